This is an optimization exercise on Yosys and OpenROAD, whose aim is small area, a short achievable clock period and few clock cycles per item, not a production implementation. RTL that was checked went through simulation tests only; none was proved equivalent to the original. The runs stand in the order in which they began. Some may have run side by side, so a run need not build on the results above it, and the first need not be the original design. Not every run is shown, and edits may drop behaviour that the tests do not exercise. The RTL of runs 1 to 9, 11, 15 and 16 was laid out without a check of its function. Power and IR drop assume default switching activity.

==> design/flow/design.v <==
`timescale 1ns/10ps
package sme_pkg;
    localparam int STR_LEN = 32;
    localparam int PTN_LEN = 8;
    typedef logic [7:0] char_t;
    localparam char_t CHR_START = 8'h5E;    
    localparam char_t CHR_END   = 8'h24;    
    localparam char_t CHR_ANY   = 8'h2E;    
    localparam char_t CHR_SPACE = 8'h20;
    typedef logic [5:0] str_len_t;
    typedef logic [3:0] ptn_len_t;
    typedef logic [5:0] pos_t;
    typedef struct packed {
        char_t [STR_LEN-1:0] chars;
        str_len_t            len;
    } string_image_t;
    typedef struct packed {
        char_t [PTN_LEN-1:0] chars;
        ptn_len_t            len;
    } pattern_image_t;
    typedef struct packed {
        logic found;
        pos_t offset;
    } scan_result_t;
endpackage
`timescale 1ns/10ps
`timescale 1ns/10ps
`timescale 1ns/10ps
`timescale 1ns/10ps
`timescale 1ns/10ps
`timescale 1ns/10ps
module sme_top (
    input  logic           clk,
    input  logic           rst_n,
    input  sme_pkg::char_t chardata,
    input  logic           isstring,
    input  logic           ispattern,
    output logic           out_valid,
    output logic           match,
    output logic [4:0]     match_index
);
    localparam int NS = 34;    
    logic       isstring_d, ispattern_d;
    logic [4:0] len_q;                       
    sme_pkg::char_t chars_q [0:31];          
    logic [NS-1:0] m_q;                      
    logic [4:0] c_q;                         
    wire first = ~ispattern_d;
    wire is_dot  = (chardata == sme_pkg::CHR_ANY);
    wire is_car  = (chardata == sme_pkg::CHR_START);
    wire is_dol  = (chardata == sme_pkg::CHR_END);
    wire is_anc  = is_car | is_dol;
    logic [5:0]  len6;
    logic [31:0] valid;         
    assign len6 = {len_q == 5'd0, len_q};
    always_comb begin
        for (int i = 0; i < 32; i++) valid[i] = (len6 >= 6'(32 - i));
    end
    logic [NS-1:0] ok;
    always_comb begin
        ok[0] = valid[0] & first & is_car;
        for (int i = 0; i < 32; i++) begin
            logic eq, sp, st;
            eq = (chars_q[i] == chardata);
            sp = (chars_q[i] == sme_pkg::CHR_SPACE);
            st = (i == 31) ? 1'b0 : (~valid[i] & valid[i+1]);
            if (valid[i]) ok[i+1] = is_dot | (is_anc ? sp : eq);
            else          ok[i+1] = st & first & is_car;
        end
        ok[NS-1] = is_dol;
    end
    logic [NS-1:0] m_next;
    always_comb begin
        m_next[0] = ok[0];
        for (int s = 1; s < NS; s++) m_next[s] = ok[s] & (first | m_q[s-1]);
    end
    always_ff @(posedge clk or negedge rst_n) begin
        if (!rst_n) begin
            isstring_d  <= 1'b0;
            ispattern_d <= 1'b0;
        end else begin
            isstring_d  <= isstring;
            ispattern_d <= ispattern;
        end
    end
    always_ff @(posedge clk) begin
        if (isstring) begin
            for (int i = 0; i < 31; i++) chars_q[i] <= chars_q[i+1];
            chars_q[31] <= chardata;
            len_q <= isstring_d ? len_q + 5'd1 : 5'd1;
        end
    end
    always_ff @(posedge clk) begin
        m_q <= m_next;
        c_q <= first ? (len_q - 5'd1 + {4'd0, is_car}) : (c_q - 5'd1);
    end
    logic       found;
    logic [4:0] enc;
    always_comb begin
        found = |m_q;
        enc   = '0;
        for (int s = NS-1; s >= 0; s--) if (m_q[s]) enc = 5'(s);
    end
    wire done = ispattern_d & ~ispattern;
    always_ff @(posedge clk or negedge rst_n) begin
        if (!rst_n) begin
            out_valid   <= 1'b0;
            match       <= 1'b0;
            match_index <= '0;
        end else begin
            out_valid   <= done;
            match       <= done & found;
            match_index <= (done & found) ? enc + c_q : 5'd0;
        end
    end
endmodule
==> design/flow/run.sh <==
#!/bin/bash
# synth_recipe.tcl (not shown) runs the flow's synth.tcl, then flattens the netlist and writes it again
# the make line also repeats each setting of config.mk as NAME=value (left out here)
make -C /OpenROAD-flow-scripts/flow DESIGN_CONFIG=/design/flow/config.mk WORK_HOME=/design/flow/orfs CLKGATE_MAP_FILE= SYNTH_SCRIPT=/design/flow/synth_recipe.tcl finish
==> design/flow/config.mk <==
export PLATFORM = sky130hd
export DESIGN_NAME = sme_top
export DESIGN_NICKNAME = sme_top
export VERILOG_FILES = /design/flow/design.v
export SDC_FILE = /design/flow/constraint.sdc
export NUM_CORES = 4
export LEC_CHECK = 0
export CAP_MARGIN = 20
export CORE_MARGIN = 2
export CORE_UTILIZATION = 40
export SLEW_MARGIN = 20
==> design/flow/constraint.sdc <==
create_clock -name core_clock -period 8.0 [get_ports {clk}]
set_input_delay 1.6000 -clock core_clock [delete_from_list [all_inputs] [get_ports {clk}]]
set_output_delay 1.6000 -clock core_clock [all_outputs]
set_load 0.01 [all_outputs]
==> reports/metrics.cfg, run 1 <==
[floorplan]
coreArea_sq_um=36430
rows=70
die_h_um=196.1
fp.dieW_um=196.1
dieArea_sq_um=38450
start_util_pct=40.50
io_pins=19

[detailed_routing]
firstDrtPassIters=6
viasPerCell=5.970
vias=10230
antenna_left=0
drcViolationCount=0
totalWireLength_um=41280
wl_per_cell_um=24.10
drtIter0Drc=1177

[clocking]
postCtsSetupRepairBufs=0
cts_buffer_depth=3
cts_made_buffers=36
clk_latency_ns=0.53
tritoncts=done
clkSinkCount=309
cts.hold.buffers_added=0
clkTransAtPathRegs_ns=0.07
clockRootBuffer=clkbuf_16
htreeDepth=2
ctsResizeCount=0

[setup_path]
crit_fanout=18
critPathCaptureType=flop
worstSetupPathType=input pin to flop
cp-startpoint=chardata[5]
r2r_slack_ns=4.38
worstPathRequired_ns=8.44
timing.rr.start=m_q[30]
arrival_ns=5.48
critPathLaunchType=input pin

[timing]
hold_viol=0
worstMarginPinSlew_ns=1.136
clock.fmax_mhz=198.6
fin_setup_tns_ns=0
period_needed_ns=5.036
slew_headroom_pct=24.10
clock_skew_ns=0.02388
rsz0062_at_grt=false
post-route-period-util_pct=62.95
slew_violations=0
final-setup-viol-count=0

[layout]
area_delta_synth_final_pct=12.52
n_antenna_cell=0
multi_input_area_sq_um=5544
fillers=3324
register_area_sq_um=8843
nets=1242
drive_above_1_share_pct=7.711

[logic_synthesis]
ys_types=71
syn_area_per_cell_sq_um=12.22
synth.cell_area_sq_um=14760
synthFlopType=edfxtp_1
async_flop_share_pct=2.913
syn_nets=1233
ys_seq_elements=309
syn_inst=1208
ys_seq_area_share_pct=59.92
ys_warn_count=2
synth_edf_count=261

[global_route]
globalRouteTotalUtil_pct=21.39
grt_first_pass_wirelength_um=62130
overflow=0
grt_max_degree=133
grt_pass1_vias=9833
antenna_found_initial=1

[hold_path]
worstHoldStart=chars_q[22][3]
hp-class=flop to flop

[placement]
dp_hpwl_um=27380
port_buffers=18
gp_congestion=0.9307

[status]
status=timing/DRC/antenna clean

[pwr]
power.total_mw=4.066
power.density_nw_per_um2=244.8
leakagePower_nw=5.518
peakVddDrop_mv=0.1701

[run]
drv_cap=0

==> power breakdown <==
group          leakage, nW  internal (mW)  switching, mW
combinational         1.95          0.159          0.249
clock                0.579           1.03          0.683
sequential            2.99           1.85         0.0887
==> layer usage <==
layer,vias to the layer above,part of all wire (%),global-route usage [%]
met5,-,0.031,0
li1,4591,-,-
met3,95,8.5,4.246
met4,2,3.5,7.211
met1,5041,43,30.18
met2,498,45,33.08
==> final cells by class <==
class / instances / share of cell area [%]
sequential: 309 / 53.26
timing repair buffer: 38 / 1.929
multi-input combinational: 804 / 33.39
clock buffer: 51 / 5.952
inverter: 28 / 0.6329
tap: 468 / 3.526
clock inverter: 15 / 1.319
==> cells in the mapped netlist, drive strengths merged, types with 3 or more instances <==
library cell / instances / area share (%)
a2111oi: 4 / 0.24
a21o: 4 / 0.20
a21oi: 64 / 2.2
a221oi: 6 / 0.36
a311oi: 6 / 0.36
a31oi: 35 / 1.5
a32oi: 13 / 0.77
and2: 11 / 0.47
and3: 4 / 0.20
buf: 31 / 1.1
clkbuf: 36 / 0.92
dfrtp: 9 / 1.5
dfxtp: 39 / 5.3
edfxtp: 261 / 53
ha: 12 / 1.0
inv: 27 / 0.69
mux2i: 4 / 0.27
nand2: 58 / 1.5
nand2b: 7 / 0.30
nand3: 15 / 0.51
nand3b: 6 / 0.31
nand4: 30 / 1.3
nor2: 80 / 2.0
nor2b: 20 / 0.85
nor3: 26 / 0.92
nor3b: 4 / 0.20
nor4: 29 / 1.2
nor4b: 3 / 0.18
o211ai: 4 / 0.20
o21ai: 45 / 1.5
o21bai: 3 / 0.15
o221ai: 7 / 0.42
o22ai: 4 / 0.17
o31ai: 12 / 0.86
o32a: 8 / 0.54
o32ai: 35 / 2.1
or3: 5 / 0.21
or4: 3 / 0.15
xnor2: 113 / 6.7
xor2: 98 / 5.8
==> through the flow <==
stage / utilization [%] / std cells / hold slack (ns) / area, sq um / setup slack, ns
global route: 45.58 / 1713 / 0.4760 / 16610 / 2.728
finish: 45.58 / 1713 / 0.4663 / 16610 / 2.964
floorplan: - / 1208 / 0.4264 / 14760 / 4.124
global placement: 42.23 / 1646 / 0.4416 / 15390 / 2.362
detailed placement: 42.23 / 1646 / 0.4556 / 15390 / 2.317
CTS: 45.55 / 1712 / 0.4640 / 16590 / 2.811
==> logic make-up (layout without fill, tap and decap cells) <==
family | count (synthesis) | after routing | synth area share [%]
AO/OA/AOI/OAI | 265 | 265 | 12.49
adder cells (fa/ha/maj) | 13 | 13 | 1.153
flip-flops | 309 | 309 | 59.92
buffers and inverters | 95 | 132 | 2.713
multiplexers | 5 | 5 | 0.3476
XOR/XNOR | 211 | 211 | 12.52
AND/OR/NAND/NOR | 310 | 310 | 10.85
==> worst max-delay path, stage by stage <==
cell             delay (ns)
clkdlybuf4s50_1        0.81
buf_4                  0.43
or3_1                  0.41
o22ai_1                0.42
nand2_1                0.64
o32ai_1                0.81
a31oi_1                0.15
o21ai_0                0.19
==> cell usage in the layout, fill, tap and decap left out, types with 7 or more instances in the layout <==
| cell type | n |
|---|---|
| dfxtp_1 | 39 |
| o21ai_0 | 45 |
| nand2_1 | 57 |
| buf_4 | 18 |
| clkbuf_16 | 37 |
| nor3_1 | 25 |
| and2_1 | 11 |
| nor4_1 | 28 |
| nand4_1 | 30 |
| clkbuf_1 | 13 |
| a32oi_1 | 13 |
| nand2b_1 | 7 |
| xnor2_1 | 113 |
| a21oi_1 | 62 |
| a31oi_1 | 35 |
| xor2_1 | 98 |
| o31ai_1 | 8 |
| nand3_1 | 15 |
| inv_1 | 27 |
| edfxtp_1 | 261 |
| nor2b_1 | 20 |
| ha_1 | 12 |
| o32a_1 | 8 |
| dfrtp_1 | 9 |
| clkdlybuf4s50_1 | 12 |
| nor2_1 | 80 |
| o32ai_1 | 34 |
| o221ai_1 | 7 |
==> final timing paths <==
kind,endpoint,cells past startpoint
max,m_q[8],8
min,chars_q[21][3],0
max reg2reg,match_index[3],12
min reg2reg,chars_q[21][3],0
max in group asynchronous,match_index[1],1
min in group asynchronous,out_valid,1
==> registers in the layout (all words and copies together), names as in the netlist <==
register and flops:
len_q 5, m_q 34, out_valid 1, isstring_d 1
match_index 5, chars_q 256, match 1, c_q 5
ispattern_d 1
==> inputs of run 2 (changes only) <==
--- a/design/flow/config.mk
+++ b/design/flow/config.mk
@@ -5,7 +5,9 @@
 export SDC_FILE = /design/flow/constraint.sdc
 export NUM_CORES = 4
 export LEC_CHECK = 0
+export ABC_CLOCK_PERIOD_IN_PS = 2500
 export CAP_MARGIN = 20
 export CORE_MARGIN = 2
 export CORE_UTILIZATION = 40
+export SETUP_SLACK_MARGIN = 5
 export SLEW_MARGIN = 20
==> reports/metrics.cfg, run 2 <==
[logic_synthesis]
synthMostInstantiatedCell=edfxtp_1
synth_largest_area_cell=edfxtp_1
synth_common_cells=edfxtp_1, xnor2_1, xor2_1, nor2_1, a21oi_1
synthFlopType=edfxtp_1
netlist.area_leader.share_pct=53.11
syn_area_per_cell_sq_um=12.22
synthTopCellsByArea=edfxtp_1, xnor2_1, xor2_1
ys_seq_elements=309
synth.cell_area_sq_um=14760
syn_nets=1233
ys_seq_area_share_pct=59.92
async_flop_share_pct=2.913
ys_types=71
syn_inst=1208
ys_warn_count=2
synth_edf_count=261

[timing]
fin_setup_tns_ns=0
slew_violations=0
final-setup-viol-count=0
clock_skew_ns=0.01430
hold_viol=0
worstMarginPinSlew_ns=1.224
post-route-period-util_pct=44.96
clock.fmax_mhz=278.0
period_needed_ns=3.597
slew_headroom_pct=18.03
fin_ws_ns=4.403
rsz0062_at_grt=true

[pwr]
switchingPower_mw=1.062
pwr-share-comb_pct=13.1
pwr-share-clk_pct=40.5
p_seq_share_pct=46.4
switching_share_pct=25.25
leakagePower_nw=6.579
power.density_nw_per_um2=221.4
p_int_mw=3.145
peakVddDrop_mv=0.1294

[run]
drv_cap=0

[setup_path]
worstPathRequired_ns=8.41
critPathCaptureType=flop
worstSetupPathType=input pin to flop
critPathLaunchType=input pin
arrival_ns=4.00
crit_fanout=5

[layout]
area_delta_synth_final_pct=28.76
nets=1350
fin_cells=1818
final_common_cell=edfxtp_1
reg_top3=chars_q x256, m_q x34
final_cell_area_sq_um=19000
drive_above_1_share_pct=22.30
top_register=chars_q
layout_common_cells=edfxtp_1, xnor2_1, xor2_1, nor2_1, buf_4
largest_reg_flops=256
post-route-util_pct=52.15
n_antenna_cell=0

[floorplan]
die_h_um=196.1
dieArea_sq_um=38450
start_util_pct=40.50
fp.dieW_um=196.1
rows=70
coreArea_sq_um=36430
io_pins=19

[global_route]
grt_pass1_vias=10970
grt_first_pass_wirelength_um=70380
globalRouteTotalUtil_pct=24.72
overflow=0
antenna_found_initial=1
grt_max_degree=150

[detailed_routing]
vias=11340
antenna_left=0
firstDrtPassIters=9
drtIter0Drc=1349
totalWireLength_um=48710
wl_per_cell_um=26.79
drcViolationCount=0
viasPerCell=6.240

[placement]
place_ws_ns=2.573
gp_congestion=0.9041
place_area_sq_um=15430
post-place-cells=1650
dp_hpwl_um=26760
port_buffers=18

[status]
status=timing/DRC/antenna clean

[clocking]
clkTransAtPathRegs_ns=0.06
cts.hold.buffers_added=0
clockRootBuffer=clkbuf_16
cts_buffer_depth=3
tritoncts=done
htreeDepth=2
clkSinkCount=309
cts_made_buffers=34
clk_latency_ns=0.52

[hold_path]
hp-class=flop to flop

run 2: cell type report:
class,instances,area [sq um]
Clock buffer,47,1013
Timing Repair Buffer,146,1826
Tap cell,468,585.6
Inverter,28,117.6
Clock inverter,14,195.2
Multi-Input combinational cell,806,6416
Fill cell,3006,17430
Sequential cell,309,8848
run 2: logic make-up (layout without fill, tap and decap cells):
kind of cell | count (synthesis) | in the layout | share of synthesized area [%]
buffers and inverters | 95 | 235 | 2.713
and+or+nand+nor | 310 | 311 | 10.85
DFF | 309 | 309 | 59.92
muxes | 5 | 5 | 0.3476
xor gates and xnor gates | 211 | 211 | 12.52
AOI/OAI and AO/OA | 265 | 266 | 12.49
adders and majority gates | 13 | 13 | 1.153
run 2: power groups by stage:
stage / combinational [mW] / sequential [mW] / clock (mW)
6_report: 0.551 / 1.95 / 1.70
4_1_cts: 0.504 / 1.95 / 1.71
5_1_grt: 0.583 / 1.96 / 1.78
2_1_floorplan: 0.270 / 1.94 / 0
3_3_place_gp: 0.400 / 1.97 / 0
3_5_place_dp: 0.402 / 1.98 / 0
run 2: final timing paths:
| check | start | cells after the start | end | slack [ns] |
|---|---|---|---|---|
| setup reg to reg | len_q[1] | 8 | m_q[5] | 4.53 |
| hold / removal | chars_q[30][5] | 0 | chars_q[29][5] | 0.46 |
| hold reg to reg | chars_q[30][5] | 0 | chars_q[29][5] | 0.46 |
| min in group asynchronous | rst_n | 1 | match_index[1] | 1.38 |
| setup / recovery | chardata[4] | 10 | m_q[22] | 4.40 |
| max in group asynchronous | rst_n | 1 | match_index[3] | 6.33 |
run 2: layer usage:
layer	up-vias	GRT usage (%)	share of wire [%]
li1	4827	-	-
met1	5564	31.90	38
met2	729	39.55	45
met3	224	5.312	11
met4	0	12.35	6.3
met5	-	0	0
run 2: through the flow:
| stage | hold slack [ns] | total power, mW |
|---|---|---|
| global placement | 0.4339 | 2.374 |
| detailed placement | 0.4404 | 2.378 |
| CTS | 0.4551 | 4.163 |
| floorplan | 0.4264 | 2.211 |
| global route | 0.4618 | 4.323 |
| finish | 0.4570 | 4.207 |
run 2: what timing repair did:
action,CTS,global route
endpoints found under the hold margin,0,0
setup buffers,79,15
cloned,13,0
endpoints found under the setup margin,48,39
pin swaps,66,48
resized for setup,181,61
run 2: worst max-delay path: stages:
cell      delay [ns]
buf_8           0.11
buf_12          0.12
buf_4           0.13
and4_1          0.27
a31oi_1         0.94
o32a_1          0.26
o31ai_1         0.10
o211ai_1        0.17
o31ai_1         0.12
and2_1          0.18
==> inputs of run 3 (changes only) <==
--- a/design/flow/design.v
+++ b/design/flow/design.v
@@ -45,10 +45,22 @@
     sme_pkg::char_t chars_q [0:31];          
     logic [NS-1:0] m_q;                      
     logic [4:0] c_q;                         
+    logic           ip_q, is_q;
+    sme_pkg::char_t cd_q;
+    always_ff @(posedge clk or negedge rst_n) begin
+        if (!rst_n) begin
+            ip_q <= 1'b0;
+            is_q <= 1'b0;
+        end else begin
+            ip_q <= ispattern;
+            is_q <= isstring;
+        end
+    end
+    always_ff @(posedge clk) cd_q <= chardata;
     wire first = ~ispattern_d;
-    wire is_dot  = (chardata == sme_pkg::CHR_ANY);
-    wire is_car  = (chardata == sme_pkg::CHR_START);
-    wire is_dol  = (chardata == sme_pkg::CHR_END);
+    wire is_dot  = (cd_q == sme_pkg::CHR_ANY);
+    wire is_car  = (cd_q == sme_pkg::CHR_START);
+    wire is_dol  = (cd_q == sme_pkg::CHR_END);
     wire is_anc  = is_car | is_dol;
     logic [5:0]  len6;
     logic [31:0] valid;         
@@ -61,7 +73,7 @@
         ok[0] = valid[0] & first & is_car;
         for (int i = 0; i < 32; i++) begin
             logic eq, sp, st;
-            eq = (chars_q[i] == chardata);
+            eq = (chars_q[i] == cd_q);
             sp = (chars_q[i] == sme_pkg::CHR_SPACE);
             st = (i == 31) ? 1'b0 : (~valid[i] & valid[i+1]);
             if (valid[i]) ok[i+1] = is_dot | (is_anc ? sp : eq);
@@ -79,14 +91,14 @@
             isstring_d  <= 1'b0;
             ispattern_d <= 1'b0;
         end else begin
-            isstring_d  <= isstring;
-            ispattern_d <= ispattern;
+            isstring_d  <= is_q;
+            ispattern_d <= ip_q;
         end
     end
     always_ff @(posedge clk) begin
-        if (isstring) begin
+        if (is_q) begin
             for (int i = 0; i < 31; i++) chars_q[i] <= chars_q[i+1];
-            chars_q[31] <= chardata;
+            chars_q[31] <= cd_q;
             len_q <= isstring_d ? len_q + 5'd1 : 5'd1;
         end
     end
@@ -101,7 +113,7 @@
         enc   = '0;
         for (int s = NS-1; s >= 0; s--) if (m_q[s]) enc = 5'(s);
     end
-    wire done = ispattern_d & ~ispattern;
+    wire done = ispattern_d & ~ip_q;
     always_ff @(posedge clk or negedge rst_n) begin
         if (!rst_n) begin
             out_valid   <= 1'b0;
==> reports/metrics.cfg, run 3 <==
[floorplan]
dieArea_sq_um=39460
fp.dieW_um=198.6
die_h_um=198.6
coreArea_sq_um=37490
start_util_pct=40.42
io_pins=19
rows=71

[setup_path]
path_common_cell=or3_1
critPathLaunchType=flop
worstSetupPathType=flop to flop
crit_fanout=16
critPathCaptureType=flop
worst-path-buf-inv=1
cp-startpoint=cd_q[2]
crit_chain=inv_1, or3_1, or2_2, or3_1, o31ai_1, a21oi_1, o21ai_1
worstPathRequired_ns=8.45
arrival_ns=3.41
cp_top_family=simple AND/OR/NAND/NOR gates
cpMaxStageDelayCell=dfxtp_1
slowest_delay_ns=0.69
timing.rr.start=cd_q[2]

[pwr]
power.total_mw=4.108
peakVddDrop_mv=0.1199
leakagePower_nw=5.863
power.density_nw_per_um2=234.6

[global_route]
antenna_found_initial=0
overflow=0
grt_max_degree=75
grt_first_pass_wirelength_um=64180
globalRouteTotalUtil_pct=21.71
grt_pass1_vias=10360

[timing]
post-route-period-util_pct=37.08
clock_skew_ns=0.007044
period_needed_ns=2.966
worstMarginPinSlew_ns=1.042
hold_viol=0
clock.fmax_mhz=337.1
final-setup-viol-count=0
fin_setup_tns_ns=0
slew_violations=0
slew_headroom_pct=30.56
rsz0062_at_grt=true
fin_ws_ns=5.034

[detailed_routing]
firstDrtPassIters=6
drcViolationCount=0
drtIter0Drc=1197
wl_per_cell_um=23.39
antenna_left=0
viasPerCell=5.876
totalWireLength_um=42550
vias=10690

[run]
drv_cap=0

[layout]
n_antenna_cell=0
nets=1306
reg_top3=chars_q x256, m_q x34, cd_q x8
post-route-util_pct=46.71
layout_common_cells=edfxtp_1, xnor2_1, xor2_1, a21oi_1, o21ai_0
drive_above_1_share_pct=11.85
area_delta_synth_final_pct=15.55
largest_reg_flops=256
top_register=chars_q
final_common_cell=edfxtp_1
fin_cells=1819

[clocking]
cts_buffer_depth=3
tritoncts=done
htreeDepth=2
cts.hold.buffers_added=0
clkTransAtPathRegs_ns=0.06
clkSinkCount=319
cts_made_buffers=36
clk_latency_ns=0.52
clockRootBuffer=clkbuf_16

[logic_synthesis]
synth.cell_area_sq_um=15150
ys_warn_count=2
syn_area_per_cell_sq_um=12.08
syn_inst=1254
async_flop_share_pct=3.448
ys_seq_area_share_pct=59.75
synthMostInstantiatedCell=edfxtp_1
synth_largest_area_cell=edfxtp_1
ys_types=80
synth_common_cells=edfxtp_1, xnor2_1, xor2_1, a21oi_1, o21ai_0
netlist.area_leader.share_pct=51.72
synthFlopType=edfxtp_1
ys_seq_elements=319
synthTopCellsByArea=edfxtp_1, xnor2_1, dfxtp_1
synth_edf_count=261
syn_nets=1279

[hold_path]
worstHoldStart=ip_q
hp-class=flop to flop

[placement]
port_buffers=18
gp_congestion=0.9372
dp_hpwl_um=27970
place_ws_ns=4.466
post-place-cells=1737

[status]
status=timing/DRC/antenna clean

==> run 3: cell types whose count changed after synthesis, sizes merged, moves of 10 or more <==
cell	previous run	this run
a32oi	13	3
o21ai	45	74
nor3	26	45
nor2b	20	3
o32ai	35	18
nor2	80	65
o22ai	4	16
xor2	98	74
nand4	30	14
nor3b	4	21
==> run 3: kinds of logic after synthesis <==
family / Yosys count / share of synthesized area [%]
adders and majority gates: 13 / 1.123
AOI/OAI and AO/OA: 318 / 13.82
xor gates and xnor gates: 188 / 10.87
DFF: 319 / 59.75
muxes: 7 / 0.4707
buffers and inverters: 100 / 3.030
and+or+nand+nor: 309 / 10.94
==> run 3: report_power, final <==
group / internal (mW) / switching (mW) / total [mW]
Sequential: 1.90 / 0.0966 / 2.00
Combinational: 0.152 / 0.222 / 0.374
Clock: 1.05 / 0.680 / 1.73
==> run 3: per-stage QoR <==
stage	hold slack, ns	area (sq um)
CTS	0.3851	17270
global route	0.3927	17510
detailed placement	0.3713	15820
floorplan	0.3546	15160
global placement	0.3728	15820
finish	0.3819	17510
==> run 3: routing by layer <==
| layer | share of wire, % | vias up | global-route usage (%) |
|---|---|---|---|
| li1 | - | 4824 | - |
| met1 | 44 | 5277 | 30.66 |
| met2 | 45 | 499 | 33.81 |
| met3 | 8.2 | 89 | 3.798 |
| met4 | 3.2 | 0 | 7.297 |
| met5 | 0 | - | 0 |
==> run 3: repair_timing <==
action / 4_1_cts / 5_1_grt
cloned: 1 / 0
pin swaps: 2 / 13
gates resized for setup: 34 / 47
setup endpoints to repair: 34 / 21
setup buffers: 4 / 12
==> run 3: worst register-to-register path, cell delays in order, from the launching register on <==
cell	delay, ns
dfxtp_1	0.69
inv_1	0.40
or3_1	0.53
or2_2	0.51
or3_1	0.43
o31ai_1	0.11
a21oi_1	0.09
o21ai_1	0.14
==> run 3: cell type report <==
class / instances / area, sq um
timing repair buffer: 59 / 629.4
clock buffer: 48 / 1051
inverter: 30 / 112.6
tap: 511 / 639.4
multi-input combinational: 835 / 5811
fill: 3426 / 19980
clock inverter: 17 / 192.7
sequential: 319 / 9074
==> run 3: final timing paths <==
| path | slack (ns) | to | cells past startpoint |
|---|---|---|---|
| max | 5.03 | m_q[15] | 7 |
| min | 0.38 | ispattern_d | 0 |
| max reg2reg | 5.03 | m_q[15] | 7 |
| min reg2reg | 0.38 | ispattern_d | 0 |
| max in group asynchronous | 6.24 | is_q | 1 |
| min in group asynchronous | 1.41 | match | 1 |
==> inputs of run 4 (changes only) <==
--- a/design/flow/design.v
+++ b/design/flow/design.v
@@ -39,13 +39,13 @@
     output logic           match,
     output logic [4:0]     match_index
 );
-    localparam int NS = 34;    
+    localparam int NS = 34;
     logic       isstring_d, ispattern_d;
     logic [4:0] len_q;                       
     sme_pkg::char_t chars_q [0:31];          
     logic [NS-1:0] m_q;                      
     logic [4:0] c_q;                         
-    logic           ip_q, is_q;
+    logic           ip_q, is_q, dot_q, car_q, dol_q;
     sme_pkg::char_t cd_q;
     always_ff @(posedge clk or negedge rst_n) begin
         if (!rst_n) begin
@@ -56,35 +56,41 @@
             is_q <= isstring;
         end
     end
-    always_ff @(posedge clk) cd_q <= chardata;
+    always_ff @(posedge clk) begin
+        cd_q  <= chardata;
+        dot_q <= (chardata == sme_pkg::CHR_ANY);
+        car_q <= (chardata == sme_pkg::CHR_START);
+        dol_q <= (chardata == sme_pkg::CHR_END);
+    end
     wire first = ~ispattern_d;
-    wire is_dot  = (cd_q == sme_pkg::CHR_ANY);
-    wire is_car  = (cd_q == sme_pkg::CHR_START);
-    wire is_dol  = (cd_q == sme_pkg::CHR_END);
-    wire is_anc  = is_car | is_dol;
-    logic [5:0]  len6;
     logic [31:0] valid;         
-    assign len6 = {len_q == 5'd0, len_q};
+    logic [31:0] sp;            
+    logic [31:0] stb;           
+    logic [NS-1:0] live;        
     always_comb begin
-        for (int i = 0; i < 32; i++) valid[i] = (len6 >= 6'(32 - i));
+        for (int i = 0; i < 32; i++) begin
+            valid[i] = ({len_q == 5'd0, len_q} >= 6'(32 - i));
+            sp[i]    = (chars_q[i] == sme_pkg::CHR_SPACE);
+        end
+        for (int i = 0; i < 31; i++) stb[i] = ~valid[i] & valid[i+1];
+        stb[31] = 1'b0;
+        live[0] = 1'b0;
+        for (int s = 1; s < NS; s++) live[s] = first | m_q[s-1];
     end
-    logic [NS-1:0] ok;
-    always_comb begin
-        ok[0] = valid[0] & first & is_car;
-        for (int i = 0; i < 32; i++) begin
-            logic eq, sp, st;
-            eq = (chars_q[i] == cd_q);
-            sp = (chars_q[i] == sme_pkg::CHR_SPACE);
-            st = (i == 31) ? 1'b0 : (~valid[i] & valid[i+1]);
-            if (valid[i]) ok[i+1] = is_dot | (is_anc ? sp : eq);
-            else          ok[i+1] = st & first & is_car;
-        end
-        ok[NS-1] = is_dol;
-    end
+    wire is_dot = dot_q;
+    wire is_car = car_q;
+    wire is_dol = dol_q;
+    wire is_anc = is_car | is_dol;
     logic [NS-1:0] m_next;
     always_comb begin
-        m_next[0] = ok[0];
-        for (int s = 1; s < NS; s++) m_next[s] = ok[s] & (first | m_q[s-1]);
+        m_next[0] = valid[0] & first & is_car;
+        for (int i = 0; i < 32; i++) begin
+            logic eq;
+            eq = (chars_q[i] == cd_q);
+            m_next[i+1] = (valid[i] & live[i+1] & (is_dot | (is_anc ? sp[i] : eq)))
+                        | (stb[i] & first & is_car);
+        end
+        m_next[NS-1] = live[NS-1] & is_dol;
     end
     always_ff @(posedge clk or negedge rst_n) begin
         if (!rst_n) begin
==> reports/metrics.cfg, run 4 <==
[status]
status=timing/DRC/antenna clean

[setup_path]
cpMaxStageDelayCell=fa_2
timing.rr.start=m_q[32]
worstSetupPathType=flop to flop
critPathCaptureType=flop
worst-path-buf-inv=2
r2r_slack_ns=4.99
arrival_ns=3.42
rr_worst_depth=15
crit_chain=nand2b_4, a21oi_2, o21ai_1, a221oi_2, o21ai_2, a221oi_2, ha_2, inv_2, fa_2, inv_2, a21o_1, a21oi_2, xor2_1, mux2i_2, nor3_2
cp_top_family=compound AO/OA/AOI/OAI gates
rr_endpoint=match_index[4]
worstPathRequired_ns=8.40
critPathLaunchType=flop
slowest_delay_ns=0.37
crit_fanout=2

[pwr]
p_int_mw=3.194
p_seq_share_pct=47.5
pwr-share-comb_pct=10.0
switchingPower_mw=1.088
leakagePower_nw=5.816
pwr-share-clk_pct=42.5
peakVddDrop_mv=0.2623
switching_share_pct=25.40
power.density_nw_per_um2=235.7

[detailed_routing]
antenna_left=0
firstDrtPassIters=5
drtIter0Drc=1279
wl_per_cell_um=26.57
drcViolationCount=0
vias=12170
totalWireLength_um=50290
viasPerCell=6.431

[hold_path]
hold_path_end=ispattern_d
hp-class=flop to flop
worstHoldStart=ip_q
whs_path_depth=0

[global_route]
antenna_found_initial=3
grt_first_pass_wirelength_um=74640
grt_pass1_vias=11370
grt_max_degree=79
globalRouteTotalUtil_pct=23.96
overflow=0

[clocking]
clkSinkCount=322
cts_buffer_depth=3
tritoncts=done
clockRootBuffer=clkbuf_16
clkTransAtPathRegs_ns=0.05
cts.hold.buffers_added=0
cts_made_buffers=38
clk_latency_ns=0.57
htreeDepth=2

[timing]
fin_ws_ns=4.985
rsz0062_at_grt=true
fin_setup_tns_ns=0
final-setup-viol-count=0
clock_skew_ns=0.02842
clock.fmax_mhz=331.7
slew_violations=0
hold_viol=0
fin_hold_ws_ns=0.4282
worstMarginPinSlew_ns=1.032
post-route-period-util_pct=37.68
slew_headroom_pct=31.22
period_needed_ns=3.015

[logic_synthesis]
ys_seq_elements=322
ys_warn_count=2
synthMostInstantiatedCell=edfxtp_1
async_flop_share_pct=3.416
synth_edf_count=261
synthTopCellsByArea=edfxtp_1, o32ai_1, xnor2_1
ys_types=74
netlist.area_leader.share_pct=48.55
synthFlopType=edfxtp_1
synth_largest_area_cell=edfxtp_1
synth_common_cells=edfxtp_1, o32ai_1, xnor2_1, a31oi_1, nor2_1
synth.cell_area_sq_um=16140
syn_nets=1368
syn_area_per_cell_sq_um=12.01
ys_seq_area_share_pct=56.46
syn_inst=1344

[floorplan]
io_pins=19
rows=73
die_h_um=204.9
start_util_pct=40.53
fp.dieW_um=204.9
dieArea_sq_um=41980
coreArea_sq_um=39820

[layout]
reg_top3=chars_q x256, m_q x34, cd_q x8
n_antenna_cell=0
layout_common_cells=edfxtp_1, o32ai_1, xnor2_1, a31oi_1, nor2_1
post-route-util_pct=45.62
final_common_cell=edfxtp_1
drive_above_1_share_pct=10.09
top_register=chars_q
largest_reg_flops=256
nets=1363
area_delta_synth_final_pct=12.56

[placement]
port_buffers=18
dp_hpwl_um=32080
gp_congestion=0.8945
place_ws_ns=4.661

[run]
drv_cap=0

run 4: power by group through the flow:
stage / clock network, mW / logic, mW / registers (mW)
floorplan: 0 / 0.287 / 2.04
detailed placement: 0 / 0.410 / 2.07
finish: 1.82 / 0.428 / 2.03
global placement: 0 / 0.406 / 2.06
global route: 1.90 / 0.461 / 2.05
CTS: 1.84 / 0.415 / 2.03
run 4: repair_timing:
item / in CTS / in global routing
pin swaps: 7 / 12
setup buffers: 1 / 3
gates cloned: 1 / 0
endpoints found under the hold margin: 0 / 0
endpoints found under the setup margin: 29 / 20
resized for setup: 24 / 22
run 4: worst max-delay path by stage:
| stage | from | endpoint | slack, ns | depth (start not counted) |
|---|---|---|---|---|
| 3_3_place_gp | m_q[32] | match_index[4] | 4.70 | 15 |
| 6_report | m_q[32] | match_index[4] | 4.99 | 15 |
| 2_1_floorplan | m_q[32] | match_index[4] | 5.35 | 15 |
| 5_1_grt | m_q[32] | match_index[4] | 4.87 | 15 |
| 4_1_cts | m_q[32] | match_index[4] | 4.92 | 15 |
| 3_5_place_dp | m_q[32] | match_index[4] | 4.66 | 15 |
run 4: worst register-to-register path: stages, from the launching register on:
cell and delay (ns):
dfxtp_4 0.33, nand2b_4 0.13, a21oi_2 0.12, o21ai_1 0.09
a221oi_2 0.29, o21ai_2 0.12, a221oi_2 0.32, ha_2 0.24
inv_2 0.04, fa_2 0.37, inv_2 0.05, a21o_1 0.12
a21oi_2 0.07, xor2_1 0.21, mux2i_2 0.31, nor3_2 0.06
run 4: routing by layer:
layer / GRT usage, % / routed length (um) / share of wire [%]
met1: 32.89 / 21320 / 42
met2: 37.68 / 23140 / 46
met3: 4.104 / 3836 / 7.6
met4: 9.712 / 1983 / 3.9
met5: 0 / 12 / 0.024
run 4: final cells by class:
type                    instances  area, sq um
fillers                      3618        21650
flip-flops and latches        322         9140
multi-input cells             879         6472
clock buffers                  54         1082
well taps                     525        656.9
repair buffers                 43        404.1
inverters                      55        210.2
clock inverters                15        202.7
run 4: cells by family (layout without fill, tap and decap cells):
group,count (synthesis),after routing,synth area share [%]
muxes,3,3,0.1860
buffers and inverters,143,167,4.271
AOI/OAI and AO/OA,409,409,18.81
and+or+nand+nor,317,317,11.81
xor gates and xnor gates,138,138,7.488
adders and majority gates,12,12,0.9767
DFF,322,322,56.46
run 4: through the flow:
step                      area [sq um]  cells  total power, mW
after floorplan                  16150   1344            2.327
after global placement           16680   1819            2.469
after detailed placement         16680   1819            2.476
after CTS                        18070   1890            4.284
after global routing             18170   1893            4.404
final                            18170   1893            4.282
==> inputs of run 5 (changes only) <==
--- a/design/flow/design.v
+++ b/design/flow/design.v
@@ -45,23 +45,6 @@
     sme_pkg::char_t chars_q [0:31];          
     logic [NS-1:0] m_q;                      
     logic [4:0] c_q;                         
-    logic           ip_q, is_q, dot_q, car_q, dol_q;
-    sme_pkg::char_t cd_q;
-    always_ff @(posedge clk or negedge rst_n) begin
-        if (!rst_n) begin
-            ip_q <= 1'b0;
-            is_q <= 1'b0;
-        end else begin
-            ip_q <= ispattern;
-            is_q <= isstring;
-        end
-    end
-    always_ff @(posedge clk) begin
-        cd_q  <= chardata;
-        dot_q <= (chardata == sme_pkg::CHR_ANY);
-        car_q <= (chardata == sme_pkg::CHR_START);
-        dol_q <= (chardata == sme_pkg::CHR_END);
-    end
     wire first = ~ispattern_d;
     logic [31:0] valid;         
     logic [31:0] sp;            
@@ -77,16 +60,16 @@
         live[0] = 1'b0;
         for (int s = 1; s < NS; s++) live[s] = first | m_q[s-1];
     end
-    wire is_dot = dot_q;
-    wire is_car = car_q;
-    wire is_dol = dol_q;
+    wire is_dot = (chardata == sme_pkg::CHR_ANY);
+    wire is_car = (chardata == sme_pkg::CHR_START);
+    wire is_dol = (chardata == sme_pkg::CHR_END);
     wire is_anc = is_car | is_dol;
     logic [NS-1:0] m_next;
     always_comb begin
         m_next[0] = valid[0] & first & is_car;
         for (int i = 0; i < 32; i++) begin
             logic eq;
-            eq = (chars_q[i] == cd_q);
+            eq = (chars_q[i] == chardata);
             m_next[i+1] = (valid[i] & live[i+1] & (is_dot | (is_anc ? sp[i] : eq)))
                         | (stb[i] & first & is_car);
         end
@@ -97,14 +80,14 @@
             isstring_d  <= 1'b0;
             ispattern_d <= 1'b0;
         end else begin
-            isstring_d  <= is_q;
-            ispattern_d <= ip_q;
+            isstring_d  <= isstring;
+            ispattern_d <= ispattern;
         end
     end
     always_ff @(posedge clk) begin
-        if (is_q) begin
+        if (isstring) begin
             for (int i = 0; i < 31; i++) chars_q[i] <= chars_q[i+1];
-            chars_q[31] <= cd_q;
+            chars_q[31] <= chardata;
             len_q <= isstring_d ? len_q + 5'd1 : 5'd1;
         end
     end
@@ -119,7 +102,7 @@
         enc   = '0;
         for (int s = NS-1; s >= 0; s--) if (m_q[s]) enc = 5'(s);
     end
-    wire done = ispattern_d & ~ip_q;
+    wire done = ispattern_d & ~ispattern;
     always_ff @(posedge clk or negedge rst_n) begin
         if (!rst_n) begin
             out_valid   <= 1'b0;
==> reports/metrics.cfg, run 5 <==
[status]
status=timing/DRC/antenna clean

[timing]
final-setup-viol-count=0
worstMarginPinSlew_ns=0.9867
post-route-period-util_pct=40.39
fin_setup_tns_ns=0
rsz0062_at_grt=true
period_needed_ns=3.231
fin_hold_ws_ns=0.4694
clock_skew_ns=0.02092
fin_ws_ns=4.769
hold_viol=0
slew_headroom_pct=34.22
slew_violations=0
clock.fmax_mhz=309.5

[logic_synthesis]
synthFlopType=edfxtp_1
async_flop_share_pct=2.913
syn_area_per_cell_sq_um=11.95
synth_edf_count=261
syn_inst=1244
synthMostInstantiatedCell=edfxtp_1
ys_types=68
ys_seq_area_share_pct=59.51
ys_seq_elements=309
synthTopCellsByArea=edfxtp_1, xor2_1, xnor2_1
syn_nets=1268
synth.cell_area_sq_um=14860
netlist.area_leader.share_pct=52.74
ys_warn_count=2
synth_common_cells=edfxtp_1, xor2_1, xnor2_1, nor2_1, nand2_1
synth_largest_area_cell=edfxtp_1

[clocking]
cts_buffer_depth=3
tritoncts=done
cts_made_buffers=35
cts.hold.buffers_added=0
clkTransAtPathRegs_ns=0.06
clockRootBuffer=clkbuf_16
clk_latency_ns=0.52
clkSinkCount=309
htreeDepth=2

[setup_path]
worstSetupPathType=input pin to flop
critPathCaptureType=flop
cp-startpoint=chardata[0]
path_common_cell=buf_12
cpMaxStageDelayCell=nor3_4
rr_worst_depth=9
timing.rr.start=len_q[1]
crit_fanout=8
slowest_delay_ns=0.30
arrival_ns=3.67
worstPathRequired_ns=8.43
crit_chain=buf_8, buf_12, nand4b_1, buf_4, nor2_4, buf_12, clkinvlp_4, buf_6, clkbuf_16, nor3_4, a21o_1, nand2_2, o221ai_2
critPathLaunchType=input pin

[floorplan]
start_util_pct=40.59
coreArea_sq_um=36610
fp.dieW_um=196.7
dieArea_sq_um=38710
io_pins=19
rows=70
die_h_um=196.7

[layout]
final_common_cell=edfxtp_1
final_cell_area_sq_um=18360
multi_input_area_sq_um=6012
fin_cells=1829
reg_top3=chars_q x256, m_q x34
n_antenna_cell=0
drive_above_1_share_pct=18.37
register_area_sq_um=8848
area_delta_synth_final_pct=23.52
fillers=3117
top_register=chars_q
layout_common_cells=edfxtp_1, xor2_1, xnor2_1, nor2_1, nand2_1
largest_reg_flops=256
post-route-util_pct=50.14
nets=1362

[pwr]
leakagePower_nw=6.364
power.density_nw_per_um2=216.9
peakVddDrop_mv=0.1840
power.total_mw=3.982

[detailed_routing]
drtIter0Drc=1222
viasPerCell=5.972
antenna_left=0
drcViolationCount=0
wl_per_cell_um=24.51
firstDrtPassIters=6
vias=10920
totalWireLength_um=44840

[global_route]
grt_first_pass_wirelength_um=65760
overflow=0
grt_pass1_vias=10560
globalRouteTotalUtil_pct=22.64
antenna_found_initial=1
grt_max_degree=171

[hold_path]
whs_path_depth=0
hp-class=flop to flop
worstHoldStart=chars_q[10][7]

[placement]
port_buffers=18
place_area_sq_um=15510
post-place-cells=1680
place_ws_ns=2.999
dp_hpwl_um=25040
gp_congestion=0.9336

[run]
drv_cap=0

-- run 5: changes by cell type after synthesis, sizes merged, moves of 26 or more --
cell	change
a31oi	-70
buf	-33
nand2	+37
nor3	+31
nor3b	-26
nor4bb	-26
o21ai	+28
o32ai	-87
xor2	+82
-- run 5: where the power goes --
part | internal [mW] | total [mW] | leakage, nW | switching, mW
registers | 1.85 | 1.94 | 2.99 | 0.0847
logic | 0.210 | 0.476 | 2.85 | 0.266
clock network | 0.921 | 1.57 | 0.522 | 0.649
total | 2.98 | 3.98 | 6.36 | 1.00
-- run 5: cell families (layout without fill, tap and decap cells) --
group           Yosys count  in the layout  synth area share, %
compound gates          268            268                12.38
simple gates            346            346                11.90
flops                   309            309                59.51
xor+xnor                201            201                11.85
mux                       4              4               0.2694
fa+ha+maj                12             12                1.061
buf+inv                 104            221                3.039
-- run 5: worst max-delay path, delay by kind of cell --
family	cells	cell delay (ns)
buf+inv	7	1.07
compound gates	2	0.23
simple gates	4	0.75
-- run 5: final timing paths --
path,endpoint,slack (ns)
worst max-delay path,m_q[28],4.77
worst min-delay path,chars_q[9][7],0.47
worst max register to register,m_q[4],4.97
max in group asynchronous,isstring_d,6.31
worst min register to register,chars_q[9][7],0.47
min in group asynchronous,match_index[0],1.39
-- run 5: cell type report --
cell class	instances	share of cell area (%)
clock buffer	45	5.085
clock inverter	15	0.8656
inverter	32	0.6748
multi-input combinational	831	32.75
sequential	309	48.20
tap	468	3.190
timing repair buffer	129	9.229
-- run 5: routing by layer --
| metal | track usage (%) | vias to the layer above | wire, um |
|---|---|---|---|
| li1 | - | 4877 | - |
| met1 | 30.89 | 5368 | 18650 |
| met2 | 35.11 | 570 | 20250 |
| met3 | 5.749 | 108 | 4247 |
| met4 | 8.020 | 0 | 1692 |
| met5 | 0 | - | 0 |
-- run 5: what timing repair did --
action / CTS / global route
gates resized for setup: 110 / 61
pin swaps: 30 / 38
setup buffers: 41 / 32
cloned: 12 / 4
setup endpoints to repair: 39 / 55
endpoints found under the hold margin: 0 / 0
==> inputs of run 6 (changes only) <==
--- a/design/flow/design.v
+++ b/design/flow/design.v
@@ -47,18 +47,25 @@
     logic [4:0] c_q;                         
     wire first = ~ispattern_d;
     logic [31:0] valid;         
-    logic [31:0] sp;            
     logic [31:0] stb;           
     logic [NS-1:0] live;        
+    logic [31:0] g_any;         
+    logic [31:0] g_anc;         
+    logic [31:0] g_lit;         
     always_comb begin
         for (int i = 0; i < 32; i++) begin
             valid[i] = ({len_q == 5'd0, len_q} >= 6'(32 - i));
-            sp[i]    = (chars_q[i] == sme_pkg::CHR_SPACE);
         end
         for (int i = 0; i < 31; i++) stb[i] = ~valid[i] & valid[i+1];
         stb[31] = 1'b0;
         live[0] = 1'b0;
         for (int s = 1; s < NS; s++) live[s] = first | m_q[s-1];
+        for (int i = 0; i < 32; i++) begin
+            g_any[i] = valid[i] & live[i+1];
+            g_anc[i] = g_any[i] & (chars_q[i] == sme_pkg::CHR_SPACE);
+            g_lit[i] = g_any[i] & (chars_q[i] != sme_pkg::CHR_START)
+                                & (chars_q[i] != sme_pkg::CHR_END);
+        end
     end
     wire is_dot = (chardata == sme_pkg::CHR_ANY);
     wire is_car = (chardata == sme_pkg::CHR_START);
@@ -70,7 +77,7 @@
         for (int i = 0; i < 32; i++) begin
             logic eq;
             eq = (chars_q[i] == chardata);
-            m_next[i+1] = (valid[i] & live[i+1] & (is_dot | (is_anc ? sp[i] : eq)))
+            m_next[i+1] = (g_any[i] & is_dot) | (g_anc[i] & is_anc) | (g_lit[i] & eq)
                         | (stb[i] & first & is_car);
         end
         m_next[NS-1] = live[NS-1] & is_dol;
==> reports/metrics.cfg, run 6 <==
[status]
status=timing/DRC/antenna clean

[clocking]
htreeDepth=2
cts_buffer_depth=3
clkSinkCount=309
clk_latency_ns=0.52
clkTransAtPathRegs_ns=0.06
clockRootBuffer=clkbuf_16
cts_made_buffers=35
cts.hold.buffers_added=0
tritoncts=done

[logic_synthesis]
synth_largest_area_cell=edfxtp_1
ys_seq_area_share_pct=57.68
synth_edf_count=261
synth_common_cells=edfxtp_1, xnor2_1, nor2_1, xor2_1
ys_seq_elements=309
synthFlopType=edfxtp_1
syn_nets=1298
synthMostInstantiatedCell=edfxtp_1
syn_inst=1273
syn_area_per_cell_sq_um=12.04
synth.cell_area_sq_um=15330
synthTopCellsByArea=edfxtp_1, xnor2_1, dfxtp_1
ys_warn_count=2
async_flop_share_pct=2.913
ys_types=67
netlist.area_leader.share_pct=51.12

[setup_path]
crit_fanout=4
worstSetupPathType=input pin to flop
critPathLaunchType=input pin
crit_chain=buf_8, buf_12, or4b_4, o22a_4, nor2_4, buf_6, a31oi_1, a21oi_1, nor2_1, a221oi_1
r2r_slack_ns=5.00
arrival_ns=3.54
cp_top_family=simple AND/OR/NAND/NOR gates
cpMaxStageDelayCell=or4b_4
critPathCaptureType=flop
slowest_delay_ns=0.54
worstPathRequired_ns=8.42
worst-path-buf-inv=3

[global_route]
overflow=0
grt_first_pass_wirelength_um=62380
antenna_found_initial=0
globalRouteTotalUtil_pct=20.68
grt_max_degree=159
grt_pass1_vias=10650

[layout]
top_register=chars_q
largest_reg_flops=256
n_antenna_cell=0
drive_above_1_share_pct=15.13
reg_top3=chars_q x256, m_q x34
nets=1377
area_delta_synth_final_pct=19.71
fin_cells=1886
register_area_sq_um=8845
layout_common_cells=edfxtp_1, xnor2_1, nor2_1, xor2_1
multi_input_area_sq_um=6629
final_common_cell=edfxtp_1
post-route-util_pct=48.72
fillers=3303

[detailed_routing]
drtIter0Drc=1031
viasPerCell=5.786
wl_per_cell_um=22.04
firstDrtPassIters=5
totalWireLength_um=41560
vias=10910
antenna_left=0
drcViolationCount=0

[timing]
slew_headroom_pct=32.74
fin_ws_ns=4.874
rsz0062_at_grt=true
clock_skew_ns=0.01236
clock.fmax_mhz=319.8
final-setup-viol-count=0
fin_setup_tns_ns=0
slew_violations=0
hold_viol=0
period_needed_ns=3.126
worstMarginPinSlew_ns=1.008
post-route-period-util_pct=39.08

[hold_path]
hp-class=flop to flop

[pwr]
leakagePower_nw=6.171
power.total_mw=3.840
peakVddDrop_mv=0.1685
power.density_nw_per_um2=209.2

[floorplan]
rows=71
io_pins=19
dieArea_sq_um=39910
fp.dieW_um=199.8
start_util_pct=40.70
die_h_um=199.8
coreArea_sq_um=37670

[placement]
dp_hpwl_um=23810
post-place-cells=1761
port_buffers=18
gp_congestion=0.8587
place_ws_ns=3.424

[run]
drv_cap=0

## run 6: final timing paths
check | from | end | depth (start not counted)
max | chardata[0] | m_q[32] | 10
min | chars_q[13][2] | chars_q[12][2] | 0
max reg2reg | m_q[30] | match_index[4] | 14
min reg2reg | chars_q[13][2] | chars_q[12][2] | 0
max in group asynchronous | rst_n | match_index[3] | 1
min in group asynchronous | rst_n | match_index[4] | 1
## run 6: final cells by class
class                   count  area share, %
flip-flops and latches    309          48.19
inverters                  24         0.5113
repair buffers             93          5.931
well taps                 511          3.484
multi-input cells         889          36.12
clock buffers              43          5.168
clock inverters            17         0.5931
## run 6: logic make-up after synthesis
| group | synth area share, % |
|---|---|
| AOI/OAI and AO/OA | 9.491 |
| xor gates and xnor gates | 14.91 |
| adders and majority gates | 1.110 |
| buffers and inverters | 2.057 |
| DFF | 57.68 |
| muxes | 0.3918 |
| and+or+nand+nor | 14.36 |
## run 6: stage by stage
stage / cell area [sq um] / hold WS [ns]
after CTS: 17870 / 0.4711
after detailed placement: 16060 / 0.4545
after global routing: 18350 / 0.4876
final: 18350 / 0.4709
after floorplan: 15450 / 0.4380
after global placement: 16060 / 0.4547
## run 6: report_power, final
| part | switching [mW] | internal [mW] | total, mW |
|---|---|---|---|
| registers | 0.0987 | 1.85 | 1.95 |
| clock network | 0.632 | 0.872 | 1.50 |
| logic | 0.215 | 0.172 | 0.387 |
| total | 0.946 | 2.89 | 3.84 |
## run 6: repair_timing
action / CTS / global route
resized for setup: 68 / 55
pin swaps: 19 / 30
setup endpoints to repair: 40 / 38
setup buffers: 35 / 21
gates cloned: 7 / 2
## run 6: routing by layer
| metal | track usage (%) | share of wire, % | up-vias |
|---|---|---|---|
| li1 | - | - | 4980 |
| met1 | 28.09 | 42 | 5388 |
| met2 | 32.66 | 46 | 439 |
| met3 | 3.898 | 7.6 | 105 |
| met4 | 8.532 | 4.1 | 0 |
| met5 | 0 | 0 | - |
==> inputs of run 7 (changes only) <==
--- a/design/flow/config.mk
+++ b/design/flow/config.mk
@@ -5,7 +5,7 @@
 export SDC_FILE = /design/flow/constraint.sdc
 export NUM_CORES = 4
 export LEC_CHECK = 0
-export ABC_CLOCK_PERIOD_IN_PS = 2500
+export ABC_AREA = 1
 export CAP_MARGIN = 20
 export CORE_MARGIN = 2
 export CORE_UTILIZATION = 40
==> reports/metrics.cfg, run 7 <==
[floorplan]
rows=71
fp.dieW_um=200.5
dieArea_sq_um=40210
start_util_pct=40.82
die_h_um=200.5
io_pins=19
coreArea_sq_um=37840

[pwr]
peakVddDrop_mv=0.1790
leakagePower_nw=6.614
power.total_mw=3.903
power.density_nw_per_um2=216.7

[logic_synthesis]
async_flop_share_pct=2.913
ys_seq_elements=309
synthTopCellsByArea=edfxtp_1, xor2_1, dfxtp_1
synthFlopType=edfxtp_1
syn_area_per_cell_sq_um=10.60
netlist.area_leader.share_pct=50.73
ys_warn_count=2
synth_largest_area_cell=edfxtp_1
syn_inst=1458
syn_nets=1483
synth_common_cells=edfxtp_1, nand2_1, inv_1, xor2_1, nor2_1
ys_seq_area_share_pct=57.24
synth_edf_count=261
synthMostInstantiatedCell=edfxtp_1
ys_types=54
synth.cell_area_sq_um=15450

[timing]
clock.fmax_mhz=289.9
rsz0062_at_grt=true
fin_setup_tns_ns=0
slew_headroom_pct=28.22
hold_viol=0
period_needed_ns=3.449
post-route-period-util_pct=43.12
slew_violations=0
fin_ws_ns=4.551
clock_skew_ns=0.01633
final-setup-viol-count=0
worstMarginPinSlew_ns=1.077

[layout]
final_cell_area_sq_um=18010
n_antenna_cell=0
area_delta_synth_final_pct=16.60
nets=1542
layout_common_cells=edfxtp_1, nand2_1, inv_1, xor2_1, nor2_1
post-route-util_pct=47.60
fillers=3463
largest_reg_flops=256
top_register=chars_q
final_common_cell=edfxtp_1
reg_top3=chars_q x256, m_q x34
drive_above_1_share_pct=12.01

[setup_path]
slowest_delay_ns=0.34
crit_fanout=2
worstSetupPathType=flop to flop
worstPathRequired_ns=8.40
path_common_cell=nand2_1
critPathCaptureType=flop
cpMaxStageDelayCell=fa_2
critPathLaunchType=flop
arrival_ns=3.85

[placement]
place_area_sq_um=16120
dp_hpwl_um=25990
gp_congestion=0.8580
place_ws_ns=2.975
port_buffers=18

[detailed_routing]
firstDrtPassIters=6
vias=11600
drcViolationCount=0
antenna_left=0
wl_per_cell_um=21.10
drtIter0Drc=1085
viasPerCell=5.653
totalWireLength_um=43280

[clocking]
htreeDepth=2
cts.hold.buffers_added=0
clkSinkCount=309
cts_made_buffers=34
cts_buffer_depth=3
clkTransAtPathRegs_ns=0.06
clk_latency_ns=0.52
clockRootBuffer=clkbuf_16
tritoncts=done

[global_route]
grt_first_pass_wirelength_um=65920
grt_max_degree=135
globalRouteTotalUtil_pct=21.02
antenna_found_initial=1
overflow=0
grt_pass1_vias=11350

[hold_path]
hp-class=flop to flop

[run]
drv_cap=0

[status]
status=timing/DRC/antenna clean

-- run 7: changes by cell type in the layout (fill, tap and decap cells not counted), sizes merged, moves of 22 or more --
cell and delta:
nand2 +135, xnor2 -123, inv +112, xor2 +56
nand3 +35, or2 +32, nand2b -27, buf -25
a21oi +22, nor4 +22
-- run 7: through the flow --
step | std cells | hold WS (ns)
4_1_cts | 2047 | 0.4613
6_report | 2051 | 0.4692
3_3_place_gp | 1950 | 0.4595
2_1_floorplan | 1458 | 0.4264
3_5_place_dp | 1950 | 0.4577
5_1_grt | 2051 | 0.4882
-- run 7: critical path, delay by kind of cell (launching register included) --
kind	cells	cell delay, ns
xor+xnor	1	0.20
simple gates	31	1.63
compound gates	5	0.56
buf+inv	2	0.08
fa+ha+maj	2	0.54
flops	1	0.32
-- run 7: final timing paths --
check	end	cells after the start	slack, ns	startpoint
worst max-delay path	match_index[4]	41	4.55	m_q[32]
worst min-delay path	chars_q[9][5]	0	0.47	chars_q[10][5]
worst max register to register	match_index[4]	41	4.55	m_q[32]
worst min register to register	chars_q[9][5]	0	0.47	chars_q[10][5]
max in group asynchronous	match	1	6.28	rst_n
min in group asynchronous	match_index[1]	1	1.40	rst_n
-- run 7: repair_timing --
action,CTS,global route
setup endpoints to repair,45,34
pin swaps,6,13
gates cloned,6,1
setup buffers,32,3
resized for setup,50,45
-- run 7: kinds of logic (layout without fill, tap and decap cells) --
kind of cell               Yosys count  in the layout  share of synthesized area, %
AOI/OAI and AO/OA                  217            217                         9.039
and+or+nand+nor                    532            533                         16.62
xor gates and xnor gates           194            194                         11.00
DFF                                309            309                         57.24
muxes                                1              1                       0.06480
adders and majority gates           13             13                         1.101
buffers and inverters              192            273                         4.932
-- run 7: layout make-up --
| class | instances | area, sq um | area share, % |
|---|---|---|---|
| Timing Repair inverter | 1 | 7.507 | 0.04168 |
| Clock inverter | 14 | 136.4 | 0.7571 |
| Timing Repair Buffer | 68 | 784.5 | 4.355 |
| Inverter | 145 | 584.3 | 3.244 |
| Clock buffer | 45 | 955.9 | 5.307 |
| Multi-Input combinational cell | 958 | 6061 | 33.65 |
| Sequential cell | 309 | 8845 | 49.10 |
| Tap cell | 511 | 639.4 | 3.549 |
-- run 7: metal layers --
layer	GRT usage, %	vias to the layer above	part of all wire [%]
met1	28.47	5644	42
met2	33.74	476	46
met3	3.425	127	7.9
met4	8.545	0	4.2
met5	0	-	0
li1	-	5348	-
-- run 7: report_power, final --
part	leakage, nW	internal, mW	switching [mW]
logic	3.09	0.153	0.236
clock network	0.534	0.934	0.626
registers	2.99	1.85	0.103
==> inputs of run 8 (changes only) <==
==> design/flow/flow/run.sh (new file) <==
#!/bin/bash
# Standard layout with a tighter setup repair target and stronger port buffers.
set -uo pipefail
bash standard.sh SETUP_SLACK_MARGIN=5.6 \
    "BUFFER_PORTS_ARGS=-buffer_cell sky130_fd_sc_hd__buf_4" \
    finish > standard.log 2>&1
==> design/flow/standard.sh (new file) <==
#!/bin/bash
# synth_recipe.tcl (not shown) runs the flow's synth.tcl, then flattens the netlist and writes it again
# the make line also repeats each setting of config.mk as NAME=value (left out here)
make -C /OpenROAD-flow-scripts/flow DESIGN_CONFIG=/design/flow/config.mk WORK_HOME=/design/flow/orfs CLKGATE_MAP_FILE= SYNTH_SCRIPT=/design/flow/synth_recipe.tcl "${@:-finish}"
--- a/design/flow/config.mk
+++ b/design/flow/config.mk
@@ -5,7 +5,6 @@
 export SDC_FILE = /design/flow/constraint.sdc
 export NUM_CORES = 4
 export LEC_CHECK = 0
-export ABC_AREA = 1
 export CAP_MARGIN = 20
 export CORE_MARGIN = 2
 export CORE_UTILIZATION = 40
removed: design/flow/run.sh
==> reports/metrics.cfg, run 8 <==
[pwr]
peakVddDrop_mv=0.1841
leakagePower_nw=6.160
power.density_nw_per_um2=209.9

[clocking]
cts_buffer_depth=3
cts.hold.buffers_added=0
clkSinkCount=309
tritoncts=done
cts_made_buffers=35
clkTransAtPathRegs_ns=0.06
clk_latency_ns=0.54
clockRootBuffer=clkbuf_16
htreeDepth=2

[logic_synthesis]
synth_edf_count=261
synth_common_cells=edfxtp_1, xnor2_1, nor2_1, xor2_1
ys_seq_elements=309
async_flop_share_pct=2.913
synthTopCellsByArea=edfxtp_1, xnor2_1, dfxtp_1
ys_warn_count=2
synthFlopType=edfxtp_1
synthMostInstantiatedCell=edfxtp_1
synth.cell_area_sq_um=15330
syn_nets=1298
syn_area_per_cell_sq_um=12.04
syn_inst=1273
ys_seq_area_share_pct=57.68
netlist.area_leader.share_pct=51.12
ys_types=67
synth_largest_area_cell=edfxtp_1

[floorplan]
rows=71
start_util_pct=40.70
fp.dieW_um=199.8
dieArea_sq_um=39910
io_pins=19
coreArea_sq_um=37670
die_h_um=199.8

[layout]
largest_reg_flops=256
nets=1368
fillers=3279
final_common_cell=edfxtp_1
top_register=chars_q
reg_top3=chars_q x256, m_q x34
n_antenna_cell=0
area_delta_synth_final_pct=21.02
drive_above_1_share_pct=17.30
layout_common_cells=edfxtp_1, xnor2_1, nor2_1, xor2_1

[setup_path]
critPathLaunchType=input pin
worstPathRequired_ns=8.46
worstSetupPathType=input pin to flop
arrival_ns=3.47
slowest_delay_ns=0.55
cpMaxStageDelayCell=or4b_4
critPathCaptureType=flop
crit_fanout=7
crit_chain=buf_16, or4b_4, o22a_4, buf_4, a2111oi_4, o21ai_2, a22oi_2, nand2_1, a21oi_2

[timing]
worstMarginPinSlew_ns=1.064
clock.fmax_mhz=332.0
final-setup-viol-count=0
slew_headroom_pct=28.96
fin_ws_ns=4.988
slew_violations=0
fin_setup_tns_ns=0
clock_skew_ns=0.02418
hold_viol=0
rsz0062_at_grt=true
post-route-period-util_pct=37.65
period_needed_ns=3.012

[detailed_routing]
firstDrtPassIters=5
totalWireLength_um=43570
drtIter0Drc=1159
viasPerCell=5.885
vias=11070
wl_per_cell_um=23.16
antenna_left=0
drcViolationCount=0

[global_route]
grt_pass1_vias=10960
antenna_found_initial=0
overflow=0
globalRouteTotalUtil_pct=21.86
grt_first_pass_wirelength_um=65580
grt_max_degree=121

[placement]
dp_hpwl_um=23750
gp_congestion=0.8572
port_buffers=18
place_ws_ns=3.425

[hold_path]
hp-class=flop to flop

[run]
drv_cap=0

[status]
status=timing/DRC/antenna clean

[run 8: changes by cell type after synthesis, moves of 20 or more]
cell | before | now
inv_1 | 143 | 24
xnor2_1 | 79 | 202
a21oi_1 | 73 | 53
nand2_1 | 186 | 53
nand2b_1 | 0 | 27
nand3_1 | 53 | 18
or2_2 | 34 | 2
nor4_1 | 68 | 46
xor2_1 | 115 | 59
[run 8: per-layer routing]
layer,wire length (um),up-vias,track usage [%]
met2,20110,501,35.29
met3,3672,119,4.856
met4,1548,0,7.791
li1,-,4962,-
met5,0,-,0
met1,18240,5487,29.06
[run 8: cells by family (layout without fill, tap and decap cells)]
logic type      after synthesis  in the layout  synth area share (%)
simple gates                393            395                 14.36
fa+ha+maj                    13             13                 1.110
mux                           6              6                0.3918
xor+xnor                    261            261                 14.91
buf+inv                      77            172                 2.057
compound gates              214            214                 9.491
flops                       309            309                 57.68
[run 8: final cells by class]
type                    instances  area (sq um)  area share (%)
clock buffers                  48         945.9           5.098
well taps                     511         639.4           3.446
flip-flops and latches        309          8867           47.79
clock inverters                16         138.9          0.7485
multi-input cells             889          6739           36.32
repair buffers                 84          1122           6.049
inverters                      24         101.3          0.5462
[run 8: timing repair]
action / in CTS / in global routing
gates cloned: 9 / 1
resized for setup: 121 / 58
pin swaps: 58 / 44
setup buffers: 42 / 11
setup endpoints to repair: 194 / 50
[run 8: path summary, 6_finish.rpt]
| check | from | end | slack [ns] | cells past startpoint |
|---|---|---|---|---|
| min in group asynchronous | rst_n | match_index[4] | 0.88 | 1 |
| worst min-delay path | chars_q[29][2] | chars_q[28][2] | 0.48 | 0 |
| worst max-delay path | chardata[0] | m_q[13] | 4.99 | 9 |
| worst max register to register | m_q[23] | match_index[4] | 5.20 | 14 |
| worst min register to register | chars_q[29][2] | chars_q[28][2] | 0.48 | 0 |
| max in group asynchronous | rst_n | match_index[2] | 6.97 | 1 |
[run 8: worst max-delay path, delay by kind of cell]
family,cells,cell delay (ns)
buffers and inverters,2,0.26
and+or+nand+nor,2,0.66
AOI/OAI and AO/OA,5,0.95
[run 8: stage by stage]
| step | hold WS, ns | util (%) | area [sq um] | total power [mW] | instances |
|---|---|---|---|---|---|
| 5_1_grt | 0.4918 | 49.26 | 18550 | 4.018 | 1881 |
| 2_1_floorplan | 0.4380 | - | 15480 | 2.189 | 1273 |
| 3_5_place_dp | 0.4643 | 42.52 | 16020 | 2.308 | 1754 |
| 3_3_place_gp | 0.4667 | 42.52 | 16020 | 2.302 | 1754 |
| 6_report | 0.4839 | 49.26 | 18550 | 3.894 | 1881 |
| 4_1_cts | 0.4792 | 48.29 | 18190 | 3.903 | 1869 |
[run 8: report_power, final]
group	internal [mW]	total, mW	switching, mW
Clock	0.897	1.54	0.647
Combinational	0.181	0.401	0.221
Sequential	1.85	1.95	0.100
==> inputs of run 9 (changes only) <==
==> design/flow/design.v: back to that of run 4 <==
==> reports/metrics.cfg, run 9 <==
[layout]
final_common_cell=edfxtp_1
largest_reg_flops=256
drive_above_1_share_pct=14.41
final_cell_area_sq_um=18570
area_delta_synth_final_pct=15.02
top_register=chars_q
reg_top3=chars_q x256, m_q x34, cd_q x8
layout_common_cells=edfxtp_1, o32ai_1, xnor2_1, a31oi_1, nor2_1
fillers=3582
register_area_sq_um=9166
n_antenna_cell=0
multi_input_area_sq_um=6578
nets=1390

[detailed_routing]
viasPerCell=6.421
antenna_left=0
vias=12330
wl_per_cell_um=25.91
totalWireLength_um=49740
drtIter0Drc=1538
drcViolationCount=0
firstDrtPassIters=7

[pwr]
switching_share_pct=25.42
power.total_mw=4.169
p_seq_share_pct=49.1
peakVddDrop_mv=0.1410
pwr-share-comb_pct=10.4
power.density_nw_per_um2=224.5
switchingPower_mw=1.060
leakagePower_nw=5.967
pwr-share-clk_pct=40.6
p_int_mw=3.109

[timing]
fin_setup_tns_ns=0
fin_ws_ns=5.144
hold_viol=0
final-setup-viol-count=0
post-route-period-util_pct=35.69
period_needed_ns=2.856
clock.fmax_mhz=350.2
slew_violations=0
slew_headroom_pct=21.93
rsz0062_at_grt=true
worstMarginPinSlew_ns=1.171
clock_skew_ns=0.01512

[setup_path]
worstSetupPathType=flop to flop
cpMaxStageDelayCell=fa_2
rr_worst_depth=15
crit_fanout=2
rr_endpoint=match_index[4]
worst-path-buf-inv=2
cp.depth=15
arrival_ns=3.24
r2r_slack_ns=5.14
critPathCaptureType=flop
timing.rr.start=m_q[32]
slowest_delay_ns=0.34
worstPathRequired_ns=8.39
critPathLaunchType=flop
crit_chain=nand2b_4, a21oi_2, o21ai_2, a221oi_2, o21ai_2, a221oi_2, ha_2, inv_2, fa_2, inv_2, a21o_1, a21oi_2, xor2_1, mux2i_1, nor3_1
cp_top_family=compound AO/OA/AOI/OAI gates

[placement]
dp_hpwl_um=30920
gp_congestion=0.8682
place_area_sq_um=16640
place_ws_ns=4.601
port_buffers=18

[logic_synthesis]
ys_seq_elements=322
netlist.area_leader.share_pct=48.55
async_flop_share_pct=3.416
synthMostInstantiatedCell=edfxtp_1
synth_edf_count=261
ys_warn_count=2
synthTopCellsByArea=edfxtp_1, o32ai_1, xnor2_1
syn_area_per_cell_sq_um=12.01
ys_types=74
synth_largest_area_cell=edfxtp_1
ys_seq_area_share_pct=56.46
synth_common_cells=edfxtp_1, o32ai_1, xnor2_1, a31oi_1, nor2_1
synthFlopType=edfxtp_1
syn_nets=1368
synth.cell_area_sq_um=16140
syn_inst=1344

[floorplan]
rows=73
dieArea_sq_um=41980
coreArea_sq_um=39820
io_pins=19
start_util_pct=40.53
fp.dieW_um=204.9
die_h_um=204.9

[global_route]
overflow=0
grt_max_degree=188
globalRouteTotalUtil_pct=23.31
grt_first_pass_wirelength_um=73710
grt_pass1_vias=11350
antenna_found_initial=0

[clocking]
clk_latency_ns=0.53
htreeDepth=2
clkSinkCount=322
cts.hold.buffers_added=0
clockRootBuffer=clkbuf_16
clkTransAtPathRegs_ns=0.06
cts_made_buffers=37
tritoncts=done
cts_buffer_depth=3

[hold_path]
worstHoldStart=ip_q
hold_path_end=ispattern_d
whs_path_depth=0
hp-class=flop to flop

[status]
status=timing/DRC/antenna clean

[run]
drv_cap=0

-- run 9: changes by cell type in the layout (fill, tap and decap cells not counted), moves of 18 or more --
cell,previous run,this run
a32oi_1,0,23
nor2_1,85,67
o32ai_1,4,125
xnor2_1,201,118
nand4_1,50,15
nor4_1,38,19
nor4bb_1,5,26
a31oi_1,21,109
nor3b_1,3,30
inv_1,18,45
nand2_1,50,28
xor2_1,58,20
-- run 9: worst max path at each step --
stage / startpoint / end / slack [ns]
after floorplan: m_q[32] / match_index[4] / 5.40
after global placement: car_q / m_q[21] / 4.63
after detailed placement: car_q / m_q[21] / 4.60
after CTS: m_q[32] / match_index[4] / 5.12
after global routing: m_q[32] / match_index[4] / 4.96
final: m_q[32] / match_index[4] / 5.14
-- run 9: stage by stage --
| stage | hold WS, ns | instances | utilization, % |
|---|---|---|---|
| after CTS | 0.4110 | 1905 | 45.99 |
| after global routing | 0.4307 | 1920 | 46.62 |
| after global placement | 0.3799 | 1817 | 41.79 |
| after floorplan | 0.3756 | 1344 | - |
| final | 0.4043 | 1920 | 46.62 |
| after detailed placement | 0.3967 | 1817 | 41.79 |
-- run 9: area by class of cell --
type / instances / area share [%]
flip-flops and latches: 322 / 49.37
well taps: 525 / 3.538
repair buffers: 69 / 3.922
clock buffers: 55 / 6.025
multi-input cells: 881 / 35.43
clock inverters: 13 / 0.5122
inverters: 55 / 1.206
-- run 9: power groups by stage --
stage               registers [mW]  clock network, mW  logic (mW)
floorplan                     2.04                  0       0.289
global placement              2.08                  0       0.378
detailed placement            2.08                  0       0.384
CTS                           2.04               1.71       0.413
global route                  2.06               1.78       0.467
finish                        2.04               1.69       0.432
-- run 9: kinds of logic after synthesis --
group           Yosys count  share of synthesized area [%]
fa+ha+maj                12                         0.9767
buf+inv                 143                          4.271
xor+xnor                138                          7.488
simple gates            317                          11.81
flops                   322                          56.46
mux                       3                         0.1860
compound gates          409                          18.81
-- run 9: worst register-to-register path, cell delays in order (launching register included) --
cell and delay [ns]:
dfxtp_4 0.33, nand2b_4 0.13, a21oi_2 0.12, o21ai_2 0.07, a221oi_2 0.27, o21ai_2 0.12, a221oi_2 0.32, ha_2 0.23
inv_2 0.04, fa_2 0.34, inv_2 0.05, a21o_1 0.11, a21oi_2 0.05, xor2_1 0.19, mux2i_1 0.26, nor3_1 0.08
-- run 9: repair_timing --
item,CTS,global route
pin swaps,13,8
gates resized for setup,75,24
endpoints found under the setup margin,226,34
gates cloned,2,1
hold endpoints to repair,0,0
setup buffers,18,14
-- run 9: routing by layer --
metal	GRT usage (%)	share of wire, %	vias to the layer above
li1	-	-	5470
met1	34.18	43	6103
met2	34.34	44	643
met3	3.738	8.7	113
met4	9.327	3.9	0
met5	0	0	-
==> inputs of run 10 (changes only) <==
==> design/flow/design.v (replaced) <==
`timescale 1ns/10ps
package sme_pkg;
    localparam int STR_LEN = 32;
    localparam int PTN_LEN = 8;
    typedef logic [7:0] char_t;
    localparam char_t CHR_START = 8'h5E;    
    localparam char_t CHR_END   = 8'h24;    
    localparam char_t CHR_ANY   = 8'h2E;    
    localparam char_t CHR_SPACE = 8'h20;
    typedef logic [5:0] str_len_t;
    typedef logic [3:0] ptn_len_t;
    typedef logic [5:0] pos_t;
    typedef struct packed {
        char_t [STR_LEN-1:0] chars;
        str_len_t            len;
    } string_image_t;
    typedef struct packed {
        char_t [PTN_LEN-1:0] chars;
        ptn_len_t            len;
    } pattern_image_t;
    typedef struct packed {
        logic found;
        pos_t offset;
    } scan_result_t;
endpackage
`timescale 1ns/10ps
`timescale 1ns/10ps
`timescale 1ns/10ps
`timescale 1ns/10ps
`timescale 1ns/10ps
`timescale 1ns/10ps
module sme_top (
    input  logic           clk,
    input  logic           rst_n,
    input  sme_pkg::char_t chardata,
    input  logic           isstring,
    input  logic           ispattern,
    output logic           out_valid,
    output logic           match,
    output logic [4:0]     match_index
);
    localparam int NS = 34;
    logic           ip_q, is_q, dot_q, car_q, dol_q;
    sme_pkg::char_t key_q;
    wire in_car = (chardata == sme_pkg::CHR_START);
    wire in_dol = (chardata == sme_pkg::CHR_END);
    always_ff @(posedge clk or negedge rst_n) begin
        if (!rst_n) begin
            ip_q <= 1'b0;
            is_q <= 1'b0;
        end else begin
            ip_q <= ispattern;
            is_q <= isstring;
        end
    end
    always_ff @(posedge clk) begin
        key_q <= (in_car | in_dol) ? sme_pkg::CHR_SPACE : chardata;
        dot_q <= (chardata == sme_pkg::CHR_ANY);
        car_q <= in_car;
        dol_q <= in_dol;
    end
    logic       is_d;
    logic [4:0] len_q;                       
    sme_pkg::char_t chars_q [0:31];          
    always_ff @(posedge clk or negedge rst_n) begin
        if (!rst_n) is_d <= 1'b0;
        else        is_d <= is_q;
    end
    sme_pkg::char_t raw;
    assign raw = car_q ? sme_pkg::CHR_START : dol_q ? sme_pkg::CHR_END : key_q;
    always_ff @(posedge clk) begin
        if (is_q) begin
            for (int i = 0; i < 31; i++) chars_q[i] <= chars_q[i+1];
            chars_q[31] <= raw;
            len_q <= is_d ? len_q + 5'd1 : 5'd1;
        end
    end
    logic [31:0] valid;         
    logic [31:0] stb;           
    always_comb begin
        for (int i = 0; i < 32; i++) valid[i] = ({len_q == 5'd0, len_q} >= 6'(32 - i));
        for (int i = 0; i < 31; i++) stb[i] = ~valid[i] & valid[i+1];
        stb[31] = 1'b0;
    end
    logic          ip_d;
    logic [NS-1:0] m_q;                      
    logic [4:0]    c_q;                      
    wire first = ~ip_d;
    logic [NS-1:0] m_next;
    always_comb begin
        m_next[0] = valid[0] & first & car_q;
        for (int i = 0; i < 32; i++) begin
            m_next[i+1] = (valid[i] & (first | m_q[i]) & (dot_q | (chars_q[i] == key_q)))
                        | (stb[i] & first & car_q);
        end
        m_next[NS-1] = (first | m_q[NS-2]) & dol_q;
    end
    always_ff @(posedge clk or negedge rst_n) begin
        if (!rst_n) ip_d <= 1'b0;
        else        ip_d <= ip_q;
    end
    always_ff @(posedge clk) begin
        m_q <= m_next;
        c_q <= first ? (len_q - 5'd1 + {4'd0, car_q}) : (c_q - 5'd1);
    end
    logic       found;
    logic [4:0] idx;
    always_comb begin
        logic [4:0] any;
        logic [4:0] gidx [0:4];
        for (int g = 0; g < 5; g++) begin
            logic [2:0] loc;
            logic [3:0] lo;
            logic [1:0] hi;
            loc = '0;
            any[g] = 1'b0;
            for (int b = 7; b >= 0; b--) begin
                if (8*g + b < NS && m_q[8*g + b]) begin
                    loc    = 3'(b);
                    any[g] = 1'b1;
                end
            end
            lo = {1'b0, loc} + {1'b0, c_q[2:0]};
            hi = c_q[4:3] + 2'(g) + {1'b0, lo[3]};
            gidx[g] = {hi, lo[2:0]};
        end
        found = |any;
        idx   = '0;
        for (int g = 4; g >= 0; g--) if (any[g]) idx = gidx[g];
    end
    wire done = ip_d & ~ip_q;
    always_ff @(posedge clk or negedge rst_n) begin
        if (!rst_n) begin
            out_valid   <= 1'b0;
            match       <= 1'b0;
            match_index <= '0;
        end else begin
            out_valid   <= done;
            match       <= done & found;
            match_index <= (done & found) ? idx : 5'd0;
        end
    end
endmodule
==> reports/metrics.cfg, run 10 <==
[layout]
n_antenna_cell=0
largest_reg_flops=256
layout_common_cells=edfxtp_1, xnor2_1, xor2_1, nor2_1
reg_top3=chars_q x256, m_q x34, key_q x8
nets=1152
top_register=chars_q
final_cell_area_sq_um=16440
fillers=3162
drive_above_1_share_pct=12.15
final_common_cell=edfxtp_1
area_delta_synth_final_pct=13.37

[hold_path]
hp-class=flop to flop

[timing]
slew_headroom_pct=29.00
period_needed_ns=2.602
clock_skew_ns=0.01787
final-setup-viol-count=0
hold_viol=0
worstMarginPinSlew_ns=1.065
fin_setup_tns_ns=0
rsz0062_at_grt=true
clock.fmax_mhz=384.3
slew_violations=0
post-route-period-util_pct=32.53

[global_route]
grt_first_pass_wirelength_um=48270
overflow=0
antenna_found_initial=0
globalRouteTotalUtil_pct=16.24
grt_max_degree=85
grt_pass1_vias=8698

[floorplan]
io_pins=19
rows=69
start_util_pct=40.66
die_h_um=194.4
fp.dieW_um=194.4
dieArea_sq_um=37790
coreArea_sq_um=35660

[placement]
port_buffers=18
gp_congestion=0.8733
dp_hpwl_um=18730
place_area_sq_um=15110

[detailed_routing]
drcViolationCount=0
antenna_left=0
vias=8390
drtIter0Drc=707
totalWireLength_um=30160
wl_per_cell_um=18.89
firstDrtPassIters=5
viasPerCell=5.254

[setup_path]
arrival_ns=1.00
worstSetupPathType=flop to output pin
cp_top_family=flip-flops
crit_chain=buf_6
critPathLaunchType=flop
slowest_delay_ns=0.38
critPathCaptureType=output pin
cpMaxStageDelayCell=dfrtp_1
crit_fanout=1
worst-path-buf-inv=1
worstPathRequired_ns=6.40

[logic_synthesis]
synthMostInstantiatedCell=edfxtp_1
synth_edf_count=261
syn_area_per_cell_sq_um=13.41
ys_seq_elements=322
synth_comb_area_leader=XOR/XNOR gates
synth_fa_ha_area_share_pct=2.796
synthSimpleGateAreaFrac_pct=8.845
syn_inst=1081
synth_common_cells=edfxtp_1, xnor2_1, xor2_1, nor2_1, dfxtp_1
synthTopCellsByArea=edfxtp_1, xnor2_1, xor2_1
async_flop_share_pct=3.416
netlist.area_leader.share_pct=54.06
synth_largest_area_cell=edfxtp_1
ys_types=62
ys_seq_area_share_pct=62.86
synth_compound_area_share_pct=6.507
synthXorXnorAreaFrac_pct=16.25
synthFlopType=edfxtp_1
synthMuxAreaShare_pct=0.5523
synth.cell_area_sq_um=14500
syn_nets=1123
ys_warn_count=9

[pwr]
switching_share_pct=23.33
power.density_nw_per_um2=231.0
pwr-share-comb_pct=8.2
leakagePower_nw=5.842
p_seq_share_pct=52.7
peakVddDrop_mv=0.1380
switchingPower_mw=0.8860
pwr-share-clk_pct=39.1
p_int_mw=2.912

[clocking]
clockRootBuffer=clkbuf_16
clkTransAtPathRegs_ns=0.06
tritoncts=done
clkSinkCount=322
cts_made_buffers=35
cts_buffer_depth=3
htreeDepth=2
clk_latency_ns=0.51
cts.hold.buffers_added=0

[run]
drv_cap=0

[status]
status=timing/DRC/antenna clean

## run 10: layout make-up
type / count / area, sq um / area share [%]
Clock buffer: 53 / 996.0 / 6.059
Clock inverter: 10 / 41.29 / 0.2512
Inverter: 22 / 82.58 / 0.5024
Multi-Input combinational cell: 685 / 5228 / 31.80
Sequential cell: 322 / 9136 / 55.58
Tap cell: 461 / 576.8 / 3.509
Timing Repair Buffer: 44 / 376.6 / 2.291
## run 10: through the flow
| step | worst slack (ns) | instances | util (%) | power, mW | hold WS (ns) |
|---|---|---|---|---|---|
| finish | 5.398 | 1597 | 46.10 | 3.798 | 0.3776 |
| global route | 5.363 | 1597 | 46.10 | 3.950 | 0.3871 |
| CTS | 5.372 | 1587 | 45.62 | 3.826 | 0.3818 |
| floorplan | 5.397 | 1081 | - | 2.246 | 0.3546 |
| detailed placement | 5.124 | 1521 | 42.38 | 2.334 | 0.3756 |
| global placement | 5.161 | 1521 | 42.38 | 2.327 | 0.3754 |
## run 10: worst paths after layout
kind / from / end / slack (ns) / depth (start not counted)
min in group asynchronous: rst_n / out_valid / 0.92 / 1
worst max-delay path: match_index[1] / match_index[1] / 5.40 / 1
worst max register to register: m_q[22] / match_index[4] / 5.71 / 8
worst min-delay path: ip_q / ip_d / 0.38 / 0
max in group asynchronous: rst_n / is_q / 6.91 / 1
worst min register to register: ip_q / ip_d / 0.38 / 0
## run 10: cell families (layout without fill, tap and decap cells)
| group | Yosys count | in the layout |
|---|---|---|
| simple gates | 240 | 240 |
| buf+inv | 74 | 129 |
| mux | 8 | 8 |
| xor+xnor | 269 | 269 |
| compound gates | 138 | 138 |
| fa+ha+maj | 30 | 30 |
| flops | 322 | 322 |
## run 10: timing repair
action / 4_1_cts / 5_1_grt
pin swaps: 2 / 12
endpoints found under the hold margin: 0 / 0
gates resized for setup: 19 / 25
setup buffers: 3 / 10
endpoints found under the setup margin: 71 / 21
cloned: 0 / 0
## run 10: layer usage
metal	global-route usage, %	wire (um)	up-vias
li1	-	-	3997
met3	2.568	1274	66
met2	26.94	14400	160
met4	5.185	818	0
met1	21.94	13670	4167
met5	0	0	-
## run 10: power groups by stage
stage / registers, mW / clock network [mW] / logic (mW)
floorplan: 2.02 / 0 / 0.229
global placement: 2.04 / 0 / 0.291
detailed placement: 2.04 / 0 / 0.295
CTS: 2.00 / 1.52 / 0.304
global route: 2.01 / 1.59 / 0.351
finish: 2.00 / 1.48 / 0.313
Testbench counts for the RTL of run 10, summed over its fixed seeds: cycles 7,731, queries 512.
==> inputs of run 11 (changes only) <==
--- a/design/flow/design.v
+++ b/design/flow/design.v
@@ -104,29 +104,11 @@
         c_q <= first ? (len_q - 5'd1 + {4'd0, car_q}) : (c_q - 5'd1);
     end
     logic       found;
-    logic [4:0] idx;
+    logic [4:0] enc;
     always_comb begin
-        logic [4:0] any;
-        logic [4:0] gidx [0:4];
-        for (int g = 0; g < 5; g++) begin
-            logic [2:0] loc;
-            logic [3:0] lo;
-            logic [1:0] hi;
-            loc = '0;
-            any[g] = 1'b0;
-            for (int b = 7; b >= 0; b--) begin
-                if (8*g + b < NS && m_q[8*g + b]) begin
-                    loc    = 3'(b);
-                    any[g] = 1'b1;
-                end
-            end
-            lo = {1'b0, loc} + {1'b0, c_q[2:0]};
-            hi = c_q[4:3] + 2'(g) + {1'b0, lo[3]};
-            gidx[g] = {hi, lo[2:0]};
-        end
-        found = |any;
-        idx   = '0;
-        for (int g = 4; g >= 0; g--) if (any[g]) idx = gidx[g];
+        found = |m_q;
+        enc   = '0;
+        for (int s = NS-1; s >= 0; s--) if (m_q[s]) enc = 5'(s);
     end
     wire done = ip_d & ~ip_q;
     always_ff @(posedge clk or negedge rst_n) begin
@@ -137,7 +119,7 @@
         end else begin
             out_valid   <= done;
             match       <= done & found;
-            match_index <= (done & found) ? idx : 5'd0;
+            match_index <= (done & found) ? enc + c_q : 5'd0;
         end
     end
 endmodule
==> reports/metrics.cfg, run 11 <==
[clocking]
clk_latency_ns=0.52
htreeDepth=2
clkSinkCount=322
clkTransAtPathRegs_ns=0.06
cts_buffer_depth=3
clockRootBuffer=clkbuf_16
tritoncts=done
cts.hold.buffers_added=0
cts_made_buffers=36

[logic_synthesis]
async_flop_share_pct=3.416
synth_edf_count=261
ys_types=63
syn_inst=1033
synth_common_cells=edfxtp_1, xor2_1, nor4_1, dfxtp_1, xnor2_1
synthFlopType=edfxtp_1
synth_largest_area_cell=edfxtp_1
synth.cell_area_sq_um=14130
syn_nets=1057
netlist.area_leader.share_pct=55.48
ys_seq_area_share_pct=64.52
synthMostInstantiatedCell=edfxtp_1
ys_warn_count=2
ys_seq_elements=322
synthTopCellsByArea=edfxtp_1, xor2_1, dfxtp_1
syn_area_per_cell_sq_um=13.67

[layout]
fin_cells=1539
multi_input_area_sq_um=4771
area_delta_synth_final_pct=13.42
top_register=chars_q
post-route-util_pct=46.27
final_cell_area_sq_um=16020
layout_common_cells=edfxtp_1, xor2_1, nor4_1, xnor2_1, nor2_1
n_antenna_cell=0
register_area_sq_um=9133
nets=1080
final_common_cell=edfxtp_1
drive_above_1_share_pct=12.55
fillers=3063
largest_reg_flops=256
reg_top3=chars_q x256, m_q x34, key_q x8

[setup_path]
cpMaxStageDelayCell=or3_4
slowest_delay_ns=0.37
critPathLaunchType=flop
worstSetupPathType=flop to flop
crit_chain=or3_4, a221o_1, a21oi_2, o221ai_2, a221oi_2, ha_2, inv_2, fa_2, nand2b_4, a21oi_2, xor2_1, o21ai_1, o221a_2
crit_fanout=2
rr_worst_depth=13
cp.depth=13
worstPathRequired_ns=8.40
worst-path-buf-inv=1
arrival_ns=3.49
path_common_cell=a21oi_2
critPathCaptureType=flop
cp_top_family=compound AO/OA/AOI/OAI gates

[global_route]
antenna_found_initial=0
globalRouteTotalUtil_pct=16.87
grt_max_degree=135
overflow=0
grt_use_met2_pct=27.80
top_usage_layer=met2
use_met1_pct=22.69
grt_pass1_vias=8304
grt_first_pass_wirelength_um=47840
use_met3_pct=2.942

[floorplan]
die_h_um=191.9
start_util_pct=40.79
io_pins=19
coreArea_sq_um=34630
dieArea_sq_um=36840
rows=68
fp.dieW_um=191.9

[detailed_routing]
vias=8052
antenna_left=0
drtIter0Drc=587
wl_per_cell_um=19.72
viasPerCell=5.232
firstDrtPassIters=5
drcViolationCount=0
totalWireLength_um=30350

[timing]
clock_skew_ns=0.01620
fin_setup_tns_ns=0
slew_headroom_pct=47.78
worstMarginPinSlew_ns=0.7833
rsz0062_at_grt=true
post-route-period-util_pct=38.57
fin_hold_ws_ns=0.3732
clock.fmax_mhz=324.1
period_needed_ns=3.086
hold_viol=0
slew_violations=0
final-setup-viol-count=0
fin_ws_ns=4.914

[placement]
dp_hpwl_um=19180
port_buffers=18
post-place-cells=1465
gp_congestion=0.9175
place_ws_ns=4.698
place_area_sq_um=14740

[pwr]
power.total_mw=3.873
switchingPower_mw=0.9085
p_seq_share_pct=51.4
leakagePower_nw=5.727
peakVddDrop_mv=0.1885
pwr-share-comb_pct=7.6
switching_share_pct=23.46
power.density_nw_per_um2=241.7
pwr-share-clk_pct=41.0
p_int_mw=2.964

[hold_path]
hp-class=flop to flop
whs_path_depth=0

[run]
drv_cap=0

[status]
status=timing/DRC/antenna clean

## run 11: area by class of cell
cell class,count,area share [%]
Clock buffer,45,6.029
Clock inverter,21,0.9996
Inverter,20,0.4686
Multi-Input combinational cell,637,29.78
Sequential cell,322,57.00
Tap cell,455,3.553
Timing Repair Buffer,39,2.171
## run 11: cell families after synthesis
group                      share of synthesized area [%]
muxes                                             0.2834
buffers and inverters                              2.347
AOI/OAI and AO/OA                                  6.448
xor gates and xnor gates                           16.55
DFF                                                64.52
adders and majority gates                          1.116
and+or+nand+nor                                    8.734
## run 11: metal layers
metal | share of wire [%] | up-vias
met5 | 0 | -
met4 | 2.6 | 0
met3 | 3.9 | 53
met2 | 49 | 154
met1 | 45 | 4019
li1 | - | 3826
## run 11: path summary, 6_finish.rpt
kind	start	endpoint	slack [ns]
min reg2reg	ip_q	ip_d	0.37
max reg2reg	m_q[22]	match_index[4]	4.91
min	ip_q	ip_d	0.37
min in group asynchronous	rst_n	match	0.91
max	m_q[22]	match_index[4]	4.91
max in group asynchronous	rst_n	ip_d	6.92
## run 11: power by group through the flow
stage                     clock, mW  sequential [mW]  combinational (mW)
after global routing           1.70             2.00               0.325
after detailed placement          0             2.03               0.282
after floorplan                   0             2.01               0.212
after CTS                      1.62             2.00               0.290
final                          1.59             1.99               0.293
after global placement            0             2.03               0.279
## run 11: what timing repair did
action | CTS | global route
resized for setup | 15 | 5
setup buffers | 6 | 2
setup endpoints to repair | 13 | 14
pin swaps | 5 | 1
==> inputs of run 12 (changes only) <==
--- a/design/flow/design.v
+++ b/design/flow/design.v
@@ -104,11 +104,29 @@
         c_q <= first ? (len_q - 5'd1 + {4'd0, car_q}) : (c_q - 5'd1);
     end
     logic       found;
-    logic [4:0] enc;
+    logic [4:0] idx;
     always_comb begin
-        found = |m_q;
-        enc   = '0;
-        for (int s = NS-1; s >= 0; s--) if (m_q[s]) enc = 5'(s);
+        logic [4:0] any;
+        logic [4:0] gidx [0:4];
+        for (int g = 0; g < 5; g++) begin
+            logic [2:0] loc;
+            logic [3:0] lo;
+            logic [1:0] hi;
+            loc = '0;
+            any[g] = 1'b0;
+            for (int b = 7; b >= 0; b--) begin
+                if (8*g + b < NS && m_q[8*g + b]) begin
+                    loc    = 3'(b);
+                    any[g] = 1'b1;
+                end
+            end
+            lo = {1'b0, loc} + {1'b0, c_q[2:0]};
+            hi = c_q[4:3] + 2'(g) + {1'b0, lo[3]};
+            gidx[g] = {hi, lo[2:0]};
+        end
+        found = |any;
+        idx   = '0;
+        for (int g = 4; g >= 0; g--) if (any[g]) idx = gidx[g];
     end
     wire done = ip_d & ~ip_q;
     always_ff @(posedge clk or negedge rst_n) begin
@@ -119,7 +137,7 @@
         end else begin
             out_valid   <= done;
             match       <= done & found;
-            match_index <= (done & found) ? enc + c_q : 5'd0;
+            match_index <= (done & found) ? idx : 5'd0;
         end
     end
 endmodule
--- a/design/flow/config.mk
+++ b/design/flow/config.mk
@@ -8,5 +8,7 @@
 export CAP_MARGIN = 20
 export CORE_MARGIN = 2
 export CORE_UTILIZATION = 40
+export CTS_CLUSTER_DIAMETER = 120
+export CTS_CLUSTER_SIZE = 24
 export SETUP_SLACK_MARGIN = 5
 export SLEW_MARGIN = 20
==> reports/metrics.cfg, run 12 <==
[status]
status=timing/DRC/antenna clean

[pwr]
peakVddDrop_mv=0.1499
p_int_mw=2.463
switching_share_pct=24.27
power.density_nw_per_um2=204.9
leakagePower_nw=5.567
pwr-share-comb_pct=9.6
p_seq_share_pct=61.4
pwr-share-clk_pct=29.1
switchingPower_mw=0.7893

[timing]
clock.fmax_mhz=380.2
fin_setup_tns_ns=0
worstMarginPinSlew_ns=1.056
rsz0062_at_grt=true
slew_headroom_pct=29.59
post-route-period-util_pct=32.88
clock_skew_ns=0.02475
hold_viol=0
slew_violations=0
final-setup-viol-count=0
period_needed_ns=2.630
fin_ws_ns=5.370

[detailed_routing]
totalWireLength_um=29540
viasPerCell=5.258
wl_per_cell_um=18.87
vias=8228
antenna_left=0
firstDrtPassIters=5
drtIter0Drc=575
drcViolationCount=0

[global_route]
grt_pass1_vias=8506
globalRouteTotalUtil_pct=15.81
antenna_found_initial=0
overflow=0
grt_max_degree=85
grt_first_pass_wirelength_um=47450

[setup_path]
arrival_ns=1.03
crit_chain=buf_6
critPathLaunchType=flop
cp.depth=1
slowest_delay_ns=0.39
worstPathRequired_ns=6.40
critPathCaptureType=output pin
worstSetupPathType=flop to output pin
rr_worst_depth=11
crit_fanout=1
worst-path-buf-inv=1
cpMaxStageDelayCell=dfrtp_1
cp_top_family=flip-flops

[logic_synthesis]
ys_types=62
ys_seq_elements=322
synth_largest_area_cell=edfxtp_1
netlist.area_leader.share_pct=54.06
ys_warn_count=9
async_flop_share_pct=3.416
synthFlopType=edfxtp_1
ys_seq_area_share_pct=62.86
synth_common_cells=edfxtp_1, xnor2_1, xor2_1, nor2_1, dfxtp_1
syn_nets=1123
synth.cell_area_sq_um=14500
synthTopCellsByArea=edfxtp_1, xnor2_1, xor2_1
synth_edf_count=261
syn_area_per_cell_sq_um=13.41
synthMostInstantiatedCell=edfxtp_1
syn_inst=1081

[layout]
fin_cells=1565
layout_common_cells=edfxtp_1, xnor2_1, xor2_1, nor2_1, dfxtp_1
nets=1135
final_common_cell=edfxtp_1
fillers=3208
register_area_sq_um=9138
multi_input_area_sq_um=5194
largest_reg_flops=256
drive_above_1_share_pct=10.24
top_register=chars_q
n_antenna_cell=0
area_delta_synth_final_pct=9.475
reg_top3=chars_q x256, m_q x34, key_q x8

[placement]
port_buffers=18
gp_congestion=0.8733
dp_hpwl_um=18730
place_ws_ns=5.124
post-place-cells=1521

[floorplan]
rows=69
io_pins=19
coreArea_sq_um=35660
start_util_pct=40.66
die_h_um=194.4
fp.dieW_um=194.4
dieArea_sq_um=37790

[clocking]
tritoncts=done
clockRootBuffer=clkbuf_16
cts_made_buffers=17
clkTransAtPathRegs_ns=0.10
clkSinkCount=322
clk_latency_ns=0.53
htreeDepth=1
cts_buffer_depth=3

[hold_path]
hp-class=flop to flop
whs_path_depth=0

[run]
drv_cap=0

run 12: logic make-up after synthesis:
| group | Yosys count | synth area share (%) |
|---|---|---|
| DFF | 322 | 62.86 |
| xor gates and xnor gates | 269 | 16.25 |
| and+or+nand+nor | 240 | 8.845 |
| AOI/OAI and AO/OA | 138 | 6.507 |
| buffers and inverters | 74 | 2.192 |
| adders and majority gates | 30 | 2.796 |
| muxes | 8 | 0.5523 |
run 12: what timing repair did:
| action | CTS | global route |
|---|---|---|
| cloned | 0 | 0 |
| hold endpoints to repair | 0 | 0 |
| endpoints found under the setup margin | 71 | 81 |
| hold buffers | 0 | 0 |
| resized for setup | 16 | 23 |
| pin swaps | 1 | 11 |
| setup buffers | 2 | 12 |
run 12: power by group through the flow:
stage | Clock [mW] | Sequential (mW) | Combinational, mW
floorplan | 0 | 2.02 | 0.229
global placement | 0 | 2.04 | 0.291
detailed placement | 0 | 2.04 | 0.295
CTS | 0.972 | 2.00 | 0.303
global route | 1.03 | 2.01 | 0.350
finish | 0.945 | 2.00 | 0.312
run 12: routing by layer:
layer / GRT usage (%) / vias up / routed length [um]
met4: 4.330 / 0 / 730
met1: 21.77 / 4096 / 13540
met5: 0 / - / 0
met3: 1.701 / 43 / 923
li1: - / 3944 / -
met2: 26.69 / 145 / 14340
run 12: layout make-up:
cell class                      instances  share of cell area [%]
Tap cell                              461                   3.634
Sequential cell                       322                   57.57
Inverter                               22                  0.5203
Clock inverter                          2                  0.1577
Timing Repair Buffer                   45                   2.459
Clock buffer                           28                   2.940
Multi-Input combinational cell        685                   32.72
run 12: final timing paths:
kind / startpoint / endpoint / slack, ns
worst max-delay path: match_index[4] / match_index[4] / 5.37
worst min-delay path: ip_q / ip_d / 0.39
worst max register to register: m_q[29] / match_index[4] / 5.69
worst min register to register: ip_q / ip_d / 0.39
max in group asynchronous: rst_n / is_q / 6.92
min in group asynchronous: rst_n / match_index[4] / 0.89
run 12: through the flow:
stage | total power, mW | cell area (sq um) | utilization, % | hold slack, ns
after floorplan | 2.246 | 14530 | - | 0.3546
after global placement | 2.327 | 15110 | 42.38 | 0.3754
after detailed placement | 2.334 | 15110 | 42.38 | 0.3756
after CTS | 3.273 | 15700 | 44.02 | 0.3907
after global routing | 3.389 | 15870 | 44.52 | 0.3978
final | 3.252 | 15870 | 44.52 | 0.3872
Testbench counts for the RTL of run 12, summed over its fixed seeds: cycles 7,731, queries 512.
==> inputs of run 13 (changes only) <==
--- a/design/flow/config.mk
+++ b/design/flow/config.mk
@@ -8,7 +8,8 @@
 export CAP_MARGIN = 20
 export CORE_MARGIN = 2
 export CORE_UTILIZATION = 40
+export CTS_BUF_LIST = sky130_fd_sc_hd__clkbuf_16
 export CTS_CLUSTER_DIAMETER = 120
-export CTS_CLUSTER_SIZE = 24
+export CTS_CLUSTER_SIZE = 30
 export SETUP_SLACK_MARGIN = 5
 export SLEW_MARGIN = 20
==> reports/metrics.cfg, run 13 <==
[placement]
place_area_sq_um=15110
dp_hpwl_um=18730
gp_congestion=0.8733
post-place-cells=1521
port_buffers=18

[timing]
rsz0062_at_grt=true
slew_violations=0
slew_headroom_pct=29.89
clock.fmax_mhz=381.7
post-route-period-util_pct=32.75
final-setup-viol-count=0
fin_setup_tns_ns=0
hold_viol=0
period_needed_ns=2.620
worstMarginPinSlew_ns=1.052
clock_skew_ns=0.01840

[pwr]
power.density_nw_per_um2=199.9
switchingPower_mw=0.7585
power.total_mw=3.157
pwr-share-clk_pct=26.9
peakVddDrop_mv=0.1228
pwr-share-comb_pct=9.9
p_int_mw=2.398
switching_share_pct=24.03
p_seq_share_pct=63.2
leakagePower_nw=5.564

[setup_path]
arrival_ns=1.02
crit_chain=buf_6
cp_top_family=flip-flops
critPathCaptureType=output pin
worstSetupPathType=flop to output pin
crit_fanout=1
worstPathRequired_ns=6.40
critPathLaunchType=flop
slowest_delay_ns=0.40
cpMaxStageDelayCell=dfrtp_1
worst-path-buf-inv=1

[logic_synthesis]
ys_seq_elements=322
async_flop_share_pct=3.416
syn_nets=1123
ys_seq_area_share_pct=62.86
synthTopCellsByArea=edfxtp_1, xnor2_1, xor2_1
syn_inst=1081
ys_types=62
synthMostInstantiatedCell=edfxtp_1
synth_common_cells=edfxtp_1, xnor2_1, xor2_1, nor2_1, dfxtp_1
synth.cell_area_sq_um=14500
synthFlopType=edfxtp_1
ys_warn_count=9
netlist.area_leader.share_pct=54.06
synth_largest_area_cell=edfxtp_1
synth_edf_count=261
syn_area_per_cell_sq_um=13.41

[floorplan]
io_pins=19
fp.dieW_um=194.4
rows=69
coreArea_sq_um=35660
start_util_pct=40.66
dieArea_sq_um=37790
die_h_um=194.4

[clocking]
cts.hold.buffers_added=0
clk_latency_ns=0.51
clkTransAtPathRegs_ns=0.11
tritoncts=done
clockRootBuffer=clkbuf_16
clkSinkCount=322
cts_buffer_depth=3
htreeDepth=1
cts_made_buffers=14

[layout]
area_delta_synth_final_pct=8.940
layout_common_cells=edfxtp_1, xnor2_1, xor2_1, nor2_1, dfxtp_1
fillers=3215
fin_cells=1559
register_area_sq_um=9138
final_cell_area_sq_um=15800
largest_reg_flops=256
multi_input_area_sq_um=5194
top_register=chars_q
final_common_cell=edfxtp_1
reg_top3=chars_q x256, m_q x34, key_q x8
nets=1132
drive_above_1_share_pct=10.02
n_antenna_cell=0

[global_route]
overflow=0
grt_max_degree=85
antenna_found_initial=0
grt_pass1_vias=8439
grt_first_pass_wirelength_um=47440
globalRouteTotalUtil_pct=15.80

[status]
status=timing/DRC/antenna clean

[hold_path]
hp-class=flop to flop

[detailed_routing]
wl_met2_um=14330
firstDrtPassIters=5
antenna_left=0
wl_met1_um=13630
viasPerCell=5.254
dr.max_layer_used=met4
totalWireLength_um=29450
drcViolationCount=0
vias=8191
wl_per_cell_um=18.89
met3_length_um=877
drtIter0Drc=712

[run]
drv_cap=0

## run 13: area by class of cell
cell class | instances | share of cell area [%]
Clock buffer | 15 | 2.376
Multi-Input combinational cell | 685 | 32.88
Clock inverter | 9 | 0.2456
Timing Repair Buffer | 45 | 2.471
Inverter | 22 | 0.5228
Sequential cell | 322 | 57.85
Tap cell | 461 | 3.652
## run 13: final timing paths
check	start	to	slack, ns	cells past startpoint
min in group asynchronous	rst_n	out_valid	0.91	1
min reg2reg	ip_q	ip_d	0.39	0
max	match_index[1]	match_index[1]	5.38	1
max in group asynchronous	rst_n	is_q	6.92	1
min	ip_q	ip_d	0.39	0
max reg2reg	m_q[29]	match_index[4]	5.69	11
## run 13: logic make-up after synthesis
| group | synth area share [%] |
|---|---|
| adders and majority gates | 2.796 |
| muxes | 0.5523 |
| buffers and inverters | 2.192 |
| xor gates and xnor gates | 16.25 |
| and+or+nand+nor | 8.845 |
| AOI/OAI and AO/OA | 6.507 |
| DFF | 62.86 |
## run 13: stage by stage
stage / hold WS [ns] / utilization, % / worst slack [ns]
6_report: 0.3922 / 44.30 / 5.380
5_1_grt: 0.4033 / 44.30 / 5.333
4_1_cts: 0.3965 / 43.81 / 5.352
3_5_place_dp: 0.3756 / 42.38 / 5.124
3_3_place_gp: 0.3754 / 42.38 / 5.161
2_1_floorplan: 0.3546 / - / 5.397
## run 13: repair_timing
item | CTS | global route
gates cloned | 0 | 0
resized for setup | 17 | 22
setup buffers | 2 | 12
endpoints found under the setup margin | 86 | 21
pin swaps | 1 | 11
## run 13: routing by layer
metal | up-vias | GRT usage, %
li1 | 3929 | -
met4 | 0 | 3.504
met3 | 38 | 1.753
met5 | - | 0
met2 | 147 | 26.73
met1 | 4077 | 22.00
## run 13: worst register-to-register path, delay by kind of cell (launching register included)
kind	cells	cell delay, ns
AOI/OAI and AO/OA	3	0.37
and+or+nand+nor	6	1.02
adders and majority gates	2	0.46
DFF	1	0.38
## run 13: power groups by stage
stage                     registers [mW]  logic (mW)  clock network, mW
after global routing                2.01       0.351              0.938
after detailed placement            2.04       0.295                  0
final                               2.00       0.312              0.850
after global placement              2.04       0.291                  0
after floorplan                     2.02       0.229                  0
after CTS                           2.00       0.303              0.883
==> inputs of run 14 (changes only) <==
--- a/design/flow/config.mk
+++ b/design/flow/config.mk
@@ -5,6 +5,7 @@
 export SDC_FILE = /design/flow/constraint.sdc
 export NUM_CORES = 4
 export LEC_CHECK = 0
+export ABC_AREA = 1
 export CAP_MARGIN = 20
 export CORE_MARGIN = 2
 export CORE_UTILIZATION = 40
==> reports/metrics.cfg, run 14 <==
[clocking]
clkTransAtPathRegs_ns=0.12
tritoncts=done
clkSinkCount=322
cts.hold.buffers_added=0
clockRootBuffer=clkbuf_16
cts_made_buffers=14
htreeDepth=1
cts_buffer_depth=3
clk_latency_ns=0.52

[pwr]
switching_share_pct=25.19
peakVddDrop_mv=0.1774
power.density_nw_per_um2=192.2
leakagePower_nw=6.700
p_seq_share_pct=62.5
p_int_mw=2.394
pwr-share-clk_pct=27.1
switchingPower_mw=0.8059
pwr-share-comb_pct=10.5

[detailed_routing]
antenna_left=0
viasPerCell=4.989
vias=10290
wl_per_cell_um=16.91
totalWireLength_um=34860
drcViolationCount=0
drtIter0Drc=755
firstDrtPassIters=5

[setup_path]
worstSetupEndpoint=match_index[1]
cp-startpoint=match_index[1]
rr_endpoint=match_index[4]
timing.rr.start=m_q[31]
worstPathRequired_ns=6.40
cp_top_family=flip-flops
slowest_delay_ns=0.40
rr_worst_depth=16
worstSetupPathType=flop to output pin
crit_chain=buf_6
r2r_slack_ns=5.72
worst-path-buf-inv=1
critPathCaptureType=output pin
cpMaxStageDelayCell=dfrtp_1
crit_fanout=1
critPathLaunchType=flop
arrival_ns=1.04
cp.depth=1

[layout]
largest_reg_flops=256
reg_top3=chars_q x256, m_q x34, key_q x8
top_register=chars_q
drive_above_1_share_pct=11.08
nets=1578
final_common_cell=nand2_1
layout_common_cells=nand2_1, edfxtp_1, nor2_1, inv_1, xnor2_1
n_antenna_cell=0
area_delta_synth_final_pct=7.177

[logic_synthesis]
syn_nets=1585
synthFlopType=edfxtp_1
synth_largest_area_cell=edfxtp_1
ys_types=41
synthTopCellsByArea=edfxtp_1, nand2_1, xnor2_1
ys_seq_area_share_pct=58.67
synth_edf_count=261
ys_warn_count=9
synth_common_cells=nand2_1, edfxtp_1, nor2_1, inv_1, xnor2_1
ys_seq_elements=322
synth.cell_area_sq_um=15530
syn_area_per_cell_sq_um=10.07
netlist.area_leader.share_pct=50.46
synthMostInstantiatedCell=nand2_1
syn_inst=1543
async_flop_share_pct=3.416

[global_route]
globalRouteTotalUtil_pct=17.16
grt_first_pass_wirelength_um=55060
overflow=0
grt_pass1_vias=10160
grt_max_degree=153
antenna_found_initial=0

[floorplan]
rows=72
dieArea_sq_um=40430
fp.dieW_um=201.1
die_h_um=201.1
coreArea_sq_um=38470
start_util_pct=40.38
io_pins=19

[timing]
clock.fmax_mhz=378.8
final-setup-viol-count=0
hold_viol=0
worstMarginPinSlew_ns=0.9747
clock_skew_ns=0.02647
post-route-period-util_pct=33.00
slew_violations=0
fin_setup_tns_ns=0
slew_headroom_pct=35.02
period_needed_ns=2.640
rsz0062_at_grt=true
fin_hold_ws_ns=0.4372

[status]
status=timing/DRC/antenna clean

[hold_path]
worstHoldStart=ip_q
whs_path_depth=0
hp-class=flop to flop

[run]
drv_cap=0

[placement]
dp_hpwl_um=23880
gp_congestion=0.8953
port_buffers=18

-- run 14: cell types whose count changed in the layout (fill, tap and decap cells not counted), sizes merged, moves of 9 or more --
cell    change
a21o       -10
buf        -12
inv       +110
nand2     +335
nand3      +95
nor2       +80
nor2b       -9
nor4       -35
o21ai      +22
o221ai     -12
or2        +77
xnor2      -12
xor2      -107
-- run 14: area by class of cell --
cell class,instances,area (sq um)
Fill cell,3668,21820
Sequential cell,322,9131
Multi-Input combinational cell,1032,5645
Tap cell,518,648.1
Inverter,133,503.0
Clock buffer,15,375.4
Timing Repair Buffer,32,299.0
Clock inverter,9,38.79
Timing Repair inverter,1,7.507
-- run 14: what timing repair did --
item,CTS,global route
cloned,0,1
setup endpoints to repair,31,14
gates resized for setup,12,24
endpoints found under the hold margin,0,0
pin swaps,0,12
setup buffers,0,3
-- run 14: routing by layer --
metal / wire [um] / vias to the layer above / track usage, %
met5: 0 / - / 0
met4: 1323 / 0 / 5.979
met3: 1346 / 66 / 1.769
met2: 16630 / 238 / 29.05
met1: 15560 / 4930 / 23.02
li1: - / 5054 / -
-- run 14: worst min path at each step --
stage           end  slack [ns]
2_1_floorplan  ip_d        0.35
3_3_place_gp   ip_d        0.41
3_5_place_dp   ip_d        0.40
4_1_cts        ip_d        0.43
5_1_grt        ip_d        0.45
6_report       ip_d        0.44
-- run 14: cell families (layout without fill, tap and decap cells) --
family	count (synthesis)	in the layout	share of synthesized area (%)
AND/OR/NAND/NOR	749	749	21.30
flip-flops	322	322	58.67
buffers and inverters	189	190	5.308
XOR/XNOR	150	150	8.458
AO/OA/AOI/OAI	102	102	3.584
adder cells (fa/ha/maj)	30	30	2.610
multiplexers	1	1	0.06444
-- run 14: through the flow --
step | cells | cell area, sq um | setup WS [ns] | utilization, % | total power [mW]
after floorplan | 1543 | 15540 | 5.488 | - | 2.269
after global placement | 2033 | 16090 | 5.450 | 41.82 | 2.361
after detailed placement | 2033 | 16090 | 5.334 | 41.82 | 2.371
after CTS | 2057 | 16540 | 5.341 | 42.99 | 3.223
after global routing | 2062 | 16650 | 5.318 | 43.28 | 3.332
final | 2062 | 16650 | 5.360 | 43.28 | 3.200
-- run 14: power groups by stage --
stage                     clock [mW]  sequential (mW)  combinational (mW)
after floorplan                    0             2.01               0.256
after global placement             0             2.03               0.328
after detailed placement           0             2.04               0.334
after CTS                      0.887             2.00               0.336
after global routing           0.939             2.01               0.380
final                          0.866             2.00               0.335
==> inputs of run 15 (changes only) <==
--- a/design/flow/design.v
+++ b/design/flow/design.v
@@ -39,7 +39,6 @@
     output logic           match,
     output logic [4:0]     match_index
 );
-    localparam int NS = 34;
     logic           ip_q, is_q, dot_q, car_q, dol_q;
     sme_pkg::char_t key_q;
     wire in_car = (chardata == sme_pkg::CHR_START);
@@ -59,74 +58,99 @@
         car_q <= in_car;
         dol_q <= in_dol;
     end
-    logic       is_d;
-    logic [4:0] len_q;                       
-    sme_pkg::char_t chars_q [0:31];          
+    sme_pkg::char_t raw;
+    assign raw = car_q ? sme_pkg::CHR_START : dol_q ? sme_pkg::CHR_END : key_q;
+    logic           is_d;
+    sme_pkg::char_t ring_q [0:31];
+    logic [4:0]     f_q;           
+    logic [4:0]     e_q;           
+    logic           full_q;        
     always_ff @(posedge clk or negedge rst_n) begin
         if (!rst_n) is_d <= 1'b0;
         else        is_d <= is_q;
     end
-    sme_pkg::char_t raw;
-    assign raw = car_q ? sme_pkg::CHR_START : dol_q ? sme_pkg::CHR_END : key_q;
     always_ff @(posedge clk) begin
-        if (is_q) begin
-            for (int i = 0; i < 31; i++) chars_q[i] <= chars_q[i+1];
-            chars_q[31] <= raw;
-            len_q <= is_d ? len_q + 5'd1 : 5'd1;
+        for (int i = 0; i < 31; i++) ring_q[i] <= ring_q[i+1];
+        ring_q[31] <= is_q ? raw : ring_q[0];
+        f_q    <= (is_q & ~is_d) ? 5'd31 : f_q - 5'd1;
+        e_q    <= is_q ? 5'd0 : e_q - 5'd1;
+        full_q <= is_q ? (is_d & (f_q == 5'd1)) : full_q;
+    end
+    logic [31:0] ge_f;          
+    logic [31:0] valid;         
+    logic [31:0] fc;            
+    logic [31:0] ec;            
+    always_comb begin
+        logic wrap;
+        wrap = (e_q <= f_q);
+        for (int i = 0; i < 32; i++) begin
+            ge_f[i]  = (5'(i) >= f_q);
+            valid[i] = full_q | (wrap ? (ge_f[i] | (5'(i) < e_q))
+                                      : (ge_f[i] & (5'(i) < e_q)));
+        end
+        for (int i = 0; i < 32; i++) begin
+            fc[i] = ge_f[i] & ((i == 0) ? 1'b1 : ~ge_f[i-1]);
+            ec[i] = ~valid[i] & valid[(i+31)%32];
         end
     end
-    logic [31:0] valid;         
-    logic [31:0] stb;           
+    logic        ip_d;
+    logic [31:0] m_q;
+    logic        ms_q;          
+    logic        me_q;          
+    logic [4:0]  k_q;           
+    wire first = ~ip_d;
+    logic [31:0] m_next;
+    logic        m_last;        
     always_comb begin
-        for (int i = 0; i < 32; i++) valid[i] = ({len_q == 5'd0, len_q} >= 6'(32 - i));
-        for (int i = 0; i < 31; i++) stb[i] = ~valid[i] & valid[i+1];
-        stb[31] = 1'b0;
-    end
-    logic          ip_d;
-    logic [NS-1:0] m_q;                      
-    logic [4:0]    c_q;                      
-    wire first = ~ip_d;
-    logic [NS-1:0] m_next;
-    always_comb begin
-        m_next[0] = valid[0] & first & car_q;
+        m_last = 1'b0;
         for (int i = 0; i < 32; i++) begin
-            m_next[i+1] = (valid[i] & (first | m_q[i]) & (dot_q | (chars_q[i] == key_q)))
-                        | (stb[i] & first & car_q);
+            logic ok, live;
+            ok   = (valid[i] & (dot_q | (ring_q[i] == key_q))) | (ec[i] & dol_q);
+            live = first | (fc[i] ? ms_q : m_q[(i+31)%32]);
+            m_next[(i+31)%32] = live & ok;
+            m_last = m_last | (m_q[(i+31)%32] & fc[i]);
         end
-        m_next[NS-1] = (first | m_q[NS-2]) & dol_q;
     end
     always_ff @(posedge clk or negedge rst_n) begin
         if (!rst_n) ip_d <= 1'b0;
         else        ip_d <= ip_q;
     end
     always_ff @(posedge clk) begin
-        m_q <= m_next;
-        c_q <= first ? (len_q - 5'd1 + {4'd0, car_q}) : (c_q - 5'd1);
+        m_q  <= m_next;
+        ms_q <= first & car_q;
+        me_q <= full_q & dol_q & (first | m_last);
+        k_q  <= first ? (5'd1 + {4'd0, car_q} - f_q) : k_q;
     end
     logic       found;
     logic [4:0] idx;
     always_comb begin
-        logic [4:0] any;
-        logic [4:0] gidx [0:4];
-        for (int g = 0; g < 5; g++) begin
+        logic [63:0] d;             
+        logic [7:0]  any;
+        logic [4:0]  gidx [0:7];
+        d = {m_q, m_q & ge_f};
+        for (int g = 0; g < 8; g++) begin
             logic [2:0] loc;
             logic [3:0] lo;
             logic [1:0] hi;
             loc = '0;
             any[g] = 1'b0;
             for (int b = 7; b >= 0; b--) begin
-                if (8*g + b < NS && m_q[8*g + b]) begin
+                if (d[8*g + b]) begin
                     loc    = 3'(b);
                     any[g] = 1'b1;
                 end
             end
-            lo = {1'b0, loc} + {1'b0, c_q[2:0]};
-            hi = c_q[4:3] + 2'(g) + {1'b0, lo[3]};
+            lo = {1'b0, loc} + {1'b0, k_q[2:0]};
+            hi = k_q[4:3] + 2'(g % 4) + {1'b0, lo[3]};
             gidx[g] = {hi, lo[2:0]};
         end
-        found = |any;
-        idx   = '0;
-        for (int g = 4; g >= 0; g--) if (any[g]) idx = gidx[g];
+        found = ms_q | (|any) | me_q;
+        if (ms_q)          idx = 5'd0;
+        else if (|any) begin
+            idx = '0;
+            for (int g = 7; g >= 0; g--) if (any[g]) idx = gidx[g];
+        end
+        else               idx = f_q + k_q;
     end
     wire done = ip_d & ~ip_q;
     always_ff @(posedge clk or negedge rst_n) begin
--- a/design/flow/config.mk
+++ b/design/flow/config.mk
@@ -5,7 +5,6 @@
 export SDC_FILE = /design/flow/constraint.sdc
 export NUM_CORES = 4
 export LEC_CHECK = 0
-export ABC_AREA = 1
 export CAP_MARGIN = 20
 export CORE_MARGIN = 2
 export CORE_UTILIZATION = 40
==> reports/metrics.cfg, run 15 <==
[logic_synthesis]
ys_warn_count=3
synth_common_cells=dfxtp_1, xor2_1, nor2_1, nand2_1, nor4_1
syn_inst=1516
synth.cell_area_sq_um=14890
netlist.area_leader.share_pct=41.80
ys_types=75
syn_nets=1586
synthFlopType=dfxtp_1
synth_largest_area_cell=dfxtp_1
ys_seq_elements=328
ys_seq_area_share_pct=44.86
synthTopCellsByArea=dfxtp_1, xor2_1, ha_1
async_flop_share_pct=3.354
syn_area_per_cell_sq_um=9.825
synthMostInstantiatedCell=dfxtp_1
synth_edf_count=6

[clocking]
clkTransAtPathRegs_ns=0.11
htreeDepth=1
cts_buffer_depth=3
cts_made_buffers=15
clockRootBuffer=clkbuf_16
clkSinkCount=328
clk_latency_ns=0.51
tritoncts=done

[detailed_routing]
antenna_left=0
wl_per_cell_um=21.71
viasPerCell=5.663
drcViolationCount=0
firstDrtPassIters=5
drtIter0Drc=779
totalWireLength_um=43660
vias=11390

[layout]
final_common_cell=dfxtp_1
fin_cells=2011
drive_above_1_share_pct=21.26
reg_top3=ring_q x256, m_q x32, key_q x8
top_register=ring_q
largest_reg_flops=256
area_delta_synth_final_pct=16.48
layout_common_cells=dfxtp_1, xor2_1, nand2_1, buf_4, nor2_1
n_antenna_cell=0
nets=1612

[setup_path]
worst-path-buf-inv=3
arrival_ns=3.58
slowest_delay_ns=0.43
worstPathRequired_ns=8.40
crit_chain=inv_6, ha_4, buf_4, buf_4, nor4bb_2, a211o_1, nand2_1, a21oi_4, ha_1, a21o_1, a21o_1, ha_1, o2111ai_1, a211oi_2, a21o_1
timing.rr.start=f_q[1]
cp_top_family=compound AO/OA/AOI/OAI gates
worstSetupPathType=flop to flop
crit_fanout=6
path_common_cell=a21o_1
critPathLaunchType=flop
critPathCaptureType=flop
cp-startpoint=f_q[1]
cpMaxStageDelayCell=dfxtp_4

[timing]
clock.fmax_mhz=315.3
fin_setup_tns_ns=0
slew_violations=0
slew_headroom_pct=38.60
post-route-period-util_pct=39.65
final-setup-viol-count=0
fin_hold_ws_ns=0.3614
worstMarginPinSlew_ns=0.9210
period_needed_ns=3.172
hold_viol=0
clock_skew_ns=0.01632
fin_ws_ns=4.828
rsz0062_at_grt=true

[global_route]
grt_pass1_vias=11400
overflow=0
globalRouteTotalUtil_pct=22.35
antenna_found_initial=1
grt_first_pass_wirelength_um=67580
grt_max_degree=39

[pwr]
power.total_mw=4.927
pwr-share-clk_pct=17.5
pwr-share-comb_pct=40.9
switching_share_pct=37.77
p_seq_share_pct=41.5
switchingPower_mw=1.861
p_int_mw=3.066
peakVddDrop_mv=0.1276
leakagePower_nw=7.115
power.density_nw_per_um2=284.0

[floorplan]
coreArea_sq_um=36610
io_pins=19
start_util_pct=40.68
fp.dieW_um=197.0
dieArea_sq_um=38800
die_h_um=197.0
rows=70

[placement]
gp_congestion=1.030
port_buffers=18
place_ws_ns=4.162
dp_hpwl_um=29960
post-place-cells=1926

[run]
drv_cap=0

[hold_path]
worstHoldStart=ring_q[14][1]
hp-class=flop to flop

[status]
status=timing/DRC/antenna clean

-- run 15: power by group through the flow --
stage	Clock, mW	Sequential [mW]	Combinational (mW)
after global routing	0.948	2.06	2.18
after CTS	0.886	2.04	1.92
final	0.865	2.05	2.02
after detailed placement	0	2.10	1.50
after floorplan	0	1.97	1.19
after global placement	0	2.10	1.49
-- run 15: logic make-up after synthesis --
group,after synthesis,synth area share (%)
simple gates,407,13.47
fa+ha+maj,89,7.409
flops,328,44.86
mux,34,2.302
buf+inv,125,3.352
compound gates,252,12.08
xor+xnor,281,16.52
-- run 15: final cells by class --
cell class / instances / area, sq um
multi-input cells: 1063 / 8446
flip-flops and latches: 328 / 6733
fillers: 3387 / 19260
clock inverters: 3 / 38.79
repair buffers: 103 / 1036
well taps: 468 / 585.6
inverters: 31 / 135.1
clock buffers: 15 / 375.4
-- run 15: worst reg2reg max path, stage by stage (launching register included) --
cell and delay [ns]:
dfxtp_4 0.43, inv_6 0.07, ha_4 0.19, buf_4 0.13
buf_4 0.13, nor4bb_2 0.26, a211o_1 0.19, nand2_1 0.11
a21oi_4 0.20, ha_1 0.26, a21o_1 0.18, a21o_1 0.17
ha_1 0.30, o2111ai_1 0.24, a211oi_2 0.05, a21o_1 0.17
-- run 15: path summary, 6_finish.rpt --
check / to / slack [ns] / depth (start not counted)
max: match_index[3] / 4.83 / 15
min: ring_q[13][1] / 0.36 / 0
max reg2reg: match_index[3] / 4.83 / 15
min reg2reg: ring_q[13][1] / 0.36 / 0
max in group asynchronous: match_index[1] / 6.95 / 1
min in group asynchronous: out_valid / 0.91 / 1
-- run 15: what timing repair did --
item                       4_1_cts  5_1_grt
gates resized for setup        190       35
pin swaps                       54       11
cloned                           5        0
setup endpoints to repair       46       46
hold buffers                     0        0
setup buffers                   56        6
-- run 15: per-stage QoR --
stage	instance area, sq um	util, %
detailed placement	15530	42.41
global route	17350	47.39
CTS	17170	46.90
finish	17350	47.39
global placement	15530	42.41
floorplan	15110	-
-- run 15: per-layer routing --
layer / wire length (um) / vias to the layer above / global-route usage, % / share of wire (%)
met5: 0 / - / 0 / 0
met4: 1401 / 0 / 6.043 / 3.2
met3: 2802 / 104 / 3.371 / 6.4
met2: 19860 / 437 / 36.80 / 45
met1: 19590 / 5500 / 30.57 / 45
li1: - / 5347 / - / -
==> inputs of run 16 (changes only) <==
--- a/design/flow/design.v
+++ b/design/flow/design.v
@@ -124,33 +124,18 @@
     logic       found;
     logic [4:0] idx;
     always_comb begin
-        logic [63:0] d;             
-        logic [7:0]  any;
-        logic [4:0]  gidx [0:7];
-        d = {m_q, m_q & ge_f};
-        for (int g = 0; g < 8; g++) begin
-            logic [2:0] loc;
-            logic [3:0] lo;
-            logic [1:0] hi;
-            loc = '0;
-            any[g] = 1'b0;
-            for (int b = 7; b >= 0; b--) begin
-                if (d[8*g + b]) begin
-                    loc    = 3'(b);
-                    any[g] = 1'b1;
-                end
-            end
-            lo = {1'b0, loc} + {1'b0, k_q[2:0]};
-            hi = k_q[4:3] + 2'(g % 4) + {1'b0, lo[3]};
-            gidx[g] = {hi, lo[2:0]};
-        end
-        found = ms_q | (|any) | me_q;
-        if (ms_q)          idx = 5'd0;
-        else if (|any) begin
-            idx = '0;
-            for (int g = 7; g >= 0; g--) if (any[g]) idx = gidx[g];
-        end
-        else               idx = f_q + k_q;
+        logic [31:0] hi;
+        logic [4:0]  e;
+        logic        any;
+        hi  = m_q & ge_f;
+        any = |m_q;
+        e   = '0;
+        for (int i = 31; i >= 0; i--) if (m_q[i]) e = 5'(i);
+        for (int i = 31; i >= 0; i--) if (hi[i])  e = 5'(i);
+        found = ms_q | any | me_q;
+        if (ms_q)     idx = 5'd0;
+        else if (any) idx = e + k_q;
+        else          idx = f_q + k_q;
     end
     wire done = ip_d & ~ip_q;
     always_ff @(posedge clk or negedge rst_n) begin
==> reports/metrics.cfg, run 16 <==
[status]
status=timing/DRC/antenna clean

[clocking]
clkTransAtPathRegs_ns=0.11
clk_latency_ns=0.51
cts_made_buffers=15
tritoncts=done
clkSinkCount=328
cts.hold.buffers_added=0
cts_buffer_depth=3
clockRootBuffer=clkbuf_16
htreeDepth=1

[floorplan]
rows=68
coreArea_sq_um=34630
dieArea_sq_um=36800
start_util_pct=40.75
fp.dieW_um=191.8
io_pins=19
die_h_um=191.8

[placement]
place_ws_ns=3.592
port_buffers=18
gp_congestion=0.9764
dp_hpwl_um=31280

[setup_path]
worstPathRequired_ns=8.36
r2r_slack_ns=4.27
crit_fanout=7
critPathLaunchType=flop
cp-startpoint=m_q[19]
rr_endpoint=match_index[4]
worstSetupPathType=flop to flop
rr_worst_depth=16
critPathCaptureType=flop
arrival_ns=4.09
worstSetupEndpoint=match_index[4]
timing.rr.start=m_q[19]

[logic_synthesis]
synthSimpleGateAreaFrac_pct=13.76
synthFlopType=dfxtp_1
ys_types=83
synthMuxAreaShare_pct=2.500
synthMostInstantiatedCell=dfxtp_1
syn_nets=1460
synth_comb_area_leader=XOR/XNOR gates
syn_area_per_cell_sq_um=9.869
synth_edf_count=6
synth_compound_area_share_pct=12.00
syn_inst=1430
ys_seq_area_share_pct=47.34
synth_fa_ha_area_share_pct=3.848
netlist.area_leader.share_pct=44.12
synthXorXnorAreaFrac_pct=16.51
async_flop_share_pct=3.354
ys_seq_elements=328
synth.cell_area_sq_um=14110
synth_largest_area_cell=dfxtp_1
ys_warn_count=2
synthTopCellsByArea=dfxtp_1, xor2_1, nor4_1
synth_common_cells=dfxtp_1, xor2_1, nor2_1, nand2_1, nor4_1

[detailed_routing]
totalWireLength_um=46210
drtIter0Drc=653
vias=10890
drcViolationCount=0
viasPerCell=5.645
firstDrtPassIters=5
antenna_left=0
wl_per_cell_um=23.94

[timing]
fin_setup_tns_ns=0
worstMarginPinSlew_ns=1.084
final-setup-viol-count=0
post-route-period-util_pct=46.62
clock_skew_ns=0.02518
slew_violations=0
rsz0062_at_grt=true
fin_ws_ns=4.270
hold_viol=0
period_needed_ns=3.730
clock.fmax_mhz=268.1
slew_headroom_pct=27.70

[global_route]
antenna_found_initial=0
overflow=0
grt_pass1_vias=10790
globalRouteTotalUtil_pct=24.88
grt_first_pass_wirelength_um=68940
grt_max_degree=39

[layout]
layout_common_cells=dfxtp_1, xor2_1, buf_4, nand2_1, nor4_1
largest_reg_flops=256
final_common_cell=dfxtp_1
n_antenna_cell=0
area_delta_synth_final_pct=20.00
top_register=ring_q
reg_top3=ring_q x256, m_q x32, key_q x8
nets=1503
drive_above_1_share_pct=23.80

[run]
drv_cap=0

[hold_path]
hp-class=flop to flop

[pwr]
peakVddDrop_mv=0.1786
leakagePower_nw=6.696
power.density_nw_per_um2=287.8

==> run 16: changes by cell type after synthesis, moves of 7 or more <==
cell      delta
nor3_1      -14
nand2_1     -10
a211oi_1     -7
clkbuf_1     -8
o211ai_1     +7
nor2_1      -10
fa_1         -8
ha_1        -32
xnor2_1     -14
a21o_1      -19
==> run 16: worst min-delay path by stage <==
stage / start / to / cells past startpoint
after floorplan: ip_q / ip_d / 0
after global routing: ring_q[2][3] / ring_q[1][3] / 0
after global placement: ip_q / ip_d / 0
after detailed placement: ring_q[30][0] / ring_q[29][0] / 0
after CTS: ring_q[25][5] / ring_q[24][5] / 0
final: ring_q[27][5] / ring_q[26][5] / 0
==> run 16: area by class of cell <==
class | instances | area (sq um)
multi-input cells | 971 | 7823
repair buffers | 124 | 1239
well taps | 455 | 569.3
clock buffers | 15 | 375.4
flip-flops and latches | 328 | 6723
clock inverters | 4 | 62.56
fillers | 3199 | 17690
inverters | 33 | 143.9
==> run 16: timing repair <==
| action | CTS | global route |
|---|---|---|
| cloned | 6 | 0 |
| pin swaps | 38 | 60 |
| setup endpoints to repair | 45 | 45 |
| resized for setup | 186 | 69 |
| setup buffers | 55 | 22 |
==> run 16: layer usage <==
layer,vias up,track usage (%),part of all wire [%]
met5,-,0,0
met4,0,10.89,5.1
met3,144,2.832,5.4
met2,369,39.63,45
met1,5328,34.01,45
li1,5053,-,-
==> run 16: cells by family after synthesis <==
| group | Yosys count |
|---|---|
| compound gates | 241 |
| xor+xnor | 266 |
| fa+ha+maj | 49 |
| buf+inv | 131 |
| flops | 328 |
| mux | 35 |
| simple gates | 380 |
==> run 16: power by group <==
| group | total, mW | leakage (nW) | switching, mW | internal [mW] |
|---|---|---|---|---|
| Sequential | 2.06 | 2.81 | 0.239 | 1.82 |
| Combinational | 1.91 | 3.67 | 1.07 | 0.843 |
| Clock | 0.903 | 0.216 | 0.519 | 0.385 |
| Total | 4.87 | 6.70 | 1.83 | 3.04 |
==> run 16: through the flow <==
step / instances / util, % / total power, mW / hold slack, ns / instance area [sq um]
final: 1930 / 48.91 / 4.873 / 0.3595 / 16940
after global routing: 1930 / 48.91 / 5.090 / 0.3682 / 16940
after CTS: 1908 / 47.38 / 4.725 / 0.3636 / 16410
after detailed placement: 1828 / 42.35 / 3.458 / 0.3533 / 14660
after global placement: 1828 / 42.35 / 3.470 / 0.3505 / 14660
after floorplan: 1430 / - / 2.978 / 0.3456 / 14230
==> run 16: worst max-delay path: stages (launching register included) <==
cell       delay (ns)
dfxtp_1          0.67
inv_1            0.21
a221oi_1         0.31
o21ai_1          0.14
o2111ai_1        0.17
a2111oi_1        0.13
or4_4            0.46
a41oi_4          0.19
ha_4             0.17
inv_2            0.04
fa_2             0.36
nor2b_2          0.14
o21ai_1          0.08
nand2b_1         0.09
xnor2_1          0.14
nand3_1          0.10
nor3b_2          0.17
==> inputs of run 17 (changes only) <==
==> design/flow/design.v: back to that of run 10 <==
--- a/design/flow/config.mk
+++ b/design/flow/config.mk
@@ -7,9 +7,10 @@
 export LEC_CHECK = 0
 export CAP_MARGIN = 20
 export CORE_MARGIN = 2
-export CORE_UTILIZATION = 40
+export CORE_UTILIZATION = 55
 export CTS_BUF_LIST = sky130_fd_sc_hd__clkbuf_16
 export CTS_CLUSTER_DIAMETER = 120
 export CTS_CLUSTER_SIZE = 30
+export PLACE_DENSITY = 0.65
 export SETUP_SLACK_MARGIN = 5
 export SLEW_MARGIN = 20
==> reports/metrics.cfg, run 17 <==
[clocking]
cts.hold.buffers_added=0
tritoncts=done
clkTransAtPathRegs_ns=0.11
clkSinkCount=322
clockRootBuffer=clkbuf_16
cts_made_buffers=14
htreeDepth=1
clk_latency_ns=0.51
cts_buffer_depth=3

[floorplan]
start_util_pct=55.80
die_h_um=166.4
dieArea_sq_um=27680
rows=59
io_pins=19
coreArea_sq_um=25980
fp.dieW_um=166.4

[logic_synthesis]
synth.cell_area_sq_um=14500
synth_common_cells=edfxtp_1, xnor2_1, xor2_1, nor2_1, dfxtp_1
synth_largest_area_cell=edfxtp_1
async_flop_share_pct=3.416
synth_edf_count=261
ys_warn_count=9
netlist.area_leader.share_pct=54.06
syn_inst=1081
ys_seq_area_share_pct=62.86
synthTopCellsByArea=edfxtp_1, xnor2_1, xor2_1
syn_area_per_cell_sq_um=13.41
ys_seq_elements=322
synthFlopType=edfxtp_1
syn_nets=1123
ys_types=62
synthMostInstantiatedCell=edfxtp_1

[timing]
final-setup-viol-count=0
period_needed_ns=2.655
slew_violations=0
clock.fmax_mhz=376.7
slew_headroom_pct=27.07
fin_setup_tns_ns=0
rsz0062_at_grt=true
hold_viol=0
clock_skew_ns=0.02184
post-route-period-util_pct=33.19
worstMarginPinSlew_ns=1.094

[global_route]
overflow=0
top_usage_layer=met2
globalRouteTotalUtil_pct=20.91
grt_use_met2_pct=36.29
grt_pass1_vias=8295
use_met1_pct=28.45
use_met3_pct=2.574
grt_first_pass_wirelength_um=45680
antenna_found_initial=0
grt_max_degree=197

[detailed_routing]
vias=8195
drtIter0Drc=715
wl_per_cell_um=20.63
totalWireLength_um=29400
viasPerCell=5.751
drcViolationCount=0
firstDrtPassIters=5
antenna_left=0

[layout]
reg_top3=chars_q x256, m_q x34, key_q x8
largest_reg_flops=256
nets=1126
area_delta_synth_final_pct=7.378
post-route-util_pct=59.91
top_register=chars_q
final_common_cell=edfxtp_1
n_antenna_cell=0
drive_above_1_share_pct=8.991
layout_common_cells=edfxtp_1, xnor2_1, xor2_1, nor2_1, dfxtp_1

[pwr]
pwr-share-comb_pct=9.8
leakagePower_nw=5.503
switching_share_pct=24.01
pwr-share-clk_pct=26.9
peakVddDrop_mv=0.1984
switchingPower_mw=0.7560
p_seq_share_pct=63.3
p_int_mw=2.392
power.density_nw_per_um2=202.2

[run]
drv_cap=0

[setup_path]
cpMaxStageDelayCell=dfrtp_1
cp_top_family=flip-flops
worstPathRequired_ns=6.40
worst-path-buf-inv=1
critPathLaunchType=flop
crit_fanout=1
worstSetupPathType=flop to output pin
crit_chain=buf_6
slowest_delay_ns=0.42
arrival_ns=1.05
critPathCaptureType=output pin

[placement]
gp_congestion=0.8870
port_buffers=18
dp_hpwl_um=18750

[status]
status=timing/DRC/antenna clean

[hold_path]
hp-class=flop to flop

==> run 17: cell types whose count changed in the layout (fill, tap and decap cells not counted), sizes merged, moves of 31 or more <==
| cell | previous run | this run |
|---|---|---|
| dfxtp | 311 | 50 |
| edfxtp | 6 | 261 |
| xnor2 | 15 | 136 |
| xor2 | 251 | 133 |
| buf | 122 | 38 |
| nand2 | 82 | 35 |
| nor2 | 102 | 63 |
| nor4 | 76 | 37 |
| a221oi | 35 | 2 |
| maj3 | 31 | 0 |
==> run 17: power by group through the flow <==
stage | Clock [mW] | Sequential, mW | Combinational (mW)
floorplan | 0 | 2.02 | 0.229
global placement | 0 | 2.03 | 0.291
detailed placement | 0 | 2.04 | 0.297
CTS | 0.871 | 2.00 | 0.300
global route | 0.920 | 2.01 | 0.343
finish | 0.847 | 1.99 | 0.308
==> run 17: logic make-up after synthesis <==
logic type / synth area share, %
adders and majority gates: 2.796
AOI/OAI and AO/OA: 6.507
DFF: 62.86
muxes: 0.5523
and+or+nand+nor: 8.845
buffers and inverters: 2.192
xor gates and xnor gates: 16.25
==> run 17: area by class of cell <==
type	instances	area, sq um
Fill cell	2087	10420
Sequential cell	322	9139
Multi-Input combinational cell	685	5164
Tap cell	335	419.2
Clock buffer	15	375.4
Timing Repair Buffer	39	357.8
Inverter	22	82.58
Clock inverter	7	31.28
==> run 17: timing repair <==
item / in CTS / in global routing
cloned: 0 / 0
setup endpoints to repair: 11 / 216
pin swaps: 0 / 8
resized for setup: 12 / 19
setup buffers: 0 / 10
==> run 17: through the flow <==
| step | cells | setup slack, ns | instance area [sq um] | hold slack, ns | power, mW |
|---|---|---|---|---|---|
| floorplan | 1081 | 5.397 | 14530 | 0.3546 | 2.246 |
| global placement | 1393 | 5.243 | 14950 | 0.4296 | 2.325 |
| detailed placement | 1393 | 5.215 | 14950 | 0.4228 | 2.334 |
| CTS | 1415 | 5.336 | 15400 | 0.4690 | 3.171 |
| global route | 1425 | 5.312 | 15570 | 0.4782 | 3.270 |
| finish | 1425 | 5.345 | 15570 | 0.4600 | 3.148 |
==> run 17: final timing paths <==
path	startpoint	cells after the start	end	slack, ns
max reg2reg	m_q[7]	9	match_index[4]	5.50
min reg2reg	chars_q[13][1]	0	chars_q[12][1]	0.46
min	chars_q[13][1]	0	chars_q[12][1]	0.46
min in group asynchronous	rst_n	1	is_q	0.91
max in group asynchronous	rst_n	1	is_q	6.91
max	match_index[0]	1	match_index[0]	5.35
==> run 17: per-layer routing <==
metal	up-vias	part of all wire (%)
met3	27	3.2
met5	-	0
met4	0	1.8
met1	4099	44
li1	3918	-
met2	151	51
Testbench counts for the RTL of run 17, summed over its fixed seeds: cycles 7,731, queries 512.
==> inputs of run 18 (changes only) <==
==> design/flow/flow/run.sh (replaced) <==
#!/bin/bash
# Standard layout with a tighter setup repair target and stronger port buffers.
set -uo pipefail
bash standard.sh SETUP_SLACK_MARGIN=5.45 \
    "BUFFER_PORTS_ARGS=-buffer_cell sky130_fd_sc_hd__buf_4" \
    finish > standard.log 2>&1
--- a/design/flow/config.mk
+++ b/design/flow/config.mk
@@ -7,10 +7,9 @@
 export LEC_CHECK = 0
 export CAP_MARGIN = 20
 export CORE_MARGIN = 2
-export CORE_UTILIZATION = 55
+export CORE_UTILIZATION = 40
 export CTS_BUF_LIST = sky130_fd_sc_hd__clkbuf_16
 export CTS_CLUSTER_DIAMETER = 120
 export CTS_CLUSTER_SIZE = 30
-export PLACE_DENSITY = 0.65
 export SETUP_SLACK_MARGIN = 5
 export SLEW_MARGIN = 20
==> reports/metrics.cfg, run 18 <==
[clocking]
clockRootBuffer=clkbuf_16
clkTransAtPathRegs_ns=0.12
cts_made_buffers=14
htreeDepth=1
clkSinkCount=322
cts_buffer_depth=3
clk_latency_ns=0.51
tritoncts=done

[floorplan]
fp.dieW_um=194.4
coreArea_sq_um=35660
die_h_um=194.4
io_pins=19
start_util_pct=40.66
dieArea_sq_um=37790
rows=69

[setup_path]
timing.rr.start=m_q[22]
slowest_delay_ns=0.39
cp_top_family=flip-flops
crit_fanout=1
rr_worst_depth=10
r2r_slack_ns=5.56
worstSetupPathType=flop to output pin
crit_chain=buf_6
rr_endpoint=match_index[3]
cpMaxStageDelayCell=dfrtp_1
worst-path-buf-inv=1
arrival_ns=1.03
critPathLaunchType=flop
critPathCaptureType=output pin
worstPathRequired_ns=6.40

[run]
drv_cap=0

[pwr]
leakagePower_nw=5.462
power.density_nw_per_um2=202.1
peakVddDrop_mv=0.1554
power.total_mw=3.151

[logic_synthesis]
ys_warn_count=9
ys_seq_area_share_pct=62.86
synth_largest_area_cell=edfxtp_1
synth_common_cells=edfxtp_1, xnor2_1, xor2_1, nor2_1, dfxtp_1
syn_inst=1081
synthMuxAreaShare_pct=0.5523
synth_comb_area_leader=XOR/XNOR gates
synthTopCellsByArea=edfxtp_1, xnor2_1, xor2_1
synth.cell_area_sq_um=14500
synth_fa_ha_area_share_pct=2.796
synthSimpleGateAreaFrac_pct=8.845
synthFlopType=edfxtp_1
synth_edf_count=261
synth_compound_area_share_pct=6.507
synthXorXnorAreaFrac_pct=16.25
ys_seq_elements=322
netlist.area_leader.share_pct=54.06
syn_area_per_cell_sq_um=13.41
ys_types=62
async_flop_share_pct=3.416
syn_nets=1123
synthMostInstantiatedCell=edfxtp_1

[placement]
post-place-cells=1519
port_buffers=18
gp_congestion=0.8402
dp_hpwl_um=18700
place_area_sq_um=15090

[global_route]
grt_first_pass_wirelength_um=46440
grt_max_degree=191
grt_pass1_vias=8404
overflow=0
globalRouteTotalUtil_pct=15.49
antenna_found_initial=0

[timing]
clock.fmax_mhz=380.4
post-route-period-util_pct=32.86
fin_setup_tns_ns=0
slew_violations=0
clock_skew_ns=0.02011
period_needed_ns=2.629
slew_headroom_pct=22.21
rsz0062_at_grt=true
hold_viol=0
final-setup-viol-count=0
worstMarginPinSlew_ns=1.167

[detailed_routing]
vias=8147
firstDrtPassIters=5
met3_length_um=1003
drcViolationCount=0
wl_met2_um=14350
wl_per_cell_um=18.88
drtIter0Drc=637
wl_met1_um=13260
dr.max_layer_used=met4
antenna_left=0
viasPerCell=5.273
totalWireLength_um=29170

[layout]
area_delta_synth_final_pct=7.543
layout_common_cells=edfxtp_1, xnor2_1, xor2_1, nor2_1, dfxtp_1
n_antenna_cell=0
nets=1118
largest_reg_flops=256
fillers=3240
drive_above_1_share_pct=6.919
top_register=chars_q
reg_top3=chars_q x256, m_q x34, key_q x8
fin_cells=1545
final_cell_area_sq_um=15590
final_common_cell=edfxtp_1

[hold_path]
hp-class=flop to flop
whs_path_depth=0
worstHoldStart=ip_q
hold_path_end=ip_d

[status]
status=timing/DRC/antenna clean

[run 18: cell counts after synthesis]
No cell type changed its count.
[run 18: final cells by class]
cell class              instances  area (sq um)  share of cell area, %
flip-flops and latches        322          9129                  58.55
clock buffers                  15         375.4                  2.407
clock inverters                 9         38.79                 0.2488
well taps                     461         576.8                  3.699
repair buffers                 31         275.3                  1.765
inverters                      22         82.58                 0.5296
multi-input cells             685          5115                  32.80
[run 18: metal layers]
metal	GRT usage, %	up-vias
li1	-	3903
met1	20.78	4080
met2	26.81	131
met3	2.030	33
met4	3.561	0
met5	0	-
[run 18: cell families after synthesis]
logic type               after synthesis
multiplexers                           8
adder cells (fa/ha/maj)               30
AND/OR/NAND/NOR                      240
AO/OA/AOI/OAI                        138
buffers and inverters                 74
flip-flops                           322
XOR/XNOR                             269
[run 18: metrics by stage]
step	hold slack, ns	setup WS, ns	utilization [%]
2_1_floorplan	0.3546	5.397	-
3_3_place_gp	0.3755	5.218	42.33
3_5_place_dp	0.3728	5.197	42.33
4_1_cts	0.4151	5.354	43.58
5_1_grt	0.4245	5.333	43.73
6_report	0.4125	5.371	43.73
[run 18: where the power goes]
group / total [mW] / switching (mW) / internal, mW
registers: 2.00 / 0.0867 / 1.91
clock network: 0.856 / 0.508 / 0.348
logic: 0.296 / 0.166 / 0.130
total: 3.15 / 0.760 / 2.39
[run 18: worst max path at each step]
stage	to	startpoint	cells after the start	slack [ns]
detailed placement	key_q[2]	chardata[4]	4	5.20
finish	match_index[4]	match_index[4]	1	5.37
floorplan	key_q[2]	chardata[4]	3	5.40
global route	match_index[4]	m_q[14]	12	5.33
CTS	match_index[4]	match_index[4]	1	5.35
global placement	key_q[2]	chardata[4]	4	5.22
[run 18: repair_timing]
| item | in CTS | in global routing |
|---|---|---|
| setup endpoints to repair | 8 | 12 |
| hold endpoints to repair | 0 | 0 |
| hold buffers | 0 | 0 |
| pin swaps | 0 | 1 |
| setup buffers | 0 | 2 |
| resized for setup | 8 | 7 |
| cloned | 0 | 0 |
==> inputs of run 19 (changes only) <==
--- a/design/flow/design.v
+++ b/design/flow/design.v
@@ -106,27 +106,25 @@
     logic       found;
     logic [4:0] idx;
     always_comb begin
-        logic [4:0] any;
-        logic [4:0] gidx [0:4];
-        for (int g = 0; g < 5; g++) begin
-            logic [2:0] loc;
-            logic [3:0] lo;
-            logic [1:0] hi;
+        logic [2:0] any;
+        logic [4:0] gidx [0:2];
+        for (int g = 0; g < 3; g++) begin
+            logic [3:0] loc;
+            logic [4:0] lo;
             loc = '0;
             any[g] = 1'b0;
-            for (int b = 7; b >= 0; b--) begin
-                if (8*g + b < NS && m_q[8*g + b]) begin
-                    loc    = 3'(b);
+            for (int b = 15; b >= 0; b--) begin
+                if (16*g + b < NS && m_q[16*g + b]) begin
+                    loc    = 4'(b);
                     any[g] = 1'b1;
                 end
             end
-            lo = {1'b0, loc} + {1'b0, c_q[2:0]};
-            hi = c_q[4:3] + 2'(g) + {1'b0, lo[3]};
-            gidx[g] = {hi, lo[2:0]};
+            lo = {1'b0, loc} + {1'b0, c_q[3:0]};
+            gidx[g] = {c_q[4] ^ g[0] ^ lo[4], lo[3:0]};
         end
         found = |any;
         idx   = '0;
-        for (int g = 4; g >= 0; g--) if (any[g]) idx = gidx[g];
+        for (int g = 2; g >= 0; g--) if (any[g]) idx = gidx[g];
     end
     wire done = ip_d & ~ip_q;
     always_ff @(posedge clk or negedge rst_n) begin
==> design/flow/flow/run.sh (replaced) <==
#!/bin/bash
# Standard layout with a tighter setup repair target and stronger port buffers.
set -uo pipefail
bash standard.sh SETUP_SLACK_MARGIN=5.3 \
    "BUFFER_PORTS_ARGS=-buffer_cell sky130_fd_sc_hd__buf_4" \
    finish > standard.log 2>&1
==> reports/metrics.cfg, run 19 <==
[logic_synthesis]
synth_largest_area_cell=edfxtp_1
ys_seq_area_share_pct=63.94
syn_area_per_cell_sq_um=13.50
synth_common_cells=edfxtp_1, xor2_1, xnor2_1, nor4_1, dfxtp_1
ys_types=59
synthMostInstantiatedCell=edfxtp_1
ys_warn_count=17
async_flop_share_pct=3.416
syn_nets=1087
synth_edf_count=261
synth.cell_area_sq_um=14250
synthFlopType=edfxtp_1
netlist.area_leader.share_pct=54.99
syn_inst=1056
ys_seq_elements=322
synthTopCellsByArea=edfxtp_1, xor2_1, dfxtp_1

[global_route]
top_usage_layer=met2
grt_pass1_vias=8103
grt_max_degree=78
antenna_found_initial=0
grt_use_met2_pct=27.82
use_met3_pct=1.873
grt_first_pass_wirelength_um=46530
overflow=0
use_met1_pct=21.98
globalRouteTotalUtil_pct=16.14

[setup_path]
crit_chain=buf_4
critPathCaptureType=output pin
critPathLaunchType=flop
slowest_delay_ns=0.38
crit_fanout=1
worstSetupPathType=flop to output pin
cpMaxStageDelayCell=dfrtp_1
timing.rr.start=ip_d
r2r_slack_ns=5.45
cp_top_family=flip-flops
arrival_ns=1.03
rr_worst_depth=5
worstPathRequired_ns=6.40
worst-path-buf-inv=1
rr_endpoint=m_q[27]

[clocking]
clk_latency_ns=0.51
clkSinkCount=322
cts_made_buffers=14
htreeDepth=1
clkTransAtPathRegs_ns=0.12
tritoncts=done
cts.hold.buffers_added=0
cts_buffer_depth=3
clockRootBuffer=clkbuf_16

[placement]
dp_hpwl_um=19140
place_ws_ns=5.046
gp_congestion=0.8949
port_buffers=18
post-place-cells=1495
place_area_sq_um=14840

[layout]
reg_top3=chars_q x256, m_q x34, key_q x8
area_delta_synth_final_pct=7.312
fin_cells=1520
drive_above_1_share_pct=7.271
layout_common_cells=edfxtp_1, xor2_1, xnor2_1, nor4_1, a21oi_1
n_antenna_cell=0
post-route-util_pct=43.32
final_cell_area_sq_um=15300
top_register=chars_q
final_common_cell=edfxtp_1
largest_reg_flops=256
nets=1082

[pwr]
leakagePower_nw=5.338
power.total_mw=3.144
power.density_nw_per_um2=205.5
peakVddDrop_mv=0.1713

[run]
drv_cap=0

[timing]
clock.fmax_mhz=380.7
rsz0062_at_grt=false
fin_hold_ws_ns=0.4450
clock_skew_ns=0.01172
post-route-period-util_pct=32.83
period_needed_ns=2.627
hold_viol=0
final-setup-viol-count=0
fin_ws_ns=5.373
slew_violations=0
slew_headroom_pct=35.48
fin_setup_tns_ns=0
worstMarginPinSlew_ns=0.9678

[floorplan]
io_pins=19
dieArea_sq_um=37160
coreArea_sq_um=35310
die_h_um=192.8
rows=69
fp.dieW_um=192.8
start_util_pct=40.37

[hold_path]
hp-class=flop to flop
worstHoldStart=ip_q
hold_path_end=ip_d
whs_path_depth=0

[detailed_routing]
vias=8000
totalWireLength_um=29430
drcViolationCount=0
firstDrtPassIters=5
wl_per_cell_um=19.36
antenna_left=0
drtIter0Drc=656
viasPerCell=5.263

[status]
status=timing/DRC/antenna clean

==> run 19: worst max-delay path by stage <==
stage / startpoint / cells after the start / end / slack [ns]
2_1_floorplan: chardata[4] / 3 / key_q[2] / 5.31
3_3_place_gp: is_q / 2 / chars_q[9][3] / 5.09
3_5_place_dp: is_q / 2 / chars_q[9][3] / 5.05
4_1_cts: ip_d / 4 / m_q[2] / 5.32
5_1_grt: m_q[14] / 11 / match_index[4] / 5.30
6_report: out_valid / 1 / out_valid / 5.37
==> run 19: where the power goes <==
part	internal, mW	leakage (nW)	total, mW	switching [mW]
combinational	0.122	2.00	0.294	0.172
sequential	1.91	3.11	1.99	0.0782
clock	0.347	0.228	0.858	0.511
total	2.38	5.34	3.14	0.761
==> run 19: logic make-up after synthesis <==
family	after synthesis	synth area share, %
xor+xnor	273	16.77
compound gates	161	6.961
simple gates	205	8.076
fa+ha+maj	19	1.773
flops	322	63.94
mux	3	0.2107
buf+inv	73	2.265
==> run 19: what timing repair did <==
action,CTS,global route
setup buffers,0,1
gates resized for setup,4,8
pin swaps,0,4
endpoints found under the setup margin,78,11
==> run 19: layout make-up <==
class | count | area [sq um]
clock inverters | 9 | 38.79
clock buffers | 15 | 375.4
flip-flops and latches | 322 | 9131
multi-input cells | 661 | 4840
inverters | 18 | 71.32
well taps | 461 | 576.8
fillers | 3201 | 20010
repair buffers | 34 | 262.8
==> run 19: per-layer routing <==
metal  wire, um  vias to the layer above
li1           -                     3825
met3        920                       28
met2      14530                      144
met1      13460                     4003
met5          0                        -
met4        520                        0
Testbench counts for the RTL of run 19, summed over its fixed seeds: cycles 7,731, queries 512.
==> inputs of run 20 (changes only) <==
==> design/flow/flow/run.sh (replaced) <==
#!/bin/bash
# Standard layout with a tighter setup repair target and stronger port buffers.
set -uo pipefail
bash standard.sh SETUP_SLACK_MARGIN=5.45 \
    "BUFFER_PORTS_ARGS=-buffer_cell sky130_fd_sc_hd__buf_4" \
    finish > standard.log 2>&1
==> reports/metrics.cfg, run 20 <==
[layout]
nets=1081
final_common_cell=edfxtp_1
area_delta_synth_final_pct=7.725
post-route-util_pct=43.49
n_antenna_cell=0
layout_common_cells=edfxtp_1, xor2_1, xnor2_1, nor4_1, a21oi_1
largest_reg_flops=256
reg_top3=chars_q x256, m_q x34, key_q x8
drive_above_1_share_pct=7.089
top_register=chars_q

[logic_synthesis]
ys_types=59
syn_area_per_cell_sq_um=13.50
synth_edf_count=261
synth.cell_area_sq_um=14250
synthMostInstantiatedCell=edfxtp_1
ys_seq_elements=322
synthFlopType=edfxtp_1
syn_inst=1056
ys_seq_area_share_pct=63.94
netlist.area_leader.share_pct=54.99
async_flop_share_pct=3.416
synth_common_cells=edfxtp_1, xor2_1, xnor2_1, nor4_1, dfxtp_1
syn_nets=1087
synthTopCellsByArea=edfxtp_1, xor2_1, dfxtp_1
ys_warn_count=17
synth_largest_area_cell=edfxtp_1

[run]
drv_cap=0

[setup_path]
r2r_slack_ns=5.48
cp_top_family=flip-flops
cpMaxStageDelayCell=dfrtp_1
rr_endpoint=match_index[4]
crit_fanout=1
critPathCaptureType=output pin
arrival_ns=1.03
critPathLaunchType=flop
timing.rr.start=m_q[14]
crit_chain=buf_6
slowest_delay_ns=0.40
rr_worst_depth=11
worst-path-buf-inv=1
worstPathRequired_ns=6.40
worstSetupPathType=flop to output pin

[global_route]
antenna_found_initial=0
use_met3_pct=2.328
top_usage_layer=met2
overflow=0
grt_pass1_vias=8147
grt_use_met2_pct=26.04
globalRouteTotalUtil_pct=15.74
grt_max_degree=158
use_met1_pct=21.80
grt_first_pass_wirelength_um=45470

[detailed_routing]
drtIter0Drc=658
antenna_left=0
wl_per_cell_um=18.90
totalWireLength_um=28700
firstDrtPassIters=5
viasPerCell=5.282
drcViolationCount=0
vias=8024

[hold_path]
whs_path_depth=0
worstHoldStart=ip_q
hp-class=flop to flop
hold_path_end=ip_d

[floorplan]
io_pins=19
rows=69
start_util_pct=40.37
die_h_um=192.8
fp.dieW_um=192.8
coreArea_sq_um=35310
dieArea_sq_um=37160

[pwr]
leakagePower_nw=5.351
power.density_nw_per_um2=204.3
peakVddDrop_mv=0.2111
power.total_mw=3.137

[clocking]
clk_latency_ns=0.51
tritoncts=done
clkSinkCount=322
clkTransAtPathRegs_ns=0.11
cts.hold.buffers_added=0
clockRootBuffer=clkbuf_16
htreeDepth=1
cts_buffer_depth=3
cts_made_buffers=14

[timing]
rsz0062_at_grt=true
slew_headroom_pct=38.96
hold_viol=0
period_needed_ns=2.632
final-setup-viol-count=0
fin_setup_tns_ns=0
worstMarginPinSlew_ns=0.9156
clock.fmax_mhz=379.9
post-route-period-util_pct=32.90
slew_violations=0
clock_skew_ns=0.02875

[placement]
dp_hpwl_um=18620
port_buffers=18
gp_congestion=0.8436

[status]
status=timing/DRC/antenna clean

## run 20: cell counts after synthesis
No cell type changed its count.
## run 20: how the worst max path moves through the flow
| stage | start | to | slack (ns) | depth (start not counted) |
|---|---|---|---|---|
| after floorplan | chardata[4] | key_q[2] | 5.40 | 3 |
| after global placement | chardata[4] | key_q[2] | 5.25 | 4 |
| after detailed placement | is_q | chars_q[21][0] | 5.21 | 2 |
| after CTS | match | match | 5.33 | 1 |
| after global routing | match | match | 5.33 | 1 |
| final | match | match | 5.37 | 1 |
## run 20: logic make-up (layout without fill, tap and decap cells)
family	Yosys count	after routing	synth area share, %
XOR/XNOR	273	273	16.77
AO/OA/AOI/OAI	161	161	6.961
adder cells (fa/ha/maj)	19	19	1.773
multiplexers	3	3	0.2107
AND/OR/NAND/NOR	205	205	8.076
buffers and inverters	73	75	2.265
flip-flops	322	322	63.94
## run 20: report_power, final
part / total, mW / switching, mW / internal (mW)
combinational: 0.297 / 0.172 / 0.125
clock: 0.849 / 0.502 / 0.348
sequential: 1.99 / 0.0780 / 1.91
## run 20: area by class of cell
| type | instances | area [sq um] |
|---|---|---|
| fill | 3175 | 19960 |
| sequential | 322 | 9130 |
| multi-input combinational | 661 | 4855 |
| tap | 461 | 576.8 |
| clock buffer | 15 | 375.4 |
| timing repair buffer | 32 | 302.8 |
| inverter | 18 | 71.32 |
| clock inverter | 9 | 38.79 |
| timing repair inverter | 1 | 5.005 |
## run 20: repair_timing
item	in CTS	in global routing
gates cloned	0	1
gates resized for setup	11	8
endpoints found under the setup margin	168	125
setup buffers	1	0
pin swaps	1	2
## run 20: routing by layer
metal / routed length, um / share of wire [%]
met4: 602 / 2.1
met1: 13420 / 47
met2: 13700 / 48
met5: 0 / 0
met3: 979 / 3.4
## run 20: per-stage QoR
| step | instances | setup WS, ns | area (sq um) | hold slack, ns |
|---|---|---|---|---|
| after detailed placement | 1493 | 5.212 | 14840 | 0.4199 |
| after floorplan | 1056 | 5.397 | 14270 | 0.3755 |
| after global routing | 1519 | 5.326 | 15350 | 0.4645 |
| after global placement | 1493 | 5.246 | 14840 | 0.4152 |
| after CTS | 1518 | 5.334 | 15320 | 0.4507 |
| final | 1519 | 5.368 | 15350 | 0.4395 |
==> inputs of run 21 (changes only) <==
--- a/design/flow/config.mk
+++ b/design/flow/config.mk
@@ -8,8 +8,8 @@
 export CAP_MARGIN = 20
 export CORE_MARGIN = 2
 export CORE_UTILIZATION = 40
-export CTS_BUF_LIST = sky130_fd_sc_hd__clkbuf_16
-export CTS_CLUSTER_DIAMETER = 120
-export CTS_CLUSTER_SIZE = 30
+export CTS_BUF_LIST = sky130_fd_sc_hd__clkbuf_8
+export CTS_CLUSTER_DIAMETER = 80
+export CTS_CLUSTER_SIZE = 16
 export SETUP_SLACK_MARGIN = 5
 export SLEW_MARGIN = 20
==> reports/metrics.cfg, run 21 <==
[floorplan]
die_h_um=192.8
rows=69
io_pins=19
dieArea_sq_um=37160
start_util_pct=40.37
coreArea_sq_um=35310
fp.dieW_um=192.8

[detailed_routing]
drcViolationCount=0
drtIter0Drc=686
totalWireLength_um=29060
viasPerCell=5.240
firstDrtPassIters=5
wl_per_cell_um=18.88
antenna_left=0
vias=8065

[setup_path]
rr_endpoint=match_index[4]
crit_chain=buf_6
cpMaxStageDelayCell=dfrtp_1
crit_fanout=1
slowest_delay_ns=0.40
worstPathRequired_ns=6.40
worstSetupPathType=flop to output pin
rr_worst_depth=11
worst-path-buf-inv=1
timing.rr.start=m_q[14]
cp_top_family=flip-flops
r2r_slack_ns=5.48
critPathLaunchType=flop
critPathCaptureType=output pin
arrival_ns=1.09

[clocking]
cts_made_buffers=24
tritoncts=done
cts_buffer_depth=3
clk_latency_ns=0.58
clkSinkCount=322
clockRootBuffer=clkbuf_8
htreeDepth=1
clkTransAtPathRegs_ns=0.10

[global_route]
globalRouteTotalUtil_pct=15.88
grt_first_pass_wirelength_um=45740
top_usage_layer=met2
grt_pass1_vias=8226
overflow=0
antenna_found_initial=0
grt_use_met2_pct=26.14
use_met3_pct=2.528
grt_max_degree=158
use_met1_pct=21.82

[hold_path]
whs_path_depth=0
hp-class=flop to flop
hold_path_end=ip_d
worstHoldStart=ip_q

[timing]
fin_hold_ws_ns=0.4453
fin_setup_tns_ns=0
slew_violations=0
clock_skew_ns=0.02221
worstMarginPinSlew_ns=0.9364
fin_ws_ns=5.305
slew_headroom_pct=37.57
period_needed_ns=2.695
clock.fmax_mhz=371.1
final-setup-viol-count=0
post-route-period-util_pct=33.69
hold_viol=0
rsz0062_at_grt=true

[placement]
gp_congestion=0.8436
post-place-cells=1493
place_ws_ns=5.212
dp_hpwl_um=18620
port_buffers=18

[run]
drv_cap=0

[layout]
nets=1091
final_common_cell=edfxtp_1
post-route-util_pct=43.50
reg_top3=chars_q x256, m_q x34, key_q x8
layout_common_cells=edfxtp_1, xor2_1, xnor2_1, nor4_1, a21oi_1
drive_above_1_share_pct=7.699
largest_reg_flops=256
top_register=chars_q
fillers=3189
fin_cells=1539
area_delta_synth_final_pct=7.769
n_antenna_cell=0

[logic_synthesis]
async_flop_share_pct=3.416
synthFlopType=edfxtp_1
ys_seq_area_share_pct=63.94
synthMostInstantiatedCell=edfxtp_1
ys_warn_count=17
syn_inst=1056
netlist.area_leader.share_pct=54.99
ys_seq_elements=322
synthTopCellsByArea=edfxtp_1, xor2_1, dfxtp_1
synth_largest_area_cell=edfxtp_1
syn_nets=1087
synth.cell_area_sq_um=14250
ys_types=59
syn_area_per_cell_sq_um=13.50
synth_common_cells=edfxtp_1, xor2_1, xnor2_1, nor4_1, dfxtp_1
synth_edf_count=261

[pwr]
peakVddDrop_mv=0.1259
power.density_nw_per_um2=202.6
leakagePower_nw=5.399

[status]
status=timing/DRC/antenna clean

run 21: cell count changes in the layout (fill, tap and decap cells not counted):
cell	previous run	this run
dfxtp_2	10	9
a21oi_1	47	49
dfxtp_1	40	41
clkbuf_16	15	0
clkinv_8	0	1
inv_6	1	0
clkinv_2	0	1
inv_1	25	34
clkbuf_8	0	25
a21oi_2	2	0
run 21: metrics by stage:
stage                     area (sq um)  total power [mW]
after floorplan                  14270             2.239
after CTS                        15340             3.148
after global routing             15360             3.257
final                            15360             3.113
after global placement           14840             2.317
after detailed placement         14840             2.322
run 21: power by group:
part | total (mW) | switching, mW | internal, mW
registers | 1.99 | 0.0782 | 1.91
logic | 0.296 | 0.171 | 0.125
clock network | 0.826 | 0.530 | 0.296
run 21: timing repair:
item,CTS,global route
endpoints found under the setup margin,167,110
gates resized for setup,11,5
pin swaps,1,0
cloned,0,1
hold buffers,0,0
endpoints found under the hold margin,0,0
setup buffers,1,0
run 21: worst max path at each step:
stage                start              to  slack, ns  depth (start not counted)
2_1_floorplan  chardata[4]        key_q[2]       5.40                          3
5_1_grt              match           match       5.26                          1
6_report             match           match       5.31                          1
3_5_place_dp          is_q  chars_q[21][0]       5.21                          2
3_3_place_gp   chardata[4]        key_q[2]       5.25                          4
4_1_cts              match           match       5.25                          1
run 21: layer usage:
| layer | wire length, um | vias to the layer above | share of wire [%] |
|---|---|---|---|
| li1 | - | 3862 | - |
| met4 | 661 | 0 | 2.3 |
| met1 | 13370 | 3986 | 46 |
| met2 | 13780 | 169 | 47 |
| met5 | 0 | - | 0 |
| met3 | 1239 | 48 | 4.3 |
run 21: final cells by class:
class | instances | area [sq um] | area share (%)
inverters | 18 | 71.32 | 0.4643
well taps | 461 | 576.8 | 3.755
clock buffers | 25 | 344.1 | 2.240
clock inverters | 19 | 85.08 | 0.5539
repair inverters | 1 | 5.005 | 0.03258
multi-input cells | 661 | 4847 | 31.55
flip-flops and latches | 322 | 9129 | 59.43
repair buffers | 32 | 302.8 | 1.971
run 21: kinds of logic (layout without fill, tap and decap cells):
family / Yosys count / count (layout) / share of synthesized area (%)
AO/OA/AOI/OAI: 161 / 161 / 6.961
multiplexers: 3 / 3 / 0.2107
flip-flops: 322 / 322 / 63.94
adder cells (fa/ha/maj): 19 / 19 / 1.773
buffers and inverters: 73 / 95 / 2.265
AND/OR/NAND/NOR: 205 / 205 / 8.076
XOR/XNOR: 273 / 273 / 16.77
==> inputs of run 22 (changes only) <==
==> design/flow/flow/run.sh (replaced) <==
#!/bin/bash
# Standard layout with a tighter setup repair target and stronger port buffers.
set -uo pipefail
bash standard.sh SETUP_SLACK_MARGIN=5.45 \
    "BUFFER_PORTS_ARGS=-buffer_cell sky130_fd_sc_hd__buf_2" \
    finish > standard.log 2>&1
--- a/design/flow/config.mk
+++ b/design/flow/config.mk
@@ -8,8 +8,8 @@
 export CAP_MARGIN = 20
 export CORE_MARGIN = 2
 export CORE_UTILIZATION = 40
-export CTS_BUF_LIST = sky130_fd_sc_hd__clkbuf_8
-export CTS_CLUSTER_DIAMETER = 80
-export CTS_CLUSTER_SIZE = 16
+export CTS_BUF_LIST = sky130_fd_sc_hd__clkbuf_16
+export CTS_CLUSTER_DIAMETER = 120
+export CTS_CLUSTER_SIZE = 30
 export SETUP_SLACK_MARGIN = 5
 export SLEW_MARGIN = 20
==> reports/metrics.cfg, run 22 <==
[global_route]
grt_max_degree=194
globalRouteTotalUtil_pct=15.37
antenna_found_initial=0
grt_pass1_vias=7944
overflow=0
grt_first_pass_wirelength_um=44410

[pwr]
leakagePower_nw=5.326
peakVddDrop_mv=0.1999
power.density_nw_per_um2=205.2
power.total_mw=3.135

[logic_synthesis]
syn_nets=1087
synth_largest_area_cell=edfxtp_1
synthTopCellsByArea=edfxtp_1, xor2_1, dfxtp_1
synthMostInstantiatedCell=edfxtp_1
syn_inst=1056
ys_seq_area_share_pct=63.94
syn_area_per_cell_sq_um=13.50
synthFlopType=edfxtp_1
async_flop_share_pct=3.416
ys_seq_elements=322
netlist.area_leader.share_pct=54.99
synth_edf_count=261
ys_warn_count=17
synth_common_cells=edfxtp_1, xor2_1, xnor2_1, nor4_1, dfxtp_1
ys_types=59
synth.cell_area_sq_um=14250

[run]
drv_cap=0

[floorplan]
start_util_pct=40.37
coreArea_sq_um=35310
rows=69
fp.dieW_um=192.8
die_h_um=192.8
io_pins=19
dieArea_sq_um=37160

[hold_path]
whs_path_depth=0
worstHoldStart=ip_q
hold_path_end=ip_d
hp-class=flop to flop

[timing]
period_needed_ns=2.626
slew_headroom_pct=21.22
final-setup-viol-count=0
worstMarginPinSlew_ns=1.182
post-route-period-util_pct=32.83
slew_violations=0
clock.fmax_mhz=380.8
clock_skew_ns=0.01731
rsz0062_at_grt=true
hold_viol=0
fin_setup_tns_ns=0

[setup_path]
worst-path-buf-inv=1
slowest_delay_ns=0.40
critPathLaunchType=flop
worstSetupPathType=flop to output pin
rr_worst_depth=5
cp_top_family=flip-flops
r2r_slack_ns=5.51
crit_chain=buf_6
cpMaxStageDelayCell=dfrtp_1
timing.rr.start=len_q[2]
worstPathRequired_ns=6.40
rr_endpoint=len_q[3]
critPathCaptureType=output pin
crit_fanout=1
arrival_ns=1.03

[clocking]
htreeDepth=1
cts.hold.buffers_added=0
clockRootBuffer=clkbuf_16
clkSinkCount=322
cts_made_buffers=14
tritoncts=done
clkTransAtPathRegs_ns=0.12
clk_latency_ns=0.51
cts_buffer_depth=3

[detailed_routing]
vias=7983
drcViolationCount=0
drtIter0Drc=644
totalWireLength_um=28450
viasPerCell=5.266
antenna_left=0
wl_per_cell_um=18.76
firstDrtPassIters=5

[layout]
n_antenna_cell=0
drive_above_1_share_pct=7.583
area_delta_synth_final_pct=7.172
layout_common_cells=edfxtp_1, xor2_1, xnor2_1, nor4_1, a21oi_1
largest_reg_flops=256
fin_cells=1516
fillers=3196
final_common_cell=edfxtp_1
top_register=chars_q
reg_top3=chars_q x256, m_q x34, key_q x8
nets=1078

[placement]
dp_hpwl_um=18050
post-place-cells=1490
port_buffers=18
gp_congestion=0.8934

[status]
status=timing/DRC/antenna clean

-- run 22: cell counts after synthesis --
Identical to the previous run, type by type.
-- run 22: timing repair --
| action | 4_1_cts | 5_1_grt |
|---|---|---|
| pin swaps | 0 | 6 |
| setup endpoints to repair | 11 | 21 |
| cloned | 0 | 1 |
| setup buffers | 0 | 1 |
| hold endpoints to repair | 0 | 0 |
| resized for setup | 2 | 17 |
-- run 22: worst max path at each step --
stage / from / end / cells past startpoint
floorplan: chardata[4] / key_q[2] / 3
global placement: chardata[4] / key_q[2] / 4
detailed placement: chardata[4] / key_q[2] / 4
CTS: m_q[14] / match_index[4] / 11
global route: match_index[3] / match_index[3] / 1
finish: match_index[4] / match_index[4] / 1
-- run 22: through the flow --
step | cell area, sq um | setup WS [ns] | hold slack (ns) | util, %
6_report | 15280 | 5.374 | 0.4422 | 43.26
5_1_grt | 15280 | 5.339 | 0.4609 | 43.26
4_1_cts | 15200 | 5.309 | 0.4382 | 43.04
3_5_place_dp | 14780 | 5.202 | 0.4094 | 41.85
3_3_place_gp | 14780 | 5.254 | 0.4138 | 41.85
2_1_floorplan | 14270 | 5.397 | 0.3755 | -
-- run 22: kinds of logic after synthesis --
kind of cell    after synthesis  synth area share [%]
compound gates              161                 6.961
xor+xnor                    273                 16.77
fa+ha+maj                    19                 1.773
buf+inv                      73                 2.265
flops                       322                 63.94
mux                           3                0.2107
simple gates                205                 8.076
-- run 22: cell type report --
type,count,area (sq um),share of cell area (%)
Sequential cell,322,9131,59.78
Multi-Input combinational cell,661,4886,31.98
Tap cell,461,576.8,3.776
Clock buffer,15,375.4,2.457
Timing Repair Buffer,29,191.4,1.253
Inverter,18,71.32,0.4669
Clock inverter,9,38.79,0.2539
Timing Repair inverter,1,5.005,0.03276
-- run 22: routing by layer --
layer	wire length (um)	vias up	global-route usage [%]	share of wire, %
li1	-	3820	-	-
met1	13230	3995	21.46	47
met3	843	31	1.764	3.0
met4	589	0	3.288	2.1
met5	0	-	0	0
met2	13790	137	25.81	48
-- run 22: power breakdown --
| part | switching [mW] | internal (mW) | leakage [nW] |
|---|---|---|---|
| Clock | 0.504 | 0.348 | 0.232 |
| Sequential | 0.0834 | 1.91 | 3.11 |
| Combinational | 0.165 | 0.121 | 1.99 |
==> inputs of run 23 (changes only) <==
==> design/flow/flow/run.sh (replaced) <==
#!/bin/bash
# Standard layout with a tighter setup repair target and stronger port buffers.
set -uo pipefail
bash standard.sh SETUP_SLACK_MARGIN=5.2 \
    "BUFFER_PORTS_ARGS=-buffer_cell sky130_fd_sc_hd__buf_2" \
    finish > standard.log 2>&1
==> reports/metrics.cfg, run 23 <==
[status]
status=timing/DRC/antenna clean

[layout]
reg_top3=chars_q x256, m_q x34, key_q x8
fin_cells=1520
top_register=chars_q
n_antenna_cell=0
multi_input_area_sq_um=4818
register_area_sq_um=9128
nets=1082
layout_common_cells=edfxtp_1, xor2_1, xnor2_1, nor4_1, a21oi_1
largest_reg_flops=256
area_delta_synth_final_pct=6.882
drive_above_1_share_pct=6.516
final_common_cell=edfxtp_1
post-route-util_pct=43.15
fillers=3182

[logic_synthesis]
ys_seq_area_share_pct=63.94
ys_seq_elements=322
syn_inst=1056
syn_area_per_cell_sq_um=13.50
synth_common_cells=edfxtp_1, xor2_1, xnor2_1, nor4_1, dfxtp_1
synthMostInstantiatedCell=edfxtp_1
async_flop_share_pct=3.416
synth_largest_area_cell=edfxtp_1
synthTopCellsByArea=edfxtp_1, xor2_1, dfxtp_1
synthFlopType=edfxtp_1
synth.cell_area_sq_um=14250
ys_types=59
syn_nets=1087
ys_warn_count=17
synth_edf_count=261
netlist.area_leader.share_pct=54.99

[setup_path]
critPathLaunchType=flop
crit_fanout=3
timing.rr.start=m_q[14]
rr_endpoint=match_index[4]
critPathCaptureType=flop
arrival_ns=3.13
worstSetupPathType=flop to flop
worstPathRequired_ns=8.40
r2r_slack_ns=5.27
rr_worst_depth=11

[timing]
rsz0062_at_grt=true
post-route-period-util_pct=34.07
clock_skew_ns=0.01845
slew_headroom_pct=37.73
fin_setup_tns_ns=0
hold_viol=0
period_needed_ns=2.726
clock.fmax_mhz=366.9
final-setup-viol-count=0
slew_violations=0
worstMarginPinSlew_ns=0.9341

[detailed_routing]
viasPerCell=5.272
drcViolationCount=0
totalWireLength_um=28840
wl_per_cell_um=18.97
firstDrtPassIters=5
vias=8013
antenna_left=0
drtIter0Drc=666

[run]
drv_cap=0

[pwr]
switchingPower_mw=0.7530
power.density_nw_per_um2=205.7
power.total_mw=3.134
leakagePower_nw=5.327
p_seq_share_pct=63.4
pwr-share-clk_pct=27.2
p_int_mw=2.381
switching_share_pct=24.03
pwr-share-comb_pct=9.3
peakVddDrop_mv=0.1612

[hold_path]
whs_path_depth=0
worstHoldStart=ip_q
hold_path_end=ip_d
hp-class=flop to flop

[clocking]
cts.hold.buffers_added=0
htreeDepth=1
clk_latency_ns=0.52
clkTransAtPathRegs_ns=0.11
cts_made_buffers=14
clkSinkCount=322
cts_buffer_depth=3
clockRootBuffer=clkbuf_16
tritoncts=done

[global_route]
grt_first_pass_wirelength_um=44930
globalRouteTotalUtil_pct=15.68
grt_max_degree=83
overflow=0
antenna_found_initial=0
grt_pass1_vias=7949

[floorplan]
dieArea_sq_um=37160
coreArea_sq_um=35310
start_util_pct=40.37
io_pins=19
fp.dieW_um=192.8
rows=69
die_h_um=192.8

[placement]
port_buffers=18
dp_hpwl_um=18910
gp_congestion=0.8992
post-place-cells=1495

-- run 23: power by group through the flow --
stage | sequential [mW] | combinational [mW] | clock [mW]
global placement | 2.03 | 0.287 | 0
CTS | 1.99 | 0.292 | 0.881
floorplan | 2.02 | 0.222 | 0
detailed placement | 2.03 | 0.290 | 0
global route | 2.00 | 0.327 | 0.933
finish | 1.99 | 0.292 | 0.853
-- run 23: through the flow --
step / setup WS, ns / instance area, sq um / hold slack [ns]
6_report: 5.274 / 15230 / 0.4426
5_1_grt: 5.061 / 15230 / 0.4744
4_1_cts: 5.206 / 15210 / 0.4521
3_5_place_dp: 5.064 / 14790 / 0.4262
3_3_place_gp: 5.115 / 14790 / 0.4200
2_1_floorplan: 5.313 / 14260 / 0.3755
-- run 23: cell type report --
cell class | instances | share of cell area [%]
clock buffer | 15 | 2.464
clock inverter | 9 | 0.2546
inverter | 18 | 0.4681
multi-input combinational | 661 | 31.63
sequential | 322 | 59.91
tap | 461 | 3.786
timing repair buffer | 34 | 1.487
-- run 23: per-layer routing --
metal | global-route usage [%] | vias up | share of wire (%) | routed length (um)
met5 | 0 | - | 0 | 0
met4 | 3.641 | 0 | 2.2 | 627
met3 | 2.219 | 33 | 3.6 | 1029
met2 | 26.99 | 153 | 49 | 14180
met1 | 20.91 | 3997 | 45 | 13010
li1 | - | 3830 | - | -
-- run 23: what timing repair did --
action / 4_1_cts / 5_1_grt
setup buffers: 0 / 1
resized for setup: 1 / 2
endpoints found under the hold margin: 0 / 0
endpoints found under the setup margin: 82 / 86
-- run 23: how the worst max path moves through the flow --
stage,start,to,slack [ns],depth (start not counted)
after CTS,m_q[14],match_index[4],5.21,11
after global routing,m_q[14],match_index[4],5.06,11
after floorplan,chardata[4],key_q[2],5.31,3
final,m_q[14],match_index[4],5.27,11
after global placement,is_q,chars_q[21][5],5.12,2
after detailed placement,is_q,chars_q[16][5],5.06,2
-- run 23: worst max-delay path, stage by stage (launching register included) --
cell       delay, ns
dfxtp_1         0.38
inv_1           0.07
a21oi_1         0.12
o21bai_1        0.08
a2111oi_1       0.49
o22ai_1         0.19
ha_1            0.24
fa_1            0.40
a21o_1          0.17
a21oi_1         0.17
xnor2_1         0.08
o211a_1         0.21
-- run 23: logic make-up (layout without fill, tap and decap cells) --
family / after synthesis / in the layout / share of synthesized area (%)
AOI/OAI and AO/OA: 161 / 161 / 6.961
buffers and inverters: 73 / 76 / 2.265
xor gates and xnor gates: 273 / 273 / 16.77
and+or+nand+nor: 205 / 205 / 8.076
muxes: 3 / 3 / 0.2107
DFF: 322 / 322 / 63.94
adders and majority gates: 19 / 19 / 1.773
==> inputs of run 24 (changes only) <==
==> design/flow/flow/run.sh (replaced) <==
#!/bin/bash
# Standard layout with a tighter setup repair target and stronger port buffers.
set -uo pipefail
bash standard.sh SETUP_SLACK_MARGIN=5.55 \
    "BUFFER_PORTS_ARGS=-buffer_cell sky130_fd_sc_hd__buf_2" \
    finish > standard.log 2>&1
==> reports/metrics.cfg, run 24 <==
[pwr]
pwr-share-comb_pct=9.4
power.total_mw=3.144
switching_share_pct=24.10
pwr-share-clk_pct=27.2
power.density_nw_per_um2=204.2
p_int_mw=2.386
switchingPower_mw=0.7578
peakVddDrop_mv=0.2000
leakagePower_nw=5.372
p_seq_share_pct=63.4

[global_route]
overflow=0
grt_max_degree=194
grt_pass1_vias=7986
grt_first_pass_wirelength_um=44710
globalRouteTotalUtil_pct=15.48
antenna_found_initial=0

[status]
status=timing/DRC/antenna clean

[placement]
port_buffers=18
place_ws_ns=5.202
gp_congestion=0.8934
dp_hpwl_um=18050

[clocking]
clockRootBuffer=clkbuf_16
cts_made_buffers=14
clk_latency_ns=0.51
htreeDepth=1
tritoncts=done
cts.hold.buffers_added=0
clkSinkCount=322
cts_buffer_depth=3
clkTransAtPathRegs_ns=0.12

[timing]
clock_skew_ns=0.01828
slew_headroom_pct=26.08
fin_ws_ns=5.375
worstMarginPinSlew_ns=1.109
post-route-period-util_pct=32.81
fin_hold_ws_ns=0.4392
hold_viol=0
period_needed_ns=2.625
final-setup-viol-count=0
slew_violations=0
fin_setup_tns_ns=0
clock.fmax_mhz=380.9
rsz0062_at_grt=true

[setup_path]
critPathCaptureType=output pin
critPathLaunchType=flop
r2r_slack_ns=5.52
rr_endpoint=match_index[4]
worstPathRequired_ns=6.40
arrival_ns=1.03
worst-path-buf-inv=1
slowest_delay_ns=0.40
worstSetupPathType=flop to output pin
cpMaxStageDelayCell=dfrtp_1
crit_fanout=1
rr_worst_depth=11
timing.rr.start=m_q[14]
crit_chain=buf_6
cp_top_family=flip-flops

[layout]
final_common_cell=edfxtp_1
reg_top3=chars_q x256, m_q x34, key_q x8
n_antenna_cell=0
drive_above_1_share_pct=9.142
post-route-util_pct=43.61
layout_common_cells=edfxtp_1, xor2_1, xnor2_1, nor4_1, a21oi_1
register_area_sq_um=9136
fillers=3178
top_register=chars_q
largest_reg_flops=256
area_delta_synth_final_pct=8.023
multi_input_area_sq_um=4941
nets=1084

[logic_synthesis]
synth_largest_area_cell=edfxtp_1
ys_seq_area_share_pct=63.94
synth.cell_area_sq_um=14250
syn_area_per_cell_sq_um=13.50
ys_types=59
synthSimpleGateAreaFrac_pct=8.076
synth_common_cells=edfxtp_1, xor2_1, xnor2_1, nor4_1, dfxtp_1
synth_compound_area_share_pct=6.961
ys_seq_elements=322
synth_fa_ha_area_share_pct=1.773
synthTopCellsByArea=edfxtp_1, xor2_1, dfxtp_1
synthFlopType=edfxtp_1
async_flop_share_pct=3.416
syn_inst=1056
syn_nets=1087
synth_comb_area_leader=XOR/XNOR gates
synth_edf_count=261
synthXorXnorAreaFrac_pct=16.77
synthMostInstantiatedCell=edfxtp_1
netlist.area_leader.share_pct=54.99
synthMuxAreaShare_pct=0.2107
ys_warn_count=17

[floorplan]
rows=69
start_util_pct=40.37
dieArea_sq_um=37160
fp.dieW_um=192.8
io_pins=19
coreArea_sq_um=35310
die_h_um=192.8

[hold_path]
hold_path_end=ip_d
worstHoldStart=ip_q
hp-class=flop to flop
whs_path_depth=0

[detailed_routing]
totalWireLength_um=28780
wl_per_cell_um=18.91
vias=8038
viasPerCell=5.281
firstDrtPassIters=7
drcViolationCount=0
antenna_left=0
drtIter0Drc=600

[run]
drv_cap=0

==> run 24: kinds of logic (layout without fill, tap and decap cells) <==
logic type	count (synthesis)	count (layout)
and+or+nand+nor	205	205
DFF	322	322
buffers and inverters	73	78
adders and majority gates	19	19
AOI/OAI and AO/OA	161	161
xor gates and xnor gates	273	273
muxes	3	3
==> run 24: area by class of cell <==
class | instances | area share, %
clock buffers | 15 | 2.438
clock inverters | 9 | 0.2519
inverters | 18 | 0.4632
multi-input cells | 661 | 32.09
flip-flops and latches | 322 | 59.34
well taps | 461 | 3.746
repair buffers | 35 | 1.625
repair inverters | 1 | 0.04876
==> run 24: power by group through the flow <==
stage          Clock, mW  Sequential, mW  Combinational [mW]
2_1_floorplan          0            2.02               0.222
3_3_place_gp           0            2.03               0.281
3_5_place_dp           0            2.04               0.284
4_1_cts            0.881            2.00               0.286
5_1_grt            0.933            2.01               0.329
6_report           0.855            1.99               0.295
==> run 24: metal layers <==
metal  vias to the layer above  share of wire [%]  GRT usage [%]  wire [um]
met5                         -                  0              0          0
met4                         0                2.2          3.553        628
met3                        33                3.2          1.800        924
met2                       139                 49          25.88      13960
met1                      4033                 46          21.60      13270
li1                       3833                  -              -          -
==> run 24: repair_timing <==
| item | 4_1_cts | 5_1_grt |
|---|---|---|
| setup endpoints to repair | 18 | 160 |
| cloned | 1 | 0 |
| resized for setup | 3 | 33 |
| setup buffers | 0 | 7 |
| pin swaps | 0 | 21 |
==> run 24: worst max-delay path by stage <==
stage,startpoint,end,slack [ns],cells after the start
CTS,m_q[14],match_index[4],5.31,11
global route,match_index[3],match_index[3],5.34,1
detailed placement,chardata[4],key_q[2],5.20,4
finish,match_index[4],match_index[4],5.37,1
global placement,chardata[4],key_q[2],5.25,4
floorplan,chardata[4],key_q[2],5.40,3
==> run 24: per-stage QoR <==
| step | cell area [sq um] | std cells |
|---|---|---|
| after floorplan | 14270 | 1056 |
| after global placement | 14780 | 1490 |
| after detailed placement | 14780 | 1490 |
| after CTS | 15210 | 1515 |
| after global routing | 15400 | 1522 |
| final | 15400 | 1522 |
==> inputs of run 25 (changes only) <==
==> design/flow/flow/run.sh (replaced) <==
#!/bin/bash
# Standard layout with a tighter setup repair target and stronger port buffers.
set -uo pipefail
bash standard.sh SETUP_SLACK_MARGIN=5.45 \
    "BUFFER_PORTS_ARGS=-buffer_cell sky130_fd_sc_hd__buf_2" \
    finish > standard.log 2>&1
--- a/design/flow/config.mk
+++ b/design/flow/config.mk
@@ -11,5 +11,6 @@
 export CTS_BUF_LIST = sky130_fd_sc_hd__clkbuf_16
 export CTS_CLUSTER_DIAMETER = 120
 export CTS_CLUSTER_SIZE = 30
+export PLACE_DENSITY = 0.75
 export SETUP_SLACK_MARGIN = 5
 export SLEW_MARGIN = 20
==> reports/metrics.cfg, run 25 <==
[timing]
clock.fmax_mhz=382.4
hold_viol=0
final-setup-viol-count=0
worstMarginPinSlew_ns=0.9950
rsz0062_at_grt=true
fin_setup_tns_ns=0
slew_violations=0
period_needed_ns=2.615
slew_headroom_pct=33.67
clock_skew_ns=0.02365
post-route-period-util_pct=32.69
fin_ws_ns=5.385

[placement]
post-place-cells=1492
dp_hpwl_um=18190
port_buffers=18
place_ws_ns=5.167
gp_congestion=0.9176

[logic_synthesis]
synthFlopType=edfxtp_1
synth_common_cells=edfxtp_1, xor2_1, xnor2_1, nor4_1, dfxtp_1
synthTopCellsByArea=edfxtp_1, xor2_1, dfxtp_1
synthMostInstantiatedCell=edfxtp_1
ys_types=59
ys_warn_count=17
syn_nets=1087
ys_seq_area_share_pct=63.94
synth_edf_count=261
syn_area_per_cell_sq_um=13.50
netlist.area_leader.share_pct=54.99
async_flop_share_pct=3.416
synth.cell_area_sq_um=14250
syn_inst=1056
synth_largest_area_cell=edfxtp_1
ys_seq_elements=322

[setup_path]
critPathLaunchType=flop
critPathCaptureType=output pin
crit_fanout=1
rr_worst_depth=11
cpMaxStageDelayCell=dfrtp_1
worstSetupPathType=flop to output pin
worst-path-buf-inv=1
r2r_slack_ns=5.53
crit_chain=buf_2
cp_top_family=flip-flops
arrival_ns=1.01
worstPathRequired_ns=6.40
rr_endpoint=match_index[4]
cp.depth=1
timing.rr.start=m_q[14]
slowest_delay_ns=0.38

[floorplan]
io_pins=19
dieArea_sq_um=37160
fp.dieW_um=192.8
coreArea_sq_um=35310
rows=69
start_util_pct=40.37
die_h_um=192.8

[clocking]
clk_latency_ns=0.51
tritoncts=done
clkTransAtPathRegs_ns=0.11
clkSinkCount=322
htreeDepth=1
clockRootBuffer=clkbuf_16
cts_buffer_depth=3
cts_made_buffers=14

[global_route]
grt_first_pass_wirelength_um=44390
antenna_found_initial=0
overflow=0
globalRouteTotalUtil_pct=15.13
grt_max_degree=86
grt_pass1_vias=8230

[pwr]
leakagePower_nw=5.315
peakVddDrop_mv=0.1870
power.density_nw_per_um2=205.1
power.total_mw=3.127

[layout]
drive_above_1_share_pct=7.096
reg_top3=chars_q x256, m_q x34, key_q x8
top_register=chars_q
nets=1080
area_delta_synth_final_pct=6.952
n_antenna_cell=0
post-route-util_pct=43.17
final_common_cell=edfxtp_1
layout_common_cells=edfxtp_1, xor2_1, xnor2_1, nor4_1, a21oi_1
largest_reg_flops=256
fin_cells=1518

[detailed_routing]
vias=8201
viasPerCell=5.403
wl_met1_um=12290
met3_length_um=1319
totalWireLength_um=27780
dr.max_layer_used=met4
wl_met2_um=13570
wl_per_cell_um=18.30
firstDrtPassIters=5
drcViolationCount=0
antenna_left=0
drtIter0Drc=822

[hold_path]
worstHoldStart=ip_q
hp-class=flop to flop
hold_path_end=ip_d
whs_path_depth=0

[status]
status=timing/DRC/antenna clean

[run]
drv_cap=0

==> run 25: logic make-up (layout without fill, tap and decap cells) <==
family,after synthesis,after routing,synth area share [%]
XOR/XNOR,273,273,16.77
AND/OR/NAND/NOR,205,205,8.076
buffers and inverters,73,74,2.265
multiplexers,3,3,0.2107
AO/OA/AOI/OAI,161,161,6.961
flip-flops,322,322,63.94
adder cells (fa/ha/maj),19,19,1.773
==> run 25: power breakdown <==
part / leakage (nW) / switching, mW / internal (mW)
logic: 1.98 / 0.164 / 0.120
registers: 3.11 / 0.0848 / 1.91
clock network: 0.232 / 0.498 / 0.348
==> run 25: timing repair <==
action | CTS | global route
resized for setup | 3 | 8
hold buffers | 0 | 0
hold endpoints to repair | 0 | 0
pin swaps | 0 | 5
cloned | 0 | 1
endpoints found under the setup margin | 10 | 23
setup buffers | 0 | 1
==> run 25: routing by layer <==
metal,global-route usage [%],up-vias
met5,0,-
met4,3.288,0
met3,1.800,42
met2,25.61,226
met1,20.91,4109
li1,-,3824
==> run 25: final cells by class <==
class / instances / area (sq um)
timing repair buffer: 31 / 191.4
tap: 461 / 576.8
multi-input combinational: 661 / 4856
clock inverter: 9 / 38.79
inverter: 18 / 71.32
fill: 3151 / 20070
timing repair inverter: 1 / 5.005
clock buffer: 15 / 375.4
sequential: 322 / 9130
==> run 25: worst max path at each step <==
stage                               from        endpoint
after floorplan              chardata[4]        key_q[2]
after global placement       chardata[4]        key_q[2]
after detailed placement     chardata[4]        key_q[2]
after CTS                      out_valid       out_valid
after global routing      match_index[3]  match_index[3]
final                          out_valid       out_valid
==> run 25: stage by stage <==
step / hold WS, ns / area, sq um
2_1_floorplan: 0.3755 / 14270
3_5_place_dp: 0.4221 / 14780
5_1_grt: 0.4677 / 15240
4_1_cts: 0.4582 / 15200
6_report: 0.4468 / 15240
3_3_place_gp: 0.4351 / 14780
==> inputs of run 26 (changes only) <==
--- a/design/flow/config.mk
+++ b/design/flow/config.mk
@@ -7,10 +7,10 @@
 export LEC_CHECK = 0
 export CAP_MARGIN = 20
 export CORE_MARGIN = 2
-export CORE_UTILIZATION = 40
+export CORE_UTILIZATION = 50
 export CTS_BUF_LIST = sky130_fd_sc_hd__clkbuf_16
 export CTS_CLUSTER_DIAMETER = 120
 export CTS_CLUSTER_SIZE = 30
-export PLACE_DENSITY = 0.75
+export PLACE_DENSITY = 0.6
 export SETUP_SLACK_MARGIN = 5
 export SLEW_MARGIN = 20
==> reports/metrics.cfg, run 26 <==
[status]
status=timing/DRC/antenna clean

[timing]
period_needed_ns=2.626
slew_headroom_pct=32.08
hold_viol=0
slew_violations=0
final-setup-viol-count=0
clock_skew_ns=0.02732
rsz0062_at_grt=true
fin_setup_tns_ns=0
post-route-period-util_pct=32.83
worstMarginPinSlew_ns=1.019
clock.fmax_mhz=380.8

[detailed_routing]
firstDrtPassIters=5
drcViolationCount=0
drtIter0Drc=940
wl_per_cell_um=20.33
antenna_left=0
vias=8063
totalWireLength_um=29340
viasPerCell=5.588

[logic_synthesis]
syn_inst=1056
syn_nets=1087
ys_types=59
synthTopCellsByArea=edfxtp_1, xor2_1, dfxtp_1
ys_warn_count=17
synthMostInstantiatedCell=edfxtp_1
synth.cell_area_sq_um=14250
ys_seq_elements=322
synth_edf_count=261
synth_common_cells=edfxtp_1, xor2_1, xnor2_1, nor4_1, dfxtp_1
ys_seq_area_share_pct=63.94
syn_area_per_cell_sq_um=13.50
netlist.area_leader.share_pct=54.99
async_flop_share_pct=3.416
synthFlopType=edfxtp_1
synth_largest_area_cell=edfxtp_1

[clocking]
htreeDepth=1
cts.hold.buffers_added=0
clkTransAtPathRegs_ns=0.12
cts_buffer_depth=3
cts_made_buffers=14
tritoncts=done
clockRootBuffer=clkbuf_16
clkSinkCount=322
clk_latency_ns=0.52

[global_route]
overflow=0
globalRouteTotalUtil_pct=19.51
grt_first_pass_wirelength_um=46400
grt_max_degree=79
grt_pass1_vias=8093
antenna_found_initial=0

[setup_path]
worst-path-buf-inv=1
cp_top_family=flip-flops
r2r_slack_ns=5.50
crit_chain=buf_2
cpMaxStageDelayCell=dfrtp_1
crit_fanout=1
worstPathRequired_ns=6.40
critPathLaunchType=flop
critPathCaptureType=output pin
arrival_ns=1.03
slowest_delay_ns=0.38
worstSetupPathType=flop to output pin

[floorplan]
start_util_pct=51.03
fp.dieW_um=172.8
dieArea_sq_um=29870
rows=61
coreArea_sq_um=27930
io_pins=19
die_h_um=172.8

[hold_path]
hp-class=flop to flop

[pwr]
leakagePower_nw=5.375
power.density_nw_per_um2=206.5
peakVddDrop_mv=0.1232
power.total_mw=3.146

[layout]
reg_top3=chars_q x256, m_q x34, key_q x8
final_common_cell=edfxtp_1
drive_above_1_share_pct=7.981
fillers=2366
multi_input_area_sq_um=4868
layout_common_cells=edfxtp_1, xor2_1, xnor2_1, nor4_1, a21oi_1
n_antenna_cell=0
nets=1088
register_area_sq_um=9129
largest_reg_flops=256
top_register=chars_q
area_delta_synth_final_pct=6.909

[placement]
gp_congestion=0.8666
dp_hpwl_um=18680
port_buffers=18

[run]
drv_cap=0

-- run 26: final timing paths --
kind / from / endpoint / cells past startpoint
hold reg to reg: chars_q[21][0] / chars_q[20][0] / 0
min in group asynchronous: rst_n / match / 1
setup / recovery: match / match / 1
setup reg to reg: m_q[31] / match_index[4] / 13
max in group asynchronous: rst_n / is_q / 1
hold / removal: chars_q[21][0] / chars_q[20][0] / 0
-- run 26: metal layers --
| metal | up-vias | global-route usage (%) | part of all wire (%) |
|---|---|---|---|
| li1 | 3841 | - | - |
| met1 | 4036 | 27.62 | 45 |
| met2 | 152 | 32.90 | 50 |
| met3 | 34 | 2.067 | 3.4 |
| met4 | 0 | 3.955 | 1.7 |
| met5 | - | 0 | 0 |
-- run 26: cell type report --
type                    count  share of cell area [%]
multi-input cells         661                   31.95
flip-flops and latches    322                   59.91
inverters                  18                  0.4680
clock inverters             9                  0.2545
repair inverters            1                 0.03284
well taps                 378                   3.104
clock buffers              15                   2.463
repair buffers             39                   1.823
-- run 26: what timing repair did --
action / in CTS / in global routing
pin swaps: 4 / 3
endpoints found under the hold margin: 0 / 0
cloned: 0 / 1
setup endpoints to repair: 74 / 87
setup buffers: 0 / 7
resized for setup: 8 / 8
-- run 26: logic make-up (layout without fill, tap and decap cells) --
| kind of cell | after synthesis | in the layout | share of synthesized area [%] |
|---|---|---|---|
| compound gates | 161 | 161 | 6.961 |
| xor+xnor | 273 | 273 | 16.77 |
| fa+ha+maj | 19 | 19 | 1.773 |
| buf+inv | 73 | 82 | 2.265 |
| flops | 322 | 322 | 63.94 |
| mux | 3 | 3 | 0.2107 |
| simple gates | 205 | 205 | 8.076 |
-- run 26: where the power goes --
part           internal, mW  switching (mW)  total (mW)
Combinational         0.124           0.177       0.302
Sequential             1.91          0.0753        1.99
Clock                 0.348           0.508       0.856
Total                  2.39           0.761        3.15
-- run 26: stage by stage --
step	utilization (%)	hold slack (ns)	setup slack, ns	instances	area (sq um)
finish	54.55	0.4628	5.374	1443	15240
CTS	54.16	0.4637	5.353	1435	15130
global route	54.55	0.4850	5.295	1443	15240
global placement	52.59	0.4396	5.100	1411	14690
detailed placement	52.59	0.4263	5.059	1411	14690
floorplan	-	0.3755	5.397	1056	14270
==> inputs of run 27 (changes only) <==
--- a/design/flow/config.mk
+++ b/design/flow/config.mk
@@ -7,10 +7,10 @@
 export LEC_CHECK = 0
 export CAP_MARGIN = 20
 export CORE_MARGIN = 2
-export CORE_UTILIZATION = 50
+export CORE_UTILIZATION = 40
 export CTS_BUF_LIST = sky130_fd_sc_hd__clkbuf_16
 export CTS_CLUSTER_DIAMETER = 120
 export CTS_CLUSTER_SIZE = 30
-export PLACE_DENSITY = 0.6
+export PLACE_DENSITY = 0.85
 export SETUP_SLACK_MARGIN = 5
 export SLEW_MARGIN = 20
==> reports/metrics.cfg, run 27 <==
[detailed_routing]
antenna_left=0
drcViolationCount=0
wl_per_cell_um=18.80
viasPerCell=5.499
drtIter0Drc=1074
firstDrtPassIters=7
totalWireLength_um=28580
vias=8359

[logic_synthesis]
synth_edf_count=261
ys_types=59
ys_seq_elements=322
ys_seq_area_share_pct=63.94
netlist.area_leader.share_pct=54.99
syn_nets=1087
synth_common_cells=edfxtp_1, xor2_1, xnor2_1, nor4_1, dfxtp_1
synthMostInstantiatedCell=edfxtp_1
async_flop_share_pct=3.416
synthFlopType=edfxtp_1
synthTopCellsByArea=edfxtp_1, xor2_1, dfxtp_1
synth_largest_area_cell=edfxtp_1
syn_inst=1056
synth.cell_area_sq_um=14250
syn_area_per_cell_sq_um=13.50
ys_warn_count=17

[layout]
n_antenna_cell=0
reg_top3=chars_q x256, m_q x34, key_q x8
fin_cells=1520
drive_above_1_share_pct=7.649
area_delta_synth_final_pct=7.356
nets=1082
top_register=chars_q
final_common_cell=edfxtp_1
largest_reg_flops=256
final_cell_area_sq_um=15300
post-route-util_pct=43.34
layout_common_cells=edfxtp_1, xor2_1, xnor2_1, nor4_1, a21oi_1

[setup_path]
worstSetupPathType=flop to output pin
timing.rr.start=m_q[31]
critPathLaunchType=flop
rr_endpoint=match_index[4]
crit_fanout=1
worstPathRequired_ns=6.40
crit_chain=buf_6
cp-startpoint=match_index[4]
cpMaxStageDelayCell=dfrtp_1
rr_worst_depth=13
arrival_ns=1.02
critPathCaptureType=output pin
r2r_slack_ns=5.49
cp_top_family=flip-flops
worstSetupEndpoint=match_index[4]
cp.depth=1
slowest_delay_ns=0.40
worst-path-buf-inv=1

[status]
status=timing/DRC/antenna clean

[timing]
slew_headroom_pct=37.43
hold_viol=0
fin_hold_ws_ns=0.4414
post-route-period-util_pct=32.81
worstMarginPinSlew_ns=0.9385
rsz0062_at_grt=true
fin_setup_tns_ns=0
fin_ws_ns=5.375
period_needed_ns=2.625
clock.fmax_mhz=381.0
slew_violations=0
final-setup-viol-count=0
clock_skew_ns=0.01550

[clocking]
clkSinkCount=322
clk_latency_ns=0.51
clkTransAtPathRegs_ns=0.12
htreeDepth=1
cts.hold.buffers_added=0
clockRootBuffer=clkbuf_16
cts_buffer_depth=3
cts_made_buffers=14
tritoncts=done

[placement]
place_ws_ns=4.937
place_area_sq_um=14780
dp_hpwl_um=18330
gp_congestion=0.9318
port_buffers=18
post-place-cells=1492

[pwr]
power.density_nw_per_um2=204.8
peakVddDrop_mv=0.1976
power.total_mw=3.133
leakagePower_nw=5.339

[floorplan]
start_util_pct=40.37
die_h_um=192.8
fp.dieW_um=192.8
dieArea_sq_um=37160
coreArea_sq_um=35310
io_pins=19
rows=69

[run]
drv_cap=0

[global_route]
antenna_found_initial=0
grt_first_pass_wirelength_um=45470
grt_pass1_vias=8436
grt_max_degree=72
globalRouteTotalUtil_pct=15.56
overflow=0

[hold_path]
hp-class=flop to flop

==> run 27: worst min-delay path by stage <==
stage	cells past startpoint	to	startpoint	slack, ns
after floorplan	0	ip_d	ip_q	0.38
after global placement	0	ip_d	ip_q	0.42
after detailed placement	0	ip_d	ip_q	0.41
after CTS	0	ip_d	ip_q	0.44
after global routing	0	ip_d	ip_q	0.46
final	0	ip_d	ip_q	0.44
==> run 27: layout make-up <==
cell class | count | area, sq um
Fill cell | 3083 | 20010
Sequential cell | 322 | 9130
Multi-Input combinational cell | 661 | 4872
Tap cell | 461 | 576.8
Clock buffer | 15 | 375.4
Timing Repair Buffer | 33 | 232.7
Inverter | 18 | 71.32
Clock inverter | 9 | 38.79
Timing Repair inverter | 1 | 5.005
==> run 27: timing repair <==
| item | in CTS | in global routing |
|---|---|---|
| pin swaps | 2 | 3 |
| endpoints found under the setup margin | 83 | 25 |
| gates resized for setup | 8 | 9 |
| cloned | 0 | 1 |
| setup buffers | 1 | 2 |
==> run 27: where the power goes <==
group          switching, mW  total (mW)  internal, mW
Combinational          0.172       0.294         0.122
Clock                  0.497       0.845         0.348
Sequential            0.0811        1.99          1.91
Total                  0.750        3.13          2.38
==> run 27: kinds of logic (layout without fill, tap and decap cells) <==
logic type	count (synthesis)	in the layout	synth area share [%]
AO/OA/AOI/OAI	161	161	6.961
XOR/XNOR	273	273	16.77
adder cells (fa/ha/maj)	19	19	1.773
buffers and inverters	73	76	2.265
flip-flops	322	322	63.94
multiplexers	3	3	0.2107
AND/OR/NAND/NOR	205	205	8.076
==> run 27: metal layers <==
metal | global-route usage, % | wire (um) | up-vias
met5 | 0 | 0 | -
met4 | 3.670 | 650 | 0
met3 | 2.091 | 1415 | 47
met2 | 26.96 | 14330 | 250
met1 | 20.69 | 12180 | 4220
li1 | - | - | 3842
==> inputs of run 28 (changes only) <==
--- a/design/flow/config.mk
+++ b/design/flow/config.mk
@@ -9,8 +9,8 @@
 export CORE_MARGIN = 2
 export CORE_UTILIZATION = 40
 export CTS_BUF_LIST = sky130_fd_sc_hd__clkbuf_16
-export CTS_CLUSTER_DIAMETER = 120
-export CTS_CLUSTER_SIZE = 30
-export PLACE_DENSITY = 0.85
+export CTS_CLUSTER_DIAMETER = 100
+export CTS_CLUSTER_SIZE = 26
+export PLACE_DENSITY = 0.75
 export SETUP_SLACK_MARGIN = 5
 export SLEW_MARGIN = 20
==> reports/metrics.cfg, run 28 <==
[detailed_routing]
viasPerCell=5.405
drcViolationCount=0
drtIter0Drc=771
totalWireLength_um=27940
vias=8227
antenna_left=0
wl_per_cell_um=18.36
firstDrtPassIters=6

[logic_synthesis]
synthTopCellsByArea=edfxtp_1, xor2_1, dfxtp_1
ys_types=59
async_flop_share_pct=3.416
ys_seq_elements=322
synth_edf_count=261
synthFlopType=edfxtp_1
synth_common_cells=edfxtp_1, xor2_1, xnor2_1, nor4_1, dfxtp_1
ys_warn_count=17
synthMostInstantiatedCell=edfxtp_1
syn_inst=1056
netlist.area_leader.share_pct=54.99
syn_area_per_cell_sq_um=13.50
ys_seq_area_share_pct=63.94
synth.cell_area_sq_um=14250
syn_nets=1087
synth_largest_area_cell=edfxtp_1

[floorplan]
coreArea_sq_um=35310
start_util_pct=40.37
io_pins=19
die_h_um=192.8
fp.dieW_um=192.8
dieArea_sq_um=37160
rows=69

[clocking]
htreeDepth=1
clk_latency_ns=0.51
clkTransAtPathRegs_ns=0.09
clkSinkCount=322
clockRootBuffer=clkbuf_16
tritoncts=done
cts.hold.buffers_added=0
cts_buffer_depth=3
cts_made_buffers=16

[pwr]
peakVddDrop_mv=0.1761
leakagePower_nw=5.353
power.density_nw_per_um2=208.4

[timing]
slew_headroom_pct=27.76
period_needed_ns=2.598
final-setup-viol-count=0
fin_setup_tns_ns=0
clock_skew_ns=0.01978
slew_violations=0
hold_viol=0
clock.fmax_mhz=384.9
post-route-period-util_pct=32.48
worstMarginPinSlew_ns=1.084
rsz0062_at_grt=true
fin_ws_ns=5.402

[global_route]
use_met3_pct=1.982
grt_pass1_vias=8243
antenna_found_initial=0
top_usage_layer=met2
use_met1_pct=21.26
overflow=0
globalRouteTotalUtil_pct=15.24
grt_first_pass_wirelength_um=44730
grt_max_degree=86
grt_use_met2_pct=25.64

[setup_path]
cp.depth=1
rr_worst_depth=5
cp_top_family=flip-flops
r2r_slack_ns=5.50
crit_chain=buf_2
slowest_delay_ns=0.37
arrival_ns=1.00
cpMaxStageDelayCell=dfrtp_1
cp-startpoint=match
timing.rr.start=len_q[2]
worstSetupEndpoint=match
worstPathRequired_ns=6.40
crit_fanout=1
worst-path-buf-inv=1
critPathCaptureType=output pin
critPathLaunchType=flop
worstSetupPathType=flop to output pin
rr_endpoint=len_q[3]

[placement]
post-place-cells=1492
place_area_sq_um=14780
gp_congestion=0.9176
port_buffers=18
dp_hpwl_um=18190
place_ws_ns=5.167

[run]
drv_cap=0

[layout]
largest_reg_flops=256
nets=1082
final_common_cell=edfxtp_1
reg_top3=chars_q x256, m_q x34, key_q x8
post-route-util_pct=43.35
layout_common_cells=edfxtp_1, xor2_1, xnor2_1, nor4_1, a21oi_1
n_antenna_cell=0
area_delta_synth_final_pct=7.400
drive_above_1_share_pct=7.257
top_register=chars_q
final_cell_area_sq_um=15310
fin_cells=1522

[status]
status=timing/DRC/antenna clean

[hold_path]
hp-class=flop to flop
worstHoldStart=ip_q

-- run 28: cell counts after synthesis --
No cell type changed its count.
-- run 28: area by class of cell --
cell class                      count  area [sq um]
Sequential cell                   322          9129
Tap cell                          461         576.8
Inverter                           18         71.32
Clock inverter                     11         53.80
Timing Repair inverter              1         5.005
Multi-Input combinational cell    661          4860
Clock buffer                       17         425.4
Fill cell                        3149         20000
Timing Repair Buffer               31         187.7
-- run 28: how the worst min path moves through the flow --
stage	cells after the start	slack (ns)	to
2_1_floorplan	0	0.38	ip_d
3_3_place_gp	0	0.44	ip_d
3_5_place_dp	0	0.42	ip_d
4_1_cts	0	0.46	ip_d
5_1_grt	0	0.47	ip_d
6_report	0	0.44	ip_d
-- run 28: metrics by stage --
stage	hold WS, ns	power, mW
after floorplan	0.3755	2.239
after global placement	0.4351	2.305
after detailed placement	0.4221	2.317
after CTS	0.4550	3.216
after global routing	0.4659	3.320
final	0.4402	3.190
-- run 28: timing repair --
item / in CTS / in global routing
setup buffers: 0 / 1
resized for setup: 3 / 7
endpoints found under the hold margin: 0 / 0
pin swaps: 0 / 5
endpoints found under the setup margin: 10 / 17
cloned: 0 / 1
-- run 28: per-layer routing --
| layer | wire length, um | part of all wire, % |
|---|---|---|
| met5 | 0 | 0 |
| met4 | 540 | 1.9 |
| met3 | 1323 | 4.7 |
| met2 | 13570 | 49 |
| met1 | 12510 | 45 |
-- run 28: kinds of logic (layout without fill, tap and decap cells) --
group                      Yosys count  count (layout)  synth area share (%)
DFF                                322             322                 63.94
adders and majority gates           19              19                 1.773
AOI/OAI and AO/OA                  161             161                 6.961
xor gates and xnor gates           273             273                 16.77
muxes                                3               3                0.2107
buffers and inverters               73              78                 2.265
and+or+nand+nor                    205             205                 8.076
-- run 28: where the power goes --
group	total (mW)	internal, mW	leakage [nW]	switching, mW
Combinational	0.284	0.120	1.98	0.164
Clock	0.908	0.394	0.270	0.513
Sequential	2.00	1.91	3.11	0.0848
Total	3.19	2.43	5.35	0.762
==> inputs of run 29 (changes only) <==
==> design/flow/flow/run.sh (replaced) <==
#!/bin/bash
# Standard layout with plain buffers on the ports in place of the delay
# cells buffer_ports picks by default.
set -uo pipefail
bash standard.sh "BUFFER_PORTS_ARGS=-buffer_cell sky130_fd_sc_hd__buf_2" \
    finish > standard.log 2>&1
==> reports/metrics.cfg, run 29 <==
[clocking]
ctsResizeCount=0
clockRootBuffer=clkbuf_16
tritoncts=done
cts.hold.buffers_added=0
clkSinkCount=322
htreeDepth=1
cts_buffer_depth=3
cts_made_buffers=16
clk_latency_ns=0.51
clkTransAtPathRegs_ns=0.10
postCtsSetupRepairBufs=0

[floorplan]
rows=69
io_pins=19
start_util_pct=40.37
dieArea_sq_um=37160
fp.dieW_um=192.8
coreArea_sq_um=35310
die_h_um=192.8

[logic_synthesis]
ys_seq_area_share_pct=63.94
synthFlopType=edfxtp_1
synth_largest_area_cell=edfxtp_1
async_flop_share_pct=3.416
syn_nets=1087
netlist.area_leader.share_pct=54.99
synth_edf_count=261
synth_common_cells=edfxtp_1, xor2_1, xnor2_1, nor4_1, dfxtp_1
ys_types=59
syn_inst=1056
ys_warn_count=17
synthMostInstantiatedCell=edfxtp_1
synthTopCellsByArea=edfxtp_1, xor2_1, dfxtp_1
syn_area_per_cell_sq_um=13.50
ys_seq_elements=322
synth.cell_area_sq_um=14250

[layout]
top_register=chars_q
post-route-util_pct=43.31
drive_above_1_share_pct=6.598
n_antenna_cell=0
area_delta_synth_final_pct=7.294
final_common_cell=edfxtp_1
nets=1082
reg_top3=chars_q x256, m_q x34, key_q x8
layout_common_cells=edfxtp_1, xor2_1, xnor2_1, nor4_1, a21oi_1
largest_reg_flops=256

[global_route]
grt_first_pass_wirelength_um=46110
overflow=0
antenna_found_initial=0
grt_pass1_vias=8466
grt_max_degree=81
globalRouteTotalUtil_pct=15.78

[setup_path]
slowest_delay_ns=0.52
r2r_slack_ns=5.25
path_common_cell=a21oi_1
critPathCaptureType=flop
crit_fanout=3
critPathLaunchType=flop
worstSetupPathType=flop to flop
crit_chain=inv_1, a21oi_1, o21bai_1, a2111oi_0, o22ai_1, ha_1, fa_1, a21o_1, a21oi_1, xnor2_1, o211a_1
cp_top_family=compound AO/OA/AOI/OAI gates
cpMaxStageDelayCell=a2111oi_0
worstPathRequired_ns=8.41
arrival_ns=3.15
worst-path-buf-inv=1

[timing]
period_needed_ns=2.748
clock_skew_ns=0.01304
hold_viol=0
final-setup-viol-count=0
clock.fmax_mhz=363.9
post-route-period-util_pct=34.35
rsz0062_at_grt=false
worstMarginPinSlew_ns=0.9903
fin_setup_tns_ns=0
slew_headroom_pct=33.98
slew_violations=0

[placement]
gp_congestion=0.9391
port_buffers=18
dp_hpwl_um=18770

[detailed_routing]
vias=8169
totalWireLength_um=28530
firstDrtPassIters=5
wl_per_cell_um=18.74
viasPerCell=5.367
drcViolationCount=0
antenna_left=0
drtIter0Drc=692

[status]
status=timing/DRC/antenna clean

[run]
drv_cap=0

[pwr]
leakagePower_nw=5.363
peakVddDrop_mv=0.1592
power.density_nw_per_um2=209.9

[hold_path]
hp-class=flop to flop

[run 29: cell counts after synthesis]
No cell type changed its count.
[run 29: final timing paths]
kind | startpoint | endpoint | cells after the start
worst max register to register | m_q[14] | match_index[4] | 11
min in group asynchronous | rst_n | match_index[0] | 1
worst min register to register | ip_q | ip_d | 0
worst min-delay path | ip_q | ip_d | 0
max in group asynchronous | rst_n | is_q | 1
worst max-delay path | m_q[14] | match_index[4] | 11
[run 29: cell families (layout without fill, tap and decap cells)]
group,after synthesis,in the layout,synth area share [%]
flip-flops,322,322,63.94
XOR/XNOR,273,273,16.77
AND/OR/NAND/NOR,205,205,8.076
AO/OA/AOI/OAI,161,161,6.961
buffers and inverters,73,78,2.265
adder cells (fa/ha/maj),19,19,1.773
multiplexers,3,3,0.2107
[run 29: through the flow]
| stage | area [sq um] | total power, mW | hold WS (ns) | instances | setup WS, ns |
|---|---|---|---|---|---|
| after floorplan | 14260 | 2.238 | 0.3755 | 1056 | 5.313 |
| after global placement | 14780 | 2.307 | 0.4367 | 1493 | 5.145 |
| after detailed placement | 14780 | 2.320 | 0.4361 | 1493 | 5.081 |
| after CTS | 15270 | 3.237 | 0.4600 | 1521 | 5.097 |
| after global routing | 15290 | 3.340 | 0.4806 | 1522 | 5.056 |
| final | 15290 | 3.210 | 0.4580 | 1522 | 5.252 |
[run 29: routing by layer]
layer  vias up  global-route usage (%)  share of wire (%)  wire length, um
met5         -                       0                  0                0
met4         0                   4.228                2.4              677
met3        40                   1.819                3.6             1026
met2       162                   27.53                 50            14150
met1      4126                   20.81                 44            12670
li1       3841                       -                  -                -
[run 29: area by class of cell]
class / count / area (sq um)
well taps: 461 / 576.8
multi-input cells: 661 / 4817
inverters: 18 / 67.56
flip-flops and latches: 322 / 9128
clock inverters: 10 / 46.29
repair buffers: 32 / 207.7
fillers: 3164 / 20020
clock buffers: 18 / 450.4
[run 29: where the power goes]
| group | internal (mW) | switching, mW |
|---|---|---|
| registers | 1.91 | 0.0819 |
| clock network | 0.413 | 0.515 |
| logic | 0.120 | 0.167 |
| total | 2.45 | 0.764 |
==> inputs of run 30 (changes only) <==
==> design/flow/run.sh (new file) <==
#!/bin/bash
# synth_recipe.tcl (not shown) runs the flow's synth.tcl, then flattens the netlist and writes it again
# the make line also repeats each setting of config.mk as NAME=value (left out here)
make -C /OpenROAD-flow-scripts/flow DESIGN_CONFIG=/design/flow/config.mk WORK_HOME=/design/flow/orfs CLKGATE_MAP_FILE= SYNTH_SCRIPT=/design/flow/synth_recipe.tcl finish
removed: design/flow/flow/run.sh
removed: design/flow/standard.sh
==> reports/metrics.cfg, run 30 <==
[floorplan]
dieArea_sq_um=37160
die_h_um=192.8
fp.dieW_um=192.8
io_pins=19
coreArea_sq_um=35310
rows=69
start_util_pct=40.37

[setup_path]
critPathLaunchType=flop
worst-path-buf-inv=1
arrival_ns=3.21
worstPathRequired_ns=8.40
slowest_delay_ns=0.56
crit_chain=inv_1, a21oi_1, o21bai_1, a2111oi_0, o22ai_1, ha_1, fa_1, a21o_1, a21oi_1, xnor2_1, o211a_1
cpMaxStageDelayCell=a2111oi_0
path_common_cell=a21oi_1
cp_top_family=compound AO/OA/AOI/OAI gates
crit_fanout=3
critPathCaptureType=flop
worstSetupPathType=flop to flop

[clocking]
clkSinkCount=322
cts_buffer_depth=3
htreeDepth=1
tritoncts=done
clkTransAtPathRegs_ns=0.10
clk_latency_ns=0.51
cts_made_buffers=16
cts.hold.buffers_added=0
clockRootBuffer=clkbuf_16

[detailed_routing]
firstDrtPassIters=5
drcViolationCount=0
totalWireLength_um=28370
wl_per_cell_um=18.65
viasPerCell=5.441
antenna_left=0
vias=8276
drtIter0Drc=868

[timing]
slew_violations=0
slew_headroom_pct=24.14
clock.fmax_mhz=355.9
final-setup-viol-count=0
rsz0062_at_grt=false
hold_viol=0
fin_setup_tns_ns=0
clock_skew_ns=0.01781
worstMarginPinSlew_ns=1.138
post-route-period-util_pct=35.12
period_needed_ns=2.810

[layout]
multi_input_area_sq_um=4817
n_antenna_cell=0
fin_cells=1521
drive_above_1_share_pct=4.717
top_register=chars_q
area_delta_synth_final_pct=7.734
final_common_cell=edfxtp_1
reg_top3=chars_q x256, m_q x34, key_q x8
nets=1081
largest_reg_flops=256
post-route-util_pct=43.49
register_area_sq_um=9128
fillers=3129
layout_common_cells=edfxtp_1, xor2_1, xnor2_1, nor4_1, a21oi_1

[pwr]
switchingPower_mw=0.7580
leakagePower_nw=5.438
p_seq_share_pct=62.7
switching_share_pct=23.78
pwr-share-clk_pct=28.3
power.density_nw_per_um2=207.5
peakVddDrop_mv=0.1990
p_int_mw=2.429
power.total_mw=3.187
pwr-share-comb_pct=9.0

[placement]
gp_congestion=0.9242
dp_hpwl_um=18580
post-place-cells=1493
port_buffers=18

[logic_synthesis]
ys_seq_area_share_pct=63.94
synthTopCellsByArea=edfxtp_1, xor2_1, dfxtp_1
synth_edf_count=261
synthMostInstantiatedCell=edfxtp_1
synthXorXnorAreaFrac_pct=16.77
syn_area_per_cell_sq_um=13.50
synthFlopType=edfxtp_1
synthSimpleGateAreaFrac_pct=8.076
syn_inst=1056
synth_largest_area_cell=edfxtp_1
ys_warn_count=17
syn_nets=1087
synth_fa_ha_area_share_pct=1.773
synth.cell_area_sq_um=14250
ys_types=59
netlist.area_leader.share_pct=54.99
synth_comb_area_leader=XOR/XNOR gates
ys_seq_elements=322
synthMuxAreaShare_pct=0.2107
async_flop_share_pct=3.416
synth_common_cells=edfxtp_1, xor2_1, xnor2_1, nor4_1, dfxtp_1
synth_compound_area_share_pct=6.961

[global_route]
grt_max_degree=86
globalRouteTotalUtil_pct=15.46
overflow=0
antenna_found_initial=0
grt_first_pass_wirelength_um=45070
grt_pass1_vias=8336

[status]
status=timing/DRC/antenna clean

[run]
drv_cap=0

[hold_path]
hp-class=flop to flop

-- run 30: path summary, 6_finish.rpt --
kind / startpoint / to / slack [ns] / cells after the start
max: m_q[14] / match_index[4] / 5.19 / 11
min: ip_q / ip_d / 0.46 / 0
max reg2reg: m_q[14] / match_index[4] / 5.19 / 11
min reg2reg: ip_q / ip_d / 0.46 / 0
max in group asynchronous: rst_n / is_q / 6.24 / 1
min in group asynchronous: rst_n / ip_q / 1.41 / 1
-- run 30: power by group through the flow --
| stage | combinational [mW] | clock [mW] | sequential, mW |
|---|---|---|---|
| 6_report | 0.287 | 0.901 | 2.00 |
| 5_1_grt | 0.321 | 0.971 | 2.01 |
| 4_1_cts | 0.289 | 0.919 | 2.00 |
| 3_5_place_dp | 0.287 | 0 | 2.04 |
| 3_3_place_gp | 0.278 | 0 | 2.03 |
| 2_1_floorplan | 0.222 | 0 | 2.02 |
-- run 30: cells by family (layout without fill, tap and decap cells) --
| group | Yosys count | in the layout |
|---|---|---|
| xor+xnor | 273 | 273 |
| simple gates | 205 | 205 |
| mux | 3 | 3 |
| fa+ha+maj | 19 | 19 |
| buf+inv | 73 | 77 |
| flops | 322 | 322 |
| compound gates | 161 | 161 |
-- run 30: area by class of cell --
cell class | instances | area share, %
well taps | 461 | 3.756
clock inverters | 11 | 0.3259
repair buffers | 31 | 1.898
flip-flops and latches | 322 | 59.44
clock buffers | 17 | 2.770
multi-input cells | 661 | 31.37
inverters | 18 | 0.4400
-- run 30: metrics by stage --
stage               hold WS (ns)  worst slack [ns]  instance area (sq um)
floorplan                 0.3755             5.313                  14260
global placement          0.4334             4.778                  14870
detailed placement        0.4375             4.757                  14870
CTS                       0.4588             5.000                  15340
global route              0.4689             5.033                  15360
finish                    0.4590             5.190                  15360
-- run 30: repair_timing --
| action | in CTS | in global routing |
|---|---|---|
| gates resized for setup | 1 | 6 |
| setup buffers | 0 | 0 |
| endpoints found under the setup margin | 1 | 6 |
-- run 30: layer usage --
layer	up-vias	global-route usage, %	part of all wire, %
met5	-	0	0
met4	0	6.283	3.9
met3	71	2.491	4.8
met2	235	26.30	49
met1	4141	19.64	42
li1	3829	-	-

[port drivers added, routing unchanged]
Ports are ideal in the flow. The routed layouts listed here were re-timed in OpenROAD. Step 1: set_driving_cell puts a clkbuf_16 on clk and a buf_2 on each other input, an assumption about the parent block. Step 2 moves the port delays by t, midway between the first and last clock arrival at a register: inputs arrive t later, outputs are due t later. That takes back most of the time a late clock gives input paths. a / b / c = no drivers / after step 1 / after step 2; a / b = the first two.
| run | shift t [ns] | setup WS [ns] | worst hold slack (ns) | worst setup path after step 2 |
|---|---|---|---|---|
| run 1 | 0.574 | 2.964 / 2.997 / 2.423 | 0.466 / 0.466 / 0.466 | input to register |
| run 2 | 0.567 | 4.403 / 4.406 / 3.840 | 0.457 / 0.457 / 0.457 | input to register |
| run 3 | 0.567 | 5.034 / 4.989 / 5.034 | 0.382 / 0.382 / 0.382 | register to register |
| run 4 | 0.608 | 4.985 / 4.985 / 4.809 | 0.428 / 0.428 / 0.428 | input to register |
| run 5 | 0.557 | 4.769 / 4.783 / 4.226 | 0.469 / 0.469 / 0.469 | input to register |
| run 6 | 0.566 | 4.874 / 4.884 / 4.319 | 0.471 / 0.471 / 0.471 | input to register |
| run 7 | 0.566 | 4.551 / 4.551 / 4.508 | 0.469 / 0.469 / 0.469 | input to register |
| run 8 | 0.580 | 4.988 / 4.922 / 4.342 | 0.484 / 0.484 / 0.484 | input to register |
| run 9 | 0.581 | 5.144 / 5.144 / 5.144 | 0.404 / 0.404 / 0.404 | register to register |
| run 10 | 0.555 | 5.398 / 5.348 / 5.221 | 0.378 / 0.378 / 0.378 | input to register |
| run 11 | 0.559 | 4.914 / 4.914 / 4.914 | 0.373 / 0.373 / 0.373 | register to register |
| run 12 | 0.561 | 5.370 / 5.321 / 5.233 | 0.387 / 0.387 / 0.387 | input to register |
| run 13 | 0.548 | 5.380 / 5.330 / 5.223 | 0.392 / 0.392 / 0.392 | input to register |
| run 14 | 0.554 | 5.360 / 5.312 / 5.505 | 0.437 / 0.437 / 0.437 | input to register |
| run 15 | 0.554 | 4.828 / 4.828 / 4.828 | 0.361 / 0.361 / 0.361 | register to register |
| run 16 | 0.551 | 4.270 / 4.270 / 4.270 | 0.359 / 0.359 / 0.359 | register to register |
| run 17 | 0.551 | 5.345 / 5.295 / 5.214 | 0.460 / 0.460 / 0.460 | input to register |
| run 18 | 0.555 | 5.371 / 5.320 / 5.227 | 0.413 / 0.413 / 0.413 | input to register |
| run 19 | 0.555 | 5.373 / 5.322 / 5.085 | 0.445 / 0.445 / 0.445 | input to register |
| run 20 | 0.540 | 5.368 / 5.321 / 5.245 | 0.439 / 0.439 / 0.439 | input to register |
| run 21 | 0.613 | 5.305 / 5.263 / 5.226 | 0.445 / 0.445 / 0.445 | input to register |
| run 22 | 0.556 | 5.374 / 5.322 / 5.214 | 0.442 / 0.442 / 0.442 | input to register |
| run 23 | 0.562 | 5.274 / 5.274 / 5.061 | 0.443 / 0.443 / 0.443 | input to register |
| run 24 | 0.556 | 5.375 / 5.324 / 5.213 | 0.439 / 0.439 / 0.439 | input to register |
| run 25 | 0.546 | 5.385 / 5.337 / 5.158 | 0.447 / 0.447 / 0.447 | input to register |
| run 26 | 0.552 | 5.374 / 5.327 / 5.222 | 0.463 / 0.463 / 0.463 | input to register |
| run 27 | 0.544 | 5.375 / 5.331 / 5.175 | 0.441 / 0.441 / 0.441 | input to register |
| run 28 | 0.546 | 5.402 / 5.354 / 5.174 | 0.440 / 0.440 / 0.440 | input to register |
| run 29 | 0.554 | 5.252 / 5.252 / 5.090 | 0.458 / 0.458 / 0.458 | input to register |
| run 30 | 0.554 | 5.190 / 5.190 / 4.749 | 0.459 / 0.459 / 0.459 | input to register |
After both steps every run listed still meets setup and hold. For run 8, which loses most, drivers alone change the setup slack by -0.066 ns; drivers and shift together by -0.646 ns.
